What follows belongs to an exercise in optimizing a design on an open flow for small area; a production flow would make more cautious choices. At most, simulation tests tie the RTL to the original design; equivalence was not proved. Runs are listed by start time; runs that overlapped did not see each other's results, and the first one shown may already differ from the original design. The series may have gaps, and a smaller design here may also do less where the tests do not look. The RTL of runs 7, 8 and 10 was laid out without a check of its function.

===== flow/run.sh =====
#!/bin/bash
# synth_recipe.tcl (not shown) runs the flow's synth.tcl, then flattens the netlist and writes it again
# the make line also repeats each setting of config.mk as NAME=value (left out here)
make -C /OpenROAD-flow-scripts/flow DESIGN_CONFIG=/design/flow/config.mk WORK_HOME=/design/flow/orfs CLKGATE_MAP_FILE= SYNTH_SCRIPT=/design/flow/synth_recipe.tcl finish

===== flow/design.v =====
module piece_move_ctl #(
   parameter bit CANCEL_ON_SRC = 1'b1
) (
   input  logic       clk,
   input  logic       rst_n,
   input  logic [5:0] mouse_position,
   input  logic       pick_piece,
   input  logic       place_piece,
   input  logic [5:0] draw_square,
   output logic [3:0] draw_piece,
   output logic       held_valid,
   output logic [3:0] held_piece,
   output logic       move_valid,
   output logic [5:0] move_src,
   output logic [5:0] move_dst,
   output logic [3:0] move_captured,
   input  logic       move_ready,
   input  logic       rx_move_valid,
   input  logic [5:0] rx_src,
   input  logic [5:0] rx_dst,
   output logic       rx_move_ready,
   output logic       turn
);
   typedef enum logic [2:0] {
      S_IDLE, S_PICK, S_HOLD, S_PLACE, S_REPORT
   } state_t;
   state_t     r_state;
   state_t     w_state_nxt;
   logic [3:0] r_board [64];
   logic [5:0] r_src;
   logic [5:0] r_dst;
   logic [3:0] r_held_piece;
   logic [5:0] r_move_src;
   logic [5:0] r_move_dst;
   logic [3:0] r_move_captured;
   logic [3:0] r_draw_piece;
   logic [3:0] w_mouse_code;
   logic       w_turn_ok;
   logic       w_rx_fire;
   logic       w_pick_fire;
   logic       w_cancel;
   logic       w_same_colour;
   logic       w_place_go;
   function automatic logic [3:0] start_code(input logic [5:0] sq);
      logic [2:0] back_type;
      case (sq[2:0])
         3'd0, 3'd7: back_type = 3'd4;
         3'd1, 3'd6: back_type = 3'd2;
         3'd2, 3'd5: back_type = 3'd3;
         3'd3:       back_type = 3'd5;
         default:    back_type = 3'd6;
      endcase
      case (sq[5:3])
         3'd0:    start_code = {1'b1, back_type};
         3'd1:    start_code = 4'h9;
         3'd6:    start_code = 4'h1;
         3'd7:    start_code = {1'b0, back_type};
         default: start_code = 4'h0;
      endcase
   endfunction
   assign w_mouse_code  = r_board[mouse_position];
   assign w_rx_fire     = rx_move_valid && (r_state == S_IDLE);
   assign w_pick_fire   = (r_state == S_IDLE) && !rx_move_valid && pick_piece &&
                          (w_mouse_code != 4'h0) && w_turn_ok;
   assign w_cancel      = CANCEL_ON_SRC && (mouse_position == r_src);
   assign w_same_colour = (w_mouse_code != 4'h0) && (w_mouse_code[3] == r_held_piece[3]);
   assign w_place_go    = (r_state == S_HOLD) && place_piece && !w_cancel && !w_same_colour;
   logic r_turn;
   always_ff @(posedge clk or negedge rst_n) begin
      if (!rst_n)
         r_turn <= 1'b0;
      else if (w_rx_fire || (r_state == S_PLACE))
         r_turn <= ~r_turn;
   end
   assign turn      = r_turn;
   assign w_turn_ok = (w_mouse_code[3] == r_turn);
   always_ff @(posedge clk or negedge rst_n) begin
      if (!rst_n)
         r_state <= S_IDLE;
      else
         r_state <= w_state_nxt;
   end
   always_comb begin
      w_state_nxt = r_state;
      case (r_state)
         S_IDLE:   if (w_pick_fire) w_state_nxt = S_PICK;
         S_PICK:   w_state_nxt = S_HOLD;
         S_HOLD: begin
            if (place_piece) begin
               if (w_cancel)
                  w_state_nxt = S_IDLE;
               else if (!w_same_colour)
                  w_state_nxt = S_PLACE;
            end
         end
         S_PLACE:  w_state_nxt = S_REPORT;
         S_REPORT: if (move_ready) w_state_nxt = S_IDLE;
         default:  w_state_nxt = S_IDLE;
      endcase
   end
   always_ff @(posedge clk or negedge rst_n) begin
      if (!rst_n) begin
         for (int i = 0; i < 64; i++)
            r_board[i] <= start_code(6'(i));
      end else if (w_rx_fire) begin
         if (rx_src != rx_dst) begin
            r_board[rx_dst] <= r_board[rx_src];
            r_board[rx_src] <= 4'h0;
         end
      end else if (r_state == S_PLACE) begin
         r_board[r_dst] <= r_held_piece;
         r_board[r_src] <= 4'h0;
      end
   end
   always_ff @(posedge clk or negedge rst_n) begin
      if (!rst_n) begin
         r_src           <= 6'd0;
         r_dst           <= 6'd0;
         r_held_piece    <= 4'h0;
         r_move_src      <= 6'd0;
         r_move_dst      <= 6'd0;
         r_move_captured <= 4'h0;
         r_draw_piece    <= 4'h0;
      end else begin
         r_draw_piece <= r_board[draw_square];
         if (w_pick_fire)
            r_src <= mouse_position;
         if (r_state == S_PICK)
            r_held_piece <= r_board[r_src];
         if (w_place_go)
            r_dst <= mouse_position;
         if (r_state == S_PLACE) begin
            r_move_src      <= r_src;
            r_move_dst      <= r_dst;
            r_move_captured <= r_board[r_dst];
         end
      end
   end
   assign draw_piece    = r_draw_piece;
   assign held_valid    = (r_state == S_HOLD);
   assign held_piece    = r_held_piece;
   assign move_valid    = (r_state == S_REPORT);
   assign move_src      = r_move_src;
   assign move_dst      = r_move_dst;
   assign move_captured = r_move_captured;
   assign rx_move_ready = (r_state == S_IDLE);
endmodule

===== flow/config.mk =====
export PLATFORM = sky130hd
export DESIGN_NAME = piece_move_ctl
export DESIGN_NICKNAME = piece_move_ctl
export VERILOG_FILES = /design/flow/design.v
export SDC_FILE = /design/flow/constraint.sdc
export NUM_CORES = 4
export LEC_CHECK = 0
export CAP_MARGIN = 20
export CORE_MARGIN = 2
export CORE_UTILIZATION = 20
export PLACE_DENSITY = 0.35
export SLEW_MARGIN = 20

===== flow/constraint.sdc =====
create_clock -name core_clock -period 7.0 [get_ports {clk}]
set_input_delay 1.4000 -clock core_clock [delete_from_list [all_inputs] [get_ports {clk}]]
set_output_delay 1.4000 -clock core_clock [all_outputs]
set_load 0.01 [all_outputs]

==> out/results.tsv, run 1 <==
metric	value	unit
postCtsHoldBufs	0	
antenna_found_initial	101	
critPathMaxFanout	33	
synth_top_area_cell	dfrtp_1	
hold_depth	2	
min_period	5420	ps
max_freq	184	MHz
critical-path-slowest-cell	clkdlybuf4s50_1	
multi_input_area	16600	um^2
ys_ff_latch	296	
postCtsResizedCells	0	
worstSkewPairLatency	670	ps
synth_nets	3089	
gp_congestion	1.12	
placed_area	29800	um^2
yosysSeqAreaShare	30.1	%
rsz0062_at_grt	false	
hpwlAfterDp	232000	um
synth_warnings	2	
clock_sink_count	296	
crit_arrival	5980	ps
initial_utilization	20.1	%
setup-violations-final	0	
grt_overflow_total	0	
rows	129	
io_pins	58	
syn_to_final_growth	26.8	%
syn_inst	3059	
seqCellArea	7480	um^2
final_cell_mix	380 x buf_4, 308 x nand2_1, 296 x a22oi_1	
grt_usage	48.2	%
yosysTopAreaCellShare	24.2	%
cp-end-kind	flop	
critical-path-max-stage-delay	790	ps
routed_wl	314000	um
hold_path_end	r_board[16][2]	
viasPerCell	7.21	
cts_tree	done	
design_area	31500	um^2
drt_iter0_drc	6665	
path_cells	clkdlybuf4s50_1 -> buf_4 -> nand4bb_1 -> nor2_1 -> a32o_1 -> or4_1 -> or4_1 -> a2111oi_1 -> buf_4 -> o21bai_4 -> buf_12 -> o221ai_1 -> o21a_1	
r2r_slack	2220	ps
final_nets	3343	
routed-via-count	36529	
htree_num_levels	2	
skew	52.7	ps
tightestPinTransition	1390	ps
status	no timing/DRC/antenna violations	
hp-start	r_board[16][2]	
drv_slew	0	
grt_max_degree	119	
required	7560	ps
clk_pin_slew	60	ps
grt_first_pass_wirelength	391000	um
portBuffers	57	
fin_util	25.5	%
fillers	13603	
post-route-period-util	77.4	%
tns	0	ps
die_h	356	um
path_class	in2reg	
drc_errors	0	
die_x	356	um
slew_headroom	7.67	%
cts_buffers	42	
hold_path_class	reg2reg	
synth.distinct_cells	83	
clk_path_buf_depth	3	
postRouteAntennaNets	0	
worstReg2RegStart	r_dst[5]	
start_kind	input pin	
synth_edf_count	0	
grt_pass1_vias	32136	
core-area	123000	um^2
firstDrtPassIters	7	
r2r_end	r_move_captured[2]	
post_cts_buffers	0	
layout_commonest_cell	buf_4	
layout-drive-gt1-share	19.5	%
r2r_cells	8	
synth.cell_area	24800	um^2
postSynthAreaPerCell	8.12	um^2
dieArea	127000	um^2
hold_viol	0	
synth_ff_type	dfrtp_1	
drv_cap	0	
root_buffer	clkbuf_16	
synth_area_leaders	dfrtp_1 24%, a22oi_1 8.9%, o22a_1 6.1%	
wl_per_cell	62.1	um
ys_async_sr_fraction	100	%
-- per-stage QoR --
step	hold slack [ps]	cells	setup WS (ps)
floorplan	464	3059	2740
global placement	469	4902	1070
detailed placement	472	4906	1010
CTS	488	4982	1690
global route	501	5005	1430
finish	481	5063	1580
-- worst max path at each step --
stage | startpoint | to | slack, ps | cells past startpoint
final | rx_src[2] | r_board[13][1] | 1580 | 13
after global routing | rx_src[2] | r_board[13][1] | 1430 | 13
after CTS | rx_src[2] | r_board[13][1] | 1690 | 13
after detailed placement | rx_src[2] | r_board[13][1] | 1010 | 13
after global placement | rx_src[2] | r_board[41][3] | 1070 | 13
after floorplan | rx_src[1] | r_board[57][0] | 2740 | 11
-- state kept, by name, indices dropped and copies added, names as in the netlist --
register and cells:
r_turn 1, r_move_captured 4, r_draw_piece 4, r_move_dst 6, r_src 6, r_board 256, r_dst 6, r_held_piece 4
r_move_src 6, r_state 3
-- cell type report --
class | count | share of cell area, %
clock inverter | 23 | 1.03
timing repair buffer | 448 | 11.4
multi-input combinational | 2509 | 52.8
inverter | 16 | 0.191
antenna | 81 | 0.644
clock buffer | 53 | 3.66
sequential | 296 | 23.8
tap | 1637 | 6.51
-- critical path: cells and delay by family --
family                 cells  cell delay (ps)
buffers and inverters      4             1690
AND/OR/NAND/NOR            4             1620
AO/OA/AOI/OAI              5             1160
-- synthesized netlist by cell type, types with 29 or more instances --
library cell  instances
a22o_1               51
dfstp_2              56
nand4_1              74
o21ai_0             253
a221oi_1             57
o311ai_1             41
nand3_1             104
mux2i_1              29
o21bai_1             40
o221ai_1             86
clkbuf_1            193
nor3_1               63
o21a_1               86
dfrtp_1             240
nand2_1             313
o21ai_1              31
nor2b_1              38
a21oi_1             106
nor2_1              214
o22a_1              174
mux2_2               40
a22oi_1             296
-- layer usage --
layer	global-route usage, %	vias to the layer above	part of all wire [%]
met2	62.8	3691	38
met3	23.9	1148	13
li1	-	12948	-
met5	2.04	-	0.082
met4	38.6	24	9.6
met1	58.7	18718	39
-- cell families after synthesis --
family / synth area share (%)
compound gates: 42.0
simple gates: 19.7
flops: 30.1
buf+inv: 4.18
mux: 3.44
xor+xnor: 0.529
Power of run 1 is not shown: the default activity estimate is doubtful for this run.
==> run 2, diff against run 1 <==
==> flow/design.v (replaced) <==
module piece_move_ctl #(
   parameter bit CANCEL_ON_SRC = 1'b1
) (
   input  logic       clk,
   input  logic       rst_n,
   input  logic [5:0] mouse_position,
   input  logic       pick_piece,
   input  logic       place_piece,
   input  logic [5:0] draw_square,
   output logic [3:0] draw_piece,
   output logic       held_valid,
   output logic [3:0] held_piece,
   output logic       move_valid,
   output logic [5:0] move_src,
   output logic [5:0] move_dst,
   output logic [3:0] move_captured,
   input  logic       move_ready,
   input  logic       rx_move_valid,
   input  logic [5:0] rx_src,
   input  logic [5:0] rx_dst,
   output logic       rx_move_ready,
   output logic       turn
);
   localparam logic [2:0] S_IDLE   = 3'd0;
   localparam logic [2:0] S_PICK   = 3'd1;
   localparam logic [2:0] S_HOLD   = 3'd2;
   localparam logic [2:0] S_PLACE  = 3'd3;
   localparam logic [2:0] S_REPORT = 3'd4;
   logic [2:0] r_state;
   logic [2:0] w_state_nxt;
   logic [3:0] r_board [64];
   logic [5:0] r_src;
   logic [5:0] r_dst;
   logic [3:0] r_piece;
   logic [3:0] r_draw_piece;
   logic       r_turn;
   logic       w_idle, w_hold, w_place;
   logic       w_rx_fire;
   logic       w_we;
   logic [5:0] w_src_addr;
   logic [5:0] w_dst_addr;
   logic [5:0] w_rd_addr;
   logic [3:0] w_rd;
   logic       w_pick_fire;
   logic       w_cancel;
   logic       w_same_colour;
   logic       w_place_go;
   function automatic logic [3:0] start_code(input logic [5:0] sq);
      logic [2:0] back_type;
      case (sq[2:0])
         3'd0, 3'd7: back_type = 3'd4;
         3'd1, 3'd6: back_type = 3'd2;
         3'd2, 3'd5: back_type = 3'd3;
         3'd3:       back_type = 3'd5;
         default:    back_type = 3'd6;
      endcase
      case (sq[5:3])
         3'd0:    start_code = {1'b1, back_type};
         3'd1:    start_code = 4'h9;
         3'd6:    start_code = 4'h1;
         3'd7:    start_code = {1'b0, back_type};
         default: start_code = 4'h0;
      endcase
   endfunction
   assign w_idle    = (r_state == S_IDLE);
   assign w_hold    = (r_state == S_HOLD);
   assign w_place   = (r_state == S_PLACE);
   assign w_rx_fire = w_idle && rx_move_valid;
   assign w_we      = w_rx_fire || w_place;
   assign w_src_addr = w_idle ? rx_src : r_src;
   assign w_dst_addr = w_idle ? rx_dst : r_dst;
   assign w_rd_addr  = w_we ? w_src_addr : mouse_position;
   logic [63:0] w_rd_oh, w_dst_oh;
   always_comb begin
      w_rd = 4'h0;
      for (int i = 0; i < 64; i++) begin
         w_rd_oh[i]  = (w_rd_addr == 6'(i));
         w_dst_oh[i] = (w_dst_addr == 6'(i));
         w_rd = w_rd | (r_board[i] & {4{w_rd_oh[i]}});
      end
   end
   assign w_pick_fire   = w_idle && !rx_move_valid && pick_piece &&
                          (w_rd != 4'h0) && (w_rd[3] == r_turn);
   assign w_cancel      = CANCEL_ON_SRC && (mouse_position == r_src);
   assign w_same_colour = (w_rd != 4'h0) && (w_rd[3] == r_piece[3]);
   assign w_place_go    = w_hold && place_piece && !w_cancel && !w_same_colour;
   always_ff @(posedge clk or negedge rst_n) begin
      if (!rst_n)
         r_turn <= 1'b0;
      else if (w_we)
         r_turn <= ~r_turn;
   end
   always_ff @(posedge clk or negedge rst_n) begin
      if (!rst_n)
         r_state <= S_IDLE;
      else
         r_state <= w_state_nxt;
   end
   always_comb begin
      w_state_nxt = r_state;
      case (r_state)
         S_IDLE:   if (w_pick_fire) w_state_nxt = S_PICK;
         S_PICK:   w_state_nxt = S_HOLD;
         S_HOLD: begin
            if (place_piece) begin
               if (w_cancel)
                  w_state_nxt = S_IDLE;
               else if (!w_same_colour)
                  w_state_nxt = S_PLACE;
            end
         end
         S_PLACE:  w_state_nxt = S_REPORT;
         S_REPORT: if (move_ready) w_state_nxt = S_IDLE;
         default:  w_state_nxt = S_IDLE;
      endcase
   end
   always_ff @(posedge clk or negedge rst_n) begin
      if (!rst_n) begin
         for (int i = 0; i < 64; i++)
            r_board[i] <= start_code(6'(i));
      end else if (w_we) begin
         for (int i = 0; i < 64; i++) begin
            if (w_dst_oh[i])
               r_board[i] <= w_rd;
            else if (w_rd_oh[i])
               r_board[i] <= 4'h0;
         end
      end
   end
   always_ff @(posedge clk or negedge rst_n) begin
      if (!rst_n) begin
         r_src        <= 6'd0;
         r_dst        <= 6'd0;
         r_piece      <= 4'h0;
         r_draw_piece <= 4'h0;
      end else begin
         r_draw_piece <= r_board[draw_square];
         if (w_pick_fire)
            r_src <= mouse_position;
         if (w_place_go)
            r_dst <= mouse_position;
         if (w_pick_fire || w_place_go)
            r_piece <= w_rd;
      end
   end
   assign draw_piece    = r_draw_piece;
   assign held_valid    = w_hold;
   assign held_piece    = r_piece;
   assign move_valid    = (r_state == S_REPORT);
   assign move_src      = r_src;
   assign move_dst      = r_dst;
   assign move_captured = r_piece;
   assign rx_move_ready = w_idle;
   assign turn          = r_turn;
endmodule
==> run 2 against run 1 <==
- global-route usage is 24 points lower
- critical path type unchanged
- final cell count is 43% lower
- synthesized area is 37% lower
- non-clock buffer count is 308 lower
- sequential share of layout area is 13 points higher
- via count is 55% lower
- critical path depth is 2 higher
==> out/results.tsv, run 2 <==
metric	value	unit	change
rows	102		was 129
path_class	in2reg		unchanged
pre_cts_slack	320	ps	was 1010 ps
ys_async_sr_fraction	100	%	unchanged
gp_congestion	0.978		was 1.12
routed_wl	100000	um	was 314000 um
critPathMaxFanout	30		was 33
initial_utilization	20.2	%	was 20.1%
crit_arrival	6700	ps	was 5980 ps
synth.distinct_cells	78		was 83
yosysSeqAreaShare	45.5	%	was 30.1%
layout-drive-gt1-share	14.5	%	was 19.5%
grt_max_degree	128		was 119
routed-via-count	16572		was 36529
root_buffer	clkbuf_16		unchanged
max_freq	158	MHz	was 184 MHz
drv_cap	0		unchanged
setup-violations-final	0		unchanged
syn_to_final_growth	22.1	%	was 26.8%
hpwlAfterDp	74700	um	was 232000 um
viasPerCell	5.74		was 7.21
grt_usage	24.3	%	was 48.2%
cp-end-kind	flop		unchanged
fillers	8411		was 13603
required	7380	ps	was 7560 ps
syn_inst	1763		was 3059
core-area	77200	um^2	was 123000 um^2
dp.cells	2818		was 4906
antenna_found_initial	7		was 101
die_h	283	um	was 356 um
fin_util	24.6	%	was 25.5%
synth_area_leaders	dfrtp_1 36%, dfstp_2 9.5%, o21ai_0 8.5%		was dfrtp_1 24%, a22oi_1 8.9%, o22a_1 6.1%
final_nets	1846		was 3343
synth.cell_area	15600	um^2	was 24800 um^2
dieArea	80100	um^2	was 127000 um^2
ys_ff_latch	280		was 296
min_period	6320	ps	was 5420 ps
grt_first_pass_wirelength	137000	um	was 391000 um
slew_headroom	18.8	%	was 7.67%
synth_common_cells	264 x o21ai_0, 243 x nand3_1, 241 x nand2_1		was 313 x nand2_1, 296 x a22oi_1, 253 x o21ai_0
drt_iter0_drc	2559		was 6665
start_kind	input pin		unchanged
worstSkewPairLatency	570	ps	was 670 ps
postCtsResizedCells	0		unchanged
hold_viol	0		unchanged
hold_path_class	reg2reg		unchanged
synth_top_area_cell	dfrtp_1		unchanged
postRouteAntennaNets	0		unchanged
rsz0062_at_grt	false		unchanged
skew	29.3	ps	was 52.7 ps
synth_ff_type	dfrtp_1		unchanged
io_pins	58		unchanged
synth_warnings	2		unchanged
htree_num_levels	2		unchanged
synth.most_common_cell	o21ai_0		was nand2_1
portBuffers	57		unchanged
finalWorstSetupSlack	680	ps	was 1580 ps
synth_edf_count	0		unchanged
firstDrtPassIters	8		was 7
yosysTopAreaCellShare	36.0	%	was 24.2%
post-route-period-util	90.3	%	was 77.4%
wl_per_cell	34.7	um	was 62.1 um
grt_overflow_total	0		unchanged
cts_buffers	36		was 42
status	no timing/DRC/antenna violations		unchanged
largest_reg_flops	256		unchanged
drv_slew	0		unchanged
top_register	r_board		unchanged
tns	0	ps	unchanged
cts_tree	done		unchanged
postSynthAreaPerCell	8.83	um^2	was 8.12 um^2
grt_pass1_vias	15651		was 32136
reg_top3	r_board x256, r_dst x6, r_src x6		
die_x	283	um	was 356 um
clk_path_buf_depth	3		unchanged
final_cell_mix	264 x o21ai_0, 243 x nand3_1, 241 x nand2_1		was 380 x buf_4, 308 x nand2_1, 296 x a22oi_1
postCtsHoldBufs	0		unchanged
clk_pin_slew	60	ps	about the same
layout.cells.non_filler	2885		was 5063
layout_commonest_cell	o21ai_0		was buf_4
drc_errors	0		unchanged
clock_sink_count	280		was 296
tightestPinTransition	1210	ps	was 1390 ps
synth_nets	1793		was 3089
post_cts_buffers	0		unchanged
[run 2: changes by cell type in the layout (fill, tap and decap cells not counted), sizes merged, moves of 82 or more]
cell	change
o221ai	-82
o21a	-83
a22oi	-185
buf	-316
nor2	-149
nand3	+141
o22a	-170
[run 2: cell families (layout without fill, tap and decap cells)]
| family | Yosys count | after routing | share of synthesized area [%] |
|---|---|---|---|
| AND/OR/NAND/NOR | 679 | 679 | 20.8 |
| AO/OA/AOI/OAI | 626 | 626 | 26.7 |
| flip-flops | 280 | 280 | 45.5 |
| buffers and inverters | 142 | 221 | 4.00 |
| multiplexers | 29 | 29 | 2.68 |
| XOR/XNOR | 7 | 7 | 0.394 |
| other | 0 | 3 | 0 |
[run 2: routing by layer]
| metal | vias up | GRT usage (%) | wire [um] |
|---|---|---|---|
| met3 | 232 | 6.43 | 9440 |
| met5 | - | 0.952 | 130 |
| li1 | 6858 | - | - |
| met1 | 8500 | 33.1 | 43200 |
| met2 | 976 | 35.9 | 42400 |
| met4 | 6 | 10.4 | 4980 |
[run 2: layout make-up]
cell class / count / area [um^2] / area share, %
diodes: 3 / 7.51 / 0.0395
repair buffers: 140 / 1230 / 6.45
clock inverters: 20 / 264 / 1.39
flip-flops and latches: 280 / 7080 / 37.2
clock buffers: 44 / 1000 / 5.27
inverters: 17 / 68.8 / 0.362
multi-input cells: 1341 / 8060 / 42.4
well taps: 1040 / 1300 / 6.85
[run 2: through the flow]
step / cell area, um^2 / hold slack, ps
finish: 19000 / 513
global route: 19000 / 524
floorplan: 15600 / 458
global placement: 17700 / 496
detailed placement: 17700 / 510
CTS: 19000 / 515
[run 2: final timing paths]
check / start / end / slack [ps] / depth (start not counted)
min in group asynchronous: rst_n / r_piece[1] / 860 / 1
hold / removal: r_board[4][3] / r_board[4][3] / 510 / 2
hold reg to reg: r_board[4][3] / r_board[4][3] / 510 / 2
setup reg to reg: r_state[1] / r_piece[2] / 1060 / 15
setup / recovery: rx_move_valid / r_piece[2] / 680 / 15
max in group asynchronous: rst_n / r_board[32][3] / 4930 / 2
[run 2: critical path, stage by stage]
cell	delay, ps
clkdlybuf4s50_1	460
nor4b_2	230
nor2_4	790
o22ai_4	480
buf_4	350
a222oi_1	520
nor2_1	80
a221oi_1	570
nand4_1	340
nor3_2	310
buf_4	260
o21ai_0	150
a31oi_4	400
nor2_4	160
mux2i_1	150
Power of run 2 is not shown: the default activity estimate is doubtful for this run.
==> run 3, diff against run 2 <==
--- a/flow/config.mk
+++ b/flow/config.mk
@@ -8,5 +8,7 @@
 export CAP_MARGIN = 20
 export CORE_MARGIN = 2
-export CORE_UTILIZATION = 20
-export PLACE_DENSITY = 0.35
+export CORE_UTILIZATION = 60
+export GPL_ROUTABILITY_DRIVEN = 0
+export GPL_TIMING_DRIVEN = 0
+export PLACE_DENSITY = 0.7
 export SLEW_MARGIN = 20
==> run 3 against run 2 <==
- the run now fails in 5_1_grt
- synthesized area is the same
- synthesized cell count did not move
==> out/results.tsv, run 3 <==
metric	value	unit	change
io_pins	58		unchanged
grt_overflow_total	5		
synth_warnings	2		unchanged
synth_common_cells	264 x o21ai_0, 243 x nand3_1, 241 x nand2_1		unchanged
synth_top_area_cell	dfrtp_1		unchanged
status	stopped before the end		was no timing/DRC/antenna violations
post_cts_buffers	0		unchanged
synth.distinct_cells	78		unchanged
synth.most_common_cell	o21ai_0		unchanged
clk_path_buf_depth	3		unchanged
ys_async_sr_fraction	100	%	unchanged
grt_pass1_vias	18923		
grt_first_pass_wirelength	134000	um	
synth_edf_count	0		unchanged
portBuffers	53		was 57
synth.cell_area	15600	um^2	unchanged
synth_nets	1793		unchanged
clock_sink_count	280		unchanged
rows	58		was 102
synth_ff_type	dfrtp_1		unchanged
ys_ff_latch	280		unchanged
die_x	165	um	was 283 um
error	[ERROR GRT-0116] Global routing finished with congestion. Check the congestion regions in the DRC Viewer.		
initial_utilization	61.5	%	was 20.2%
postSynthAreaPerCell	8.83	um^2	unchanged
grt_max_degree	102		
die_h	165	um	was 283 um
syn_inst	1763		unchanged
grt_usage	70.1	%	
yosysSeqAreaShare	45.5	%	unchanged
pre_cts_slack	3.58	ps	was 320 ps
cts_buffers	28		was 36
postCtsResizedCells	0		unchanged
stop_stage	5_1_grt		
yosysTopAreaCellShare	36.0	%	unchanged
root_buffer	clkbuf_16		unchanged
hpwlAfterDp	59400	um	was 74700 um
synth_area_leaders	dfrtp_1 36%, dfstp_2 9.5%, o21ai_0 8.5%		unchanged
postCtsHoldBufs	0		unchanged
htree_num_levels	1		was 2
run 3: cell counts after synthesis:
No cell type changed its count.
run 3: per-stage QoR:
stage                     std cells  util [%]  cell area (um^2)
after floorplan                1763         -             15600
after global placement         2146      65.2             16500
after detailed placement       2151      65.7             16600
after CTS                      2203      69.5             17600
run 3: cells by family after synthesis:
| logic type | share of synthesized area [%] |
|---|---|
| simple gates | 20.8 |
| compound gates | 26.7 |
| flops | 45.5 |
| buf+inv | 4.00 |
| mux | 2.68 |
| xor+xnor | 0.394 |
run 3: worst max-delay path by stage:
stage,endpoint,slack [ps],depth (start not counted)
2_1_floorplan,r_state[1],2370,14
3_5_place_dp,r_board[26][3],4,17
4_1_cts,r_board[51][3],550,17
3_3_place_gp,r_board[43][0],-6970,1
run 3: metal layers:
metal,GRT usage [%],overflow
met2,82.6,1
met1,72.3,0
met4,60.4,4
met5,38.3,0
met3,60.7,0
==> run 4, diff against run 3 <==
--- a/flow/design.v
+++ b/flow/design.v
@@ -32,5 +32,5 @@
    logic [5:0] r_src;
    logic [5:0] r_dst;
-   logic [3:0] r_piece;
+   logic [2:0] r_piece;
    logic [3:0] r_draw_piece;
    logic       r_turn;
@@ -44,5 +44,5 @@
    logic       w_pick_fire;
    logic       w_cancel;
-   logic       w_same_colour;
+   logic       w_own;
    logic       w_place_go;
    function automatic logic [3:0] start_code(input logic [5:0] sq);
@@ -80,9 +80,8 @@
       end
    end
-   assign w_pick_fire   = w_idle && !rx_move_valid && pick_piece &&
-                          (w_rd != 4'h0) && (w_rd[3] == r_turn);
+   assign w_own         = (w_rd != 4'h0) && (w_rd[3] == r_turn);
+   assign w_pick_fire   = w_idle && !rx_move_valid && pick_piece && w_own;
    assign w_cancel      = CANCEL_ON_SRC && (mouse_position == r_src);
-   assign w_same_colour = (w_rd != 4'h0) && (w_rd[3] == r_piece[3]);
-   assign w_place_go    = w_hold && place_piece && !w_cancel && !w_same_colour;
+   assign w_place_go    = w_hold && place_piece && !w_cancel && !w_own;
    always_ff @(posedge clk or negedge rst_n) begin
       if (!rst_n)
@@ -106,5 +105,5 @@
                if (w_cancel)
                   w_state_nxt = S_IDLE;
-               else if (!w_same_colour)
+               else if (!w_own)
                   w_state_nxt = S_PLACE;
             end
@@ -132,23 +131,23 @@
          r_src        <= 6'd0;
          r_dst        <= 6'd0;
-         r_piece      <= 4'h0;
+         r_piece      <= 3'h0;
          r_draw_piece <= 4'h0;
       end else begin
          r_draw_piece <= r_board[draw_square];
-         if (w_pick_fire)
+         if (w_idle)
             r_src <= mouse_position;
-         if (w_place_go)
+         if (w_hold)
             r_dst <= mouse_position;
          if (w_pick_fire || w_place_go)
-            r_piece <= w_rd;
+            r_piece <= w_rd[2:0];
       end
    end
    assign draw_piece    = r_draw_piece;
    assign held_valid    = w_hold;
-   assign held_piece    = r_piece;
+   assign held_piece    = {r_turn && (r_piece != 3'd0), r_piece};
    assign move_valid    = (r_state == S_REPORT);
    assign move_src      = r_src;
    assign move_dst      = r_dst;
-   assign move_captured = r_piece;
+   assign move_captured = {r_turn && (r_piece != 3'd0), r_piece};
    assign rx_move_ready = w_idle;
    assign turn          = r_turn;
==> flow/flow/run.sh (new file) <==
#!/bin/bash
# Own flow: the standard layout, with the standard synthesis script changed
# only in the ABC mapping script (an area-oriented mapping, flow/area.abc).
# Registers are mapped before ABC runs, so they keep the standard synthesis's
# names and cell types.
set -euo pipefail
W=$PWD
sed "s#@ABC_SCRIPT@#$W/flow/area.abc#" flow/synth.tcl > $W/own_synth.tcl
sed "s#SYNTH_SCRIPT=[^ ]*#SYNTH_SCRIPT=$W/own_synth.tcl#" standard.sh > $W/own_standard.sh
bash $W/own_standard.sh synth > $W/synth.log 2>&1
bash $W/own_standard.sh > $W/layout.log 2>&1
==> flow/flow/area.abc (new file) <==
strash
dc2
dch -f
&get -n
&nf -R 1000
&put
==> flow/flow/synth.tcl (new file) <==
proc synth {args} { yosys synth -nofsm -noshare {*}$args }
proc abc {args} {
  set i [lsearch -exact $args -script]
  if {$i >= 0} { lset args [expr {$i + 1}] {@ABC_SCRIPT@} }
  yosys abc {*}$args
}
source $::env(SCRIPTS_DIR)/synth.tcl
# left out here: clear keep_hierarchy, flatten, clean up, hide names made inside functions, write 1_2_yosys.v
==> flow/standard.sh (new file) <==
#!/bin/bash
# synth_recipe.tcl (not shown) runs the flow's synth.tcl, then flattens the netlist and writes it again
# the make line also repeats each setting of config.mk as NAME=value (left out here)
make -C /OpenROAD-flow-scripts/flow DESIGN_CONFIG=/design/flow/config.mk WORK_HOME=/design/flow/orfs CLKGATE_MAP_FILE= SYNTH_SCRIPT=/design/flow/synth_recipe.tcl "${@:-finish}"
--- a/flow/config.mk
+++ b/flow/config.mk
@@ -8,7 +8,8 @@
 export CAP_MARGIN = 20
 export CORE_MARGIN = 2
-export CORE_UTILIZATION = 60
-export GPL_ROUTABILITY_DRIVEN = 0
+export CORE_UTILIZATION = 40
+export CTS_BUF_LIST = sky130_fd_sc_hd__clkbuf_4
 export GPL_TIMING_DRIVEN = 0
-export PLACE_DENSITY = 0.7
+export PLACE_DENSITY = 0.5
+export SETUP_SLACK_MARGIN = 0.2
 export SLEW_MARGIN = 20
removed: flow/run.sh
==> run 4 against run 3 <==
- the run now finishes clean
- synthesized area is 11% lower
- synthesized cell count is 26% lower
==> out/results.tsv, run 4 <==
metric	value	unit	change
hold_path_class	reg2reg		
cts_tree	done		
synth_warnings	2		unchanged
crit_arrival	7320	ps	
top_layer	met5		
ys_async_sr_fraction	100	%	unchanged
initial_utilization	40.5	%	was 61.5%
cp_common_cell	nand2_1		
routed-via-count	15134		
skew	70.5	ps	
firstDrtPassIters	7		
gp_congestion	1.10		
hpwlAfterDp	64700	um	was 59400 um
path_cells	clkdlybuf4s50_1 -> a21oi_4 -> nand2_1 -> o21a_1 -> nand2_1 -> nor2_1 -> a221oi_2 -> nand4_1 -> or4_4 -> buf_16 -> a21oi_1 -> nor2_1 -> a41oi_1 -> clkinv_1 -> nand2_1 -> nand2_1		
max_freq	150	MHz	
final_nets	1489		
syn_to_final_growth	18.6	%	
fin_util	48.0	%	
clk_path_buf_depth	3		unchanged
met1Wirelength	32200	um	
clk_pin_slew	60	ps	
reg_top3	r_board x256, r_dst x6, r_src x6		
io_pins	58		unchanged
synth.cell_area	13900	um^2	was 15600 um^2
setup-violations-final	0		
die_x	191	um	was 165 um
top_register	r_board		
grt_usage	47.4	%	
postSynthAreaPerCell	10.6	um^2	was 8.83 um^2
core-area	34400	um^2	
yosysSeqAreaShare	50.7	%	was 45.5%
post-route-period-util	95.2	%	
ys_ff_latch	279		was 280
drv_slew	0		
critical-path-slowest-cell	or4_4		
grt_max_degree	96		
synth_common_cells	312 x a22o_1, 223 x dfrtp_1, 204 x nor2_1		was 264 x o21ai_0, 243 x nand3_1, 241 x nand2_1
die_h	191	um	was 165 um
drv_cap	0		
status	no timing/DRC/antenna violations		was stopped before the end
clock_sink_count	279		was 280
path_class	in2reg		
cts_buffers	79		was 28
htree_num_levels	3		was 1
portBuffers	57		was 53
tightestPinTransition	1250	ps	
final_cell_mix	312 x a22o_1, 223 x dfrtp_1, 203 x nor2_1		
critPathMaxFanout	43		
rows	68		was 58
cp_num_buf_inv	3		
worstSkewPairLatency	840	ps	
grt_first_pass_wirelength	117000	um	
cp-end-kind	flop		
required	7660	ps	
synth_edf_count	0		unchanged
antenna_found_initial	7		
met2WireLength	33600	um	
synth.distinct_cells	35		was 78
grt_overflow_total	0		
synth_nets	1340		was 1793
routed_wl	85700	um	
critical-path-max-stage-delay	870	ps	
yosysTopAreaCellShare	40.1	%	was 36.0%
postRouteAntennaNets	0		
largest_reg_flops	256		
synth_ff_type	dfrtp_1		unchanged
drc_errors	0		
start_kind	input pin		
routed-wl-met3	12400	um	
crit_family	simple AND/OR/NAND/NOR gates		
slew_headroom	16.2	%	
fillers	3207		
postCtsHoldBufs	0		unchanged
drt_iter0_drc	2568		
grt_pass1_vias	14251		
dieArea	36300	um^2	
root_buffer	clkbuf_4		was clkbuf_16
synth_top_area_cell	dfrtp_1		unchanged
layout_commonest_cell	a22o_1		
synth_area_leaders	dfrtp_1 40%, a22o_1 20%, dfstp_2 11%		was dfrtp_1 36%, dfstp_2 9.5%, o21ai_0 8.5%
syn_inst	1310		was 1763
rsz0062_at_grt	false		
min_period	6660	ps	
layout-drive-gt1-share	14.9	%	
wl_per_cell	43.2	um	
hold_viol	0		
synth.most_common_cell	a22o_1		was o21ai_0
viasPerCell	7.63		
## run 4: routing by layer
metal,GRT usage [%],vias to the layer above
li1,-,5755
met1,61.6,7487
met2,64.3,1493
met3,18.5,393
met4,32.9,6
met5,0,-
## run 4: final timing paths
check	startpoint	endpoint	slack, ps	depth (start not counted)
worst max-delay path	rx_move_valid	r_piece[2]	340	16
worst min-delay path	r_dst[4]	r_dst[4]	510	1
min in group asynchronous	rst_n	r_board[46][3]	600	1
worst max register to register	r_state[0]	r_piece[2]	740	16
worst min register to register	r_dst[4]	r_dst[4]	510	1
max in group asynchronous	rst_n	r_board[7][2]	4980	3
## run 4: area by class of cell
cell class	instances	area, um^2	area share, %
Tap cell	455	569	3.45
Inverter	7	26.3	0.159
Antenna cell	5	12.5	0.0758
Sequential cell	279	7050	42.7
Clock buffer	122	916	5.55
Timing Repair Buffer	68	798	4.84
Clock inverter	24	190	1.15
Multi-Input combinational cell	1020	6910	41.9
Buffer	4	30.0	0.182
## run 4: what timing repair did
action                                 4_1_cts  5_1_grt
pin swaps                                    0        1
setup endpoints to repair                    3        5
endpoints found under the hold margin        0        0
resized for setup                            1        6
setup buffers                                0        2
## run 4: through the flow
stage          setup TNS (ps)  area (um^2)  hold slack [ps]  instances  worst slack (ps)
2_1_floorplan               0        13900              486       1310               721
3_3_place_gp         -2111870        15100              493       1822             -7010
3_5_place_dp            -3100        15300              505       1831              -690
4_1_cts                     0        16400              520       1977               338
5_1_grt                     0        16500              541       1980               336
6_report                    0        16500              512       1984               338
## run 4: worst reg2reg max path, delay by kind of cell (launching register included)
kind,cells,cell delay (ps)
flops,1,460
compound gates,5,1960
simple gates,9,3150
buf+inv,2,510
## run 4: cells by family after synthesis
family | synth area share (%)
AO/OA/AOI/OAI | 34.4
AND/OR/NAND/NOR | 12.7
flip-flops | 50.7
XOR/XNOR | 0.126
multiplexers | 1.67
buffers and inverters | 0.405
Power of run 4 is not shown: the default activity estimate is doubtful for this run.
==> run 5, diff against run 4 <==
==> flow/flow/run.sh (replaced) <==
#!/bin/bash
# Own flow: the standard layout (standard.sh) with three changes:
#  * synthesis: the standard synthesis script, with only the ABC mapping
#    script replaced by an area-oriented one (flow/area.abc). Registers are
#    mapped before ABC runs, so they keep the standard synthesis's names and
#    cell types;
#  * port buffers: every input and output port still gets a buffer, of the
#    smallest buffer cell;
#  * clock tree: no dummy loads, clkbuf_8 buffers, small sink clusters.
# Each tool's output goes to its own log in this folder (and ORFS's logs).
set -euo pipefail
W=$PWD
sed "s#@ABC_SCRIPT@#$W/flow/area.abc#" flow/synth.tcl > $W/own_synth.tcl
sed "s#SYNTH_SCRIPT=[^ ]*#SYNTH_SCRIPT=$W/own_synth.tcl#" standard.sh > $W/own_standard.sh
export BUFFER_PORTS_ARGS="-buffer_cell sky130_fd_sc_hd__buf_1"
export CTS_ARGS="-sink_clustering_enable -repair_clock_nets -dont_use_dummy_load -buf_list sky130_fd_sc_hd__clkbuf_8 -sink_clustering_size 10 -sink_clustering_max_diameter 100"
bash $W/own_standard.sh synth > $W/synth.log 2>&1
bash $W/own_standard.sh floorplan > $W/floorplan.log 2>&1
bash $W/own_standard.sh place > $W/place.log 2>&1
bash $W/own_standard.sh cts > $W/cts.log 2>&1
bash $W/own_standard.sh route > $W/route.log 2>&1
bash $W/own_standard.sh finish > $W/finish.log 2>&1
==> run 5 against run 4 <==
- clock-buffer cell count is 91 lower
- cell area shrank 5.5%
- wire length rose by 1.4%
- first-iteration DRC count grew 9.0%
- register-to-register slack worse by 370 ps
- synthesized area did not move
- global-route usage up 0.53 points
- synthesized cell count did not move
- critical endpoint is now r_piece[1]
==> out/results.tsv, run 5 <==
metric	value	unit	change
initial_utilization	40.5	%	unchanged
cts_tree	done		unchanged
die_x	191	um	unchanged
root_buffer	clkbuf_8		was clkbuf_4
ys_ff_latch	279		unchanged
grt_usage	47.9	%	was 47.4%
rsz0062_at_grt	false		unchanged
syn_inst	1310		unchanged
synth_common_cells	312 x a22o_1, 223 x dfrtp_1, 204 x nor2_1		unchanged
layout.cells.non_filler	1871		was 1984
start_kind	flop		was input pin
drc_errors	0		unchanged
max_freq	151	MHz	was 150 MHz
diodes	0		was 5
critical-path-slowest-cell	a221oi_1		was or4_4
wl_per_cell	46.4	um	was 43.2 um
top_register	r_board		unchanged
post_cts_buffers	0		unchanged
io_pins	58		unchanged
core-area	34400	um^2	unchanged
postSynthAreaPerCell	10.6	um^2	unchanged
endpoint	r_piece[1]		was r_piece[2]
synth_edf_count	0		unchanged
viasPerCell	8.03		was 7.63
synth.cell_area	13900	um^2	unchanged
gp_congestion	1.13		was 1.10
antenna_found_initial	3		was 7
post-route-period-util	94.7	%	was 95.2%
synth.distinct_cells	35		unchanged
critical-path-max-stage-delay	850	ps	was 870 ps
htree_num_levels	1		was 3
drt_iter0_drc	2798		was 2568
grt_pass1_vias	13872		was 14251
dieArea	36300	um^2	unchanged
skew	94.9	ps	was 70.5 ps
final_nets	1448		was 1489
synth_ff_type	dfrtp_1		unchanged
drv_slew	0		unchanged
hold_path_class	reg2reg		unchanged
hold_viol	0		unchanged
yosysSeqAreaShare	50.7	%	unchanged
grt_overflow_total	0		unchanged
r2r_slack	370	ps	was 740 ps
grt_max_degree	42		was 96
clk_pin_slew	80	ps	was 60 ps
layout-drive-gt1-share	8.69	%	was 14.9%
hpwlAfterDp	66800	um	was 64700 um
firstDrtPassIters	7		unchanged
path_cells	nor3_4 -> buf_16 -> mux2i_1 -> o21ai_0 -> nand2_1 -> nor2_1 -> a22o_1 -> a221oi_1 -> nand4_1 -> or4_4 -> buf_12 -> nor3_1 -> nor3_1 -> a21oi_1 -> nor2_1 -> a41oi_1 -> clkinv_1 -> nand2_1 -> nand2_1		was clkdlybuf4s50_1 -> a21oi_4 -> nand2_1 -> o21a_1 -> nand2_1 -> nor2_1 -> a221oi_2 -> nand4_1 -> or4_4 -> buf_16 -> a21oi_1 -> nor2_1 -> a41oi_1 -> clkinv_1 -> nand2_1 -> nand2_1
fillers	3308		was 3207
reg_top3	r_board x256, r_dst x6, r_src x6		unchanged
setup-violations-final	0		unchanged
cp-end-kind	flop		unchanged
synth_warnings	2		unchanged
tightestPinTransition	1220	ps	was 1250 ps
critPathMaxFanout	34		was 43
synth_area_leaders	dfrtp_1 40%, a22o_1 20%, dfstp_2 11%		unchanged
drv_cap	0		unchanged
portBuffers	57		unchanged
r2r_end	r_piece[1]		was r_piece[2]
crit_arrival	7200	ps	was 7320 ps
grt_first_pass_wirelength	118000	um	was 117000 um
routed-via-count	15026		was 15134
finalWorstSetupSlack	371	ps	was 338 ps
r2r_cells	19		was 16
largest_reg_flops	256		unchanged
worstSkewPairLatency	700	ps	was 840 ps
fin_util	45.4	%	was 48.0%
cp_common_cell	nand2_1		unchanged
min_period	6630	ps	was 6660 ps
clk_path_buf_depth	3		unchanged
synth_top_area_cell	dfrtp_1		unchanged
postRouteAntennaNets	0		unchanged
routed_wl	86900	um	was 85700 um
clock_sink_count	279		unchanged
dp.cells	1840		was 1831
yosysTopAreaCellShare	40.1	%	unchanged
path_class	reg2reg		was in2reg
worstReg2RegStart	r_state[1]		was r_state[0]
synth.most_common_cell	a22o_1		unchanged
final_cell_mix	312 x a22o_1, 223 x dfrtp_1, 202 x nor2_1		was 312 x a22o_1, 223 x dfrtp_1, 203 x nor2_1
multi_input_area	6880	um^2	was 6910 um^2
slew_headroom	18.3	%	was 16.2%
crit_path_start	r_state[1]		was rx_move_valid
layout_commonest_cell	a22o_1		unchanged
synth_nets	1340		unchanged
syn_to_final_growth	12.1	%	was 18.6%
ys_async_sr_fraction	100	%	unchanged
die_h	191	um	unchanged
cts_buffers	31		was 79
rows	68		unchanged
required	7570	ps	was 7660 ps
pre_cts_slack	-145	ps	was -690 ps
seqCellArea	7050	um^2	unchanged
status	no timing/DRC/antenna violations		unchanged
## run 5: cell counts after synthesis
Identical to the previous run, type by type.
## run 5: stage by stage
step                cell area, um^2  setup TNS (ps)  hold slack [ps]
floorplan                     13900               0              486
global placement              14700        -2572950              492
detailed placement            15200            -454              506
CTS                           15600               0              523
global route                  15600               0              549
finish                        15600               0              520
## run 5: how the worst min path moves through the flow
stage                        from         endpoint  slack (ps)  depth (start not counted)
floorplan           r_board[0][1]  r_draw_piece[1]         490                          2
global placement         r_dst[5]         r_dst[5]         490                          1
detailed placement       r_dst[4]         r_dst[4]         510                          1
CTS                      r_dst[4]         r_dst[4]         520                          1
global route             r_dst[4]         r_dst[4]         550                          1
finish                   r_dst[4]         r_dst[4]         520                          1
## run 5: final cells by class
cell class	count	share of cell area (%)
Buffer	4	0.193
Clock buffer	31	2.74
Inverter	7	0.168
Multi-Input combinational cell	1020	44.1
Sequential cell	279	45.2
Tap cell	455	3.65
Timing Repair Buffer	75	3.91
## run 5: repair_timing
item | 4_1_cts | 5_1_grt
setup endpoints to repair | 0 | 3
gates resized for setup | 0 | 1
hold buffers | 0 | 0
## run 5: cells by family after synthesis
kind of cell	Yosys count	share of synthesized area (%)
compound gates	600	34.4
xor+xnor	2	0.126
buf+inv	11	0.405
flops	279	50.7
mux	22	1.67
simple gates	396	12.7
## run 5: worst max-delay path: cells and delay by family, from the launching register on
family,cells,cell delay [ps]
buffers and inverters,3,780
AO/OA/AOI/OAI,5,1970
AND/OR/NAND/NOR,10,3010
multiplexers,1,260
flip-flops,1,450
## run 5: per-layer routing
layer  vias up  global-route usage, %  share of wire, %
met5         -                  0.824             0.090
met4         8                   32.9               9.4
met3       393                   18.2                14
met2      1442                   65.9                39
met1      7611                   61.9                37
li1       5572                      -                 -
Power of run 5 is not shown: the default activity estimate is doubtful for this run.
==> run 6, diff against run 5 <==
--- a/flow/flow/run.sh
+++ b/flow/flow/run.sh
@@ -1,4 +1,4 @@
 #!/bin/bash
-# Own flow: the standard layout (standard.sh) with three changes:
+# Own flow: the standard layout (standard.sh) with these changes:
 #  * synthesis: the standard synthesis script, with only the ABC mapping
 #    script replaced by an area-oriented one (flow/area.abc). Registers are
@@ -7,5 +7,7 @@
 #  * port buffers: every input and output port still gets a buffer, of the
 #    smallest buffer cell;
-#  * clock tree: no dummy loads, clkbuf_8 buffers, small sink clusters.
+#  * clock tree: no dummy loads, clkbuf_8 buffers, small sink clusters;
+#  * after global routing, gates off the critical paths are sized down
+#    (ORFS power recovery on all paths).
 # Each tool's output goes to its own log in this folder (and ORFS's logs).
 set -euo pipefail
@@ -14,4 +16,5 @@
 sed "s#SYNTH_SCRIPT=[^ ]*#SYNTH_SCRIPT=$W/own_synth.tcl#" standard.sh > $W/own_standard.sh
 export BUFFER_PORTS_ARGS="-buffer_cell sky130_fd_sc_hd__buf_1"
+export RECOVER_POWER=100
 export CTS_ARGS="-sink_clustering_enable -repair_clock_nets -dont_use_dummy_load -buf_list sky130_fd_sc_hd__clkbuf_8 -sink_clustering_size 10 -sink_clustering_max_diameter 100"
 bash $W/own_standard.sh synth > $W/synth.log 2>&1
==> run 6 against run 5 <==
- the layout now fails its checks (max-capacitance violations, max-slew violations)
- final cell count about the same
- clock skew is 6.7 ps higher
- synthesized area unchanged
- via count is essentially flat
- fmax hardly changed
- flip-flop and latch count is the same
- sequential share of layout area up 0.68 points
- die area is the same
- wire length grew 0.50%
- global-route usage is the same
==> out/results.tsv, run 6 <==
metric	value	unit	change
status	complete, but fails checks		was no timing/DRC/antenna violations
layout.failed_checks	max-capacitance violations, max-slew violations		
portBuffers	57		unchanged
synth_nets	1340		unchanged
dieArea	36300	um^2	unchanged
synth_area_leaders	dfrtp_1 40%, a22o_1 20%, dfstp_2 11%		unchanged
syn_to_final_growth	10.4	%	was 12.1%
yosysTopAreaCellShare	40.1	%	unchanged
syn_inst	1310		unchanged
yosysSeqAreaShare	50.7	%	unchanged
final_nets	1448		unchanged
clk_path_buf_depth	3		unchanged
wl_per_cell	46.6	um	was 46.4 um
htree_num_levels	1		unchanged
antenna_found_initial	3		unchanged
cts_buffers	31		unchanged
grt_usage	47.9	%	unchanged
ys_ff_latch	279		unchanged
grt_first_pass_wirelength	118000	um	unchanged
initial_utilization	40.5	%	unchanged
layout.cells.non_filler	1872		was 1871
routed_wl	87300	um	was 86900 um
grt_pass1_vias	13872		unchanged
hpwlAfterDp	66800	um	unchanged
path_class	reg2reg		unchanged
synth.most_common_cell	a22o_1		unchanged
tightestPinTransition	1860	ps	was 1220 ps
placed_area	15200	um^2	unchanged
rows	68		unchanged
dp.cells	1840		unchanged
root_buffer	clkbuf_8		unchanged
synth_warnings	2		unchanged
postSynthAreaPerCell	10.6	um^2	unchanged
min_period	6630	ps	about the same
reg_top3	r_board x256, r_dst x6, r_src x6		unchanged
drv_cap	5		was 0
layout_commonest_cell	a22o_1		unchanged
synth_top_area_cell	dfrtp_1		unchanged
synth_edf_count	0		unchanged
skew	102	ps	was 94.9 ps
max_freq	151	MHz	about the same
top_register	r_board		unchanged
crit_arrival	7200	ps	about the same
die_x	191	um	unchanged
drc_errors	0		unchanged
routed-via-count	15021		was 15026
cts_tree	done		unchanged
hold_viol	0		unchanged
hold_path_class	reg2reg		unchanged
ys_async_sr_fraction	100	%	unchanged
clock_sink_count	279		unchanged
grt_overflow_total	0		unchanged
viasPerCell	8.02		was 8.03
post-route-period-util	94.7	%	about the same
synth_common_cells	312 x a22o_1, 223 x dfrtp_1, 204 x nor2_1		unchanged
synth_ff_type	dfrtp_1		unchanged
critPathMaxFanout	34		unchanged
drv_slew	162		was 0
rsz0062_at_grt	false		unchanged
postRouteAntennaNets	0		unchanged
core-area	34400	um^2	unchanged
die_h	191	um	unchanged
cp-end-kind	flop		unchanged
io_pins	58		unchanged
firstDrtPassIters	8		was 7
worstSkewPairLatency	700	ps	about the same
slew_headroom	-24.2	%	was 18.3%
fillers	3343		was 3308
drt_iter0_drc	2728		was 2798
hold_ws	518	ps	was 520 ps
design_area	15400	um^2	was 15600 um^2
final_cell_mix	312 x a22o_1, 223 x dfrtp_1, 202 x nor2_1		unchanged
gp_congestion	1.13		unchanged
required	7570	ps	about the same
synth.distinct_cells	35		unchanged
grt_max_degree	42		unchanged
largest_reg_flops	256		unchanged
start_kind	flop		unchanged
setup-violations-final	0		unchanged
layout-drive-gt1-share	7.91	%	was 8.69%
clk_pin_slew	80	ps	about the same
synth.cell_area	13900	um^2	unchanged
run 6: worst paths after layout:
| check | startpoint | endpoint | slack [ps] | depth (start not counted) |
|---|---|---|---|---|
| worst max-delay path | r_state[1] | r_piece[1] | 370 | 19 |
| worst max register to register | r_state[1] | r_piece[1] | 370 | 19 |
| max in group asynchronous | rst_n | r_board[27][1] | 1130 | 5 |
| worst min-delay path | r_dst[4] | r_dst[4] | 520 | 1 |
| min in group asynchronous | rst_n | r_board[38][1] | 880 | 1 |
| worst min register to register | r_dst[4] | r_dst[4] | 520 | 1 |
run 6: cell type report:
| class | count | area, um^2 | share of cell area (%) |
|---|---|---|---|
| clock buffer | 31 | 427 | 2.78 |
| tap | 455 | 569 | 3.71 |
| multi-input combinational | 1020 | 6880 | 44.8 |
| antenna | 1 | 2.50 | 0.0163 |
| buffer | 4 | 30.0 | 0.195 |
| sequential | 279 | 7050 | 45.9 |
| timing repair buffer | 75 | 380 | 2.48 |
| inverter | 7 | 26.3 | 0.171 |
run 6: through the flow:
stage          TNS [ps]  util [%]  setup slack [ps]
4_1_cts               0      45.3               578
3_3_place_gp   -2572950      42.8             -8940
5_1_grt               0      44.7               141
6_report              0      44.7               374
3_5_place_dp       -454      44.1              -145
2_1_floorplan         0         -               721
run 6: worst max-delay path: stages (launching register included):
cell      delay [ps]
dfrtp_1          450
nor3_4           600
buf_16           230
mux2i_1          260
o21ai_0          140
nand2_1          590
nor2_1           270
a22o_1           370
a221oi_1         850
nand4_1          200
or4_4            830
buf_12           300
nor3_1           170
nor3_1            70
a21oi_1          270
nor2_1           100
a41oi_1          350
clkinv_1         250
nand2_1          110
nand2_1           60
run 6: layer usage:
metal	GRT usage [%]	part of all wire [%]
met5	0.824	0.072
met2	65.9	39
met1	61.9	37
met4	32.9	9.6
met3	18.2	15
run 6: cells by family (layout without fill, tap and decap cells):
logic type	Yosys count	in the layout	synth area share [%]
and+or+nand+nor	396	396	12.7
DFF	279	279	50.7
other	0	1	0
AOI/OAI and AO/OA	600	600	34.4
xor gates and xnor gates	2	2	0.126
muxes	22	22	1.67
buffers and inverters	11	117	0.405
run 6: repair_timing:
item / 4_1_cts / 5_1_grt
setup endpoints to repair: 0 / 3
hold buffers: 0 / 0
gates resized for setup: 0 / 1
setup buffers: 0 / 0
Power of run 6 is not shown: the default activity estimate is doubtful for this run.
==> run 7, diff against run 6 <==
--- a/flow/design.v
+++ b/flow/design.v
@@ -71,11 +71,32 @@
    assign w_dst_addr = w_idle ? rx_dst : r_dst;
    assign w_rd_addr  = w_we ? w_src_addr : mouse_position;
-   logic [63:0] w_rd_oh, w_dst_oh;
+   logic [7:0] w_rd_row, w_rd_col, w_dst_row, w_dst_col, w_dr_row, w_dr_col;
+   logic [3:0] w_rd_v [8];
+   logic [3:0] w_dr_v [8];
+   logic [3:0] w_draw_rd;
+   for (genvar k = 0; k < 8; k++) begin : g_dec
+      assign w_rd_row[k]  = (w_rd_addr[5:3] == 3'(k));
+      assign w_rd_col[k]  = (w_rd_addr[2:0] == 3'(k));
+      assign w_dst_row[k] = (w_dst_addr[5:3] == 3'(k));
+      assign w_dst_col[k] = (w_dst_addr[2:0] == 3'(k));
+      assign w_dr_row[k]  = (draw_square[5:3] == 3'(k));
+      assign w_dr_col[k]  = (draw_square[2:0] == 3'(k));
+   end
+   logic [63:0] w_rd_oh;
+   for (genvar i = 0; i < 64; i++) begin : g_oh
+      assign w_rd_oh[i] = w_rd_row[i/8] && w_rd_col[i%8];
+   end
    always_comb begin
-      w_rd = 4'h0;
-      for (int i = 0; i < 64; i++) begin
-         w_rd_oh[i]  = (w_rd_addr == 6'(i));
-         w_dst_oh[i] = (w_dst_addr == 6'(i));
-         w_rd = w_rd | (r_board[i] & {4{w_rd_oh[i]}});
+      w_rd      = 4'h0;
+      w_draw_rd = 4'h0;
+      for (int r = 0; r < 8; r++) begin
+         w_rd_v[r] = 4'h0;
+         w_dr_v[r] = 4'h0;
+         for (int c = 0; c < 8; c++) begin
+            w_rd_v[r] = w_rd_v[r] | (r_board[r*8+c] & {4{w_rd_oh[r*8+c]}});
+            w_dr_v[r] = w_dr_v[r] | (r_board[r*8+c] & {4{w_dr_col[c]}});
+         end
+         w_rd      = w_rd      | w_rd_v[r];
+         w_draw_rd = w_draw_rd | (w_dr_v[r] & {4{w_dr_row[r]}});
       end
    end
@@ -120,5 +141,5 @@
       end else if (w_we) begin
          for (int i = 0; i < 64; i++) begin
-            if (w_dst_oh[i])
+            if (w_dst_row[i/8] && w_dst_col[i%8])
                r_board[i] <= w_rd;
             else if (w_rd_oh[i])
@@ -128,18 +149,16 @@
    end
    always_ff @(posedge clk or negedge rst_n) begin
-      if (!rst_n) begin
-         r_src        <= 6'd0;
-         r_dst        <= 6'd0;
-         r_piece      <= 3'h0;
+      if (!rst_n)
          r_draw_piece <= 4'h0;
-      end else begin
-         r_draw_piece <= r_board[draw_square];
-         if (w_idle)
-            r_src <= mouse_position;
-         if (w_hold)
-            r_dst <= mouse_position;
-         if (w_pick_fire || w_place_go)
-            r_piece <= w_rd[2:0];
-      end
+      else
+         r_draw_piece <= w_draw_rd;
+   end
+   always_ff @(posedge clk) begin
+      if (w_idle)
+         r_src <= mouse_position;
+      if (w_hold)
+         r_dst <= mouse_position;
+      if (w_pick_fire || w_place_go)
+         r_piece <= w_rd[2:0];
    end
    assign draw_piece    = r_draw_piece;
--- a/flow/flow/run.sh
+++ b/flow/flow/run.sh
@@ -7,7 +7,5 @@
 #  * port buffers: every input and output port still gets a buffer, of the
 #    smallest buffer cell;
-#  * clock tree: no dummy loads, clkbuf_8 buffers, small sink clusters;
-#  * after global routing, gates off the critical paths are sized down
-#    (ORFS power recovery on all paths).
+#  * clock tree: no dummy loads, clkbuf_8 buffers, small sink clusters.
 # Each tool's output goes to its own log in this folder (and ORFS's logs).
 set -euo pipefail
@@ -16,5 +14,4 @@
 sed "s#SYNTH_SCRIPT=[^ ]*#SYNTH_SCRIPT=$W/own_synth.tcl#" standard.sh > $W/own_standard.sh
 export BUFFER_PORTS_ARGS="-buffer_cell sky130_fd_sc_hd__buf_1"
-export RECOVER_POWER=100
 export CTS_ARGS="-sink_clustering_enable -repair_clock_nets -dont_use_dummy_load -buf_list sky130_fd_sc_hd__clkbuf_8 -sink_clustering_size 10 -sink_clustering_max_diameter 100"
 bash $W/own_standard.sh synth > $W/synth.log 2>&1
--- a/flow/config.mk
+++ b/flow/config.mk
@@ -9,5 +9,4 @@
 export CORE_MARGIN = 2
 export CORE_UTILIZATION = 40
-export CTS_BUF_LIST = sky130_fd_sc_hd__clkbuf_4
 export GPL_TIMING_DRIVEN = 0
 export PLACE_DENSITY = 0.5
==> run 7 against run 6 <==
- the run now finishes clean
- die area is 2.3% lower
- synthesized cell count is 7.1% lower
- fmax increased by 2.5%
- core utilization is 1.2 points higher
- non-clock buffer count up 14
- critical path depth unchanged
- sequential share of layout area up 0.39 points
- final cell count shrank 4.6%
- flip-flop and latch count unchanged
- register-to-register slack better by 160 ps
- synthesized area is 2.3% lower
- critical path type unchanged
- highest routed layer is now met4
==> out/results.tsv, run 7 <==
metric	value	unit	change
met1Wirelength	27800	um	was 32200 um
design_area	15400	um^2	about the same
final_cell_mix	309 x a22o_1, 208 x dfrtp_1, 153 x a22oi_1		was 312 x a22o_1, 223 x dfrtp_1, 202 x nor2_1
grt_max_degree	46		was 42
grt_overflow_total	0		unchanged
core-area	33500	um^2	was 34400 um^2
hold_path_class	reg2reg		unchanged
initial_utilization	40.5	%	about the same
postSynthAreaPerCell	11.2	um^2	was 10.6 um^2
postCtsHoldBufs	0		unchanged
cp_num_buf_inv	2		was 3
antenna_found_initial	1		was 3
finalWorstSetupSlack	535	ps	was 374 ps
synth_area_leaders	dfrtp_1 38%, a22o_1 20%, dfstp_2 11%		was dfrtp_1 40%, a22o_1 20%, dfstp_2 11%
routed-wl-met3	7630	um	was 12800 um
root_buffer	clkbuf_8		unchanged
ys_async_sr_fraction	94.6	%	was 100%
synth_mux_area_share	1.13	%	was 1.67%
r2r_end	r_state[1]		was r_piece[1]
synth_ff_type	dfrtp_1		unchanged
synth.distinct_cells	38		was 35
crit_arrival	6990	ps	was 7200 ps
top_register	r_board		unchanged
critical-path-max-stage-delay	740	ps	was 850 ps
reg_top3	r_board x256, r_dst x6, r_src x6		unchanged
yosysSeqAreaShare	52.4	%	was 50.7%
synth_comb_area_leader	compound AO/OA/AOI/OAI gates		unchanged
dp.cells	1754		was 1840
synth.cell_area	13600	um^2	was 13900 um^2
drv_slew	0		was 162
drt_iter0_drc	1965		was 2728
skew	20.5	ps	was 102 ps
synth_top_area_cell	dfrtp_1		unchanged
rsz0062_at_grt	false		unchanged
ys_ff_latch	279		unchanged
drv_cap	0		was 5
hold_path_end	r_board[45][1]		was r_dst[4]
clk_pin_slew	80	ps	about the same
synth_edf_count	15		was 0
firstDrtPassIters	6		was 8
placed_area	15000	um^2	was 15200 um^2
synth_nets	1247		was 1340
synth_common_cells	309 x a22o_1, 208 x dfrtp_1, 153 x a22oi_1		was 312 x a22o_1, 223 x dfrtp_1, 204 x nor2_1
largest_reg_flops	256		unchanged
die_x	188	um	was 191 um
drc_errors	0		unchanged
synth-simple-area-share	9.25	%	was 12.7%
postCtsResizedCells	0		unchanged
start_kind	flop		unchanged
final_nets	1369		was 1448
tightestPinTransition	1130	ps	was 1860 ps
required	7530	ps	was 7570 ps
clk_path_buf_depth	3		unchanged
layout-drive-gt1-share	10.5	%	was 7.91%
met2WireLength	28200	um	was 33900 um
hp-start	r_board[45][1]		was r_dst[4]
htree_num_levels	1		unchanged
viasPerCell	7.47		was 8.02
synth.most_common_cell	a22o_1		unchanged
hold_depth	1		unchanged
pre_cts_slack	234	ps	was -145 ps
cts_tree	done		unchanged
path_class	reg2reg		unchanged
rows	67		was 68
cts_buffers	31		unchanged
critPathMaxFanout	45		was 34
min_period	6460	ps	was 6630 ps
routed-via-count	13350		was 15021
portBuffers	57		unchanged
io_pins	58		unchanged
wl_per_cell	37.9	um	was 46.6 um
synth_warnings	4		was 2
die_h	188	um	was 191 um
clock_sink_count	279		unchanged
max_freq	155	MHz	was 151 MHz
cp-end-kind	flop		unchanged
path_cells	nor3_4 -> a21o_4 -> buf_16 -> nand2_1 -> o21ai_0 -> nor2_1 -> nand2_1 -> nor2_1 -> a22o_1 -> a221oi_1 -> nand4_1 -> or4_4 -> buf_12 -> nor3_1 -> nor3_1 -> a21oi_1 -> o21ai_0 -> o2111ai_1 -> mux2_1		was nor3_4 -> buf_16 -> mux2i_1 -> o21ai_0 -> nand2_1 -> nor2_1 -> a22o_1 -> a221oi_1 -> nand4_1 -> or4_4 -> buf_12 -> nor3_1 -> nor3_1 -> a21oi_1 -> nor2_1 -> a41oi_1 -> clkinv_1 -> nand2_1 -> nand2_1
r2r_cells	19		unchanged
status	no timing/DRC/antenna violations		was complete, but fails checks
layout.cells.non_filler	1786		was 1872
dieArea	35500	um^2	was 36300 um^2
routed_wl	67600	um	was 87300 um
yosysTopAreaCellShare	38.3	%	was 40.1%
grt_usage	37.9	%	was 47.9%
syn_to_final_growth	13.3	%	was 10.4%
tns	0	ps	unchanged
post-route-period-util	92.4	%	was 94.7%
worstSkewPairLatency	660	ps	was 700 ps
worstReg2RegStart	r_state[2]		was r_state[1]
syn_inst	1217		was 1310
gp_congestion	1.04		was 1.13
hpwlAfterDp	48800	um	was 66800 um
grt_pass1_vias	12701		was 13872
synthXorXnorAreaFrac	0.0644	%	was 0.126%
top_layer	met4		was met5
setup-violations-final	0		unchanged
critical-path-slowest-cell	or4_4		was a221oi_1
post_cts_buffers	0		unchanged
crit_family	simple AND/OR/NAND/NOR gates		unchanged
r2r_slack	540	ps	was 370 ps
layout_commonest_cell	a22o_1		unchanged
synth_compound_area_share	36.7	%	was 34.4%
postRouteAntennaNets	0		unchanged
slew_headroom	24.7	%	was -24.2%
synthAdderAreaFrac	0	%	unchanged
hold_viol	0		unchanged
grt_first_pass_wirelength	96900	um	was 118000 um
## run 7: cell types whose count changed in the layout (fill, tap and decap cells not counted), moves of 16 or more
cell     previous run  this run
a22oi_1           136       153
nor2_1            202       143
a31oi_1             0        20
nand2_1            63        37
nand4_1            46        30
## run 7: layout make-up
type	count	area (um^2)
Antenna cell	1	2.50
Tap cell	448	561
Inverter	7	26.3
Timing Repair Buffer	89	728
Clock buffer	31	427
Buffer	4	30.0
Multi-Input combinational cell	927	6500
Sequential cell	279	7130
Fill cell	3195	18100
## run 7: how the worst max path moves through the flow
stage                        from       endpoint  slack (ps)  cells after the start
floorplan              r_state[2]     r_state[1]         630                     17
global placement            rst_n  r_board[1][2]       -9000                      1
detailed placement  rx_move_valid     r_state[1]         230                     16
CTS                    r_state[2]     r_state[1]         740                     19
global route           r_state[2]     r_state[1]         320                     19
finish                 r_state[2]     r_state[1]         540                     19
## run 7: cells by family (layout without fill, tap and decap cells)
kind of cell    Yosys count  in the layout
compound gates          633            633
xor+xnor                  1              1
buf+inv                  11            131
flops                   279            279
mux                      15             15
other cells               0              1
simple gates            278            278
## run 7: worst reg2reg max path, cell delays in order (launching register included)
cell and delay [ps]:
dfrtp_1 450, nor3_4 550, a21o_4 560, buf_16 320, nand2_1 120, o21ai_0 110
nor2_1 90, nand2_1 450, nor2_1 320, a22o_1 310, a221oi_1 650, nand4_1 210
or4_4 740, buf_12 310, nor3_1 180, nor3_1 60, a21oi_1 270, o21ai_0 140
o2111ai_1 150, mux2_1 340
## run 7: per-layer routing
| layer | vias up | GRT usage (%) |
|---|---|---|
| li1 | 5326 | - |
| met1 | 6804 | 52.9 |
| met2 | 996 | 54.3 |
| met3 | 224 | 10.5 |
| met4 | 0 | 18.4 |
| met5 | - | 0 |
## run 7: through the flow
step                      util, %  hold WS [ps]
after global placement       42.9           507
final                        45.9           541
after global routing         45.9           548
after detailed placement     44.6           508
after CTS                    45.9           535
after floorplan                 -           488
Power of run 7 is not shown: the default activity estimate is doubtful for this run.
==> run 8, diff against run 7 <==
--- a/flow/design.v
+++ b/flow/design.v
@@ -29,5 +29,8 @@
    logic [2:0] r_state;
    logic [2:0] w_state_nxt;
-   logic [3:0] r_board [64];
+   logic [3:0] r_edge [32];
+   logic [3:0] r_mid [32];
+   logic       r_mid_valid;
+   logic [3:0] w_sq [64];
    logic [5:0] r_src;
    logic [5:0] r_dst;
@@ -42,4 +45,5 @@
    logic [5:0] w_rd_addr;
    logic [3:0] w_rd;
+   logic [3:0] w_draw_rd;
    logic       w_pick_fire;
    logic       w_cancel;
@@ -63,4 +67,16 @@
       endcase
    endfunction
+   function automatic logic [5:0] edge_sq(input int e);
+      if (e < 16)
+         edge_sq = 6'(e);
+      else
+         edge_sq = 6'(e + 32);
+   endfunction
+   for (genvar e = 0; e < 32; e++) begin : g_edge_sq
+      assign w_sq[edge_sq(e)] = r_edge[e];
+   end
+   for (genvar m = 0; m < 32; m++) begin : g_mid_sq
+      assign w_sq[16 + m] = r_mid[m];
+   end
    assign w_idle    = (r_state == S_IDLE);
    assign w_hold    = (r_state == S_HOLD);
@@ -71,32 +87,36 @@
    assign w_dst_addr = w_idle ? rx_dst : r_dst;
    assign w_rd_addr  = w_we ? w_src_addr : mouse_position;
-   logic [7:0] w_rd_row, w_rd_col, w_dst_row, w_dst_col, w_dr_row, w_dr_col;
-   logic [3:0] w_rd_v [8];
-   logic [3:0] w_dr_v [8];
-   logic [3:0] w_draw_rd;
+   logic [7:0]  w_rd_row, w_rd_col, w_dst_row, w_dst_col;
+   logic [63:0] w_rd_oh;
+   logic [63:0] w_dst_oh;
+   logic [3:0]  w_dr_hi;
+   logic [15:0] w_dr_lo;
+   logic [3:0]  w_dr_v [4];
    for (genvar k = 0; k < 8; k++) begin : g_dec
-      assign w_rd_row[k]  = (w_rd_addr[5:3] == 3'(k));
+      assign w_rd_row[k]  = (w_rd_addr[5:3] == 3'(k)) && ((k < 2) || (k > 5) || r_mid_valid);
       assign w_rd_col[k]  = (w_rd_addr[2:0] == 3'(k));
       assign w_dst_row[k] = (w_dst_addr[5:3] == 3'(k));
       assign w_dst_col[k] = (w_dst_addr[2:0] == 3'(k));
-      assign w_dr_row[k]  = (draw_square[5:3] == 3'(k));
-      assign w_dr_col[k]  = (draw_square[2:0] == 3'(k));
-   end
-   logic [63:0] w_rd_oh;
+   end
    for (genvar i = 0; i < 64; i++) begin : g_oh
-      assign w_rd_oh[i] = w_rd_row[i/8] && w_rd_col[i%8];
+      assign w_rd_oh[i]  = w_rd_row[i/8] && w_rd_col[i%8];
+      assign w_dst_oh[i] = w_dst_row[i/8] && w_dst_col[i%8];
+   end
+   for (genvar k = 0; k < 4; k++) begin : g_dr_hi
+      assign w_dr_hi[k] = (draw_square[5:4] == 2'(k)) && ((k == 0) || (k == 3) || r_mid_valid);
+   end
+   for (genvar k = 0; k < 16; k++) begin : g_dr_lo
+      assign w_dr_lo[k] = (draw_square[3:0] == 4'(k));
    end
    always_comb begin
-      w_rd      = 4'h0;
+      w_rd = 4'h0;
+      for (int i = 0; i < 64; i++)
+         w_rd = w_rd | (w_sq[i] & {4{w_rd_oh[i]}});
       w_draw_rd = 4'h0;
-      for (int r = 0; r < 8; r++) begin
-         w_rd_v[r] = 4'h0;
-         w_dr_v[r] = 4'h0;
-         for (int c = 0; c < 8; c++) begin
-            w_rd_v[r] = w_rd_v[r] | (r_board[r*8+c] & {4{w_rd_oh[r*8+c]}});
-            w_dr_v[r] = w_dr_v[r] | (r_board[r*8+c] & {4{w_dr_col[c]}});
-         end
-         w_rd      = w_rd      | w_rd_v[r];
-         w_draw_rd = w_draw_rd | (w_dr_v[r] & {4{w_dr_row[r]}});
+      for (int g = 0; g < 4; g++) begin
+         w_dr_v[g] = 4'h0;
+         for (int k = 0; k < 16; k++)
+            w_dr_v[g] = w_dr_v[g] | (w_sq[g*16+k] & {4{w_dr_lo[k]}});
+         w_draw_rd = w_draw_rd | (w_dr_v[g] & {4{w_dr_hi[g]}});
       end
    end
@@ -135,16 +155,32 @@
       endcase
    end
+   logic [31:0] w_edge_set, w_edge_keep;
+   for (genvar e = 0; e < 32; e++) begin : g_edge_we
+      assign w_edge_set[e]  = w_we && w_dst_oh[edge_sq(e)];
+      assign w_edge_keep[e] = !w_edge_set[e] && !(w_we && w_rd_oh[edge_sq(e)]);
+   end
    always_ff @(posedge clk or negedge rst_n) begin
       if (!rst_n) begin
-         for (int i = 0; i < 64; i++)
-            r_board[i] <= start_code(6'(i));
-      end else if (w_we) begin
-         for (int i = 0; i < 64; i++) begin
-            if (w_dst_row[i/8] && w_dst_col[i%8])
-               r_board[i] <= w_rd;
-            else if (w_rd_oh[i])
-               r_board[i] <= 4'h0;
-         end
+         for (int e = 0; e < 32; e++)
+            r_edge[e] <= start_code(edge_sq(e));
+      end else begin
+         for (int e = 0; e < 32; e++)
+            r_edge[e] <= (w_rd & {4{w_edge_set[e]}}) | (r_edge[e] & {4{w_edge_keep[e]}});
       end
+   end
+   always_ff @(posedge clk or negedge rst_n) begin
+      if (!rst_n)
+         r_mid_valid <= 1'b0;
+      else
+         r_mid_valid <= 1'b1;
+   end
+   logic [31:0] w_mid_set, w_mid_keep;
+   for (genvar m = 0; m < 32; m++) begin : g_mid_we
+      assign w_mid_set[m]  = w_we && w_dst_oh[16 + m];
+      assign w_mid_keep[m] = !w_mid_set[m] && !(w_we && w_rd_oh[16 + m]) && r_mid_valid;
+   end
+   always_ff @(posedge clk) begin
+      for (int m = 0; m < 32; m++)
+         r_mid[m] <= (w_rd & {4{w_mid_set[m]}}) | (r_mid[m] & {4{w_mid_keep[m]}});
    end
    always_ff @(posedge clk or negedge rst_n) begin
==> flow/flow/area.abc (replaced) <==
strash
dc2
dch -f
&get -n
&nf -R 1000
&put
strash
dch -f
&get -n
&nf -R 1000
&put
strash
dch -f
&get -n
&nf -R 1000
&put
==> run 8 against run 7 <==
- critical path depth shrank 4
- setup slack gained 140 ps
- final cell count grew 2.9%
- synthesized area shrank 2.8%
- core utilization rose by 0.69 points
- clock skew is 11 ps higher
- clock-buffer cell count unchanged
- die area fell by 2.7%
- sequential share of layout area shrank 3.3 points
- critical endpoint is now r_piece[0]
- largest cell class is now multi-input combinational cells
- highest routed layer unchanged
==> out/results.tsv, run 8 <==
metric	value	unit	change
status	no timing/DRC/antenna violations		unchanged
start_kind	flop		unchanged
cts_buffers	31		unchanged
path_cells	nor3_4 -> a21oi_1 -> buf_4 -> o21ai_0 -> nor2_1 -> nand2_1 -> nor2_1 -> a22oi_1 -> nand4_1 -> nor4_1 -> nand3_4 -> nor3_1 -> nor3_1 -> a21o_1 -> o31ai_1		was nor3_4 -> a21o_4 -> buf_16 -> nand2_1 -> o21ai_0 -> nor2_1 -> nand2_1 -> nor2_1 -> a22o_1 -> a221oi_1 -> nand4_1 -> or4_4 -> buf_12 -> nor3_1 -> nor3_1 -> a21oi_1 -> o21ai_0 -> o2111ai_1 -> mux2_1
slew_headroom	20.2	%	was 24.7%
initial_utilization	40.6	%	was 40.5%
crit_family	simple AND/OR/NAND/NOR gates		unchanged
yosysSeqAreaShare	49.3	%	was 52.4%
dieArea	34500	um^2	was 35500 um^2
tightestPinTransition	1190	ps	was 1130 ps
rows	66		was 67
root_buffer	clkbuf_8		unchanged
routed_wl	70100	um	was 67600 um
grt_usage	40.4	%	was 37.9%
drc_errors	0		unchanged
synth_area_leaders	dfxtp_1 19%, dfrtp_1 15%, a22o_1 14%		was dfrtp_1 38%, a22o_1 20%, dfstp_2 11%
drv_cap	0		unchanged
synth.distinct_cells	40		was 38
critical-path-slowest-cell	nor4_1		was or4_4
ys_ff_latch	280		was 279
syn_to_final_growth	14.7	%	was 13.3%
drv_slew	0		unchanged
die_h	186	um	was 188 um
post-route-period-util	90.3	%	was 92.4%
drt_iter0_drc	2343		was 1965
syn_inst	1259		was 1217
reg_top3	r_edge x128, r_mid x128		was r_board x256, r_dst x6, r_src x6
synth_edf_count	15		unchanged
post_cts_buffers	0		unchanged
viasPerCell	7.63		was 7.47
synth_nets	1289		was 1247
core-area	32500	um^2	was 33500 um^2
routed-via-count	14021		was 13350
antenna_found_initial	1		unchanged
max_freq	158	MHz	was 155 MHz
die_x	186	um	was 188 um
clock_sink_count	280		was 279
path_class	reg2reg		unchanged
critPathMaxFanout	28		was 45
cp_num_buf_inv	1		was 2
ys_async_sr_fraction	48.9	%	was 94.6%
htree_num_levels	1		unchanged
yosysTopAreaCellShare	19.4	%	was 38.3%
final_nets	1425		was 1369
hold_path_class	reg2reg		unchanged
hold_viol	0		unchanged
synth_ff_type	dfxtp_1		was dfrtp_1
multi_input_area	6810	um^2	was 6500 um^2
grt_overflow_total	0		unchanged
crit_arrival	6590	ps	was 6990 ps
hpwlAfterDp	52500	um	was 48800 um
postRouteAntennaNets	0		unchanged
portBuffers	57		unchanged
design_area	15200	um^2	was 15400 um^2
wl_per_cell	38.1	um	was 37.9 um
min_period	6320	ps	was 6460 ps
io_pins	58		unchanged
gp_congestion	1.09		was 1.04
setup-violations-final	0		unchanged
synth_warnings	5		was 4
postCtsResizedCells	0		unchanged
grt_first_pass_wirelength	98500	um	was 96900 um
placed_area	14700	um^2	was 15000 um^2
required	7270	ps	was 7530 ps
fillers	3169		was 3195
synth_top_area_cell	dfxtp_1		was dfrtp_1
cp-end-kind	flop		unchanged
layout_commonest_cell	a22o_1		unchanged
clk_pin_slew	80	ps	about the same
grt_pass1_vias	12909		was 12701
worstSkewPairLatency	640	ps	was 660 ps
layout-drive-gt1-share	12.3	%	was 10.5%
synth.most_common_cell	a22o_1		unchanged
synth_common_cells	210 x a22o_1, 181 x a22oi_1, 128 x dfxtp_1		was 309 x a22o_1, 208 x dfrtp_1, 153 x a22oi_1
postSynthAreaPerCell	10.5	um^2	was 11.2 um^2
rsz0062_at_grt	false		unchanged
cts_tree	done		unchanged
critical-path-max-stage-delay	720	ps	was 740 ps
firstDrtPassIters	8		was 6
synth.cell_area	13200	um^2	was 13600 um^2
final_cell_mix	210 x a22o_1, 181 x a22oi_1, 128 x dfxtp_1		was 309 x a22o_1, 208 x dfrtp_1, 153 x a22oi_1
clk_path_buf_depth	3		unchanged
postCtsHoldBufs	0		unchanged
seqCellArea	6510	um^2	was 7130 um^2
grt_max_degree	43		was 46
skew	31.9	ps	was 20.5 ps
[run 8: logic make-up after synthesis]
group,after synthesis,share of synthesized area (%)
flip-flops,280,49.3
AND/OR/NAND/NOR,303,10.5
AO/OA/AOI/OAI,645,38.3
buffers and inverters,12,0.454
multiplexers,17,1.33
other,1,0.0284
XOR/XNOR,1,0.0663
[run 8: per-layer routing]
metal  vias up  GRT usage (%)  wire [um]
met5         -              0          0
met1      7008           55.7      28700
met2      1150           57.9      28600
li1       5578              -          -
met3       285           11.0       8110
met4         0           20.6       4720
[run 8: worst register-to-register path: stages, from the launching register on]
cell and delay (ps):
dfrtp_1 450, nor3_4 600, a21oi_1 350, buf_4 270, o21ai_0 430, nor2_1 130
nand2_1 370, nor2_1 310, a22oi_1 550, nand4_1 190, nor4_1 720, nand3_4 530
nor3_1 350, nor3_1 80, a21o_1 210, o31ai_1 440
[run 8: worst paths after layout]
path / from / endpoint / slack [ps] / cells past startpoint
worst max-delay path: r_state[0] / r_piece[0] / 680 / 15
worst min-delay path: r_edge[13][3] / r_edge[13][3] / 500 / 2
worst max register to register: r_state[0] / r_piece[0] / 680 / 15
worst min register to register: r_edge[13][3] / r_edge[13][3] / 500 / 2
max in group asynchronous: rst_n / r_edge[14][0] / 5320 / 4
min in group asynchronous: rst_n / r_draw_piece[3] / 680 / 1
[run 8: per-stage QoR]
step / worst slack [ps] / instances / hold slack [ps] / util, % / setup TNS (ps)
after floorplan: 531 / 1259 / 465 / - / 0
after global placement: -4310 / 1758 / 484 / 43.0 / -856680
after detailed placement: 407 / 1804 / 493 / 45.3 / 0
after CTS: 904 / 1835 / 507 / 46.6 / 0
after global routing: 376 / 1835 / 534 / 46.6 / 0
final: 678 / 1837 / 503 / 46.6 / 0
[run 8: cell type report]
type	count	area share, %
Buffer	4	0.198
Sequential cell	280	42.9
Tap cell	442	3.65
Clock buffer	31	2.81
Antenna cell	2	0.0330
Multi-Input combinational cell	967	44.9
Timing Repair Buffer	103	5.25
Inverter	8	0.198
Power of run 8 is not shown: the default activity estimate is doubtful for this run.
==> run 9, diff against run 8 <==
--- a/flow/design.v
+++ b/flow/design.v
@@ -155,16 +155,15 @@
       endcase
    end
-   logic [31:0] w_edge_set, w_edge_keep;
-   for (genvar e = 0; e < 32; e++) begin : g_edge_we
-      assign w_edge_set[e]  = w_we && w_dst_oh[edge_sq(e)];
-      assign w_edge_keep[e] = !w_edge_set[e] && !(w_we && w_rd_oh[edge_sq(e)]);
-   end
    always_ff @(posedge clk or negedge rst_n) begin
       if (!rst_n) begin
          for (int e = 0; e < 32; e++)
             r_edge[e] <= start_code(edge_sq(e));
-      end else begin
-         for (int e = 0; e < 32; e++)
-            r_edge[e] <= (w_rd & {4{w_edge_set[e]}}) | (r_edge[e] & {4{w_edge_keep[e]}});
+      end else if (w_we) begin
+         for (int e = 0; e < 32; e++) begin
+            if (w_dst_oh[edge_sq(e)])
+               r_edge[e] <= w_rd;
+            else if (w_rd_oh[edge_sq(e)])
+               r_edge[e] <= 4'h0;
+         end
       end
    end
==> flow/flow/area.abc (replaced) <==
strash
dc2
dch -f
&get -n
&nf -R 1000
&put
strash
dch -f
&get -n
&nf -R 1000
&put
==> run 9 against run 8 <==
- clock skew is 62 ps higher
- largest cell class unchanged
- die area decreased by 0.16%
- non-clock buffer count is 13 lower
- synthesized area decreased by 0.16%
- register-to-register slack improved by 120 ps
- sequential share of layout area increased by 0.66 points
- critical path type unchanged
==> out/results.tsv, run 9 <==
metric	value	unit	change
min_period	6200	ps	was 6320 ps
path_class	reg2reg		unchanged
gp_congestion	1.07		was 1.09
root_buffer	clkbuf_8		unchanged
status	no timing/DRC/antenna violations		unchanged
finalWorstSetupSlack	796	ps	was 678 ps
layout_commonest_cell	a22o_1		unchanged
drt_iter0_drc	2529		was 2343
grt_first_pass_wirelength	101000	um	was 98500 um
routed-via-count	13926		was 14021
tightestPinTransition	1100	ps	was 1190 ps
cp_num_buf_inv	1		unchanged
dp.cells	1797		was 1804
postSynthAreaPerCell	10.4	um^2	was 10.5 um^2
critical-path-slowest-cell	nor4_1		unchanged
postRouteAntennaNets	0		unchanged
synth_ff_type	dfxtp_1		unchanged
drv_cap	0		unchanged
critical-path-max-stage-delay	900	ps	was 720 ps
grt_pass1_vias	12830		was 12909
required	7250	ps	was 7270 ps
core-area	32500	um^2	unchanged
hold_path_class	reg2reg		unchanged
diodes	0		was 2
synth_common_cells	263 x a22o_1, 168 x a22oi_1, 146 x nor2_1		was 210 x a22o_1, 181 x a22oi_1, 128 x dfxtp_1
synth.most_common_cell	a22o_1		unchanged
slew_headroom	26.6	%	was 20.2%
synth_warnings	5		unchanged
pre_cts_slack	423	ps	was 407 ps
yosysTopAreaCellShare	19.4	%	about the same
placed_area	14500	um^2	was 14700 um^2
path_cells	nor3_4 -> a21o_4 -> buf_12 -> nand2_1 -> o21ai_0 -> nor2_1 -> nand2_1 -> nor2_1 -> a22o_1 -> a221oi_1 -> nand3_1 -> nor4_1 -> nand3_4 -> nor3_1 -> a21oi_1 -> o21ai_0		was nor3_4 -> a21oi_1 -> buf_4 -> o21ai_0 -> nor2_1 -> nand2_1 -> nor2_1 -> a22oi_1 -> nand4_1 -> nor4_1 -> nand3_4 -> nor3_1 -> nor3_1 -> a21o_1 -> o31ai_1
synth_top_area_cell	dfxtp_1		unchanged
post_cts_buffers	0		unchanged
start_kind	flop		unchanged
critical_path_depth	16		was 15
final_nets	1418		was 1425
initial_utilization	40.6	%	about the same
die_x	186	um	about the same
syn_to_final_growth	13.2	%	was 14.7%
cts_buffers	31		unchanged
reg_top3	r_edge x128, r_mid x128		unchanged
clk_path_buf_depth	3		unchanged
grt_max_degree	42		was 43
synth.cell_area	13200	um^2	about the same
syn_inst	1265		was 1259
cp-end-kind	flop		unchanged
wl_per_cell	39.3	um	was 38.1 um
drv_slew	0		unchanged
portBuffers	57		unchanged
worstSkewPairLatency	690	ps	was 640 ps
final_cell_mix	263 x a22o_1, 168 x a22oi_1, 137 x nor2_1		was 210 x a22o_1, 181 x a22oi_1, 128 x dfxtp_1
crit_arrival	6450	ps	was 6590 ps
rsz0062_at_grt	false		unchanged
ys_async_sr_fraction	48.9	%	unchanged
layout.cells.non_filler	1828		was 1837
synth_area_leaders	dfxtp_1 19%, a22o_1 17%, dfrtp_1 15%		was dfxtp_1 19%, dfrtp_1 15%, a22o_1 14%
yosysSeqAreaShare	49.3	%	about the same
hold_depth	2		unchanged
r2r_cells	16		was 15
postCtsHoldBufs	0		unchanged
rows	66		unchanged
die_h	186	um	about the same
io_pins	58		unchanged
critPathMaxFanout	41		was 28
setup-violations-final	0		unchanged
post-route-period-util	88.6	%	was 90.3%
max_freq	161	MHz	was 158 MHz
layout-drive-gt1-share	10.8	%	was 12.3%
htree_num_levels	1		unchanged
postCtsResizedCells	0		unchanged
routed_wl	71900	um	was 70100 um
clk_pin_slew	80	ps	about the same
grt_overflow_total	0		unchanged
synth_edf_count	15		unchanged
synth_nets	1295		was 1289
skew	94.3	ps	was 31.9 ps
dieArea	34500	um^2	about the same
synth.distinct_cells	39		was 40
hold_viol	0		unchanged
cts_tree	done		unchanged
clock_sink_count	280		unchanged
grt_usage	41.8	%	was 40.4%
firstDrtPassIters	6		was 8
ys_ff_latch	280		unchanged
design_area	14900	um^2	was 15200 um^2
drc_errors	0		unchanged
crit_family	simple AND/OR/NAND/NOR gates		unchanged
viasPerCell	7.62		was 7.63
hpwlAfterDp	53500	um	was 52500 um
antenna_found_initial	0		was 1
[run 9: kinds of logic after synthesis]
| logic type | synth area share (%) |
|---|---|
| mux | 0.996 |
| flops | 49.3 |
| xor+xnor | 0.133 |
| other cells | 0.0284 |
| buf+inv | 0.455 |
| compound gates | 38.4 |
| simple gates | 10.6 |
[run 9: worst reg2reg max path, delay by kind of cell, from the launching register on]
| kind | cells | cell delay [ps] |
|---|---|---|
| AOI/OAI and AO/OA | 6 | 1760 |
| DFF | 1 | 460 |
| buffers and inverters | 1 | 310 |
| and+or+nand+nor | 9 | 3310 |
[run 9: final cells by class]
| type | instances | area, um^2 |
|---|---|---|
| repair buffers | 90 | 634 |
| plain buffers | 4 | 30.0 |
| flip-flops and latches | 280 | 6510 |
| fillers | 3196 | 17600 |
| well taps | 442 | 553 |
| clock buffers | 31 | 427 |
| multi-input cells | 973 | 6750 |
| inverters | 8 | 30.0 |
[run 9: path summary, 6_finish.rpt]
| path | startpoint | endpoint | slack, ps |
|---|---|---|---|
| max | r_state[2] | r_piece[2] | 800 |
| min | r_edge[6][3] | r_edge[6][3] | 510 |
| max reg2reg | r_state[2] | r_piece[2] | 800 |
| min reg2reg | r_edge[6][3] | r_edge[6][3] | 510 |
| max in group asynchronous | rst_n | r_edge[26][0] | 5070 |
| min in group asynchronous | rst_n | r_state[1] | 790 |
[run 9: through the flow]
stage / utilization, % / hold slack (ps) / setup TNS (ps)
global route: 45.9 / 535 / 0
finish: 45.9 / 514 / 0
detailed placement: 44.6 / 494 / 0
global placement: 42.9 / 489 / -1025570
CTS: 45.9 / 512 / 0
floorplan: - / 465 / 0
[run 9: per-layer routing]
layer / up-vias / part of all wire [%] / global-route usage (%)
met3: 321 / 12 / 12.1
met4: 0 / 7.8 / 24.3
li1: 5525 / - / -
met5: - / 0 / 0
met1: 6882 / 40 / 56.8
met2: 1198 / 40 / 59.0
Power of run 9 is not shown: the default activity estimate is doubtful for this run.
==> run 10, diff against run 9 <==
--- a/flow/design.v
+++ b/flow/design.v
@@ -29,8 +29,6 @@
    logic [2:0] r_state;
    logic [2:0] w_state_nxt;
-   logic [3:0] r_edge [32];
-   logic [3:0] r_mid [32];
-   logic       r_mid_valid;
-   logic [3:0] w_sq [64];
+   logic [3:0] r_x [64];
+   logic       r_valid;
    logic [5:0] r_src;
    logic [5:0] r_dst;
@@ -67,16 +65,4 @@
       endcase
    endfunction
-   function automatic logic [5:0] edge_sq(input int e);
-      if (e < 16)
-         edge_sq = 6'(e);
-      else
-         edge_sq = 6'(e + 32);
-   endfunction
-   for (genvar e = 0; e < 32; e++) begin : g_edge_sq
-      assign w_sq[edge_sq(e)] = r_edge[e];
-   end
-   for (genvar m = 0; m < 32; m++) begin : g_mid_sq
-      assign w_sq[16 + m] = r_mid[m];
-   end
    assign w_idle    = (r_state == S_IDLE);
    assign w_hold    = (r_state == S_HOLD);
@@ -93,6 +79,7 @@
    logic [15:0] w_dr_lo;
    logic [3:0]  w_dr_v [4];
+   logic [3:0]  w_rd_x, w_draw_x;
    for (genvar k = 0; k < 8; k++) begin : g_dec
-      assign w_rd_row[k]  = (w_rd_addr[5:3] == 3'(k)) && ((k < 2) || (k > 5) || r_mid_valid);
+      assign w_rd_row[k]  = (w_rd_addr[5:3] == 3'(k));
       assign w_rd_col[k]  = (w_rd_addr[2:0] == 3'(k));
       assign w_dst_row[k] = (w_dst_addr[5:3] == 3'(k));
@@ -104,5 +91,5 @@
    end
    for (genvar k = 0; k < 4; k++) begin : g_dr_hi
-      assign w_dr_hi[k] = (draw_square[5:4] == 2'(k)) && ((k == 0) || (k == 3) || r_mid_valid);
+      assign w_dr_hi[k] = (draw_square[5:4] == 2'(k));
    end
    for (genvar k = 0; k < 16; k++) begin : g_dr_lo
@@ -110,15 +97,17 @@
    end
    always_comb begin
-      w_rd = 4'h0;
+      w_rd_x = 4'h0;
       for (int i = 0; i < 64; i++)
-         w_rd = w_rd | (w_sq[i] & {4{w_rd_oh[i]}});
-      w_draw_rd = 4'h0;
+         w_rd_x = w_rd_x | (r_x[i] & {4{w_rd_oh[i]}});
+      w_draw_x = 4'h0;
       for (int g = 0; g < 4; g++) begin
          w_dr_v[g] = 4'h0;
          for (int k = 0; k < 16; k++)
-            w_dr_v[g] = w_dr_v[g] | (w_sq[g*16+k] & {4{w_dr_lo[k]}});
-         w_draw_rd = w_draw_rd | (w_dr_v[g] & {4{w_dr_hi[g]}});
+            w_dr_v[g] = w_dr_v[g] | (r_x[g*16+k] & {4{w_dr_lo[k]}});
+         w_draw_x = w_draw_x | (w_dr_v[g] & {4{w_dr_hi[g]}});
       end
    end
+   assign w_rd      = ({4{r_valid}} & w_rd_x) ^ start_code(w_rd_addr);
+   assign w_draw_rd = ({4{r_valid}} & w_draw_x) ^ start_code(draw_square);
    assign w_own         = (w_rd != 4'h0) && (w_rd[3] == r_turn);
    assign w_pick_fire   = w_idle && !rx_move_valid && pick_piece && w_own;
@@ -156,30 +145,20 @@
    end
    always_ff @(posedge clk or negedge rst_n) begin
-      if (!rst_n) begin
-         for (int e = 0; e < 32; e++)
-            r_edge[e] <= start_code(edge_sq(e));
-      end else if (w_we) begin
-         for (int e = 0; e < 32; e++) begin
-            if (w_dst_oh[edge_sq(e)])
-               r_edge[e] <= w_rd;
-            else if (w_rd_oh[edge_sq(e)])
-               r_edge[e] <= 4'h0;
-         end
-      end
+      if (!rst_n)
+         r_valid <= 1'b0;
+      else
+         r_valid <= 1'b1;
    end
-   always_ff @(posedge clk or negedge rst_n) begin
-      if (!rst_n)
-         r_mid_valid <= 1'b0;
-      else
-         r_mid_valid <= 1'b1;
-   end
-   logic [31:0] w_mid_set, w_mid_keep;
-   for (genvar m = 0; m < 32; m++) begin : g_mid_we
-      assign w_mid_set[m]  = w_we && w_dst_oh[16 + m];
-      assign w_mid_keep[m] = !w_mid_set[m] && !(w_we && w_rd_oh[16 + m]) && r_mid_valid;
+   logic [63:0] w_set, w_clr, w_keep;
+   for (genvar i = 0; i < 64; i++) begin : g_we
+      assign w_set[i]  = w_we && w_dst_oh[i];
+      assign w_clr[i]  = w_we && w_rd_oh[i] && !w_set[i];
+      assign w_keep[i] = !w_set[i] && !(w_we && w_rd_oh[i]) && r_valid;
    end
    always_ff @(posedge clk) begin
-      for (int m = 0; m < 32; m++)
-         r_mid[m] <= (w_rd & {4{w_mid_set[m]}}) | (r_mid[m] & {4{w_mid_keep[m]}});
+      for (int i = 0; i < 64; i++)
+         r_x[i] <= ({4{w_set[i]}} & (w_rd ^ start_code(6'(i)))) |
+                   ({4{w_clr[i]}} & start_code(6'(i))) |
+                   ({4{w_keep[i]}} & r_x[i]);
    end
    always_ff @(posedge clk or negedge rst_n) begin
==> flow/flow/area.abc (replaced) <==
strash
dc2
dch -f
&get -n
&nf -R 1000
&put
==> run 10 against run 9 <==
- still clean on timing, DRC and antenna
- synthesized area fell by 0.38%
- worst hold slack worse by 0.76 ps
- non-clock buffer count up 6
- critical path type is now in2reg
- critical endpoint is now r_state[1]
==> out/results.tsv, run 10 <==
metric	value	unit	change
drc_errors	0		unchanged
root_buffer	clkbuf_8		unchanged
drt_iter0_drc	2382		was 2529
hold_path_end	r_x[18][2]		was r_edge[6][3]
gp_congestion	1.09		was 1.07
grt_first_pass_wirelength	99700	um	was 101000 um
io_pins	58		unchanged
synth_nets	1404		was 1295
synth_warnings	3		was 5
ys_async_sr_fraction	3.21	%	was 48.9%
tightestPinTransition	1200	ps	was 1100 ps
routed_wl	71800	um	was 71900 um
min_period	6590	ps	was 6200 ps
rows	66		unchanged
hold_viol	0		unchanged
cp_common_cell	a21oi_1		
met2WireLength	29300	um	was 28800 um
pre_cts_slack	-946	ps	was 423 ps
required	7510	ps	was 7250 ps
postCtsHoldBufs	0		unchanged
path_class	in2reg		was reg2reg
portBuffers	57		unchanged
cts_tree	done		unchanged
synth_edf_count	15		unchanged
slew_headroom	20.2	%	was 26.6%
hold_path_class	reg2reg		unchanged
postRouteAntennaNets	0		unchanged
critical-path-max-stage-delay	840	ps	was 900 ps
die_x	185	um	was 186 um
routed-wl-met3	9020	um	was 8910 um
top_register	r_x		
hold_depth	1		was 2
synthXorXnorAreaFrac	0.666	%	was 0.133%
hpwlAfterDp	52700	um	was 53500 um
die_h	185	um	was 186 um
top_layer	met4		unchanged
initial_utilization	40.5	%	was 40.6%
syn_inst	1366		was 1265
layout_commonest_cell	dfxtp_1		was a22o_1
layout-drive-gt1-share	8.63	%	was 10.8%
dieArea	34300	um^2	was 34500 um^2
core-area	32500	um^2	about the same
path_cells	buf_1 -> a21o_4 -> nand2_1 -> o21a_1 -> clkinv_1 -> ha_1 -> nand2_1 -> nor2_1 -> a22oi_1 -> nand4_1 -> nor4_1 -> a21oi_1 -> xor2_4 -> buf_16 -> nor3_1 -> nor3_1 -> a21oi_1 -> nor4b_1 -> o221ai_1 -> nor2_1 -> a21oi_1		was nor3_4 -> a21o_4 -> buf_12 -> nand2_1 -> o21ai_0 -> nor2_1 -> nand2_1 -> nor2_1 -> a22o_1 -> a221oi_1 -> nand3_1 -> nor4_1 -> nand3_4 -> nor3_1 -> a21oi_1 -> o21ai_0
largest_reg_flops	256		
clk_pin_slew	80	ps	about the same
start_kind	input pin		was flop
syn_to_final_growth	16.0	%	was 13.2%
wl_per_cell	37.1	um	was 39.3 um
reg_top3	r_x x256, r_dst x6, r_src x6		was r_edge x128, r_mid x128
synth-simple-area-share	14.0	%	was 10.6%
postSynthAreaPerCell	9.62	um^2	was 10.4 um^2
met1Wirelength	28400	um	was 28600 um
finalWorstSetupSlack	406	ps	was 796 ps
crit_family	simple AND/OR/NAND/NOR gates		unchanged
viasPerCell	7.45		was 7.62
cp-end-kind	flop		unchanged
worstSkewPairLatency	630	ps	was 690 ps
synth.distinct_cells	44		was 39
grt_overflow_total	0		unchanged
worstReg2RegStart	r_state[0]		was r_state[2]
crit_arrival	7100	ps	was 6450 ps
synth_mux_area_share	0.847	%	was 0.996%
grt_max_degree	49		was 42
synth_compound_area_share	38.9	%	was 38.4%
firstDrtPassIters	7		was 6
synth.most_common_cell	dfxtp_1		was a22o_1
synth_comb_area_leader	compound AO/OA/AOI/OAI gates		unchanged
grt_usage	40.9	%	was 41.8%
cp_num_buf_inv	3		was 1
synth_ff_type	dfxtp_1		unchanged
synth_top_area_cell	dfxtp_1		unchanged
max_freq	152	MHz	was 161 MHz
setup-violations-final	0		unchanged
r2r_end	r_state[1]		was r_piece[2]
r2r_slack	480	ps	was 800 ps
grt_pass1_vias	13164		was 12830
synth.cell_area	13100	um^2	was 13200 um^2
final_nets	1534		was 1418
final_cell_mix	256 x dfxtp_1, 201 x a22o_1, 176 x a22oi_1		was 263 x a22o_1, 168 x a22oi_1, 137 x nor2_1
synthAdderAreaFrac	0.761	%	was 0%
synth_common_cells	256 x dfxtp_1, 201 x a22o_1, 177 x a22oi_1		was 263 x a22o_1, 168 x a22oi_1, 146 x nor2_1
fillers	3218		was 3196
status	no timing/DRC/antenna violations		unchanged
post-route-period-util	94.2	%	was 88.6%
clk_path_buf_depth	3		unchanged
critical_path_depth	21		was 16
skew	17.0	ps	was 94.3 ps
cts_buffers	31		unchanged
htree_num_levels	1		unchanged
r2r_cells	22		was 16
critPathMaxFanout	22		was 41
critical-path-slowest-cell	nor2_1		was nor4_1
rsz0062_at_grt	false		unchanged
routed-via-count	14424		was 13926
drv_cap	0		unchanged
yosysTopAreaCellShare	39.0	%	was 19.4%
yosysSeqAreaShare	44.1	%	was 49.3%
synth_area_leaders	dfxtp_1 39%, a22o_1 13%, a22oi_1 10%		was dfxtp_1 19%, a22o_1 17%, dfrtp_1 15%
hp-start	r_x[18][2]		was r_edge[6][3]
antenna_found_initial	1		was 0
clock_sink_count	280		unchanged
drv_slew	0		unchanged
ys_ff_latch	280		unchanged
[run 10: cell families (layout without fill, tap and decap cells)]
family / Yosys count / count (layout)
and+or+nand+nor: 385 / 385
buffers and inverters: 21 / 148
adders and majority gates: 8 / 8
muxes: 11 / 11
DFF: 280 / 280
other: 1 / 2
xor gates and xnor gates: 10 / 10
AOI/OAI and AO/OA: 650 / 651
[run 10: through the flow]
stage	utilization (%)	cell area, um^2	setup TNS (ps)	hold WS (ps)	instances
floorplan	-	13200	0	449	1366
global placement	43.1	14000	-432770	479	1865
detailed placement	45.2	14700	-4280	489	1900
CTS	46.6	15100	0	507	1931
global route	47.0	15200	0	521	1936
finish	47.0	15200	0	513	1937
[run 10: worst reg2reg max path, cell delays in order (launching register included)]
cell	delay, ps
dfrtp_1	420
or3_4	510
clkinv_2	310
a21o_4	380
nand2_1	100
o21a_1	150
clkinv_1	80
ha_1	200
nand2_1	330
nor2_1	840
a22oi_1	300
nand4_1	170
nor4_1	70
a21oi_1	530
xor2_4	500
buf_16	240
nor3_1	80
nor3_1	150
a21oi_1	110
nor4b_1	510
o221ai_1	260
nor2_1	140
a21oi_1	40
[run 10: worst max-delay path by stage]
| stage | startpoint | end | slack (ps) |
|---|---|---|---|
| floorplan | rx_move_valid | r_piece[0] | 510 |
| global placement | rx_move_valid | r_state[1] | -3470 |
| detailed placement | r_state[0] | r_state[1] | -950 |
| CTS | r_state[1] | r_state[1] | 380 |
| global route | r_state[2] | r_state[1] | 200 |
| finish | rx_move_valid | r_state[1] | 410 |
[run 10: layout make-up]
cell class | count | area (um^2) | share of cell area [%]
inverters | 17 | 66.3 | 0.435
clock buffers | 31 | 427 | 2.80
plain buffers | 4 | 30.0 | 0.197
flip-flops and latches | 280 | 5800 | 38.1
multi-input cells | 1066 | 7530 | 49.4
diodes | 1 | 2.50 | 0.0164
well taps | 442 | 553 | 3.63
repair buffers | 96 | 831 | 5.45
[run 10: routing by layer]
layer | GRT usage (%) | vias to the layer above
met5 | 0 | -
li1 | - | 5942
met2 | 60.2 | 1147
met4 | 21.0 | 0
met3 | 10.5 | 308
met1 | 55.1 | 7027
[run 10: what timing repair did]
| item | 4_1_cts | 5_1_grt |
|---|---|---|
| endpoints found under the setup margin | 44 | 5 |
| gates resized for setup | 8 | 26 |
| endpoints found under the hold margin | 0 | 0 |
| pin swaps | 0 | 3 |
| gates cloned | 0 | 1 |
| setup buffers | 0 | 4 |
Power of run 10 is not shown: the default activity estimate is doubtful for this run.
==> run 11, diff against run 10 <==
==> flow/design.v: back to that of run 9 <==
==> flow/flow/area.abc (replaced) <==
strash
dc2
dch -f
&get -n
&nf -R 1000
&put
strash
dch -f
&get -n
&nf -R 1000
&put
--- a/flow/config.mk
+++ b/flow/config.mk
@@ -8,7 +8,7 @@
 export CAP_MARGIN = 20
 export CORE_MARGIN = 2
-export CORE_UTILIZATION = 40
+export CORE_UTILIZATION = 55
 export GPL_TIMING_DRIVEN = 0
-export PLACE_DENSITY = 0.5
+export PLACE_DENSITY = 0.65
 export SETUP_SLACK_MARGIN = 0.2
 export SLEW_MARGIN = 20
==> run 11 against run 10 <==
- still clean
- wire length is 3.9% lower
- synthesized cell count is 7.4% lower
- first-iteration DRC count is 38% higher
- setup slack better by 200 ps
- critical endpoint is now r_piece[2]
==> out/results.tsv, run 11 <==
metric	value	unit	change
hpwlAfterDp	50300	um	was 52700 um
drc_errors	0		unchanged
initial_utilization	56.1	%	was 40.5%
required	7280	ps	was 7510 ps
critical-path-slowest-cell	a22oi_1		was nor2_1
firstDrtPassIters	11		was 7
viasPerCell	8.54		was 7.45
drt_iter0_drc	3295		was 2382
setup-violations-final	0		unchanged
synth_nets	1295		was 1404
post-route-period-util	91.3	%	was 94.2%
drv_slew	0		unchanged
yosysTopAreaCellShare	19.4	%	was 39.0%
htree_num_levels	1		unchanged
synth_edf_count	15		unchanged
clk_pin_slew	80	ps	about the same
postSynthAreaPerCell	10.4	um^2	was 9.62 um^2
ys_ff_latch	280		unchanged
synth_top_area_cell	dfxtp_1		unchanged
core-area	23500	um^2	was 32500 um^2
grt_first_pass_wirelength	98400	um	was 99700 um
skew	58.2	ps	was 17.0 ps
layout-drive-gt1-share	10.6	%	was 8.63%
tightestPinTransition	1300	ps	was 1200 ps
clk_path_buf_depth	3		unchanged
postRouteAntennaNets	0		unchanged
synth_comb_area_leader	compound AO/OA/AOI/OAI gates		unchanged
root_buffer	clkbuf_8		unchanged
syn_inst	1265		was 1366
start_kind	flop		was input pin
critical-path-max-stage-delay	880	ps	was 840 ps
grt_overflow_total	0		unchanged
critPathMaxFanout	43		was 22
multi_input_area	6750	um^2	was 7530 um^2
synthAdderAreaFrac	0	%	was 0.761%
rsz0062_at_grt	false		unchanged
clock_sink_count	280		unchanged
seqCellArea	6510	um^2	was 5800 um^2
synth.most_common_cell	a22o_1		was dfxtp_1
synth-simple-area-share	10.6	%	was 14.0%
antenna_found_initial	7		was 1
cp-end-kind	flop		unchanged
syn_to_final_growth	12.1	%	was 16.0%
drv_cap	0		unchanged
postCtsHoldBufs	0		unchanged
synth.distinct_cells	39		was 44
cp_num_buf_inv	1		was 3
reg_top3	r_edge x128, r_mid x128		was r_x x256, r_dst x6, r_src x6
grt_pass1_vias	13696		was 13164
die_x	159	um	was 185 um
crit_arrival	6670	ps	was 7100 ps
crit_family	simple AND/OR/NAND/NOR gates		unchanged
ys_async_sr_fraction	48.9	%	was 3.21%
gp_congestion	1.09		about the same
tns	0	ps	unchanged
final_cell_mix	263 x a22o_1, 168 x a22oi_1, 137 x nor2_1		was 256 x dfxtp_1, 201 x a22o_1, 176 x a22oi_1
synthXorXnorAreaFrac	0.133	%	was 0.666%
portBuffers	57		unchanged
synth.cell_area	13200	um^2	was 13100 um^2
routed_wl	69000	um	was 71800 um
rows	56		was 66
layout_commonest_cell	a22o_1		was dfxtp_1
max_freq	157	MHz	was 152 MHz
worstSkewPairLatency	630	ps	about the same
routed-via-count	14585		was 14424
slew_headroom	12.6	%	was 20.2%
synth_mux_area_share	0.996	%	was 0.847%
synth_warnings	5		was 3
synth_compound_area_share	38.4	%	was 38.9%
status	no timing/DRC/antenna violations		unchanged
io_pins	58		unchanged
die_h	159	um	was 185 um
synth_area_leaders	dfxtp_1 19%, a22o_1 17%, dfrtp_1 15%		was dfxtp_1 39%, a22o_1 13%, a22oi_1 10%
yosysSeqAreaShare	49.3	%	was 44.1%
final_nets	1414		was 1534
cts_buffers	31		unchanged
postCtsResizedCells	0		was 8
hold_viol	0		unchanged
dieArea	25200	um^2	was 34300 um^2
grt_max_degree	44		was 49
synth_common_cells	263 x a22o_1, 168 x a22oi_1, 146 x nor2_1		was 256 x dfxtp_1, 201 x a22o_1, 177 x a22oi_1
min_period	6390	ps	was 6590 ps
path_class	reg2reg		was in2reg
path_cells	clkinv_1 -> nor3b_1 -> a21o_4 -> nand2_1 -> o21ai_0 -> nor2_1 -> nand2_1 -> nor2_1 -> a22oi_1 -> nand4_1 -> nor4_2 -> nand3_4 -> a21oi_1 -> nand3_1 -> o21ai_0		was buf_1 -> a21o_4 -> nand2_1 -> o21a_1 -> clkinv_1 -> ha_1 -> nand2_1 -> nor2_1 -> a22oi_1 -> nand4_1 -> nor4_1 -> a21oi_1 -> xor2_4 -> buf_16 -> nor3_1 -> nor3_1 -> a21oi_1 -> nor4b_1 -> o221ai_1 -> nor2_1 -> a21oi_1
hold_path_class	reg2reg		unchanged
synth_ff_type	dfxtp_1		unchanged
wl_per_cell	40.4	um	was 37.1 um
fillers	1929		was 3218
cts_tree	done		unchanged
post_cts_buffers	0		unchanged
grt_usage	53.6	%	was 40.9%
==> run 11: cell types whose count changed after synthesis, sizes merged, moves of 11 or more <==
cell,before,now
a211oi,36,0
o211ai,36,0
a22o,201,263
o21ai,28,56
dfxtp,256,128
nor3,35,13
dfrtp,9,81
nor2,95,146
dfstp,0,56
nand2,98,47
a21o,13,2
a21oi,44,56
and2,31,3
==> run 11: path summary, 6_finish.rpt <==
check                             start       endpoint  slack [ps]  cells past startpoint
max reg2reg                  r_state[1]     r_piece[2]         610                     15
min                        r_edge[7][3]   r_edge[7][3]         510                      2
max in group asynchronous         rst_n  r_edge[31][2]        5280                      5
min reg2reg                r_edge[7][3]   r_edge[7][3]         510                      2
min in group asynchronous         rst_n     r_state[0]         600                      1
max                          r_state[1]     r_piece[2]         610                     15
==> run 11: cell families after synthesis <==
logic type                Yosys count
AOI/OAI and AO/OA                 648
and+or+nand+nor                   309
DFF                               280
muxes                              13
buffers and inverters              12
xor gates and xnor gates            2
other                               1
==> run 11: per-layer routing <==
| metal | track usage [%] | share of wire (%) | wire length [um] |
|---|---|---|---|
| met4 | 36.8 | 9.7 | 6720 |
| met3 | 23.6 | 17 | 11700 |
| met1 | 67.1 | 34 | 23500 |
| met2 | 74.3 | 39 | 27000 |
| met5 | 0 | 0.019 | 13 |
==> run 11: per-stage QoR <==
stage	hold WS, ps	utilization, %	cell area, um^2	cells	worst slack (ps)
4_1_cts	508	62.7	14800	1701	1040
6_report	509	62.8	14800	1708	611
2_1_floorplan	465	-	13200	1265	297
5_1_grt	531	62.7	14800	1701	286
3_5_place_dp	493	60.9	14300	1670	426
3_3_place_gp	485	58.7	13800	1641	-3850
==> run 11: area by class of cell <==
type                            count  share of cell area (%)
Antenna cell                        7                   0.118
Buffer                              4                   0.203
Clock buffer                       31                    2.89
Inverter                            8                   0.203
Multi-Input combinational cell    973                    45.7
Sequential cell                   280                    44.0
Tap cell                          319                    2.70
Timing Repair Buffer               86                    4.17
==> run 11: worst register-to-register path, stage by stage (launching register included) <==
cell and delay [ps]:
dfrtp_1 450, clkinv_1 170, nor3b_1 420, a21o_4 480, nand2_1 140, o21ai_0 170
nor2_1 110, nand2_1 340, nor2_1 330, a22oi_1 880, nand4_1 210, nor4_2 730
nand3_4 680, a21oi_1 580, nand3_1 160, o21ai_0 200
Power of run 11 is not shown: the default activity estimate is doubtful for this run.
==> run 12, diff against run 11 <==
--- a/flow/flow/run.sh
+++ b/flow/flow/run.sh
@@ -14,5 +14,5 @@
 sed "s#SYNTH_SCRIPT=[^ ]*#SYNTH_SCRIPT=$W/own_synth.tcl#" standard.sh > $W/own_standard.sh
 export BUFFER_PORTS_ARGS="-buffer_cell sky130_fd_sc_hd__buf_1"
-export CTS_ARGS="-sink_clustering_enable -repair_clock_nets -dont_use_dummy_load -buf_list sky130_fd_sc_hd__clkbuf_8 -sink_clustering_size 10 -sink_clustering_max_diameter 100"
+export CTS_ARGS="-sink_clustering_enable -repair_clock_nets -dont_use_dummy_load -buf_list sky130_fd_sc_hd__clkbuf_8 -sink_clustering_size 15 -sink_clustering_max_diameter 80"
 bash $W/own_standard.sh synth > $W/synth.log 2>&1
 bash $W/own_standard.sh floorplan > $W/floorplan.log 2>&1
--- a/flow/config.mk
+++ b/flow/config.mk
@@ -6,9 +6,9 @@
 export NUM_CORES = 4
 export LEC_CHECK = 0
-export CAP_MARGIN = 20
+export CAP_MARGIN = 10
 export CORE_MARGIN = 2
-export CORE_UTILIZATION = 55
+export CORE_UTILIZATION = 40
 export GPL_TIMING_DRIVEN = 0
-export PLACE_DENSITY = 0.65
+export PLACE_DENSITY = 0.5
 export SETUP_SLACK_MARGIN = 0.2
-export SLEW_MARGIN = 20
+export SLEW_MARGIN = 10
==> run 12 against run 11 <==
- sequential share of layout area is 0.10 points lower
- critical path depth is 2 higher
- non-clock buffer count is 1 lower
- clock skew is 16 ps lower
- synthesized cell count stayed put
- still clean on timing, DRC and antenna
- setup slack worse by 110 ps
- global-route usage is 12 points lower
- flip-flop and latch count stayed put
- fmax is 1.7% lower
==> out/results.tsv, run 12 <==
metric	value	unit	change
hold_path_end	r_edge[7][3]		unchanged
layout-drive-gt1-share	10.2	%	was 10.6%
hp-start	r_edge[7][3]		unchanged
postSynthAreaPerCell	10.4	um^2	unchanged
synth_mux_area_share	0.996	%	unchanged
grt_usage	41.4	%	was 53.6%
tightestPinTransition	1260	ps	was 1300 ps
critPathMaxFanout	41		was 43
grt_first_pass_wirelength	99900	um	was 98400 um
layout_commonest_cell	a22o_1		unchanged
drv_slew	0		unchanged
ys_async_sr_fraction	48.9	%	unchanged
cts_tree	done		unchanged
synth_common_cells	263 x a22o_1, 168 x a22oi_1, 146 x nor2_1		unchanged
cts_buffers	23		was 31
synth_comb_area_leader	compound AO/OA/AOI/OAI gates		unchanged
min_period	6500	ps	was 6390 ps
synth.cell_area	13200	um^2	unchanged
hold_path_class	reg2reg		unchanged
placed_area	14500	um^2	was 14300 um^2
r2r_end	r_piece[2]		unchanged
slew_headroom	16.0	%	was 12.6%
synth_nets	1295		unchanged
worstSkewPairLatency	600	ps	was 630 ps
wl_per_cell	39.6	um	was 40.4 um
syn_inst	1265		unchanged
ys_ff_latch	280		unchanged
setup-violations-final	0		unchanged
yosysTopAreaCellShare	19.4	%	unchanged
portBuffers	57		unchanged
die_x	186	um	was 159 um
final_nets	1406		was 1414
root_buffer	clkbuf_8		unchanged
synthXorXnorAreaFrac	0.133	%	unchanged
drv_cap	0		unchanged
postRouteAntennaNets	0		unchanged
clk_path_buf_depth	3		unchanged
r2r_cells	17		was 15
max_freq	154	MHz	was 157 MHz
grt_max_degree	44		unchanged
synth.distinct_cells	39		unchanged
r2r_slack	500	ps	was 610 ps
clk_pin_slew	100	ps	was 80 ps
required	7250	ps	was 7280 ps
final_cell_mix	263 x a22o_1, 168 x a22oi_1, 136 x nor2_1		was 263 x a22o_1, 168 x a22oi_1, 137 x nor2_1
hold_depth	2		unchanged
initial_utilization	40.6	%	was 56.1%
grt_pass1_vias	12726		was 13696
synth_ff_type	dfxtp_1		unchanged
synthAdderAreaFrac	0	%	unchanged
htree_num_levels	1		unchanged
worstReg2RegStart	r_state[2]		was r_state[1]
syn_to_final_growth	12.3	%	was 12.1%
hold_viol	0		unchanged
synth-simple-area-share	10.6	%	unchanged
path_class	reg2reg		unchanged
viasPerCell	7.63		was 8.54
rsz0062_at_grt	false		unchanged
io_pins	58		unchanged
start_kind	flop		unchanged
routed_wl	71900	um	was 69000 um
cp-end-kind	flop		unchanged
synth.most_common_cell	a22o_1		unchanged
synth_area_leaders	dfxtp_1 19%, a22o_1 17%, dfrtp_1 15%		unchanged
grt_overflow_total	0		unchanged
reg_top3	r_edge x128, r_mid x128		unchanged
post-route-period-util	92.9	%	was 91.3%
hpwlAfterDp	53100	um	was 50300 um
yosysSeqAreaShare	49.3	%	unchanged
crit_arrival	6750	ps	was 6670 ps
synth_compound_area_share	38.4	%	unchanged
core-area	32500	um^2	was 23500 um^2
dieArea	34500	um^2	was 25200 um^2
die_h	186	um	was 159 um
synth_edf_count	15		unchanged
fillers	3188		was 1929
synth_top_area_cell	dfxtp_1		unchanged
status	no timing/DRC/antenna violations		unchanged
firstDrtPassIters	9		was 11
design_area	14800	um^2	about the same
skew	42.1	ps	was 58.2 ps
gp_congestion	1.07		was 1.09
routed-via-count	13856		was 14585
clock_sink_count	280		unchanged
synth_warnings	5		unchanged
rows	66		was 56
drc_errors	0		unchanged
postCtsHoldBufs	0		unchanged
diodes	0		was 7
drt_iter0_drc	2328		was 3295
antenna_found_initial	0		was 7
-- run 12: kinds of logic after synthesis --
group | count (synthesis)
AO/OA/AOI/OAI | 648
XOR/XNOR | 2
buffers and inverters | 12
flip-flops | 280
multiplexers | 13
other | 1
AND/OR/NAND/NOR | 309
-- run 12: per-stage QoR --
stage	worst slack [ps]	cells	setup TNS [ps]	util [%]	hold slack, ps
4_1_cts	499	1815	0	45.5	519
5_1_grt	273	1816	0	45.6	540
2_1_floorplan	297	1265	0	-	465
6_report	498	1816	0	45.6	521
3_5_place_dp	17.1	1792	0	44.5	492
3_3_place_gp	-4240	1764	-1025570	42.9	489
-- run 12: metal layers --
layer	share of wire, %	vias to the layer above	track usage, %
met5	0	-	0
met4	7.6	0	22.9
met3	12	340	10.9
met2	40	1135	58.7
met1	40	6877	57.0
li1	-	5504	-
-- run 12: critical path: stages, from the launching register on --
cell and delay (ps):
dfrtp_1 460, nor3_4 490, buf_8 250, a21o_4 490, buf_12 310, nand2_1 100
o21ai_0 140, nor2_1 130, nand2_1 450, nor2_1 310, a22o_1 280, a221oi_1 210
nand3_1 120, nor4_2 870, nand3_4 630, nor3_1 300, a21oi_1 130, o21ai_0 440
-- run 12: what timing repair did --
action	4_1_cts	5_1_grt
setup endpoints to repair	0	3
setup buffers	0	0
resized for setup	0	2
hold endpoints to repair	0	0
-- run 12: area by class of cell --
| type | instances | area, um^2 | share of cell area, % |
|---|---|---|---|
| multi-input cells | 974 | 6770 | 45.7 |
| repair buffers | 85 | 613 | 4.14 |
| inverters | 8 | 30.0 | 0.203 |
| flip-flops and latches | 280 | 6510 | 43.9 |
| plain buffers | 4 | 30.0 | 0.203 |
| well taps | 442 | 553 | 3.73 |
| clock buffers | 23 | 317 | 2.14 |
-- run 12: worst max path at each step --
stage / depth (start not counted) / endpoint / start
global placement: 16 / r_state[1] / r_state[2]
global route: 17 / r_piece[2] / r_state[2]
finish: 17 / r_piece[2] / r_state[2]
detailed placement: 16 / r_piece[2] / rx_move_valid
CTS: 16 / r_piece[2] / r_state[2]
floorplan: 13 / r_piece[0] / r_state[2]
Power of run 12 is not shown: the default activity estimate is doubtful for this run.
==> run 13, diff against run 12 <==
--- a/flow/design.v
+++ b/flow/design.v
@@ -29,8 +29,7 @@
    logic [2:0] r_state;
    logic [2:0] w_state_nxt;
-   logic [3:0] r_edge [32];
-   logic [3:0] r_mid [32];
-   logic       r_mid_valid;
-   logic [3:0] w_sq [64];
+   logic       r_valid;
+   logic [3:0] w_sq [64];      
+   logic [255:0] w_board;      
    logic [5:0] r_src;
    logic [5:0] r_dst;
@@ -67,15 +66,6 @@
       endcase
    endfunction
-   function automatic logic [5:0] edge_sq(input int e);
-      if (e < 16)
-         edge_sq = 6'(e);
-      else
-         edge_sq = 6'(e + 32);
-   endfunction
-   for (genvar e = 0; e < 32; e++) begin : g_edge_sq
-      assign w_sq[edge_sq(e)] = r_edge[e];
-   end
-   for (genvar m = 0; m < 32; m++) begin : g_mid_sq
-      assign w_sq[16 + m] = r_mid[m];
+   for (genvar i = 0; i < 64; i++) begin : g_board
+      assign w_board[4*i +: 4] = w_sq[i];
    end
    assign w_idle    = (r_state == S_IDLE);
@@ -87,38 +77,21 @@
    assign w_dst_addr = w_idle ? rx_dst : r_dst;
    assign w_rd_addr  = w_we ? w_src_addr : mouse_position;
-   logic [7:0]  w_rd_row, w_rd_col, w_dst_row, w_dst_col;
-   logic [63:0] w_rd_oh;
-   logic [63:0] w_dst_oh;
-   logic [3:0]  w_dr_hi;
-   logic [15:0] w_dr_lo;
-   logic [3:0]  w_dr_v [4];
+   logic [7:0] w_rd_row, w_rd_col, w_dst_col, w_src_row_we, w_dst_row_we;
    for (genvar k = 0; k < 8; k++) begin : g_dec
-      assign w_rd_row[k]  = (w_rd_addr[5:3] == 3'(k)) && ((k < 2) || (k > 5) || r_mid_valid);
-      assign w_rd_col[k]  = (w_rd_addr[2:0] == 3'(k));
-      assign w_dst_row[k] = (w_dst_addr[5:3] == 3'(k));
-      assign w_dst_col[k] = (w_dst_addr[2:0] == 3'(k));
-   end
-   for (genvar i = 0; i < 64; i++) begin : g_oh
-      assign w_rd_oh[i]  = w_rd_row[i/8] && w_rd_col[i%8];
-      assign w_dst_oh[i] = w_dst_row[i/8] && w_dst_col[i%8];
-   end
-   for (genvar k = 0; k < 4; k++) begin : g_dr_hi
-      assign w_dr_hi[k] = (draw_square[5:4] == 2'(k)) && ((k == 0) || (k == 3) || r_mid_valid);
-   end
-   for (genvar k = 0; k < 16; k++) begin : g_dr_lo
-      assign w_dr_lo[k] = (draw_square[3:0] == 4'(k));
-   end
-   always_comb begin
-      w_rd = 4'h0;
-      for (int i = 0; i < 64; i++)
-         w_rd = w_rd | (w_sq[i] & {4{w_rd_oh[i]}});
-      w_draw_rd = 4'h0;
-      for (int g = 0; g < 4; g++) begin
-         w_dr_v[g] = 4'h0;
-         for (int k = 0; k < 16; k++)
-            w_dr_v[g] = w_dr_v[g] | (w_sq[g*16+k] & {4{w_dr_lo[k]}});
-         w_draw_rd = w_draw_rd | (w_dr_v[g] & {4{w_dr_hi[g]}});
-      end
-   end
+      assign w_rd_row[k]     = (w_rd_addr[5:3] == 3'(k));
+      assign w_rd_col[k]     = (w_rd_addr[2:0] == 3'(k));
+      assign w_src_row_we[k] = w_we && (w_rd_addr[5:3] == 3'(k));
+      assign w_dst_row_we[k] = w_we && (w_dst_addr[5:3] == 3'(k));
+      assign w_dst_col[k]    = (w_dst_addr[2:0] == 3'(k));
+   end
+   logic [3:0] w_rd_raw, w_draw_raw;
+   piece_move_rd_port u_rd_port (
+      .board(w_board), .row(w_rd_row), .col(w_rd_col), .q(w_rd_raw)
+   );
+   assign w_rd = r_valid ? w_rd_raw : start_code(w_rd_addr);
+   piece_move_draw_port u_draw_port (
+      .board(w_board), .square(draw_square), .q(w_draw_raw)
+   );
+   assign w_draw_rd = r_valid ? w_draw_raw : start_code(draw_square);
    assign w_own         = (w_rd != 4'h0) && (w_rd[3] == r_turn);
    assign w_pick_fire   = w_idle && !rx_move_valid && pick_piece && w_own;
@@ -156,30 +129,18 @@
    end
    always_ff @(posedge clk or negedge rst_n) begin
-      if (!rst_n) begin
-         for (int e = 0; e < 32; e++)
-            r_edge[e] <= start_code(edge_sq(e));
-      end else if (w_we) begin
-         for (int e = 0; e < 32; e++) begin
-            if (w_dst_oh[edge_sq(e)])
-               r_edge[e] <= w_rd;
-            else if (w_rd_oh[edge_sq(e)])
-               r_edge[e] <= 4'h0;
-         end
-      end
-   end
-   always_ff @(posedge clk or negedge rst_n) begin
-      if (!rst_n)
-         r_mid_valid <= 1'b0;
+      if (!rst_n)
+         r_valid <= 1'b0;
       else
-         r_mid_valid <= 1'b1;
-   end
-   logic [31:0] w_mid_set, w_mid_keep;
-   for (genvar m = 0; m < 32; m++) begin : g_mid_we
-      assign w_mid_set[m]  = w_we && w_dst_oh[16 + m];
-      assign w_mid_keep[m] = !w_mid_set[m] && !(w_we && w_rd_oh[16 + m]) && r_mid_valid;
-   end
-   always_ff @(posedge clk) begin
-      for (int m = 0; m < 32; m++)
-         r_mid[m] <= (w_rd & {4{w_mid_set[m]}}) | (r_mid[m] & {4{w_mid_keep[m]}});
+         r_valid <= 1'b1;
+   end
+   for (genvar i = 0; i < 64; i++) begin : g_sq
+      piece_move_sq #(
+         .START(start_code(6'(i)))
+      ) u_sq (
+         .clk(clk),
+         .dst_row(w_dst_row_we[i/8]), .dst_col(w_dst_col[i%8]),
+         .src_row(w_src_row_we[i/8]), .src_col(w_rd_col[i%8]),
+         .valid(r_valid), .d(w_rd), .q(w_sq[i])
+      );
    end
    always_ff @(posedge clk or negedge rst_n) begin
@@ -207,2 +168,63 @@
    assign turn          = r_turn;
 endmodule
+module piece_move_sq #(
+   parameter logic [3:0] START = 4'h0
+) (
+   input  logic       clk,
+   input  logic       dst_row,
+   input  logic       dst_col,
+   input  logic       src_row,
+   input  logic       src_col,
+   input  logic       valid,
+   input  logic [3:0] d,
+   output logic [3:0] q
+);
+   logic set, clr, keep, init;
+   assign set  = dst_row && dst_col;
+   assign clr  = src_row && src_col;
+   assign keep = !set && !clr && valid;
+   assign init = !set && !clr && !valid;
+   always_ff @(posedge clk)
+      q <= (d & {4{set}}) | (q & {4{keep}}) | (START & {4{init}});
+endmodule
+module piece_move_rd_port (
+   input  logic [255:0] board,
+   input  logic [7:0]   row,
+   input  logic [7:0]   col,
+   output logic [3:0]   q
+);
+   logic [3:0] v [8];
+   always_comb begin
+      q = 4'h0;
+      for (int r = 0; r < 8; r++) begin
+         v[r] = 4'h0;
+         for (int c = 0; c < 8; c++)
+            v[r] = v[r] | (board[4*(r*8+c) +: 4] & {4{col[c]}});
+         q = q | (v[r] & {4{row[r]}});
+      end
+   end
+endmodule
+module piece_move_draw_port (
+   input  logic [255:0] board,
+   input  logic [5:0]   square,
+   output logic [3:0]   q
+);
+   logic [3:0]  hi;
+   logic [15:0] lo;
+   logic [3:0]  v [4];
+   for (genvar k = 0; k < 4; k++) begin : g_hi
+      assign hi[k] = (square[5:4] == 2'(k));
+   end
+   for (genvar k = 0; k < 16; k++) begin : g_lo
+      assign lo[k] = (square[3:0] == 4'(k));
+   end
+   always_comb begin
+      q = 4'h0;
+      for (int g = 0; g < 4; g++) begin
+         v[g] = 4'h0;
+         for (int k = 0; k < 16; k++)
+            v[g] = v[g] | (board[4*(g*16+k) +: 4] & {4{lo[k]}});
+         q = q | (v[g] & {4{hi[g]}});
+      end
+   end
+endmodule
==> run 13 against run 12 <==
- wire length decreased by 21%
- worst hold slack worse by 1.8 ps
- synthesized area is 4.1% lower
- global-route usage down 7.7 points
- clock skew down 27 ps
- non-clock buffer count is 9 higher
- setup slack gained 600 ps
- highest routed layer unchanged
==> out/results.tsv, run 13 <==
metric	value	unit	change
start_kind	input pin		was flop
crit_arrival	6360	ps	was 6750 ps
synth_area_leaders	dfxtp_1 40%, a22o_1 14%, a22oi_1 9.5%		was dfxtp_1 19%, a22o_1 17%, dfrtp_1 15%
core-area	31400	um^2	was 32500 um^2
root_buffer	clkbuf_8		unchanged
grt_first_pass_wirelength	83700	um	was 99900 um
synth_nets	1343		was 1295
ys_ff_latch	280		unchanged
final_cell_mix	256 x dfxtp_1, 205 x a22o_1, 161 x a22oi_1		was 263 x a22o_1, 168 x a22oi_1, 136 x nor2_1
grt_max_degree	93		was 44
die_x	182	um	was 186 um
worstSkewPairLatency	580	ps	was 600 ps
synth_edf_count	15		unchanged
routed_wl	56900	um	was 71900 um
seqCellArea	5800	um^2	was 6510 um^2
hold_path_class	reg2reg		unchanged
synth_common_cells	256 x dfxtp_1, 206 x a22o_1, 161 x a22oi_1		was 263 x a22o_1, 168 x a22oi_1, 146 x nor2_1
grt_overflow_total	0		unchanged
largest_reg_flops	256		
hold_viol	0		unchanged
antenna_found_initial	0		unchanged
drc_errors	0		unchanged
synth_warnings	19		was 5
min_period	5900	ps	was 6500 ps
tightestPinTransition	1250	ps	was 1260 ps
io_pins	58		unchanged
layout_commonest_cell	dfxtp_1		was a22o_1
firstDrtPassIters	6		was 9
synth_ff_type	dfxtp_1		unchanged
grt_usage	33.6	%	was 41.4%
cp-end-kind	flop		unchanged
setup-violations-final	0		unchanged
hold_ws	519	ps	was 521 ps
diodes	0		unchanged
clock_sink_count	280		unchanged
synth.most_common_cell	dfxtp_1		was a22o_1
drt_iter0_drc	1647		was 2328
path_class	in2reg		was reg2reg
multi_input_area	6910	um^2	was 6770 um^2
postSynthAreaPerCell	9.66	um^2	was 10.4 um^2
portBuffers	57		unchanged
dieArea	33100	um^2	was 34500 um^2
rsz0062_at_grt	false		unchanged
critPathMaxFanout	25		was 41
htree_num_levels	1		unchanged
layout-drive-gt1-share	6.59	%	was 10.2%
top_register	g_sq.u_sq.q		
syn_inst	1311		was 1265
ys_async_sr_fraction	3.21	%	was 48.9%
clk_pin_slew	100	ps	about the same
cts_buffers	22		was 23
required	7460	ps	was 7250 ps
tns	0	ps	unchanged
die_h	182	um	was 186 um
post_cts_buffers	0		unchanged
drv_slew	0		unchanged
drv_cap	0		unchanged
postRouteAntennaNets	0		unchanged
post-route-period-util	84.3	%	was 92.9%
initial_utilization	40.3	%	was 40.6%
fillers	3039		was 3188
cts_tree	done		unchanged
synth.distinct_cells	45		was 39
rows	65		was 66
status	no timing/DRC/antenna violations		unchanged
grt_pass1_vias	12210		was 12726
hpwlAfterDp	39500	um	was 53100 um
reg_top3	g_sq.u_sq.q x256, r_dst x6, r_src x6		was r_edge x128, r_mid x128
yosysSeqAreaShare	45.8	%	was 49.3%
viasPerCell	7.11		was 7.63
yosysTopAreaCellShare	40.5	%	was 19.4%
max_freq	169	MHz	was 154 MHz
routed-via-count	13005		was 13856
synth.cell_area	12700	um^2	was 13200 um^2
syn_to_final_growth	14.3	%	was 12.3%
wl_per_cell	31.1	um	was 39.6 um
postCtsHoldBufs	0		unchanged
postCtsResizedCells	0		unchanged
final_nets	1461		was 1406
skew	15.0	ps	was 42.1 ps
slew_headroom	16.6	%	was 16.0%
clk_path_buf_depth	3		unchanged
gp_congestion	0.930		was 1.07
synth_top_area_cell	dfxtp_1		unchanged
==> run 13: worst paths after layout <==
kind,start,to,slack (ps),cells after the start
worst max-delay path,rx_move_valid,r_state[1],1100,17
min in group asynchronous,rst_n,r_draw_piece[3],870,1
worst max register to register,r_state[0],g_sq[38].u_sq.q[0],1160,17
max in group asynchronous,rst_n,r_valid,5580,1
worst min-delay path,g_sq[7].u_sq.q[0],g_sq[7].u_sq.q[0],520,2
worst min register to register,g_sq[7].u_sq.q[0],g_sq[7].u_sq.q[0],520,2
==> run 13: area by class of cell <==
type / count / share of cell area (%)
Timing Repair Buffer: 94 / 6.00
Sequential cell: 280 / 40.1
Tap cell: 402 / 3.48
Multi-Input combinational cell: 1014 / 47.8
Buffer: 4 / 0.207
Inverter: 13 / 0.380
Clock buffer: 22 / 2.09
==> run 13: metrics by stage <==
stage / utilization (%) / std cells / setup WS [ps] / area, um^2
2_1_floorplan: - / 1311 / 510 / 12700
5_1_grt: 46.1 / 1829 / 703 / 14500
3_5_place_dp: 45.1 / 1806 / 517 / 14200
4_1_cts: 46.1 / 1828 / 456 / 14500
3_3_place_gp: 42.7 / 1770 / -3570 / 13400
6_report: 46.1 / 1829 / 1100 / 14500
==> run 13: cell families (layout without fill, tap and decap cells) <==
kind of cell / after synthesis / after routing / share of synthesized area [%]
XOR/XNOR: 2 / 2 / 0.138
multiplexers: 15 / 15 / 1.21
AND/OR/NAND/NOR: 344 / 344 / 12.3
adder cells (fa/ha/maj): 2 / 2 / 0.198
other: 1 / 1 / 0.0296
AO/OA/AOI/OAI: 650 / 650 / 39.7
buffers and inverters: 17 / 133 / 0.623
flip-flops: 280 / 280 / 45.8
==> run 13: layer usage <==
metal  GRT usage [%]  routed length (um)  vias up
li1                -                   -     5670
met1            46.1               24000     6334
met2            52.8               25100      830
met3            5.84                5190      171
met4            13.4                2560        0
met5               0                   0        -
==> run 13: critical path: stages <==
cell	delay (ps)
buf_1	120
a21o_1	340
o21ai_0	710
and2_2	650
buf_12	270
a22o_1	160
a221oi_1	40
nand3_1	170
a22oi_1	130
nand4_1	120
nand2_1	720
a211oi_1	460
a21oi_1	120
nor4bb_1	480
nand2b_1	170
o2111ai_1	130
mux2i_1	140
Power of run 13 is not shown: the default activity estimate is doubtful for this run.
==> run 14, diff against run 13 <==
--- a/flow/flow/run.sh
+++ b/flow/flow/run.sh
@@ -7,5 +7,7 @@
 #  * port buffers: every input and output port still gets a buffer, of the
 #    smallest buffer cell;
-#  * clock tree: no dummy loads, clkbuf_8 buffers, small sink clusters.
+#  * clock tree: no dummy loads, clkbuf_8 buffers, small sink clusters;
+#  * the repairs after placement and after global routing buffer nets with
+#    buffers of at most buf_4 (flow/small_buffers.tcl).
 # Each tool's output goes to its own log in this folder (and ORFS's logs).
 set -euo pipefail
@@ -14,4 +16,6 @@
 sed "s#SYNTH_SCRIPT=[^ ]*#SYNTH_SCRIPT=$W/own_synth.tcl#" standard.sh > $W/own_standard.sh
 export BUFFER_PORTS_ARGS="-buffer_cell sky130_fd_sc_hd__buf_1"
+export PRE_RESIZE_TCL=$W/flow/small_buffers.tcl
+export PRE_GLOBAL_ROUTE_TCL=$W/flow/small_buffers.tcl
 export CTS_ARGS="-sink_clustering_enable -repair_clock_nets -dont_use_dummy_load -buf_list sky130_fd_sc_hd__clkbuf_8 -sink_clustering_size 15 -sink_clustering_max_diameter 80"
 bash $W/own_standard.sh synth > $W/synth.log 2>&1
==> flow/flow/small_buffers.tcl (new file) <==
# Sourced before the placement and global-route repairs: buffer high-fanout
# and long nets with small buffers (up to buf_4) instead of the large ones.
set_dont_use [list \
  sky130_fd_sc_hd__buf_6 sky130_fd_sc_hd__buf_8 sky130_fd_sc_hd__buf_12 \
  sky130_fd_sc_hd__buf_16 sky130_fd_sc_hd__bufbuf_8 sky130_fd_sc_hd__bufbuf_16 \
  sky130_fd_sc_hd__bufinv_8 sky130_fd_sc_hd__bufinv_16 \
  sky130_fd_sc_hd__clkbuf_4 sky130_fd_sc_hd__clkbuf_8 sky130_fd_sc_hd__clkbuf_16]
==> run 14 against run 13 <==
- sequential share of layout area is 1.1 points higher
- critical endpoint unchanged
- wire length is 0.33% higher
- critical path type is now reg2reg
- global-route usage is 0.080 points lower
- final cell count stayed put
- clock-buffer cell count stayed put
- via count is 0.25% higher
- non-clock buffer count stayed put
- fmax is 5.8% lower
- first-iteration DRC count is 7.8% higher
==> out/results.tsv, run 14 <==
metric	value	unit	change
synth_area_leaders	dfxtp_1 40%, a22o_1 14%, a22oi_1 9.5%		unchanged
yosysTopAreaCellShare	40.5	%	unchanged
drc_errors	0		unchanged
synth.most_common_cell	dfxtp_1		unchanged
cts_buffers	22		unchanged
ys_async_sr_fraction	3.21	%	unchanged
viasPerCell	7.13		was 7.11
drt_iter0_drc	1775		was 1647
synth_top_area_cell	dfxtp_1		unchanged
die_h	182	um	unchanged
rows	65		unchanged
postSynthAreaPerCell	9.66	um^2	unchanged
layout_commonest_cell	dfxtp_1		unchanged
io_pins	58		unchanged
routed-via-count	13037		was 13005
skew	45.5	ps	was 15.0 ps
diodes	0		unchanged
met2WireLength	24700	um	was 25100 um
cts_tree	done		unchanged
path_class	reg2reg		was in2reg
clock_sink_count	280		unchanged
fin_util	44.9	%	was 46.1%
syn_to_final_growth	11.3	%	was 14.3%
largest_reg_flops	256		unchanged
path_cells	nor3_4 -> buf_4 -> mux2i_1 -> nand2_1 -> o21ai_0 -> and2_2 -> buf_4 -> a22o_1 -> a221oi_1 -> nand3_1 -> a22oi_1 -> nand4_1 -> a22o_4 -> buf_4 -> nor2_1 -> a211oi_1 -> a21oi_1 -> nor4bb_1 -> nand2b_1 -> o2111ai_1 -> mux2i_1		was buf_1 -> a21o_1 -> o21ai_0 -> and2_2 -> buf_12 -> a22o_1 -> a221oi_1 -> nand3_1 -> a22oi_1 -> nand4_1 -> nand2_1 -> a211oi_1 -> a21oi_1 -> nor4bb_1 -> nand2b_1 -> o2111ai_1 -> mux2i_1
hpwlAfterDp	39400	um	was 39500 um
max_freq	159	MHz	was 169 MHz
root_buffer	clkbuf_8		unchanged
core-area	31400	um^2	unchanged
grt_usage	33.5	%	was 33.6%
layout-drive-gt1-share	6.59	%	unchanged
hold_path_class	reg2reg		unchanged
die_x	182	um	unchanged
synth_warnings	19		unchanged
wl_per_cell	31.2	um	was 31.1 um
critPathMaxFanout	38		was 25
synth.distinct_cells	45		unchanged
synth_nets	1343		unchanged
drv_cap	0		unchanged
fillers	3081		was 3039
critical-path-max-stage-delay	640	ps	was 720 ps
status	no timing/DRC/antenna violations		unchanged
postCtsHoldBufs	0		unchanged
routed-wl-met3	5250	um	was 5190 um
drv_slew	0		unchanged
synth_edf_count	15		unchanged
grt_pass1_vias	12239		was 12210
hold_viol	0		unchanged
gp_congestion	0.930		unchanged
top_layer	met5		was met4
synth_common_cells	256 x dfxtp_1, 206 x a22o_1, 161 x a22oi_1		unchanged
clk_path_buf_depth	3		unchanged
syn_inst	1311		unchanged
start_kind	flop		was input pin
synth_ff_type	dfxtp_1		unchanged
grt_first_pass_wirelength	83400	um	was 83700 um
min_period	6270	ps	was 5900 ps
final_cell_mix	256 x dfxtp_1, 205 x a22o_1, 161 x a22oi_1		unchanged
antenna_found_initial	1		was 0
crit_arrival	6760	ps	was 6360 ps
hold_ws	520	ps	was 519 ps
grt_max_degree	76		was 93
top_register	g_sq.u_sq.q		unchanged
final_nets	1461		unchanged
setup-violations-final	0		unchanged
post_cts_buffers	0		unchanged
tns	0	ps	unchanged
post-route-period-util	89.6	%	was 84.3%
required	7490	ps	was 7460 ps
slew_headroom	15.9	%	was 16.6%
ys_ff_latch	280		unchanged
firstDrtPassIters	7		was 6
pre_cts_slack	219	ps	was 517 ps
met1Wirelength	24100	um	was 24000 um
worstSkewPairLatency	610	ps	was 580 ps
rsz0062_at_grt	false		unchanged
critical-path-slowest-cell	and2_2		was nand2_1
postCtsResizedCells	0		unchanged
r2r_slack	730	ps	was 1160 ps
finalWorstSetupSlack	729	ps	was 1100 ps
htree_num_levels	1		unchanged
dieArea	33100	um^2	unchanged
synth.cell_area	12700	um^2	unchanged
postRouteAntennaNets	0		unchanged
reg_top3	g_sq.u_sq.q x256, r_dst x6, r_src x6		unchanged
portBuffers	57		unchanged
routed_wl	57100	um	was 56900 um
yosysSeqAreaShare	45.8	%	unchanged
tightestPinTransition	1260	ps	was 1250 ps
cp-end-kind	flop		unchanged
clk_pin_slew	110	ps	was 100 ps
initial_utilization	40.3	%	unchanged
cp_common_cell	buf_4		
grt_overflow_total	0		unchanged
==> run 14: through the flow <==
stage	area (um^2)	cells
after floorplan	12700	1311
after global placement	13400	1770
after detailed placement	13800	1806
after CTS	14100	1828
after global routing	14100	1829
final	14100	1829
==> run 14: area by class of cell <==
type	instances	area [um^2]	share of cell area [%]
Buffer	4	30.0	0.213
Timing Repair Buffer	94	484	3.44
Sequential cell	280	5800	41.2
Inverter	13	55.1	0.391
Clock buffer	22	303	2.15
Tap cell	402	503	3.57
Multi-Input combinational cell	1014	6910	49.1
==> run 14: final timing paths <==
kind	start	end	depth (start not counted)
max	r_state[0]	r_state[1]	21
max in group asynchronous	rst_n	r_valid	1
min	g_sq[35].u_sq.q[2]	g_sq[35].u_sq.q[2]	1
min reg2reg	g_sq[35].u_sq.q[2]	g_sq[35].u_sq.q[2]	1
min in group asynchronous	rst_n	r_draw_piece[1]	1
max reg2reg	r_state[0]	r_state[1]	21
==> run 14: critical path: cells and delay by family, from the launching register on <==
kind                   cells  cell delay, ps
and+or+nand+nor            8            2270
DFF                        1             450
buffers and inverters      3            1400
muxes                      2             400
AOI/OAI and AO/OA          8            1580
==> run 14: metal layers <==
metal  track usage [%]  vias to the layer above
li1                  -                     5669
met1              45.1                     6387
met2              51.6                      792
met3              7.20                      187
met4              15.6                        2
met5                 0                        -
==> run 14: logic make-up after synthesis <==
family	count (synthesis)	synth area share, %
other	1	0.0296
AND/OR/NAND/NOR	344	12.3
AO/OA/AOI/OAI	650	39.7
XOR/XNOR	2	0.138
multiplexers	15	1.21
buffers and inverters	17	0.623
flip-flops	280	45.8
adder cells (fa/ha/maj)	2	0.198
Power of run 14 is not shown: the default activity estimate is doubtful for this run.
==> run 15, diff against run 14 <==
--- a/flow/flow/run.sh
+++ b/flow/flow/run.sh
@@ -9,5 +9,5 @@
 #  * clock tree: no dummy loads, clkbuf_8 buffers, small sink clusters;
 #  * the repairs after placement and after global routing buffer nets with
-#    buffers of at most buf_4 (flow/small_buffers.tcl).
+#    buffers of at most buf_2 (flow/small_buffers.tcl).
 # Each tool's output goes to its own log in this folder (and ORFS's logs).
 set -euo pipefail
==> flow/flow/small_buffers.tcl (replaced) <==
# Sourced before the placement and global-route repairs: buffer high-fanout
# and long nets with small buffers (up to buf_2) instead of the large ones.
set_dont_use [list \
  sky130_fd_sc_hd__buf_4 sky130_fd_sc_hd__buf_6 sky130_fd_sc_hd__buf_8 sky130_fd_sc_hd__buf_12 \
  sky130_fd_sc_hd__buf_16 sky130_fd_sc_hd__bufbuf_8 sky130_fd_sc_hd__bufbuf_16 \
  sky130_fd_sc_hd__bufinv_8 sky130_fd_sc_hd__bufinv_16 \
  sky130_fd_sc_hd__clkbuf_4 sky130_fd_sc_hd__clkbuf_8 sky130_fd_sc_hd__clkbuf_16]
==> run 15 against run 14 <==
- still clean on timing, DRC and antenna
- non-clock buffer count is 4 higher
- cell area is 0.32% lower
- flip-flop and latch count stayed put
- sequential share of layout area is 0.13 points higher
- critical endpoint is now g_sq[1].u_sq.q[0]
- largest cell class unchanged
- highest routed layer is now met4
==> out/results.tsv, run 15 <==
metric	value	unit	change
antenna_found_initial	1		unchanged
synth.most_common_cell	dfxtp_1		unchanged
worstSkewPairLatency	600	ps	was 610 ps
top_register	g_sq.u_sq.q		unchanged
wl_per_cell	31.3	um	was 31.2 um
cp-end-kind	flop		unchanged
firstDrtPassIters	6		was 7
grt_first_pass_wirelength	84400	um	was 83400 um
routed_wl	57400	um	was 57100 um
hp-start	g_sq[16].u_sq.q[1]		was g_sq[35].u_sq.q[2]
required	7470	ps	was 7490 ps
hpwlAfterDp	39400	um	about the same
reg_top3	g_sq.u_sq.q x256, r_dst x6, r_src x6		unchanged
skew	50.8	ps	was 45.5 ps
drv_slew	0		unchanged
synth.distinct_cells	45		unchanged
setup-violations-final	0		unchanged
grt_pass1_vias	12339		was 12239
synth_edf_count	15		unchanged
diodes	0		unchanged
ys_ff_latch	280		unchanged
gp_congestion	0.930		unchanged
syn_to_final_growth	10.9	%	was 11.3%
cts_buffers	22		unchanged
design_area	14000	um^2	was 14100 um^2
clk_pin_slew	110	ps	about the same
root_buffer	clkbuf_8		unchanged
synth_top_area_cell	dfxtp_1		unchanged
hold_viol	0		unchanged
cts_tree	done		unchanged
viasPerCell	7.12		was 7.13
yosysSeqAreaShare	45.8	%	unchanged
initial_utilization	40.3	%	unchanged
synth_warnings	19		unchanged
grt_overflow_total	0		unchanged
layout-drive-gt1-share	6.70	%	was 6.59%
tightestPinTransition	1270	ps	was 1260 ps
slew_headroom	14.8	%	was 15.9%
grt_usage	33.8	%	was 33.5%
drc_errors	0		unchanged
final_nets	1466		was 1461
htree_num_levels	1		unchanged
yosysTopAreaCellShare	40.5	%	unchanged
portBuffers	57		unchanged
io_pins	58		unchanged
postSynthAreaPerCell	9.66	um^2	unchanged
start_kind	input pin		was flop
path_class	in2reg		was reg2reg
drt_iter0_drc	1873		was 1775
synth.cell_area	12700	um^2	unchanged
rsz0062_at_grt	false		unchanged
die_h	182	um	unchanged
syn_inst	1311		unchanged
grt_max_degree	71		was 76
rows	65		unchanged
worstReg2RegStart	r_state[2]		was r_state[0]
crit_arrival	6970	ps	was 6760 ps
crit_path_start	rx_move_valid		was r_state[0]
die_x	182	um	unchanged
drv_cap	0		unchanged
synth_common_cells	256 x dfxtp_1, 206 x a22o_1, 161 x a22oi_1		unchanged
min_period	6500	ps	was 6270 ps
hold_path_class	reg2reg		unchanged
clk_path_buf_depth	3		unchanged
placed_area	13700	um^2	was 13800 um^2
core-area	31400	um^2	unchanged
synth_ff_type	dfxtp_1		unchanged
dieArea	33100	um^2	unchanged
routed-via-count	13061		was 13037
postRouteAntennaNets	0		unchanged
final_cell_mix	256 x dfxtp_1, 205 x a22o_1, 161 x a22oi_1		unchanged
synth_area_leaders	dfxtp_1 40%, a22o_1 14%, a22oi_1 9.5%		unchanged
layout_commonest_cell	dfxtp_1		unchanged
status	no timing/DRC/antenna violations		unchanged
critPathMaxFanout	34		was 38
post-route-period-util	92.9	%	was 89.6%
max_freq	154	MHz	was 159 MHz
largest_reg_flops	256		unchanged
clock_sink_count	280		unchanged
synth_nets	1343		unchanged
ys_async_sr_fraction	3.21	%	unchanged
-- run 15: cell counts after synthesis --
No cell type changed its count.
-- run 15: final timing paths --
path | end | slack [ps] | cells past startpoint
worst max-delay path | g_sq[1].u_sq.q[0] | 500 | 17
worst min-delay path | g_sq[16].u_sq.q[1] | 520 | 1
worst max register to register | g_sq[1].u_sq.q[0] | 570 | 18
worst min register to register | g_sq[16].u_sq.q[1] | 520 | 1
max in group asynchronous | r_valid | 5530 | 1
min in group asynchronous | r_turn | 890 | 1
-- run 15: metrics by stage --
step / setup TNS [ps] / std cells / setup WS, ps / util (%) / hold WS, ps
after floorplan: 0 / 1311 / 510 / - / 459
after global placement: -512450 / 1770 / -3570 / 42.7 / 488
after detailed placement: -2170 / 1806 / -356 / 43.6 / 487
after CTS: 0 / 1829 / 319 / 44.6 / 513
after global routing: 0 / 1834 / 231 / 44.7 / 538
final: 0 / 1834 / 497 / 44.7 / 519
-- run 15: what timing repair did --
action                     4_1_cts  5_1_grt
setup endpoints to repair       39       38
setup buffers                    0        3
hold buffers                     0        0
cloned                           1        1
pin swaps                        1        1
resized for setup                2        1
-- run 15: logic make-up after synthesis --
logic type / share of synthesized area [%]
compound gates: 39.7
xor+xnor: 0.138
fa+ha+maj: 0.198
buf+inv: 0.623
flops: 45.8
mux: 1.21
other cells: 0.0296
simple gates: 12.3
-- run 15: layout make-up --
cell class	count	area (um^2)
well taps	402	503
repair buffers	98	429
multi-input cells	1015	6920
clock buffers	22	303
fillers	3106	17300
inverters	13	55.1
plain buffers	4	30.0
flip-flops and latches	280	5800
-- run 15: critical path, cell delays in order --
cell	delay (ps)
buf_1	110
a21oi_1	460
nand2_1	90
o21ai_0	170
clkinv_1	170
ha_1	250
and2_2	350
buf_2	400
a22o_1	260
a221oi_1	200
nand3_1	220
a22oi_1	270
nand4_1	130
nand2_1	950
clkinv_2	560
buf_2	570
a32o_1	350
-- run 15: per-layer routing --
layer | vias up | part of all wire [%] | GRT usage [%]
met5 | - | 0 | 0
met1 | 6424 | 43 | 46.6
li1 | 5689 | - | -
met4 | 0 | 4.8 | 14.6
met2 | 788 | 44 | 52.2
met3 | 160 | 9.0 | 5.82
Power of run 15 is not shown: the default activity estimate is doubtful for this run.
==> run 16, diff against run 15 <==
--- a/flow/flow/run.sh
+++ b/flow/flow/run.sh
@@ -18,5 +18,5 @@
 export PRE_RESIZE_TCL=$W/flow/small_buffers.tcl
 export PRE_GLOBAL_ROUTE_TCL=$W/flow/small_buffers.tcl
-export CTS_ARGS="-sink_clustering_enable -repair_clock_nets -dont_use_dummy_load -buf_list sky130_fd_sc_hd__clkbuf_8 -sink_clustering_size 15 -sink_clustering_max_diameter 80"
+export CTS_ARGS="-sink_clustering_enable -repair_clock_nets -dont_use_dummy_load -buf_list sky130_fd_sc_hd__clkbuf_8 -sink_clustering_size 12 -sink_clustering_max_diameter 80"
 bash $W/own_standard.sh synth > $W/synth.log 2>&1
 bash $W/own_standard.sh floorplan > $W/floorplan.log 2>&1
==> run 16 against run 15 <==
- global-route usage rose by 0.056 points
- cell area rose by 0.40%
- clock skew fell by 8.8 ps
- sequential share of layout area fell by 0.16 points
- still clean
- wire length fell by 0.47%
- highest routed layer unchanged
==> out/results.tsv, run 16 <==
metric	value	unit	change
design_area	14100	um^2	was 14000 um^2
synth_warnings	19		unchanged
viasPerCell	7.13		was 7.12
routed_wl	57100	um	was 57400 um
met1_usage	46.3	%	was 46.6%
synth.cell_area	12700	um^2	unchanged
final_nets	1470		was 1466
grt_usage	33.9	%	was 33.8%
drc_errors	0		unchanged
placed_area	13700	um^2	unchanged
die_x	182	um	unchanged
largest_reg_flops	256		unchanged
final_cell_mix	256 x dfxtp_1, 205 x a22o_1, 161 x a22oi_1		unchanged
diodes	0		unchanged
postRouteAntennaNets	0		unchanged
synth.distinct_cells	45		unchanged
clk_path_buf_depth	3		unchanged
clock_sink_count	280		unchanged
hold_viol	0		unchanged
start_kind	input pin		unchanged
syn_inst	1311		unchanged
status	no timing/DRC/antenna violations		unchanged
syn_to_final_growth	11.4	%	was 10.9%
required	7490	ps	was 7470 ps
synth_area_leaders	dfxtp_1 40%, a22o_1 14%, a22oi_1 9.5%		unchanged
drv_slew	0		unchanged
multi_input_area	6920	um^2	unchanged
cts_buffers	27		was 22
dieArea	33100	um^2	unchanged
rows	65		unchanged
antenna_found_initial	1		unchanged
die_h	182	um	unchanged
synth_ff_type	dfxtp_1		unchanged
ys_ff_latch	280		unchanged
busiest_layer	met2		unchanged
yosysTopAreaCellShare	40.5	%	unchanged
use_met3	6.02	%	was 5.82%
hpwlAfterDp	39400	um	unchanged
max_freq	153	MHz	was 154 MHz
htree_num_levels	1		unchanged
layout.cells.non_filler	1838		was 1834
min_period	6520	ps	was 6500 ps
cp-end-kind	flop		unchanged
initial_utilization	40.3	%	unchanged
top_register	g_sq.u_sq.q		unchanged
firstDrtPassIters	8		was 6
fillers	3108		was 3106
portBuffers	57		unchanged
synth_common_cells	256 x dfxtp_1, 206 x a22o_1, 161 x a22oi_1		unchanged
synth_nets	1343		unchanged
grt_max_degree	71		unchanged
layout-drive-gt1-share	7.03	%	was 6.70%
setup-violations-final	0		unchanged
clk_pin_slew	90	ps	was 110 ps
synth_edf_count	15		unchanged
postCtsHoldBufs	0		unchanged
postSynthAreaPerCell	9.66	um^2	unchanged
io_pins	58		unchanged
finalWorstSetupSlack	484	ps	was 497 ps
synth_top_area_cell	dfxtp_1		unchanged
hold_path_class	reg2reg		unchanged
cts_tree	done		unchanged
ys_async_sr_fraction	3.21	%	unchanged
drv_cap	0		unchanged
crit_arrival	7010	ps	was 6970 ps
met2_usage	53.4	%	was 52.2%
root_buffer	clkbuf_8		unchanged
reg_top3	g_sq.u_sq.q x256, r_dst x6, r_src x6		unchanged
grt_pass1_vias	12401		was 12339
synth.most_common_cell	dfxtp_1		unchanged
layout_commonest_cell	dfxtp_1		unchanged
skew	41.9	ps	was 50.8 ps
routed-via-count	13103		was 13061
critPathMaxFanout	34		unchanged
worstSkewPairLatency	610	ps	was 600 ps
dp.cells	1806		unchanged
tightestPinTransition	1270	ps	about the same
grt_first_pass_wirelength	84600	um	was 84400 um
slew_headroom	15.2	%	was 14.8%
post-route-period-util	93.1	%	was 92.9%
grt_overflow_total	0		unchanged
drt_iter0_drc	1941		was 1873
seqCellArea	5800	um^2	unchanged
gp_congestion	0.930		unchanged
path_class	in2reg		unchanged
yosysSeqAreaShare	45.8	%	unchanged
core-area	31400	um^2	unchanged
rsz0062_at_grt	false		unchanged
wl_per_cell	31.1	um	was 31.3 um
pre_cts_slack	-356	ps	unchanged
==> run 16: layer usage <==
layer | wire length, um | up-vias | share of wire [%]
li1 | - | 5680 | -
met1 | 24100 | 6437 | 42
met2 | 25400 | 835 | 44
met3 | 5320 | 151 | 9.3
met4 | 2300 | 0 | 4.0
met5 | 0 | - | 0
==> run 16: timing repair <==
action | 4_1_cts | 5_1_grt
cloned | 1 | 0
pin swaps | 1 | 1
setup buffers | 0 | 3
gates resized for setup | 2 | 1
setup endpoints to repair | 39 | 38
==> run 16: final timing paths <==
path / from / end / cells past startpoint / slack (ps)
max: rx_move_valid / g_sq[38].u_sq.q[0] / 17 / 480
min: g_sq[7].u_sq.q[0] / g_sq[7].u_sq.q[0] / 2 / 510
max reg2reg: r_state[2] / g_sq[38].u_sq.q[0] / 18 / 520
min reg2reg: g_sq[7].u_sq.q[0] / g_sq[7].u_sq.q[0] / 2 / 510
max in group asynchronous: rst_n / r_valid / 1 / 5530
min in group asynchronous: rst_n / r_draw_piece[1] / 1 / 860
==> run 16: final cells by class <==
class	count	area share (%)
Tap cell	402	3.57
Timing Repair Buffer	97	2.95
Clock buffer	27	2.64
Inverter	13	0.390
Multi-Input combinational cell	1015	49.1
Buffer	4	0.213
Sequential cell	280	41.1
==> run 16: worst max-delay path: stages <==
cell and delay (ps):
buf_1 110, a21oi_1 460, nand2_1 90, o21ai_0 170, clkinv_1 170, ha_1 250, and2_2 350, buf_2 400
a22o_1 260, a221oi_1 200, nand3_1 220, a22oi_1 280, nand4_1 120, nand2_1 940, clkinv_2 590, buf_2 580
a22o_1 330
==> run 16: cells by family (layout without fill, tap and decap cells) <==
group | Yosys count | in the layout | synth area share (%)
fa+ha+maj | 2 | 2 | 0.198
buf+inv | 17 | 141 | 0.623
flops | 280 | 280 | 45.8
mux | 15 | 15 | 1.21
simple gates | 344 | 345 | 12.3
xor+xnor | 2 | 2 | 0.138
compound gates | 650 | 650 | 39.7
other cells | 1 | 1 | 0.0296
==> run 16: per-stage QoR <==
step	util, %	hold WS, ps	setup TNS [ps]
floorplan	-	459	0
global placement	42.7	488	-512450
detailed placement	43.6	487	-2170
CTS	44.9	513	0
global route	44.9	534	0
finish	44.9	513	0
Power of run 16 is not shown: the default activity estimate is doubtful for this run.
==> run 17, diff against run 16 <==
--- a/flow/flow/run.sh
+++ b/flow/flow/run.sh
@@ -18,5 +18,5 @@
 export PRE_RESIZE_TCL=$W/flow/small_buffers.tcl
 export PRE_GLOBAL_ROUTE_TCL=$W/flow/small_buffers.tcl
-export CTS_ARGS="-sink_clustering_enable -repair_clock_nets -dont_use_dummy_load -buf_list sky130_fd_sc_hd__clkbuf_8 -sink_clustering_size 12 -sink_clustering_max_diameter 80"
+export CTS_ARGS="-sink_clustering_enable -repair_clock_nets -dont_use_dummy_load -buf_list sky130_fd_sc_hd__clkbuf_8 -sink_clustering_size 15 -sink_clustering_max_diameter 80"
 bash $W/own_standard.sh synth > $W/synth.log 2>&1
 bash $W/own_standard.sh floorplan > $W/floorplan.log 2>&1
--- a/flow/config.mk
+++ b/flow/config.mk
@@ -6,5 +6,5 @@
 export NUM_CORES = 4
 export LEC_CHECK = 0
-export CAP_MARGIN = 10
+export CAP_MARGIN = 5
 export CORE_MARGIN = 2
 export CORE_UTILIZATION = 40
@@ -12,3 +12,3 @@
 export PLACE_DENSITY = 0.5
 export SETUP_SLACK_MARGIN = 0.2
-export SLEW_MARGIN = 10
+export SLEW_MARGIN = 5
==> run 17 against run 16 <==
- critical path depth is 4 higher
- clock-buffer cell count is 4 lower
- fmax up 1.4%
- first-iteration DRC count fell by 10%
- core utilization decreased by 0.17 points
- final cell count down 0.22%
- setup slack improved by 87 ps
- non-clock buffer count did not move
- wire length is essentially flat
- die area stayed put
- critical endpoint is now r_state[1]
- highest routed layer unchanged
==> out/results.tsv, run 17 <==
metric	value	unit	change
portBuffers	57		unchanged
initial_utilization	40.3	%	unchanged
max_freq	156	MHz	was 153 MHz
reg_top3	g_sq.u_sq.q x256, r_dst x6, r_src x6		unchanged
syn_inst	1311		unchanged
rsz0062_at_grt	false		unchanged
min_period	6430	ps	was 6520 ps
grt_first_pass_wirelength	83900	um	was 84600 um
synth_ff_type	dfxtp_1		unchanged
r2r_cells	22		was 18
syn_to_final_growth	11.0	%	was 11.4%
diodes	0		unchanged
tightestPinTransition	1120	ps	was 1270 ps
hp-start	g_sq[45].u_sq.q[0]		was g_sq[7].u_sq.q[0]
core-area	31400	um^2	unchanged
grt_pass1_vias	12268		was 12401
required	7480	ps	was 7490 ps
final_nets	1466		was 1470
grt_overflow_total	0		unchanged
skew	38.5	ps	was 41.9 ps
r2r_end	r_state[1]		was g_sq[38].u_sq.q[0]
post-route-period-util	91.8	%	was 93.1%
start_kind	input pin		unchanged
synth.cell_area	12700	um^2	unchanged
synth_nets	1343		unchanged
path_class	in2reg		unchanged
hold_path_class	reg2reg		unchanged
largest_reg_flops	256		unchanged
yosysTopAreaCellShare	40.5	%	unchanged
cts_tree	done		unchanged
setup-violations-final	0		unchanged
io_pins	58		unchanged
synth.most_common_cell	dfxtp_1		unchanged
status	no timing/DRC/antenna violations		unchanged
synth_common_cells	256 x dfxtp_1, 206 x a22o_1, 161 x a22oi_1		unchanged
slew_headroom	25.0	%	was 15.2%
hold_depth	1		was 2
grt_max_degree	71		unchanged
firstDrtPassIters	6		was 8
met2WireLength	24700	um	was 25400 um
worstReg2RegStart	r_state[2]		unchanged
top_layer	met4		unchanged
final_cell_mix	256 x dfxtp_1, 205 x a22o_1, 161 x a22oi_1		unchanged
layout_commonest_cell	dfxtp_1		unchanged
met1Wirelength	23800	um	was 24100 um
root_buffer	clkbuf_8		unchanged
grt_usage	33.7	%	was 33.9%
wl_per_cell	31.2	um	was 31.1 um
routed-wl-met3	5570	um	was 5320 um
die_h	182	um	unchanged
layout-drive-gt1-share	6.77	%	was 7.03%
worstSkewPairLatency	590	ps	was 610 ps
r2r_slack	630	ps	was 520 ps
design_area	14000	um^2	was 14100 um^2
hold_ws	511	ps	was 513 ps
ys_async_sr_fraction	3.21	%	unchanged
routed_wl	57100	um	about the same
htree_num_levels	1		unchanged
ys_ff_latch	280		unchanged
clk_path_buf_depth	3		unchanged
viasPerCell	7.13		about the same
routed-via-count	13081		was 13103
antenna_found_initial	0		was 1
drc_errors	0		unchanged
drt_iter0_drc	1741		was 1941
synth_top_area_cell	dfxtp_1		unchanged
rows	65		unchanged
hold_viol	0		unchanged
postSynthAreaPerCell	9.66	um^2	unchanged
drv_slew	0		unchanged
hold_path_end	g_sq[45].u_sq.q[0]		was g_sq[7].u_sq.q[0]
clk_pin_slew	90	ps	about the same
tns	0	ps	unchanged
synth.distinct_cells	45		unchanged
fillers	3118		was 3108
dieArea	33100	um^2	unchanged
drv_cap	0		unchanged
cp-end-kind	flop		unchanged
postRouteAntennaNets	0		unchanged
cts_buffers	23		was 27
hpwlAfterDp	39400	um	about the same
placed_area	13700	um^2	about the same
critPathMaxFanout	38		was 34
synth_edf_count	15		unchanged
synth_warnings	19		unchanged
gp_congestion	0.930		unchanged
yosysSeqAreaShare	45.8	%	unchanged
die_x	182	um	unchanged
top_register	g_sq.u_sq.q		unchanged
clock_sink_count	280		unchanged
crit_arrival	6910	ps	was 7010 ps
synth_area_leaders	dfxtp_1 40%, a22o_1 14%, a22oi_1 9.5%		unchanged
==> run 17: cell counts after synthesis <==
Identical to the previous run, type by type.
==> run 17: per-stage QoR <==
stage / setup WS (ps) / utilization [%] / std cells
4_1_cts: 313 / 44.7 / 1829
3_3_place_gp: -3570 / 42.7 / 1770
3_5_place_dp: -327 / 43.6 / 1805
5_1_grt: 224 / 44.7 / 1834
6_report: 571 / 44.7 / 1834
2_1_floorplan: 510 / - / 1311
==> run 17: kinds of logic after synthesis <==
kind of cell | synth area share, %
compound gates | 39.7
fa+ha+maj | 0.198
other cells | 0.0296
buf+inv | 0.623
flops | 45.8
mux | 1.21
xor+xnor | 0.138
simple gates | 12.3
==> run 17: per-layer routing <==
| metal | up-vias | GRT usage (%) |
|---|---|---|
| met5 | - | 0 |
| met4 | 0 | 14.8 |
| met3 | 197 | 6.76 |
| met2 | 782 | 51.8 |
| met1 | 6397 | 45.8 |
| li1 | 5705 | - |
==> run 17: timing repair <==
action / in CTS / in global routing
setup buffers: 0 / 4
hold buffers: 0 / 0
gates resized for setup: 2 / 2
endpoints found under the setup margin: 39 / 38
pin swaps: 1 / 1
gates cloned: 1 / 0
==> run 17: how the worst max path moves through the flow <==
stage | cells past startpoint | from | to | slack, ps
finish | 21 | rx_move_valid | r_state[1] | 570
global route | 21 | rx_move_valid | r_state[1] | 220
CTS | 16 | r_state[2] | g_sq[42].u_sq.q[0] | 310
detailed placement | 19 | rx_move_valid | r_state[1] | -330
global placement | 15 | r_state[0] | r_state[1] | -3570
floorplan | 16 | rx_move_valid | r_state[1] | 510
==> run 17: critical path: stages <==
cell and delay, ps:
buf_1 120, a21oi_1 480, o21ai_0 290, clkinv_1 120, ha_1 180, and2_2 500
buf_2 650, a22o_1 220, a221oi_1 50, nand3_1 230, a22oi_1 100, nand4_1 120
a22o_4 420, buf_4 580, nor2_1 100, a211oi_1 250, a21oi_1 110, nor4bb_1 480
nand2b_1 170, o2111ai_1 130, mux2i_1 140
==> run 17: area by class of cell <==
| class | instances | area [um^2] | share of cell area [%] |
|---|---|---|---|
| multi-input cells | 1015 | 6930 | 49.3 |
| flip-flops and latches | 280 | 5800 | 41.3 |
| well taps | 402 | 503 | 3.58 |
| repair buffers | 97 | 415 | 2.96 |
| clock buffers | 23 | 317 | 2.25 |
| inverters | 13 | 55.1 | 0.392 |
| plain buffers | 4 | 30.0 | 0.214 |
Power of run 17 is not shown: the default activity estimate is doubtful for this run.
==> run 18, diff against run 17 <==
--- a/flow/config.mk
+++ b/flow/config.mk
@@ -6,9 +6,9 @@
 export NUM_CORES = 4
 export LEC_CHECK = 0
-export CAP_MARGIN = 5
+export CAP_MARGIN = 10
 export CORE_MARGIN = 2
-export CORE_UTILIZATION = 40
+export CORE_UTILIZATION = 50
 export GPL_TIMING_DRIVEN = 0
-export PLACE_DENSITY = 0.5
+export PLACE_DENSITY = 0.6
 export SETUP_SLACK_MARGIN = 0.2
-export SLEW_MARGIN = 5
+export SLEW_MARGIN = 10
==> run 18 against run 17 <==
- setup slack lost 27 ps
- final cell count shrank 4.0%
- cell area down 0.85%
- synthesized area stayed put
- critical path depth decreased by 1
- first-iteration DRC count rose by 20%
- critical path type unchanged
- clock-buffer cell count fell by 1
- non-clock buffer count is 3 lower
- die area shrank 20%
- sequential share of layout area grew 0.35 points
- highest routed layer is now met5
==> out/results.tsv, run 18 <==
metric	value	unit	change
status	no timing/DRC/antenna violations		unchanged
setup-violations-final	0		unchanged
initial_utilization	50.6	%	was 40.3%
skew	41.5	ps	was 38.5 ps
grt_max_degree	48		was 71
rsz0062_at_grt	false		unchanged
synth_mux_area_share	1.21	%	unchanged
slew_headroom	24.0	%	was 25.0%
drv_slew	0		unchanged
grt_first_pass_wirelength	79400	um	was 83900 um
ys_ff_latch	280		unchanged
critical-path-slowest-cell	o21ai_0		was buf_2
dieArea	26600	um^2	was 33100 um^2
largest_reg_flops	256		unchanged
portBuffers	57		unchanged
synth_warnings	19		unchanged
top_register	g_sq.u_sq.q		unchanged
gp_congestion	0.946		was 0.930
rows	58		was 65
postRouteAntennaNets	0		unchanged
path_cells	buf_1 -> a21o_1 -> o21ai_0 -> and2_2 -> buf_2 -> a22o_1 -> a221oi_1 -> nand3_1 -> a22oi_1 -> a41o_1 -> o31ai_4 -> buf_2 -> buf_2 -> nor2_1 -> a211oi_1 -> a21oi_1 -> nor4bb_1 -> nand2b_1 -> o2111ai_1 -> mux2i_1		was buf_1 -> a21oi_1 -> o21ai_0 -> clkinv_1 -> ha_1 -> and2_2 -> buf_2 -> a22o_1 -> a221oi_1 -> nand3_1 -> a22oi_1 -> nand4_1 -> a22o_4 -> buf_4 -> nor2_1 -> a211oi_1 -> a21oi_1 -> nor4bb_1 -> nand2b_1 -> o2111ai_1 -> mux2i_1
synthAdderAreaFrac	0.198	%	unchanged
synthXorXnorAreaFrac	0.138	%	unchanged
synth.most_common_cell	dfxtp_1		unchanged
routed-via-count	13213		was 13081
htree_num_levels	1		unchanged
post-route-period-util	92.2	%	was 91.8%
postSynthAreaPerCell	9.66	um^2	unchanged
antenna_found_initial	3		was 0
synth_nets	1343		unchanged
pre_cts_slack	-207	ps	was -327 ps
cp-end-kind	flop		unchanged
wl_per_cell	30.3	um	was 31.2 um
syn_inst	1311		unchanged
synth_common_cells	256 x dfxtp_1, 206 x a22o_1, 161 x a22oi_1		unchanged
clk_pin_slew	100	ps	was 90 ps
core-area	25000	um^2	was 31400 um^2
drc_errors	0		unchanged
die_x	163	um	was 182 um
clk_path_buf_depth	3		unchanged
drv_cap	0		unchanged
synth.cell_area	12700	um^2	unchanged
hold_viol	0		unchanged
required	7460	ps	was 7480 ps
synth_top_area_cell	dfxtp_1		unchanged
synth-simple-area-share	12.3	%	unchanged
reg_top3	g_sq.u_sq.q x256, r_dst x6, r_src x6		unchanged
cp_num_buf_inv	4		unchanged
hold_path_class	reg2reg		unchanged
syn_to_final_growth	10.0	%	was 11.0%
crit_family	compound AO/OA/AOI/OAI gates		unchanged
critical-path-max-stage-delay	670	ps	was 650 ps
synth_compound_area_share	39.7	%	unchanged
synth_comb_area_leader	compound AO/OA/AOI/OAI gates		unchanged
io_pins	58		unchanged
path_class	in2reg		unchanged
synth_edf_count	15		unchanged
viasPerCell	7.51		was 7.13
cts_tree	done		unchanged
synth_area_leaders	dfxtp_1 40%, a22o_1 14%, a22oi_1 9.5%		unchanged
hpwlAfterDp	36600	um	was 39400 um
min_period	6460	ps	was 6430 ps
yosysSeqAreaShare	45.8	%	unchanged
grt_pass1_vias	12218		was 12268
use_met3	9.57	%	was 6.76%
ys_async_sr_fraction	3.21	%	unchanged
cts_buffers	22		was 23
synth.distinct_cells	45		unchanged
die_h	163	um	was 182 um
clock_sink_count	280		unchanged
fillers	2298		was 3118
final_cell_mix	256 x dfxtp_1, 205 x a22o_1, 161 x a22oi_1		unchanged
cp_common_cell	buf_2		was a21oi_1
critPathMaxFanout	21		was 38
crit_arrival	6920	ps	was 6910 ps
max_freq	155	MHz	was 156 MHz
drt_iter0_drc	2081		was 1741
grt_usage	39.3	%	was 33.7%
synth_ff_type	dfxtp_1		unchanged
start_kind	input pin		unchanged
busiest_layer	met2		unchanged
finalWorstSetupSlack	544	ps	was 571 ps
met1_usage	52.9	%	was 45.8%
root_buffer	clkbuf_8		unchanged
met2_usage	60.8	%	was 51.8%
final_nets	1462		was 1466
routed_wl	53400	um	was 57100 um
worstSkewPairLatency	600	ps	was 590 ps
tightestPinTransition	1140	ps	was 1120 ps
layout-drive-gt1-share	6.51	%	was 6.77%
postCtsHoldBufs	0		unchanged
firstDrtPassIters	7		was 6
layout_commonest_cell	dfxtp_1		unchanged
grt_overflow_total	0		unchanged
yosysTopAreaCellShare	40.5	%	unchanged
## run 18: cell counts after synthesis
Identical to the previous run, type by type.
## run 18: cell families after synthesis
| family | after synthesis |
|---|---|
| fa+ha+maj | 2 |
| xor+xnor | 2 |
| flops | 280 |
| other cells | 1 |
| mux | 15 |
| simple gates | 344 |
| buf+inv | 17 |
| compound gates | 650 |
## run 18: path summary, 6_finish.rpt
check | from | endpoint | slack [ps] | cells past startpoint
worst min-delay path | g_sq[40].u_sq.q[2] | g_sq[40].u_sq.q[2] | 520 | 1
worst min register to register | g_sq[40].u_sq.q[2] | g_sq[40].u_sq.q[2] | 520 | 1
max in group asynchronous | rst_n | r_valid | 5490 | 1
worst max register to register | r_state[2] | r_state[1] | 590 | 21
worst max-delay path | rx_move_valid | r_state[1] | 540 | 20
min in group asynchronous | rst_n | r_draw_piece[1] | 880 | 1
## run 18: area by class of cell
type	count	area [um^2]	share of cell area, %
Tap cell	330	413	2.96
Sequential cell	280	5800	41.7
Clock buffer	22	303	2.17
Multi-Input combinational cell	1015	6930	49.7
Buffer	4	30.0	0.216
Inverter	13	55.1	0.395
Antenna cell	2	5.00	0.0359
Timing Repair Buffer	94	395	2.84
## run 18: routing by layer
metal	routed length (um)	vias to the layer above
met5	14	-
met1	21500	6453
met3	5980	201
met4	2470	2
met2	23400	868
li1	-	5689
## run 18: through the flow
step	hold WS, ps	instances	TNS, ps	cell area [um^2]	util, %
after floorplan	459	1311	0	12700	-
after global placement	486	1698	-432250	13300	53.2
after detailed placement	487	1731	-4280	13600	54.3
after CTS	519	1754	0	13900	55.5
after global routing	531	1758	0	13900	55.6
final	521	1760	0	13900	55.6
## run 18: worst reg2reg max path: stages, from the launching register on
cell and delay, ps:
dfrtp_1 500, clkinv_1 150, and3_1 240, a21o_1 320, o21ai_0 670, and2_2 630
buf_2 570, a22o_1 240, a221oi_1 60, nand3_1 190, a22oi_1 110, a41o_1 290
o31ai_4 160, buf_2 440, buf_2 390, nor2_1 80, a211oi_1 240, a21oi_1 120
nor4bb_1 450, nand2b_1 170, o2111ai_1 130, mux2i_1 140
## run 18: timing repair
item	4_1_cts	5_1_grt
setup endpoints to repair	28	4
cloned	1	0
gates resized for setup	1	1
pin swaps	1	1
setup buffers	0	4
Power of run 18 is not shown: the default activity estimate is doubtful for this run.
==> run 19, diff against run 18 <==
--- a/flow/config.mk
+++ b/flow/config.mk
@@ -6,5 +6,5 @@
 export NUM_CORES = 4
 export LEC_CHECK = 0
-export CAP_MARGIN = 10
+export CAP_MARGIN = 5
 export CORE_MARGIN = 2
 export CORE_UTILIZATION = 50
@@ -12,3 +12,3 @@
 export PLACE_DENSITY = 0.6
 export SETUP_SLACK_MARGIN = 0.2
-export SLEW_MARGIN = 10
+export SLEW_MARGIN = 5
==> run 19 against run 18 <==
- first-iteration DRC count down 1.7%
- critical path type unchanged
- still clean on timing, DRC and antenna
- final cell count about the same
- clock-buffer cell count unchanged
- highest routed layer unchanged
- core utilization about the same
- die area unchanged
- register-to-register slack better by 140 ps
- non-clock buffer count up 2
==> out/results.tsv, run 19 <==
metric	value	unit	change
core-area	25000	um^2	unchanged
worstReg2RegStart	r_state[2]		unchanged
critical-path-max-stage-delay	550	ps	was 670 ps
cts_tree	done		unchanged
layout_commonest_cell	dfxtp_1		unchanged
layout-drive-gt1-share	6.71	%	was 6.51%
die_h	163	um	unchanged
hold_depth	1		unchanged
postRouteAntennaNets	0		unchanged
wl_per_cell	30.2	um	was 30.3 um
syn_inst	1311		unchanged
cp_num_buf_inv	5		was 4
hp-start	g_sq[31].u_sq.q[1]		was g_sq[40].u_sq.q[2]
ys_ff_latch	280		unchanged
required	7480	ps	was 7460 ps
synth_common_cells	256 x dfxtp_1, 206 x a22o_1, 161 x a22oi_1		unchanged
cts_buffers	22		unchanged
crit_arrival	6800	ps	was 6920 ps
critPathMaxFanout	21		unchanged
final_nets	1464		was 1462
tightestPinTransition	1130	ps	was 1140 ps
grt_overflow_total	0		unchanged
post-route-period-util	90.3	%	was 92.2%
yosysTopAreaCellShare	40.5	%	unchanged
r2r_slack	730	ps	was 590 ps
synth.distinct_cells	45		unchanged
skew	46.6	ps	was 41.5 ps
hold_path_end	g_sq[31].u_sq.q[1]		was g_sq[40].u_sq.q[2]
syn_to_final_growth	10.1	%	was 10.0%
dieArea	26600	um^2	unchanged
synth_area_leaders	dfxtp_1 40%, a22o_1 14%, a22oi_1 9.5%		unchanged
start_kind	input pin		unchanged
rows	58		unchanged
synth_top_area_cell	dfxtp_1		unchanged
slew_headroom	24.9	%	was 24.0%
synth_nets	1343		unchanged
final_cell_mix	256 x dfxtp_1, 205 x a22o_1, 161 x a22oi_1		unchanged
setup-violations-final	0		unchanged
reg_top3	g_sq.u_sq.q x256, r_dst x6, r_src x6		unchanged
fin_util	55.7	%	was 55.6%
rsz0062_at_grt	false		unchanged
hold_path_class	reg2reg		unchanged
synth.most_common_cell	dfxtp_1		unchanged
postCtsHoldBufs	0		unchanged
synth_warnings	19		unchanged
r2r_cells	23		was 21
largest_reg_flops	256		unchanged
status	no timing/DRC/antenna violations		unchanged
top_register	g_sq.u_sq.q		unchanged
clock_sink_count	280		unchanged
postSynthAreaPerCell	9.66	um^2	unchanged
routed_wl	53200	um	was 53400 um
initial_utilization	50.6	%	unchanged
crit_family	compound AO/OA/AOI/OAI gates		unchanged
clk_pin_slew	100	ps	about the same
io_pins	58		unchanged
routed-via-count	13186		was 13213
cp-end-kind	flop		unchanged
fillers	2333		was 2298
critical-path-slowest-cell	buf_2		was o21ai_0
r2r_end	r_state[1]		unchanged
firstDrtPassIters	10		was 7
grt_first_pass_wirelength	79600	um	was 79400 um
drt_iter0_drc	2046		was 2081
max_freq	158	MHz	was 155 MHz
tns	0	ps	unchanged
htree_num_levels	1		unchanged
cp_common_cell	buf_2		unchanged
layout.cells.non_filler	1761		was 1760
hpwlAfterDp	36600	um	about the same
antenna_found_initial	3		unchanged
clk_path_buf_depth	3		unchanged
grt_usage	39.3	%	about the same
drv_slew	0		unchanged
dp.cells	1731		unchanged
drc_errors	0		unchanged
worstSkewPairLatency	600	ps	about the same
yosysSeqAreaShare	45.8	%	unchanged
path_cells	buf_1 -> a21oi_1 -> o21ai_0 -> clkinv_1 -> ha_1 -> and2_2 -> buf_2 -> a22o_1 -> a221oi_1 -> nand3_1 -> a22oi_1 -> a41o_1 -> o31ai_4 -> buf_2 -> buf_2 -> nor2_1 -> a211oi_1 -> a21oi_1 -> nor4bb_1 -> nand2b_1 -> o2111ai_1 -> mux2i_1		was buf_1 -> a21o_1 -> o21ai_0 -> and2_2 -> buf_2 -> a22o_1 -> a221oi_1 -> nand3_1 -> a22oi_1 -> a41o_1 -> o31ai_4 -> buf_2 -> buf_2 -> nor2_1 -> a211oi_1 -> a21oi_1 -> nor4bb_1 -> nand2b_1 -> o2111ai_1 -> mux2i_1
ys_async_sr_fraction	3.21	%	unchanged
drv_cap	0		unchanged
viasPerCell	7.49		was 7.51
portBuffers	57		unchanged
root_buffer	clkbuf_8		unchanged
synth_ff_type	dfxtp_1		unchanged
synth.cell_area	12700	um^2	unchanged
grt_pass1_vias	12217		was 12218
hold_viol	0		unchanged
die_x	163	um	unchanged
synth_edf_count	15		unchanged
path_class	in2reg		unchanged
gp_congestion	0.946		unchanged
min_period	6320	ps	was 6460 ps
grt_max_degree	48		unchanged
## run 19: cells by family after synthesis
group	count (synthesis)	synth area share [%]
AND/OR/NAND/NOR	344	12.3
AO/OA/AOI/OAI	650	39.7
flip-flops	280	45.8
buffers and inverters	17	0.623
XOR/XNOR	2	0.138
adder cells (fa/ha/maj)	2	0.198
other	1	0.0296
multiplexers	15	1.21
## run 19: layout make-up
type	count	area, um^2	area share (%)
antenna	1	2.50	0.0180
buffer	4	30.0	0.215
clock buffer	22	303	2.17
inverter	13	55.1	0.395
multi-input combinational	1015	6930	49.7
sequential	280	5800	41.6
tap	330	413	2.96
timing repair buffer	96	407	2.92
## run 19: repair_timing
item | in CTS | in global routing
pin swaps | 1 | 1
setup buffers | 0 | 6
gates cloned | 1 | 0
resized for setup | 1 | 2
setup endpoints to repair | 27 | 4
hold endpoints to repair | 0 | 0
## run 19: worst max-delay path by stage
stage | startpoint | end | depth (start not counted)
2_1_floorplan | rx_move_valid | r_state[1] | 16
3_3_place_gp | r_state[0] | r_state[1] | 15
3_5_place_dp | r_state[0] | g_sq[6].u_sq.q[0] | 16
4_1_cts | r_state[2] | r_state[1] | 20
5_1_grt | r_state[2] | r_state[1] | 23
6_report | rx_move_valid | r_state[1] | 22
## run 19: routing by layer
metal / wire length (um) / GRT usage, % / vias up / part of all wire [%]
met1: 21100 / 52.9 / 6358 / 40
met3: 5980 / 9.50 / 212 / 11
li1: - / - / 5683 / -
met4: 2870 / 17.9 / 2 / 5.4
met5: 10 / 0 / - / 0.019
met2: 23200 / 59.9 / 931 / 44
## run 19: stage by stage
stage          cell area, um^2  hold slack, ps  setup slack [ps]
2_1_floorplan            12700             459               510
3_3_place_gp             13300             486             -3270
3_5_place_dp             13600             487              -192
4_1_cts                  13900             518               486
5_1_grt                  13900             532               229
6_report                 13900             517               680
Power of run 19 is not shown: the default activity estimate is doubtful for this run.

separate check: timing with driven ports:
The flow's constraints put no driver on any port. The routed layouts listed below were extracted and timed again, unchanged, in two steps.
Step 1 assumes that a clkbuf_16 drives the clock port and a buf_2 every other input.
Step 2 times the ports against the registers' clock, not the clock port: input delays grow and output delays shrink by t, the midpoint of the rising clock arrivals with the driver on.
a / b / c = ideal / step 1 / step 2; a / b = the first two.
run	t, ns	slack for setup (ns)	worst data-port slew with drivers (ns)
run 1	0.728	1.580 / 1.635 / 0.907	0.06
run 2	0.617	0.680 / 0.717 / 0.101	0.05
run 4	0.855	0.338 / 0.366 / -0.488	0.05
run 5	0.703	0.371 / 0.371 / -0.168	0.04
run 6	0.706	0.374 / 0.374 / -0.167	0.04
run 7	0.698	0.535 / 0.535 / -0.058	0.04
run 8	0.676	0.678 / 0.678 / 0.180	0.03
run 9	0.689	0.796 / 0.796 / 0.194	0.04
run 10	0.675	0.406 / 0.429 / -0.247	0.03
run 11	0.651	0.611 / 0.611 / 0.095	0.04
run 12	0.629	0.498 / 0.498 / 0.155	0.03
run 13	0.623	1.096 / 1.124 / 0.500	0.04
run 14	0.630	0.729 / 0.729 / 0.133	0.05
run 15	0.625	0.497 / 0.524 / -0.101	0.04
run 16	0.645	0.484 / 0.516 / -0.129	0.05
run 17	0.629	0.571 / 0.604 / -0.024	0.05
run 18	0.627	0.544 / 0.568 / -0.059	0.07
run 19	0.629	0.680 / 0.706 / 0.077	0.08
The setup slack of run 4, which loses most, moves by +0.028 ns with the drivers and by -0.826 ns with both steps.
